This design comes from an exercise in tuning for small area, a short achievable clock period and few clock cycles per item on the open sky130 flow, not from production work.
At most, simulation tests tie the RTL to the original design; equivalence was not proved.
Runs are listed by start time; runs that overlapped did not see each other's results, and the first one shown may already differ from the original design.
The series may have gaps, and a smaller design here may also do less where the tests do not look.
Function not checked in runs 4 to 6: the RTL went through the layout flow alone.
Power figures rest on the tool's default switching activity, not on a simulated workload.

--- design/flow/config.mk ---
export PLATFORM = sky130hd
export DESIGN_NAME = deque_search
export DESIGN_NICKNAME = deque_search
export VERILOG_FILES = /design/flow/design.v
export SDC_FILE = /design/flow/constraint.sdc
export NUM_CORES = 4
export LEC_CHECK = 0
export CAP_MARGIN = 20
export CORE_MARGIN = 2
export CORE_UTILIZATION = 40
export SLEW_MARGIN = 20
--- design/flow/run.sh ---
#!/bin/bash
# synth_recipe.tcl (not shown) runs the flow's synth.tcl, then flattens the netlist and writes it again
# the make line also repeats each setting of config.mk as NAME=value (left out here)
make -C /OpenROAD-flow-scripts/flow DESIGN_CONFIG=/design/flow/config.mk WORK_HOME=/design/flow/orfs CLKGATE_MAP_FILE= SYNTH_SCRIPT=/design/flow/synth_recipe.tcl finish
--- design/flow/design.v ---
`timescale 1ns / 1ps
package dqvs_pkg;
  localparam int DEPTH_DEF = 64;
  localparam int COUNT_W   = 7;
  localparam logic [2:0] CMD_PUSH_BACK  = 3'd0;
  localparam logic [2:0] CMD_PUSH_FRONT = 3'd1;
  localparam logic [2:0] CMD_POP_FRONT  = 3'd2;
  localparam logic [2:0] CMD_POP_BACK   = 3'd3;
  localparam logic [2:0] CMD_SEARCH     = 3'd4;
  localparam logic [1:0] ST_OK       = 2'd0;
  localparam logic [1:0] ST_EMPTY    = 2'd1;
  localparam logic [1:0] ST_FULL     = 2'd2;
  localparam logic [1:0] ST_NOTFOUND = 2'd3;
  typedef enum logic {
    S_IDLE,
    S_SEARCH
  } state_t;
  typedef struct packed {
    logic [2:0]         cmd;
    logic signed [31:0] value;
  } in_t;
  typedef struct packed {
    logic [1:0]           status;
    logic signed [31:0]   found_value;
    logic [COUNT_W-1:0]   count;
  } out_t;
endpackage
`timescale 1ns / 1ps
module dqvs_mem #(
  parameter int DEPTH = dqvs_pkg::DEPTH_DEF
) (
  input  logic                     clk,
  input  logic                     we,
  input  logic [$clog2(DEPTH)-1:0] waddr,
  input  logic [31:0]              wdata,
  input  logic                     re,
  input  logic [$clog2(DEPTH)-1:0] raddr,
  output logic [31:0]              rdata
);
  logic [31:0] mem_r [DEPTH];
  logic [31:0] rdata_r;
  always_ff @(posedge clk) begin
    if (we) begin
      mem_r[waddr] <= wdata;
    end
  end
  always_ff @(posedge clk) begin
    if (re) begin
      rdata_r <= mem_r[raddr];
    end
  end
  assign rdata = rdata_r;
endmodule
`timescale 1ns / 1ps
module dqvs_ctrl #(
  parameter int DEPTH = dqvs_pkg::DEPTH_DEF
) (
  input  logic                     clk,
  input  logic                     rst_n,
  input  logic                     start,
  output logic                     busy,
  input  dqvs_pkg::in_t            in_data,
  output logic                     out_valid,
  output dqvs_pkg::out_t           out_data,
  output logic                     mem_we,
  output logic [$clog2(DEPTH)-1:0] mem_waddr,
  output logic [31:0]              mem_wdata,
  output logic                     mem_re,
  output logic [$clog2(DEPTH)-1:0] mem_raddr,
  input  logic [31:0]              mem_rdata
);
  localparam int PTR_W = $clog2(DEPTH);
  localparam int CNT_W = $clog2(DEPTH + 1);
  localparam logic [PTR_W-1:0] LAST_PTR = PTR_W'(DEPTH - 1);
  localparam logic [CNT_W-1:0] FULL_CNT = CNT_W'(DEPTH);
  dqvs_pkg::state_t  state_r, state_nxt;
  logic [PTR_W-1:0]  front_r, front_nxt;
  logic [PTR_W-1:0]  back_r, back_nxt;
  logic [CNT_W-1:0]  cnt_r, cnt_nxt;
  logic [31:0]       key_r, key_nxt;
  logic [PTR_W-1:0]  p_r, p_nxt;
  logic [CNT_W-1:0]  idx_r, idx_nxt;
  logic              pend_r, pend_nxt;
  logic              out_valid_r, out_valid_nxt;
  dqvs_pkg::out_t    out_r, out_nxt;
  logic [PTR_W-1:0]  back_inc, front_inc, back_dec, front_dec, p_inc;
  logic              full, empty, hit;
  logic [CNT_W+dqvs_pkg::COUNT_W-1:0] cnt_ext;
  assign back_inc  = (back_r == LAST_PTR) ? '0 : back_r + PTR_W'(1);
  assign front_inc = (front_r == LAST_PTR) ? '0 : front_r + PTR_W'(1);
  assign p_inc     = (p_r == LAST_PTR) ? '0 : p_r + PTR_W'(1);
  assign back_dec  = (back_r == '0) ? LAST_PTR : back_r - PTR_W'(1);
  assign front_dec = (front_r == '0) ? LAST_PTR : front_r - PTR_W'(1);
  assign full  = (cnt_r == FULL_CNT);
  assign empty = (cnt_r == '0);
  assign hit   = pend_r && (mem_rdata == key_r);
  assign cnt_ext = {{dqvs_pkg::COUNT_W{1'b0}}, cnt_nxt};
  always_comb begin
    state_nxt     = state_r;
    front_nxt     = front_r;
    back_nxt      = back_r;
    cnt_nxt       = cnt_r;
    key_nxt       = key_r;
    p_nxt         = p_r;
    idx_nxt       = idx_r;
    pend_nxt      = 1'b0;
    out_valid_nxt = 1'b0;
    out_nxt       = out_r;
    mem_we        = 1'b0;
    mem_waddr     = back_r;
    mem_wdata     = in_data.value;
    mem_re        = 1'b0;
    mem_raddr     = p_r;
    case (state_r)
      dqvs_pkg::S_IDLE: begin
        if (start) begin
          out_valid_nxt       = 1'b1;
          out_nxt.status      = dqvs_pkg::ST_OK;
          out_nxt.found_value = '0;
          case (in_data.cmd)
            dqvs_pkg::CMD_PUSH_BACK: begin
              if (full) begin
                out_nxt.status = dqvs_pkg::ST_FULL;
              end else begin
                mem_we    = 1'b1;
                mem_waddr = back_r;
                back_nxt  = back_inc;
                cnt_nxt   = cnt_r + CNT_W'(1);
              end
            end
            dqvs_pkg::CMD_PUSH_FRONT: begin
              if (full) begin
                out_nxt.status = dqvs_pkg::ST_FULL;
              end else begin
                mem_we    = 1'b1;
                mem_waddr = front_dec;
                front_nxt = front_dec;
                cnt_nxt   = cnt_r + CNT_W'(1);
              end
            end
            dqvs_pkg::CMD_POP_FRONT: begin
              if (empty) begin
                out_nxt.status = dqvs_pkg::ST_EMPTY;
              end else begin
                front_nxt = front_inc;
                cnt_nxt   = cnt_r - CNT_W'(1);
              end
            end
            dqvs_pkg::CMD_POP_BACK: begin
              if (empty) begin
                out_nxt.status = dqvs_pkg::ST_EMPTY;
              end else begin
                back_nxt = back_dec;
                cnt_nxt  = cnt_r - CNT_W'(1);
              end
            end
            dqvs_pkg::CMD_SEARCH: begin
              if (empty) begin
                out_nxt.status = dqvs_pkg::ST_NOTFOUND;
              end else begin
                out_valid_nxt = 1'b0;
                state_nxt     = dqvs_pkg::S_SEARCH;
                key_nxt       = in_data.value;
                p_nxt         = front_r;
                idx_nxt       = '0;
              end
            end
            default: begin
            end
          endcase
          out_nxt.count = cnt_ext[dqvs_pkg::COUNT_W-1:0];
        end
      end
      dqvs_pkg::S_SEARCH: begin
        if (hit) begin
          state_nxt           = dqvs_pkg::S_IDLE;
          out_valid_nxt       = 1'b1;
          out_nxt.status      = dqvs_pkg::ST_OK;
          out_nxt.found_value = key_r;
          out_nxt.count       = cnt_ext[dqvs_pkg::COUNT_W-1:0];
        end else if (idx_r == cnt_r) begin
          state_nxt           = dqvs_pkg::S_IDLE;
          out_valid_nxt       = 1'b1;
          out_nxt.status      = dqvs_pkg::ST_NOTFOUND;
          out_nxt.found_value = '0;
          out_nxt.count       = cnt_ext[dqvs_pkg::COUNT_W-1:0];
        end else begin
          mem_re    = 1'b1;
          mem_raddr = p_r;
          p_nxt     = p_inc;
          idx_nxt   = idx_r + CNT_W'(1);
          pend_nxt  = 1'b1;
        end
      end
      default: begin
        state_nxt = dqvs_pkg::S_IDLE;
      end
    endcase
  end
  always_ff @(posedge clk) begin
    if (!rst_n) begin
      state_r     <= dqvs_pkg::S_IDLE;
      front_r     <= '0;
      back_r      <= '0;
      cnt_r       <= '0;
      pend_r      <= 1'b0;
      out_valid_r <= 1'b0;
    end else begin
      state_r     <= state_nxt;
      front_r     <= front_nxt;
      back_r      <= back_nxt;
      cnt_r       <= cnt_nxt;
      pend_r      <= pend_nxt;
      out_valid_r <= out_valid_nxt;
    end
  end
  always_ff @(posedge clk) begin
    key_r <= key_nxt;
    p_r   <= p_nxt;
    idx_r <= idx_nxt;
    out_r <= out_nxt;
  end
  assign busy      = (state_r != dqvs_pkg::S_IDLE);
  assign out_valid = out_valid_r;
  assign out_data  = out_r;
endmodule
`timescale 1ns / 1ps
module deque_with_value_search #(
  parameter int DEPTH = dqvs_pkg::DEPTH_DEF
) (
  input  logic           clk,
  input  logic           rst_n,
  input  logic           start,
  output logic           busy,
  input  dqvs_pkg::in_t  in_data,
  output logic           out_valid,
  output dqvs_pkg::out_t out_data
);
  localparam int PTR_W = $clog2(DEPTH);
  logic             mem_we, mem_re;
  logic [PTR_W-1:0] mem_waddr, mem_raddr;
  logic [31:0]      mem_wdata, mem_rdata;
  dqvs_ctrl #(
    .DEPTH(DEPTH)
  ) u_ctrl (
    .clk       (clk),
    .rst_n     (rst_n),
    .start     (start),
    .busy      (busy),
    .in_data   (in_data),
    .out_valid (out_valid),
    .out_data  (out_data),
    .mem_we    (mem_we),
    .mem_waddr (mem_waddr),
    .mem_wdata (mem_wdata),
    .mem_re    (mem_re),
    .mem_raddr (mem_raddr),
    .mem_rdata (mem_rdata)
  );
  dqvs_mem #(
    .DEPTH(DEPTH)
  ) u_mem (
    .clk   (clk),
    .we    (mem_we),
    .waddr (mem_waddr),
    .wdata (mem_wdata),
    .re    (mem_re),
    .raddr (mem_raddr),
    .rdata (mem_rdata)
  );
endmodule
`timescale 1ns / 1ps
module deque_search (
  input  logic        clk,
  input  logic        rst_n,
  input  logic        start,
  output logic        busy,
  input  logic [2:0]  in_cmd,
  input  logic [31:0] in_value,
  output logic        out_valid,
  output logic [1:0]  out_status,
  output logic [31:0] out_found_value,
  output logic [6:0]  out_count
);
  dqvs_pkg::in_t  in_data;
  dqvs_pkg::out_t out_data;
  assign in_data.cmd   = in_cmd;
  assign in_data.value = in_value;
  deque_with_value_search #(
    .DEPTH(dqvs_pkg::DEPTH_DEF)
  ) u_deque (
    .clk       (clk),
    .rst_n     (rst_n),
    .start     (start),
    .busy      (busy),
    .in_data   (in_data),
    .out_valid (out_valid),
    .out_data  (out_data)
  );
  assign out_status      = out_data.status;
  assign out_found_value = out_data.found_value;
  assign out_count       = out_data.count;
endmodule
--- design/flow/constraint.sdc ---
create_clock -name core_clock -period 5.0 [get_ports {clk}]
set_input_delay 1.0000 -clock core_clock [delete_from_list [all_inputs] [get_ports {clk}]]
set_output_delay 1.0000 -clock core_clock [all_outputs]
set_load 0.01 [all_outputs]
==> summary.log, run 1 <==
qor: power.power_density_cells 383 nW/µm²
qor: routing.number_of_vias_after_detailed_routing 42000
qor: synthesis.post_synth_instance_area 84400 µm²
qor: power.worst_ir_drop_vdd 0.000341 V
qor: placed_design.gp_routability_congestion 0.901
qor: timing.part_of_the_cycle_the_worst_path_needs 81.8%
qor: timing.layout_min_cycle_time 4.09 ns
qor: clocking.insertion_delay 0.86 ns
qor: finish.final_core_utilization 46.4%
qor: power.pwr-share-clk 42.1%
qor: clocking.clock_tree.buffer_depth 3
qor: critical_path.timing.critical_path.fanout_max 32
qor: floorplanning.ios 81
qor: synthesis.yosysTopAreaCell sky130_fd_sc_hd__edfxtp_1
qor: timing.timing.hold.ws 0.544 ns
qor: clocking.postCtsSetupRepairBufs 0
qor: clocking.deepest_level_of_the_cts_h_tree 4
qor: timing.worst_pin_slew 1.14 ns
qor: synthesis.yosys_most_used_dff sky130_fd_sc_hd__edfxtp_1
qor: placed_design.post-place-cells 6771
qor: critical_path.classification_of_the_worst_setup_path reg -> reg
qor: timing.fmax 0.244 GHz
qor: critical_path.critical_path.most_common_cell sky130_fd_sc_hd__buf_4
qor: synthesis.synth_area_leaders sky130_fd_sc_hd__edfxtp_1 (77%), sky130_fd_sc_hd__mux4_2 (14%), sky130_fd_sc_hd__mux2i_1 (1.2%)
qor: run_status.run_status complete, no violations
qor: placed_design.place_hpwl 145 mm
qor: critical_path.end_kind register
qor: routing.drc_errors_left 0
qor: timing.slew_violations 0
qor: clocking.clockRootBuffer sky130_fd_sc_hd__clkbuf_16
qor: global_routing.vias_in_the_first_global_route 40500
qor: synthesis.synth_edf_count 2166
qor: routing.detailedRoute.firstIterationViolations 6278
qor: finish.stdcell_count 7182
qor: power.p_comb_share 3.5%
qor: routing.remaining_antenna_violation_count_after_routing 0
qor: finish.synthToLayoutAreaGrowth 15.3%
qor: placed_design.postPlaceCellArea 90200 µm²
qor: clocking.clkSinkCount 2188
qor: clocking.tritoncts.num_buffers 214
qor: timing.fin_skew 0.0521 ns
qor: clocking.cts-resized-gates 0
qor: clocking.cts.clk_slew.worst_paths 0.07 ns
qor: critical_path.worst-endpoint-required 5.44 ns
qor: routing.firstDrtPassIters 5
qor: power.cellLeakagePower 0.0303 µW
qor: synthesis.async_set_or_reset_flop_fraction_in_the_synthesized_netlist 0%
qor: global_routing.globalRoute.totalOverflow 0
qor: finish.stdcell_area 97300 µm²
qor: critical_path.worstSetupStartpointType register
qor: critical_path.critical-path-max-stage-delay 0.82 ns
qor: routing.avgRoutedWirePerCell 32.0 µm
qor: synthesis.synthDistinctLibCells 60
qor: critical_path.worstPathCellList inv_1, ha_1, or4b_1, nor3_4, nor4_2, buf_4, or3_1, a21o_1, buf_4, nor2_4
qor: synthesis.synth-warning-count 2
qor: timing.fin_tns_setup 0 ns
qor: global_routing.grt_first_pass_wirelength 319 mm
qor: synthesis.synth_instances 3897
qor: min_path.hold_path.class reg -> reg
qor: power.p_int 29300 µW
qor: synthesis.syn-num-nets 3945
qor: routing.post_detailed_route_via_to_cell_ratio 5.85
qor: synthesis.postSynthAreaPerCell 21.7 µm²
qor: floorplanning.core-area 210000 µm²
qor: timing.number_of_hold_violations_in_the_final_report 0
qor: synthesis.synth_sequential_area_ratio 77.6%
qor: timing.worst_slew_margin_rel 23.7%
qor: timing.setup-violations-final 0
qor: floorplanning.area_of_the_die 215000 µm²
qor: floorplanning.initial_core_util 40.3%
qor: synthesis.synth_largest_type_area_fraction 77.1%
qor: power.power_switching_share 21.3%
qor: power.p_switching 7920 µW
qor: floorplanning.die-height 463 µm
qor: global_routing.grt_usage 21.0%
qor: global_routing.antenna_found_initial 13
qor: finish.fillCellCount 17300
qor: clocking.cts_hold_buf 0
qor: run.cap_violations 0
qor: floorplanning.placement_rows 168
qor: critical_path.timing.critical_path.arrival 4.53 ns
qor: finish.layout_cell_share_with_drive_strength_beyond_1 26.7%
qor: power.portion_of_total_power_attributed_to_sequential_cells 54.4%
qor: synthesis.ys_ff_latch 2188
qor: placed_design.port-buffer-count 80
qor: routing.postRouteWirelength 230 mm
qor: critical_path.crit_path_top_delay_cell sky130_fd_sc_hd__nor2_4
qor: timing.rsz0062_at_grt false
qor: floorplanning.die_width 463 µm
qor: global_routing.grt_start_max_net_pins 129
qor: finish.nNetsFinal 4238
qor: clocking.cts_tree built
==> sequential cells by signal, indices dropped and copies added (netlist names) <==
| signal | flops |
|---|---|
| u_deque.u_ctrl.idx_r | 7 |
| u_deque.u_ctrl.state_r | 1 |
| u_deque.u_ctrl.key_r | 32 |
| u_deque.u_mem.mem_r | 2048 |
| u_deque.u_ctrl.p_r | 6 |
| u_deque.u_ctrl.back_r | 6 |
| u_deque.u_ctrl.out_valid_r | 1 |
| u_deque.u_ctrl.cnt_r | 7 |
| u_deque.u_ctrl.out_r | 41 |
| u_deque.u_ctrl.pend_r | 1 |
| u_deque.u_ctrl.front_r | 6 |
| u_deque.u_mem.rdata_r | 32 |
==> stage by stage <==
step | total power (µW) | setup WS (ns)
2_1_floorplan | 21100 | 0.0484
3_3_place_gp | 21900 | 0.428
3_5_place_dp | 21900 | 0.465
4_1_cts | 37500 | 0.902
5_1_grt | 38200 | 0.728
6_report | 37200 | 0.909
==> power groups by stage <==
stage,logic (µW),registers (µW),clock network (µW)
6_report,1310,20200,15700
2_1_floorplan,489,20600,0
3_3_place_gp,1290,20600,0
3_5_place_dp,1310,20600,0
5_1_grt,1370,20200,16600
4_1_cts,1310,20200,16000
==> layout by cell type, fill, tap and decap left out, types with 7 or more instances in the layout <==
| cell | Yosys | layout |
|---|---|---|
| sky130_fd_sc_hd__and3_1 | 40 | 40 |
| sky130_fd_sc_hd__a21oi_1 | 86 | 86 |
| sky130_fd_sc_hd__xor2_1 | 37 | 37 |
| sky130_fd_sc_hd__buf_12 | 0 | 51 |
| sky130_fd_sc_hd__o211ai_1 | 7 | 7 |
| sky130_fd_sc_hd__edfxtp_1 | 2166 | 2166 |
| sky130_fd_sc_hd__mux4_2 | 506 | 506 |
| sky130_fd_sc_hd__nand3_1 | 22 | 22 |
| sky130_fd_sc_hd__a22oi_1 | 91 | 91 |
| sky130_fd_sc_hd__o22a_1 | 21 | 21 |
| sky130_fd_sc_hd__buf_4 | 15 | 165 |
| sky130_fd_sc_hd__bufinv_16 | 0 | 14 |
| sky130_fd_sc_hd__o22ai_1 | 49 | 49 |
| sky130_fd_sc_hd__clkinv_16 | 0 | 8 |
| sky130_fd_sc_hd__clkinv_2 | 0 | 40 |
| sky130_fd_sc_hd__clkinv_1 | 0 | 54 |
| sky130_fd_sc_hd__nand2_1 | 82 | 82 |
| sky130_fd_sc_hd__a211oi_1 | 24 | 23 |
| sky130_fd_sc_hd__nor2b_1 | 11 | 9 |
| sky130_fd_sc_hd__a31oi_1 | 26 | 26 |
| sky130_fd_sc_hd__buf_2 | 58 | 23 |
| sky130_fd_sc_hd__a211o_1 | 7 | 7 |
| sky130_fd_sc_hd__o21ai_0 | 50 | 50 |
| sky130_fd_sc_hd__xnor2_1 | 15 | 15 |
| sky130_fd_sc_hd__nor4_1 | 13 | 12 |
| sky130_fd_sc_hd__inv_1 | 13 | 13 |
| sky130_fd_sc_hd__nor2_1 | 119 | 52 |
| sky130_fd_sc_hd__clkdlybuf4s50_1 | 0 | 48 |
| sky130_fd_sc_hd__clkbuf_16 | 0 | 215 |
| sky130_fd_sc_hd__dfxtp_1 | 22 | 22 |
| sky130_fd_sc_hd__clkbuf_1 | 114 | 52 |
| sky130_fd_sc_hd__nor3_1 | 26 | 25 |
| sky130_fd_sc_hd__mux2i_1 | 103 | 103 |
| sky130_fd_sc_hd__mux2_2 | 37 | 37 |
| sky130_fd_sc_hd__nor2_4 | 0 | 66 |
| sky130_fd_sc_hd__nand2b_1 | 11 | 11 |
| sky130_fd_sc_hd__ha_1 | 10 | 10 |
| sky130_fd_sc_hd__and2_1 | 16 | 14 |
==> logic make-up after synthesis <==
kind of cell,count (synthesis),synth area share (%)
compound gates,402,3.16
xor+xnor,52,0.540
fa+ha+maj,10,0.148
buf+inv,225,1.15
flops,2188,77.6
mux,646,15.2
simple gates,374,2.17
==> per-layer routing <==
| layer | global-route usage, % | up-vias | routed length [µm] |
|---|---|---|---|
| met4 | 5.38 | 6 | 5630 |
| met1 | 31.7 | 22600 | 98000 |
| li1 | - | 17000 | - |
| met5 | 0 | - | 34 |
| met3 | 4.35 | 269 | 21500 |
| met2 | 31.3 | 2095 | 105000 |
==> synthesized netlist by cell type, drive strengths merged, types with 3 or more instances <==
| cell | count |
|---|---|
| edfxtp | 2166 |
| nand3 | 24 |
| or3 | 5 |
| dfxtp | 22 |
| inv | 13 |
| ha | 10 |
| o22ai | 49 |
| a211oi | 24 |
| nor4 | 14 |
| o22a | 21 |
| clkbuf | 114 |
| a21oi | 86 |
| xnor2 | 15 |
| and2 | 16 |
| a211o | 7 |
| o31ai | 6 |
| nor3 | 27 |
| nor2 | 119 |
| xor2 | 37 |
| o2bb2ai | 3 |
| o311ai | 3 |
| nand3b | 5 |
| mux2 | 37 |
| buf | 98 |
| nor2b | 11 |
| a31o | 3 |
| a311o | 3 |
| nor3b | 8 |
| mux2i | 103 |
| o221ai | 5 |
| a21o | 4 |
| mux4 | 506 |
| o21ai | 52 |
| a31oi | 26 |
| nand4 | 5 |
| nand2 | 82 |
| a22oi | 91 |
| and3 | 40 |
| nand2b | 11 |
| o211ai | 7 |
==> final timing paths <==
path                                                 from                     endpoint  slack (ns)  cells after the start
worst min-delay path            u_deque.u_ctrl.front_r[0]    u_deque.u_ctrl.front_r[0]        0.54                      2
worst max register to register    u_deque.u_ctrl.cnt_r[1]  u_deque.u_mem.mem_r[53][26]        0.91                     10
worst max-delay path              u_deque.u_ctrl.cnt_r[1]  u_deque.u_mem.mem_r[53][26]        0.91                     10
worst min register to register  u_deque.u_ctrl.front_r[0]    u_deque.u_ctrl.front_r[0]        0.54                      2
==> area by class of cell <==
type | count | area (µm²) | area share [%]
multi-input cells | 1484 | 18500 | 19.0
inverters | 13 | 48.8 | 0.0502
flip-flops and latches | 2188 | 65500 | 67.3
well taps | 2805 | 3510 | 3.61
clock inverters | 128 | 1200 | 1.24
diodes | 3 | 7.51 | 0.00772
clock buffers | 272 | 5640 | 5.80
repair buffers | 289 | 2910 | 2.99
==> worst max-delay path: cells and delay by family, from the launching register on <==
kind	cells	cell delay, ns
DFF	1	0.37
and+or+nand+nor	5	2.23
AOI/OAI and AO/OA	1	0.29
buffers and inverters	3	0.54
adders and majority gates	1	0.22
Testbench counts, summed over its fixed seeds: cycles 117,630, commands 12,000.
==> inputs of run 2 (changes only) <==
==> design/flow/design.v (replaced) <==
`timescale 1ns / 1ps
package dqvs_pkg;
  localparam int DEPTH_DEF = 64;
  localparam int COUNT_W   = 7;
  localparam logic [2:0] CMD_PUSH_BACK  = 3'd0;
  localparam logic [2:0] CMD_PUSH_FRONT = 3'd1;
  localparam logic [2:0] CMD_POP_FRONT  = 3'd2;
  localparam logic [2:0] CMD_POP_BACK   = 3'd3;
  localparam logic [2:0] CMD_SEARCH     = 3'd4;
  localparam logic [1:0] ST_OK       = 2'd0;
  localparam logic [1:0] ST_EMPTY    = 2'd1;
  localparam logic [1:0] ST_FULL     = 2'd2;
  localparam logic [1:0] ST_NOTFOUND = 2'd3;
  typedef enum logic {
    S_IDLE,
    S_SEARCH
  } state_t;
  typedef struct packed {
    logic [2:0]         cmd;
    logic signed [31:0] value;
  } in_t;
  typedef struct packed {
    logic [1:0]           status;
    logic signed [31:0]   found_value;
    logic [COUNT_W-1:0]   count;
  } out_t;
endpackage
`timescale 1ns / 1ps
module dqvs_mem #(
  parameter int DEPTH = dqvs_pkg::DEPTH_DEF
) (
  input  logic             clk,
  input  logic [DEPTH-1:0] we,
  input  logic [31:0]      value,
  output logic [DEPTH-1:0] eq
);
  logic [31:0] mem_r [DEPTH];
  for (genvar i = 0; i < DEPTH; i++) begin : g_ent
    always_ff @(posedge clk) begin
      if (we[i]) begin
        mem_r[i] <= value;
      end
    end
    assign eq[i] = (mem_r[i] == value);
  end
endmodule
`timescale 1ns / 1ps
module dqvs_ctrl #(
  parameter int DEPTH = dqvs_pkg::DEPTH_DEF
) (
  input  logic             clk,
  input  logic             rst_n,
  input  logic             start,
  output logic             busy,
  input  dqvs_pkg::in_t    in_data,
  output logic             out_valid,
  output dqvs_pkg::out_t   out_data,
  output logic [DEPTH-1:0] we,
  output logic [31:0]      value,
  input  logic [DEPTH-1:0] eq
);
  localparam int PTR_W = $clog2(DEPTH);
  localparam int CNT_W = $clog2(DEPTH + 1);
  localparam logic [CNT_W-1:0] FULL_CNT = CNT_W'(DEPTH);
  logic              v0_r;
  logic [2:0]        cmd0_r;
  logic [31:0]       val0_r;
  logic [PTR_W-1:0]  front_r;    
  logic [PTR_W-1:0]  back_r;     
  logic [CNT_W-1:0]  cnt_r;
  logic              full_r, empty_r;
  logic [DEPTH-1:0]  held_r;
  logic              v1_r, srch1_r;
  logic [1:0]        st1_r;
  logic [CNT_W-1:0]  cnt1_r;
  logic [31:0]       key1_r;
  logic [DEPTH-1:0]  match1_r;
  logic              out_valid_r;
  dqvs_pkg::out_t    out_r;
  logic [DEPTH-1:0]  dec_front, dec_back;
  logic [DEPTH-1:0]  set_held, clr_held;
  logic              push_b, push_f, pop_f, pop_b, push, pop, srch;
  logic [1:0]        st;
  logic [CNT_W-1:0]  cnt_nxt;
  logic              found;
  always_ff @(posedge clk) begin
    if (!rst_n) begin
      v0_r <= 1'b0;
    end else begin
      v0_r <= start;
    end
  end
  always_ff @(posedge clk) begin
    cmd0_r <= in_data.cmd;
    val0_r <= in_data.value;
  end
  assign push_b = v0_r && (cmd0_r == dqvs_pkg::CMD_PUSH_BACK)  && !full_r;
  assign push_f = v0_r && (cmd0_r == dqvs_pkg::CMD_PUSH_FRONT) && !full_r;
  assign pop_f  = v0_r && (cmd0_r == dqvs_pkg::CMD_POP_FRONT)  && !empty_r;
  assign pop_b  = v0_r && (cmd0_r == dqvs_pkg::CMD_POP_BACK)   && !empty_r;
  assign push   = push_b || push_f;
  assign pop    = pop_f || pop_b;
  assign srch   = (cmd0_r == dqvs_pkg::CMD_SEARCH);
  always_comb begin
    st = dqvs_pkg::ST_OK;
    case (cmd0_r)
      dqvs_pkg::CMD_PUSH_BACK,
      dqvs_pkg::CMD_PUSH_FRONT: if (full_r)  st = dqvs_pkg::ST_FULL;
      dqvs_pkg::CMD_POP_FRONT,
      dqvs_pkg::CMD_POP_BACK:   if (empty_r) st = dqvs_pkg::ST_EMPTY;
      default: ;
    endcase
  end
  always_comb begin
    dec_front = '0;
    dec_back  = '0;
    dec_front[front_r] = 1'b1;
    dec_back[back_r]   = 1'b1;
  end
  for (genvar i = 0; i < DEPTH; i++) begin : g_ent
    localparam int NX = (i + 1) % DEPTH;
    assign we[i]       = (push_b && dec_back[i]) || (push_f && dec_front[NX]);
    assign clr_held[i] = (pop_f && dec_front[i]) || (pop_b && dec_back[NX]);
  end
  assign set_held = we;
  always_comb begin
    cnt_nxt = cnt_r;
    if (push) cnt_nxt = cnt_r + CNT_W'(1);
    else if (pop) cnt_nxt = cnt_r - CNT_W'(1);
  end
  always_ff @(posedge clk) begin
    if (!rst_n) begin
      front_r <= '0;
      back_r  <= '0;
      cnt_r   <= '0;
      full_r  <= 1'b0;
      empty_r <= 1'b1;
      held_r  <= '0;
    end else begin
      if (push_b) back_r <= back_r + PTR_W'(1);
      if (pop_b)  back_r <= back_r - PTR_W'(1);
      if (push_f) front_r <= front_r - PTR_W'(1);
      if (pop_f)  front_r <= front_r + PTR_W'(1);
      cnt_r   <= cnt_nxt;
      full_r  <= (cnt_nxt == FULL_CNT);
      empty_r <= (cnt_nxt == '0);
      held_r  <= (held_r | set_held) & ~clr_held;
    end
  end
  always_ff @(posedge clk) begin
    if (!rst_n) begin
      v1_r <= 1'b0;
    end else begin
      v1_r <= v0_r;
    end
  end
  always_ff @(posedge clk) begin
    srch1_r  <= srch;
    st1_r    <= st;
    cnt1_r   <= cnt_nxt;
    key1_r   <= val0_r;
    match1_r <= eq & held_r;
  end
  assign found = |match1_r;
  always_ff @(posedge clk) begin
    if (!rst_n) begin
      out_valid_r <= 1'b0;
    end else begin
      out_valid_r <= v1_r;
    end
  end
  always_ff @(posedge clk) begin
    out_r.count <= cnt1_r;
    if (srch1_r) begin
      out_r.status      <= found ? dqvs_pkg::ST_OK : dqvs_pkg::ST_NOTFOUND;
      out_r.found_value <= found ? key1_r : '0;
    end else begin
      out_r.status      <= st1_r;
      out_r.found_value <= '0;
    end
  end
  assign value     = val0_r;
  assign busy      = 1'b0;
  assign out_valid = out_valid_r;
  assign out_data  = out_r;
endmodule
`timescale 1ns / 1ps
module deque_with_value_search #(
  parameter int DEPTH = dqvs_pkg::DEPTH_DEF
) (
  input  logic           clk,
  input  logic           rst_n,
  input  logic           start,
  output logic           busy,
  input  dqvs_pkg::in_t  in_data,
  output logic           out_valid,
  output dqvs_pkg::out_t out_data
);
  localparam int PTR_W = $clog2(DEPTH);
  logic [DEPTH-1:0] we, eq;
  logic [31:0]      value;
  dqvs_ctrl #(
    .DEPTH(DEPTH)
  ) u_ctrl (
    .clk       (clk),
    .rst_n     (rst_n),
    .start     (start),
    .busy      (busy),
    .in_data   (in_data),
    .out_valid (out_valid),
    .out_data  (out_data),
    .we        (we),
    .value     (value),
    .eq        (eq)
  );
  dqvs_mem #(
    .DEPTH(DEPTH)
  ) u_mem (
    .clk   (clk),
    .we    (we),
    .value (value),
    .eq    (eq)
  );
endmodule
`timescale 1ns / 1ps
module deque_search (
  input  logic        clk,
  input  logic        rst_n,
  input  logic        start,
  output logic        busy,
  input  logic [2:0]  in_cmd,
  input  logic [31:0] in_value,
  output logic        out_valid,
  output logic [1:0]  out_status,
  output logic [31:0] out_found_value,
  output logic [6:0]  out_count
);
  dqvs_pkg::in_t  in_data;
  dqvs_pkg::out_t out_data;
  assign in_data.cmd   = in_cmd;
  assign in_data.value = in_value;
  deque_with_value_search #(
    .DEPTH(dqvs_pkg::DEPTH_DEF)
  ) u_deque (
    .clk       (clk),
    .rst_n     (rst_n),
    .start     (start),
    .busy      (busy),
    .in_data   (in_data),
    .out_valid (out_valid),
    .out_data  (out_data)
  );
  assign out_status      = out_data.status;
  assign out_found_value = out_data.found_value;
  assign out_count       = out_data.count;
endmodule
==> summary.log, run 2 <==
qor: timing.setup-violations-final 0
qor: clocking.deepest_level_of_the_cts_h_tree 4
qor: timing.part_of_the_cycle_the_worst_path_needs 80.4%
qor: synthesis.ys_ff_latch 2318
qor: routing.drc_errors_left 0
qor: critical_path.classification_of_the_worst_setup_path reg -> reg
qor: power.portion_of_total_power_attributed_to_sequential_cells 52.0%
qor: floorplanning.ios 81
qor: synthesis.synth_largest_type_area_fraction 65.4%
qor: routing.postRouteWirelength 254 mm
qor: clocking.cts_hold_buf 0
qor: floorplanning.initial_core_util 40.1%
qor: routing.firstDrtPassIters 5
qor: timing.timing.hold.ws 0.331 ns
qor: timing.worst_pin_slew 1.15 ns
qor: clocking.postCtsSetupRepairBufs 0
qor: finish.nNetsFinal 6328
qor: routing.post_detailed_route_via_to_cell_ratio 5.25
qor: finish.final_common_cell sky130_fd_sc_hd__edfxtp_1
qor: synthesis.async_set_or_reset_flop_fraction_in_the_synthesized_netlist 0%
qor: timing.fin_tns_setup 0 ns
qor: synthesis.yosys.cell_count.top_type sky130_fd_sc_hd__edfxtp_1
qor: clocking.tritoncts.num_buffers 234
qor: finish.reg_top3 u_deque.u_mem.mem_r x2048, u_deque.u_ctrl.held_r x64, u_deque.u_ctrl.match1_r x64
qor: placed_design.pre_cts_ws 1.02 ns
qor: synthesis.yosys_most_used_dff sky130_fd_sc_hd__edfxtp_1
qor: clocking.clock_tree.buffer_depth 3
qor: power.power_switching_share 22.3%
qor: routing.remaining_antenna_violation_count_after_routing 0
qor: power.cellLeakagePower 0.0334 µW
qor: global_routing.antenna_found_initial 11
qor: clocking.cts_tree built
qor: synthesis.postSynthAreaPerCell 16.0 µm²
qor: synthesis.yosysTopAreaCell sky130_fd_sc_hd__edfxtp_1
qor: synthesis.synthDistinctLibCells 63
qor: finish.layout_cell_share_with_drive_strength_beyond_1 12.5%
qor: critical_path.worst-endpoint-required 5.56 ns
qor: critical_path.end_kind register
qor: clocking.cts.clk_slew.worst_paths 0.06 ns
qor: timing.fmax 0.249 GHz
qor: synthesis.synth_instances 5897
qor: synthesis.post_synth_instance_area 94100 µm²
qor: timing.layout_min_cycle_time 4.02 ns
qor: global_routing.grt_start_max_net_pins 59
qor: clocking.clockRootBuffer sky130_fd_sc_hd__clkbuf_16
qor: critical_path.timing.critical_path.arrival 4.58 ns
qor: power.p_int 31900 µW
qor: clocking.clkSinkCount 2318
qor: timing.postLayoutSetupSlackWorst 0.981 ns
qor: floorplanning.core-area 235000 µm²
qor: floorplanning.placement_rows 178
qor: routing.detailedRoute.firstIterationViolations 4882
qor: global_routing.vias_in_the_first_global_route 50000
qor: critical_path.timing.critical_path.fanout_max 18
qor: placed_design.gp_routability_congestion 0.894
qor: clocking.cts-resized-gates 0
qor: timing.worst_slew_margin_rel 23.3%
qor: finish.regMostFlops u_deque.u_mem.mem_r
qor: floorplanning.die_width 489 µm
qor: finish.largest_reg_flops 2048
qor: timing.rsz0062_at_grt false
qor: routing.number_of_vias_after_detailed_routing 50600
qor: timing.number_of_hold_violations_in_the_final_report 0
qor: global_routing.grt_first_pass_wirelength 364 mm
qor: synthesis.synth_area_leaders sky130_fd_sc_hd__edfxtp_1 (65%), sky130_fd_sc_hd__xnor2_1 (15%), sky130_fd_sc_hd__dfxtp_1 (5.7%)
qor: synthesis.synth_edf_count 2048
qor: power.p_switching 9140 µW
qor: finish.fillCellCount 19900
qor: synthesis.synth-warning-count 3
qor: routing.avgRoutedWirePerCell 26.3 µm
qor: synthesis.ys_top_cells_by_count sky130_fd_sc_hd__edfxtp_1 (2048), sky130_fd_sc_hd__xnor2_1 (1636), sky130_fd_sc_hd__nand4_1 (421)
qor: clocking.insertion_delay 0.91 ns
qor: placed_design.place_hpwl 156 mm
qor: floorplanning.area_of_the_die 239000 µm²
qor: placed_design.port-buffer-count 79
qor: run_status.run_status complete, no violations
qor: power.worst_ir_drop_vdd 0.000389 V
qor: power.power_density_cells 374 nW/µm²
qor: run.cap_violations 0
qor: finish.synthToLayoutAreaGrowth 16.6%
qor: timing.slew_violations 0
qor: power.p_comb_share 5.0%
qor: global_routing.grt_usage 21.0%
qor: synthesis.syn-num-nets 5955
qor: timing.fin_skew 0.0799 ns
qor: global_routing.globalRoute.totalOverflow 0
qor: critical_path.worstSetupStartpointType register
qor: floorplanning.die-height 489 µm
qor: min_path.hold_path.class reg -> reg
qor: synthesis.synth_sequential_area_ratio 71.1%
qor: finish.layout.cells.most_common_list sky130_fd_sc_hd__edfxtp_1 (2048), sky130_fd_sc_hd__xnor2_1 (1636), sky130_fd_sc_hd__nand4_1 (421), sky130_fd_sc_hd__xor2_1 (414), sky130_fd_sc_hd__buf_4 (267)
qor: power.design_power_total 41000 µW
qor: power.pwr-share-clk 43.0%
-- run 2: changes by cell type after synthesis, moves of 90 or more --
cell	change
sky130_fd_sc_hd__xor2_1	+377
sky130_fd_sc_hd__xnor2_1	+1621
sky130_fd_sc_hd__a22oi_1	-90
sky130_fd_sc_hd__mux2i_1	-94
sky130_fd_sc_hd__mux4_2	-506
sky130_fd_sc_hd__dfxtp_1	+248
sky130_fd_sc_hd__edfxtp_1	-118
sky130_fd_sc_hd__nor4_1	+219
sky130_fd_sc_hd__nand4_1	+416
-- run 2: stage by stage --
stage | utilization, % | instance area [µm²] | instances
floorplan | - | 94100 | 5897
global placement | 43.2 | 101000 | 9166
detailed placement | 43.2 | 101000 | 9172
CTS | 46.6 | 109000 | 9617
global route | 46.7 | 110000 | 9630
finish | 46.8 | 110000 | 9634
-- run 2: cell families after synthesis --
group                      count (synthesis)  synth area share [%]
DFF                                     2318                  71.1
and+or+nand+nor                          938                  5.99
other                                      1               0.00399
muxes                                     10                 0.108
buffers and inverters                    300                  1.31
adders and majority gates                 20                 0.282
xor gates and xnor gates                2050                  19.1
AOI/OAI and AO/OA                        260                  2.10
-- run 2: path summary, 6_finish.rpt --
kind / endpoint / depth (start not counted) / slack (ns) / startpoint
max: u_deque.u_mem.mem_r[41][31] / 7 / 0.98 / u_deque.u_ctrl.front_r[0]
min: u_deque.u_ctrl.out_r[6] / 0 / 0.33 / u_deque.u_ctrl.cnt1_r[6]
max reg2reg: u_deque.u_mem.mem_r[41][31] / 7 / 0.98 / u_deque.u_ctrl.front_r[0]
min reg2reg: u_deque.u_ctrl.out_r[6] / 0 / 0.33 / u_deque.u_ctrl.cnt1_r[6]
-- run 2: per-layer routing --
metal  vias to the layer above  wire length (µm)  global-route usage (%)
met5                         -                11                       0
met4                         2              5840                    5.27
met3                       312             12600                    2.73
met2                      1416            120000                    34.2
met1                     26300            115000                    29.9
li1                      22500                 -                       -
-- run 2: cell type report --
class / instances / area [µm²] / share of cell area (%)
clock buffers: 331 / 6660 / 6.07
flip-flops and latches: 2318 / 67000 / 61.1
diodes: 5 / 12.5 / 0.0114
clock inverters: 114 / 1230 / 1.13
inverters: 32 / 120 / 0.110
repair buffers: 405 / 4040 / 3.68
multi-input cells: 3279 / 26600 / 24.3
well taps: 3150 / 3940 / 3.59
-- run 2: critical path: stages, from the launching register on --
cell	delay [ns]
sky130_fd_sc_hd__dfxtp_1	0.57
sky130_fd_sc_hd__inv_1	0.13
sky130_fd_sc_hd__ha_1	0.32
sky130_fd_sc_hd__nor3b_2	0.22
sky130_fd_sc_hd__xnor2_1	0.43
sky130_fd_sc_hd__nand3_2	0.73
sky130_fd_sc_hd__o22ai_4	0.89
sky130_fd_sc_hd__buf_4	0.37
-- run 2: power by group through the flow --
| stage | sequential (µW) | combinational (µW) | clock, µW |
|---|---|---|---|
| final | 21300 | 2040 | 17600 |
| after global routing | 21300 | 2190 | 18700 |
| after CTS | 21300 | 2070 | 18000 |
| after detailed placement | 21700 | 2060 | 0 |
| after global placement | 21700 | 2030 | 0 |
| after floorplan | 21600 | 1170 | 0 |
Testbench counts for the RTL of run 2, summed over its fixed seeds: cycles 12,024, commands 12,000.
==> inputs of run 3 (changes only) <==
--- a/design/flow/config.mk
+++ b/design/flow/config.mk
@@ -8,4 +8,5 @@
 export CAP_MARGIN = 20
 export CORE_MARGIN = 2
 export CORE_UTILIZATION = 40
+export SETUP_SLACK_MARGIN = 2.6
 export SLEW_MARGIN = 20
==> summary.log, run 3 <==
qor: floorplanning.die_width 489 µm
qor: global_routing.antenna_found_initial 19
qor: synthesis.yosysTopAreaCell sky130_fd_sc_hd__edfxtp_1
qor: finish.seq_area 67100 µm²
qor: critical_path.worst-endpoint-required 5.62 ns
qor: finish.regMostFlops u_deque.u_mem.mem_r
qor: finish.synthToLayoutAreaGrowth 30.6%
qor: critical_path.worstSetupStartpointType register
qor: critical_path.cp_top_family buffers and inverters
qor: global_routing.grt_first_pass_wirelength 437 mm
qor: floorplanning.core-area 235000 µm²
qor: routing.drc_errors_left 0
qor: synthesis.synth_area_leaders sky130_fd_sc_hd__edfxtp_1 (65%), sky130_fd_sc_hd__xnor2_1 (15%), sky130_fd_sc_hd__dfxtp_1 (5.7%)
qor: critical_path.classification_of_the_worst_setup_path reg -> reg
qor: clocking.cts_hold_buf 0
qor: routing.postRouteWirelength 317 mm
qor: critical_path.timing.critical_path.arrival 3.54 ns
qor: finish.final_core_utilization 52.4%
qor: timing.fin_skew 0.0590 ns
qor: finish.layout.cells.most_common_list sky130_fd_sc_hd__edfxtp_1 (2048), sky130_fd_sc_hd__xnor2_1 (1629), sky130_fd_sc_hd__nand4_1 (421), sky130_fd_sc_hd__xor2_1 (411), sky130_fd_sc_hd__buf_4 (322)
qor: finish.final_common_cell sky130_fd_sc_hd__edfxtp_1
qor: synthesis.synth-warning-count 3
qor: synthesis.ys_top_cells_by_count sky130_fd_sc_hd__edfxtp_1 (2048), sky130_fd_sc_hd__xnor2_1 (1636), sky130_fd_sc_hd__nand4_1 (421)
qor: finish.largest_reg_flops 2048
qor: synthesis.postSynthAreaPerCell 16.0 µm²
qor: run.cap_violations 0
qor: power.cellLeakagePower 0.0392 µW
qor: routing.post_detailed_route_via_to_cell_ratio 5.54
qor: timing.fin_tns_setup 0 ns
qor: critical_path.timing.critical_path.fanout_max 8
qor: placed_design.gp_routability_congestion 0.895
qor: run_status.run_status complete, no violations
qor: timing.setup-violations-final 0
qor: routing.firstDrtPassIters 6
qor: global_routing.vias_in_the_first_global_route 55400
qor: synthesis.ys_ff_latch 2318
qor: clocking.clockRootBuffer sky130_fd_sc_hd__clkbuf_16
qor: clocking.cts.clk_slew.worst_paths 0.07 ns
qor: timing.worst_slew_margin_rel 30.5%
qor: power.worst_ir_drop_vdd 0.000431 V
qor: timing.timing.hold.ws 0.328 ns
qor: critical_path.end_kind register
qor: timing.slew_violations 0
qor: min_path.hold_path.class reg -> reg
qor: floorplanning.initial_core_util 40.1%
qor: routing.detailedRoute.firstIterationViolations 6845
qor: timing.worst_pin_slew 1.03 ns
qor: power.design_power_total 41900 µW
qor: synthesis.yosys_most_used_dff sky130_fd_sc_hd__edfxtp_1
qor: synthesis.yosys.cell_count.top_type sky130_fd_sc_hd__edfxtp_1
qor: critical_path.critical_path.most_common_cell sky130_fd_sc_hd__buf_4
qor: routing.number_of_vias_after_detailed_routing 57100
qor: timing.fmax 0.343 GHz
qor: finish.reg_top3 u_deque.u_mem.mem_r x2048, u_deque.u_ctrl.held_r x64, u_deque.u_ctrl.match1_r x64
qor: floorplanning.die-height 489 µm
qor: synthesis.syn-num-nets 5955
qor: finish.layout_cell_share_with_drive_strength_beyond_1 23.7%
qor: timing.part_of_the_cycle_the_worst_path_needs 58.3%
qor: synthesis.synthDistinctLibCells 63
qor: synthesis.post_synth_instance_area 94100 µm²
qor: routing.remaining_antenna_violation_count_after_routing 0
qor: synthesis.async_set_or_reset_flop_fraction_in_the_synthesized_netlist 0%
qor: timing.layout_min_cycle_time 2.92 ns
qor: clocking.cts_tree built
qor: placed_design.place_hpwl 155 mm
qor: finish.nNetsFinal 6995
qor: routing.wl_met2 148 mm
qor: critical_path.path_buf_inv 6
qor: global_routing.grt_start_max_net_pins 57
qor: timing.rsz0062_at_grt true
qor: synthesis.synth_edf_count 2048
qor: synthesis.synth_largest_type_area_fraction 65.4%
qor: clocking.clock_tree.buffer_depth 3
qor: global_routing.globalRoute.totalOverflow 0
qor: power.power_density_cells 341 nW/µm²
qor: synthesis.synth_instances 5897
qor: routing.routedLengthMet1 127 mm
qor: routing.highest-signal-layer met5
qor: floorplanning.area_of_the_die 239000 µm²
qor: routing.avgRoutedWirePerCell 30.7 µm
qor: placed_design.port-buffer-count 79
qor: routing.met3WireLength 25.7 mm
qor: finish.multi_input_comb_area 28800 µm²
qor: synthesis.synth_sequential_area_ratio 71.1%
qor: floorplanning.placement_rows 178
qor: floorplanning.ios 81
qor: global_routing.grt_usage 26.0%
qor: clocking.insertion_delay 0.92 ns
qor: clocking.clkSinkCount 2318
qor: finish.fillCellCount 18600
qor: clocking.tritoncts.num_buffers 230
qor: critical_path.crit_path_top_delay_cell sky130_fd_sc_hd__or3_4
qor: clocking.deepest_level_of_the_cts_h_tree 4
qor: critical_path.worstPathCellList buf_6, or2_4, nor4_4, buf_4, xor2_2, buf_4, or3_4, buf_16, buf_8, o22ai_4, clkbuf_16
qor: critical_path.critical-path-max-stage-delay 0.45 ns
qor: timing.number_of_hold_violations_in_the_final_report 0
-- run 3: logic make-up (layout without fill, tap and decap cells) --
family                     Yosys count  count (layout)  synth area share (%)
other                                1              11               0.00399
and+or+nand+nor                    938             941                  5.99
xor gates and xnor gates          2050            2050                  19.1
muxes                               10              10                 0.108
adders and majority gates           20              20                 0.282
AOI/OAI and AO/OA                  260             299                  2.10
DFF                               2318            2318                  71.1
buffers and inverters              300            1505                  1.31
-- run 3: cell type report --
class	instances	share of cell area (%)
diodes	10	0.0204
clock buffers	348	5.43
clock inverters	91	1.02
inverters	32	0.117
multi-input cells	3321	23.5
flip-flops and latches	2318	54.6
well taps	3150	3.21
repair buffers	1034	12.2
-- run 3: routing by layer --
layer / vias up / global-route usage (%)
li1: 24000 / -
met1: 29700 / 35.0
met2: 2679 / 41.7
met3: 641 / 4.21
met4: 4 / 10.8
met5: - / 0
-- run 3: path summary, 6_finish.rpt --
kind / slack [ns] / cells past startpoint / to / startpoint
min reg2reg: 0.33 / 0 / u_deque.u_ctrl.out_r[2] / u_deque.u_ctrl.cnt1_r[2]
min: 0.33 / 0 / u_deque.u_ctrl.out_r[2] / u_deque.u_ctrl.cnt1_r[2]
max: 2.08 / 11 / u_deque.u_mem.mem_r[31][3] / u_deque.u_ctrl.back_r[0]
max reg2reg: 2.08 / 11 / u_deque.u_mem.mem_r[31][3] / u_deque.u_ctrl.back_r[0]
-- run 3: report_power, final --
group | leakage, µW | total [µW] | switching [µW] | internal [µW]
sequential | 0.0206 | 21100 | 70.8 | 21100
clock | 0.00386 | 18000 | 7610 | 10400
combinational | 0.0147 | 2760 | 1730 | 1030
total | 0.0392 | 41900 | 9410 | 32500
-- run 3: stage by stage --
| stage | cell area (µm²) | std cells | setup WS, ns |
|---|---|---|---|
| after floorplan | 95300 | 5897 | 1.91 |
| after global placement | 101000 | 9119 | 1.09 |
| after detailed placement | 102000 | 9126 | 1.38 |
| after CTS | 120000 | 10200 | 2.19 |
| after global routing | 123000 | 10300 | 2.05 |
| final | 123000 | 10300 | 2.08 |
-- run 3: what timing repair did --
item	4_1_cts	5_1_grt
gates resized for setup	685	235
setup buffers	521	54
gates cloned	113	41
pin swaps	87	60
setup endpoints to repair	2260	2159
==> inputs of run 4 (changes only) <==
--- a/design/flow/design.v
+++ b/design/flow/design.v
@@ -63,8 +63,10 @@
   localparam int CNT_W = $clog2(DEPTH + 1);
   localparam logic [CNT_W-1:0] FULL_CNT = CNT_W'(DEPTH);
   logic              v0_r;
-  logic [2:0]        cmd0_r;
+  logic              pb0_r, pf0_r, qf0_r, qb0_r, sr0_r;   
+  logic [1:0]        cls0_r;                              
   logic [31:0]       val0_r;
+  logic              rst0_n_r;                            
   logic [PTR_W-1:0]  front_r;    
   logic [PTR_W-1:0]  back_r;     
   logic [CNT_W-1:0]  cnt_r;
@@ -78,58 +80,59 @@
   logic              out_valid_r;
   dqvs_pkg::out_t    out_r;
   logic [DEPTH-1:0]  dec_front, dec_back;
-  logic [DEPTH-1:0]  set_held, clr_held;
-  logic              push_b, push_f, pop_f, pop_b, push, pop, srch;
+  logic [DEPTH-1:0]  clr_held;
+  logic              push_b, push_f, pop_f, pop_b, push, pop;
   logic [1:0]        st;
   logic [CNT_W-1:0]  cnt_nxt;
   logic              found;
   always_ff @(posedge clk) begin
     if (!rst_n) begin
-      v0_r <= 1'b0;
-    end else begin
-      v0_r <= start;
-    end
-  end
-  always_ff @(posedge clk) begin
-    cmd0_r <= in_data.cmd;
-    val0_r <= in_data.value;
-  end
-  assign push_b = v0_r && (cmd0_r == dqvs_pkg::CMD_PUSH_BACK)  && !full_r;
-  assign push_f = v0_r && (cmd0_r == dqvs_pkg::CMD_PUSH_FRONT) && !full_r;
-  assign pop_f  = v0_r && (cmd0_r == dqvs_pkg::CMD_POP_FRONT)  && !empty_r;
-  assign pop_b  = v0_r && (cmd0_r == dqvs_pkg::CMD_POP_BACK)   && !empty_r;
+      v0_r  <= 1'b0;
+      pb0_r <= 1'b0;
+      pf0_r <= 1'b0;
+      qf0_r <= 1'b0;
+      qb0_r <= 1'b0;
+    end else begin
+      v0_r  <= start;
+      pb0_r <= start && (in_data.cmd == dqvs_pkg::CMD_PUSH_BACK);
+      pf0_r <= start && (in_data.cmd == dqvs_pkg::CMD_PUSH_FRONT);
+      qf0_r <= start && (in_data.cmd == dqvs_pkg::CMD_POP_FRONT);
+      qb0_r <= start && (in_data.cmd == dqvs_pkg::CMD_POP_BACK);
+    end
+  end
+  always_ff @(posedge clk) begin
+    sr0_r    <= (in_data.cmd == dqvs_pkg::CMD_SEARCH);
+    cls0_r   <= {in_data.cmd[2:1] == 2'b00, in_data.cmd[2:1] == 2'b01};
+    val0_r   <= in_data.value;
+    rst0_n_r <= rst_n;
+  end
+  assign push_b = pb0_r && !full_r;
+  assign push_f = pf0_r && !full_r;
+  assign pop_f  = qf0_r && !empty_r;
+  assign pop_b  = qb0_r && !empty_r;
   assign push   = push_b || push_f;
   assign pop    = pop_f || pop_b;
-  assign srch   = (cmd0_r == dqvs_pkg::CMD_SEARCH);
   always_comb begin
     st = dqvs_pkg::ST_OK;
-    case (cmd0_r)
-      dqvs_pkg::CMD_PUSH_BACK,
-      dqvs_pkg::CMD_PUSH_FRONT: if (full_r)  st = dqvs_pkg::ST_FULL;
-      dqvs_pkg::CMD_POP_FRONT,
-      dqvs_pkg::CMD_POP_BACK:   if (empty_r) st = dqvs_pkg::ST_EMPTY;
-      default: ;
-    endcase
-  end
-  always_comb begin
-    dec_front = '0;
-    dec_back  = '0;
-    dec_front[front_r] = 1'b1;
-    dec_back[back_r]   = 1'b1;
+    if (cls0_r[1] && full_r)  st = dqvs_pkg::ST_FULL;
+    if (cls0_r[0] && empty_r) st = dqvs_pkg::ST_EMPTY;
+  end
+  for (genvar i = 0; i < DEPTH; i++) begin : g_dec
+    assign dec_front[i] = (front_r == PTR_W'(i));
+    assign dec_back[i]  = (back_r == PTR_W'(i));
   end
   for (genvar i = 0; i < DEPTH; i++) begin : g_ent
     localparam int NX = (i + 1) % DEPTH;
     assign we[i]       = (push_b && dec_back[i]) || (push_f && dec_front[NX]);
     assign clr_held[i] = (pop_f && dec_front[i]) || (pop_b && dec_back[NX]);
   end
-  assign set_held = we;
   always_comb begin
     cnt_nxt = cnt_r;
     if (push) cnt_nxt = cnt_r + CNT_W'(1);
     else if (pop) cnt_nxt = cnt_r - CNT_W'(1);
   end
   always_ff @(posedge clk) begin
-    if (!rst_n) begin
+    if (!rst0_n_r) begin
       front_r <= '0;
       back_r  <= '0;
       cnt_r   <= '0;
@@ -144,7 +147,7 @@
       cnt_r   <= cnt_nxt;
       full_r  <= (cnt_nxt == FULL_CNT);
       empty_r <= (cnt_nxt == '0);
-      held_r  <= (held_r | set_held) & ~clr_held;
+      held_r  <= (held_r | we) & ~clr_held;
     end
   end
   always_ff @(posedge clk) begin
@@ -155,7 +158,7 @@
     end
   end
   always_ff @(posedge clk) begin
-    srch1_r  <= srch;
+    srch1_r  <= sr0_r;
     st1_r    <= st;
     cnt1_r   <= cnt_nxt;
     key1_r   <= val0_r;
==> summary.log, run 4 <==
qor: timing.worst_pin_slew 1.11 ns
qor: clocking.clock_tree.buffer_depth 3
qor: finish.reg_top3 u_deque.u_mem.mem_r x2048, u_deque.u_ctrl.held_r x64, u_deque.u_ctrl.match1_r x64
qor: finish.fillCellCount 19400
qor: floorplanning.die-height 489 µm
qor: placed_design.place_hpwl 159 mm
qor: clocking.cts_tree built
qor: critical_path.timing.critical_path.arrival 3.25 ns
qor: critical_path.worstSetupStartpointType register
qor: timing.part_of_the_cycle_the_worst_path_needs 50.4%
qor: routing.firstDrtPassIters 8
qor: global_routing.globalRoute.totalOverflow 0
qor: synthesis.synth_fa_ha_area_share 0.160%
qor: clocking.deepest_level_of_the_cts_h_tree 4
qor: global_routing.antenna_found_initial 17
qor: floorplanning.area_of_the_die 239000 µm²
qor: routing.detailedRoute.firstIterationViolations 5899
qor: synthesis.synth-warning-count 3
qor: placed_design.gp_routability_congestion 0.962
qor: power.power_density_cells 363 nW/µm²
qor: synthesis.ys_ff_latch 2323
qor: global_routing.grt-busiest-layer met2
qor: synthesis.ys_top_cells_by_count sky130_fd_sc_hd__edfxtp_1 (2048), sky130_fd_sc_hd__xnor2_1 (1698), sky130_fd_sc_hd__nand4_1 (433)
qor: timing.rsz0062_at_grt true
qor: routing.post_detailed_route_via_to_cell_ratio 5.45
qor: finish.synthToLayoutAreaGrowth 20.9%
qor: finish.regMostFlops u_deque.u_mem.mem_r
qor: critical_path.worst-endpoint-required 5.73 ns
qor: synthesis.yosys_most_used_dff sky130_fd_sc_hd__edfxtp_1
qor: synthesis.yosysTopAreaCell sky130_fd_sc_hd__edfxtp_1
qor: global_routing.grt.met2_usage 38.1%
qor: floorplanning.placement_rows 177
qor: global_routing.vias_in_the_first_global_route 51200
qor: timing.number_of_hold_violations_in_the_final_report 0
qor: synthesis.synth_instances 5841
qor: routing.postRouteWirelength 294 mm
qor: critical_path.timing.critical_path.fanout_max 22
qor: global_routing.grt_start_max_net_pins 52
qor: clocking.insertion_delay 0.92 ns
qor: clocking.clkSinkCount 2323
qor: timing.fin_tns_setup 0 ns
qor: routing.number_of_vias_after_detailed_routing 53400
qor: routing.avgRoutedWirePerCell 30.0 µm
qor: synthesis.synthDistinctLibCells 50
qor: critical_path.classification_of_the_worst_setup_path reg -> reg
qor: global_routing.grt_util_met1 33.7%
qor: min_path.hold_path.class reg -> reg
qor: placed_design.post-place-cells 9069
qor: synthesis.synth_sequential_area_ratio 71.3%
qor: finish.stdcell_count 9804
qor: power.cellLeakagePower 0.0359 µW
qor: global_routing.grt_usage 24.0%
qor: timing.fin_skew 0.0823 ns
qor: global_routing.grtUsageMet3 4.02%
qor: finish.largest_reg_flops 2048
qor: timing.slew_violations 0
qor: synthesis.synth_comb_area_leader XOR/XNOR gates
qor: floorplanning.initial_core_util 40.3%
qor: run_status.run_status complete, no violations
qor: placed_design.port-buffer-count 79
qor: synthesis.post_synth_instance_area 94000 µm²
qor: synthesis.yosys.area_share.xor_xnor 19.1%
qor: timing.setup-violations-final 0
qor: synthesis.synth_simple_gate_area_share 6.03%
qor: synthesis.syn-num-nets 5891
qor: finish.nNetsFinal 6507
qor: power.worst_ir_drop_vdd 0.000337 V
qor: clocking.clockRootBuffer sky130_fd_sc_hd__clkbuf_16
qor: synthesis.synthMuxAreaShare 0%
qor: synthesis.postSynthAreaPerCell 16.1 µm²
qor: synthesis.synth_largest_type_area_fraction 65.4%
qor: timing.worst_slew_margin_rel 25.5%
qor: floorplanning.core-area 233000 µm²
qor: synthesis.async_set_or_reset_flop_fraction_in_the_synthesized_netlist 0%
qor: routing.drc_errors_left 0
qor: synthesis.synth_area_leaders sky130_fd_sc_hd__edfxtp_1 (65%), sky130_fd_sc_hd__xnor2_1 (16%), sky130_fd_sc_hd__dfxtp_1 (5.9%)
qor: finish.layout.cells.most_common_list sky130_fd_sc_hd__edfxtp_1 (2048), sky130_fd_sc_hd__xnor2_1 (1697), sky130_fd_sc_hd__nand4_1 (433), sky130_fd_sc_hd__xor2_1 (353), sky130_fd_sc_hd__buf_4 (298)
qor: global_routing.grt_first_pass_wirelength 403 mm
qor: synthesis.yosys.cell_count.top_type sky130_fd_sc_hd__edfxtp_1
qor: synthesis.synth_compound_area_share 1.88%
qor: synthesis.synth_edf_count 2048
qor: clocking.cts.clk_slew.worst_paths 0.06 ns
qor: floorplanning.die_width 489 µm
qor: finish.final_common_cell sky130_fd_sc_hd__edfxtp_1
qor: run.cap_violations 0
qor: clocking.tritoncts.num_buffers 235
qor: critical_path.end_kind register
qor: timing.layout_min_cycle_time 2.52 ns
qor: timing.fmax 0.397 GHz
qor: floorplanning.ios 81
qor: routing.remaining_antenna_violation_count_after_routing 0
qor: finish.layout_cell_share_with_drive_strength_beyond_1 17.8%
## run 4: cell types whose count changed after synthesis, moves of 62 or more
| cell | before | now |
|---|---|---|
| sky130_fd_sc_hd__buf_2 | 76 | 210 |
| sky130_fd_sc_hd__a221oi_1 | 65 | 3 |
| sky130_fd_sc_hd__xnor2_1 | 1636 | 1698 |
| sky130_fd_sc_hd__o211a_1 | 1 | 64 |
| sky130_fd_sc_hd__a22oi_1 | 1 | 66 |
| sky130_fd_sc_hd__buf_1 | 92 | 1 |
| sky130_fd_sc_hd__clkbuf_1 | 98 | 34 |
## run 4: cell type report
type | count | area [µm²] | area share [%]
inverter | 18 | 67.6 | 0.0594
tap | 3132 | 3920 | 3.45
multi-input combinational | 3248 | 27400 | 24.1
clock inverter | 128 | 1330 | 1.17
timing repair buffer | 631 | 7410 | 6.52
antenna | 4 | 10.0 | 0.00881
sequential | 2323 | 67200 | 59.1
clock buffer | 320 | 6350 | 5.59
## run 4: path summary, 6_finish.rpt
path,startpoint,to,slack [ns],cells past startpoint
setup / recovery,u_deque.u_ctrl.val0_r[14],u_deque.u_ctrl.match1_r[24],2.48,7
hold reg to reg,u_deque.u_ctrl.cnt1_r[6],u_deque.u_ctrl.out_r[6],0.33,0
setup reg to reg,u_deque.u_ctrl.val0_r[14],u_deque.u_ctrl.match1_r[24],2.48,7
hold / removal,u_deque.u_ctrl.cnt1_r[6],u_deque.u_ctrl.out_r[6],0.33,0
## run 4: worst max-delay path, stage by stage (launching register included)
cell                      delay (ns)
sky130_fd_sc_hd__dfxtp_4        0.50
sky130_fd_sc_hd__buf_12         0.25
sky130_fd_sc_hd__buf_8          0.23
sky130_fd_sc_hd__xnor2_1        0.14
sky130_fd_sc_hd__nand4_1        0.13
sky130_fd_sc_hd__nor4_2         0.37
sky130_fd_sc_hd__nand4_1        0.20
sky130_fd_sc_hd__nor4_4         0.54
## run 4: power by group
part	internal, µW	switching [µW]
registers	21100	74.0
clock network	9860	7610
logic	966	1630
## run 4: through the flow
step / utilization [%] / total power [µW] / instance area [µm²] / hold slack (ns) / worst slack [ns]
after CTS: 48.3 / 41500 / 113000 / 0.329 / 2.31
after global placement: 43.3 / 23800 / 101000 / 0.312 / 1.24
after detailed placement: 43.4 / 23800 / 101000 / 0.315 / 1.60
after global routing: 48.7 / 42400 / 114000 / 0.332 / 2.46
after floorplan: - / 22800 / 94400 / 0.310 / 1.87
final: 48.7 / 41300 / 114000 / 0.326 / 2.48
## run 4: kinds of logic (layout without fill, tap and decap cells)
kind of cell,after synthesis,in the layout
XOR/XNOR,2051,2051
other,1,5
flip-flops,2323,2323
AO/OA/AOI/OAI,226,243
buffers and inverters,287,1097
adder cells (fa/ha/maj),12,12
AND/OR/NAND/NOR,941,941
## run 4: per-layer routing
layer | part of all wire (%) | up-vias
met5 | 0.016 | -
met3 | 7.3 | 456
li1 | - | 22900
met1 | 43 | 27900
met2 | 46 | 2112
met4 | 3.2 | 8
## run 4: timing repair
action	CTS	global route
resized for setup	373	123
endpoints found under the setup margin	1692	1208
hold buffers	0	0
setup buffers	222	35
pin swaps	37	27
cloned	19	7
==> inputs of run 5 (changes only) <==
--- a/design/flow/design.v
+++ b/design/flow/design.v
@@ -62,11 +62,6 @@
   localparam int PTR_W = $clog2(DEPTH);
   localparam int CNT_W = $clog2(DEPTH + 1);
   localparam logic [CNT_W-1:0] FULL_CNT = CNT_W'(DEPTH);
-  logic              v0_r;
-  logic              pb0_r, pf0_r, qf0_r, qb0_r, sr0_r;   
-  logic [1:0]        cls0_r;                              
-  logic [31:0]       val0_r;
-  logic              rst0_n_r;                            
   logic [PTR_W-1:0]  front_r;    
   logic [PTR_W-1:0]  back_r;     
   logic [CNT_W-1:0]  cnt_r;
@@ -85,37 +80,26 @@
   logic [1:0]        st;
   logic [CNT_W-1:0]  cnt_nxt;
   logic              found;
-  always_ff @(posedge clk) begin
-    if (!rst_n) begin
-      v0_r  <= 1'b0;
-      pb0_r <= 1'b0;
-      pf0_r <= 1'b0;
-      qf0_r <= 1'b0;
-      qb0_r <= 1'b0;
-    end else begin
-      v0_r  <= start;
-      pb0_r <= start && (in_data.cmd == dqvs_pkg::CMD_PUSH_BACK);
-      pf0_r <= start && (in_data.cmd == dqvs_pkg::CMD_PUSH_FRONT);
-      qf0_r <= start && (in_data.cmd == dqvs_pkg::CMD_POP_FRONT);
-      qb0_r <= start && (in_data.cmd == dqvs_pkg::CMD_POP_BACK);
-    end
-  end
-  always_ff @(posedge clk) begin
-    sr0_r    <= (in_data.cmd == dqvs_pkg::CMD_SEARCH);
-    cls0_r   <= {in_data.cmd[2:1] == 2'b00, in_data.cmd[2:1] == 2'b01};
-    val0_r   <= in_data.value;
-    rst0_n_r <= rst_n;
-  end
-  assign push_b = pb0_r && !full_r;
-  assign push_f = pf0_r && !full_r;
-  assign pop_f  = qf0_r && !empty_r;
-  assign pop_b  = qb0_r && !empty_r;
+  logic              pb0, pf0, qf0, qb0, sr0;   
+  logic [1:0]        cls0;                      
+  logic [31:0]       val0;
+  assign pb0 = start && (in_data.cmd == dqvs_pkg::CMD_PUSH_BACK);
+  assign pf0 = start && (in_data.cmd == dqvs_pkg::CMD_PUSH_FRONT);
+  assign qf0 = start && (in_data.cmd == dqvs_pkg::CMD_POP_FRONT);
+  assign qb0 = start && (in_data.cmd == dqvs_pkg::CMD_POP_BACK);
+  assign sr0 = (in_data.cmd == dqvs_pkg::CMD_SEARCH);
+  assign cls0 = {in_data.cmd[2:1] == 2'b00, in_data.cmd[2:1] == 2'b01};
+  assign val0 = in_data.value;
+  assign push_b = pb0 && !full_r;
+  assign push_f = pf0 && !full_r;
+  assign pop_f  = qf0 && !empty_r;
+  assign pop_b  = qb0 && !empty_r;
   assign push   = push_b || push_f;
   assign pop    = pop_f || pop_b;
   always_comb begin
     st = dqvs_pkg::ST_OK;
-    if (cls0_r[1] && full_r)  st = dqvs_pkg::ST_FULL;
-    if (cls0_r[0] && empty_r) st = dqvs_pkg::ST_EMPTY;
+    if (cls0[1] && full_r)  st = dqvs_pkg::ST_FULL;
+    if (cls0[0] && empty_r) st = dqvs_pkg::ST_EMPTY;
   end
   for (genvar i = 0; i < DEPTH; i++) begin : g_dec
     assign dec_front[i] = (front_r == PTR_W'(i));
@@ -132,7 +116,7 @@
     else if (pop) cnt_nxt = cnt_r - CNT_W'(1);
   end
   always_ff @(posedge clk) begin
-    if (!rst0_n_r) begin
+    if (!rst_n) begin
       front_r <= '0;
       back_r  <= '0;
       cnt_r   <= '0;
@@ -154,14 +138,14 @@
     if (!rst_n) begin
       v1_r <= 1'b0;
     end else begin
-      v1_r <= v0_r;
-    end
-  end
-  always_ff @(posedge clk) begin
-    srch1_r  <= sr0_r;
+      v1_r <= start;
+    end
+  end
+  always_ff @(posedge clk) begin
+    srch1_r  <= sr0;
     st1_r    <= st;
     cnt1_r   <= cnt_nxt;
-    key1_r   <= val0_r;
+    key1_r   <= val0;
     match1_r <= eq & held_r;
   end
   assign found = |match1_r;
@@ -182,7 +166,7 @@
       out_r.found_value <= '0;
     end
   end
-  assign value     = val0_r;
+  assign value     = val0;
   assign busy      = 1'b0;
   assign out_valid = out_valid_r;
   assign out_data  = out_r;
==> summary.log, run 5 <==
qor: timing.setup-violations-final 0
qor: global_routing.vias_in_the_first_global_route 51300
qor: floorplanning.ios 81
qor: power.cellLeakagePower 0.0369 µW
qor: timing.fmax 0.375 GHz
qor: synthesis.synth_area_leaders sky130_fd_sc_hd__edfxtp_1 (66%), sky130_fd_sc_hd__xnor2_1 (15%), sky130_fd_sc_hd__dfxtp_1 (5.0%)
qor: power.worst_ir_drop_vdd 0.000387 V
qor: timing.worst_slew_margin_rel 41.9%
qor: global_routing.grt_first_pass_wirelength 389 mm
qor: floorplanning.die_width 486 µm
qor: timing.rsz0062_at_grt true
qor: finish.layout.cells.most_common_list sky130_fd_sc_hd__edfxtp_1 (2048), sky130_fd_sc_hd__xnor2_1 (1633), sky130_fd_sc_hd__nand4_1 (421), sky130_fd_sc_hd__xor2_1 (413), sky130_fd_sc_hd__clkbuf_16 (310)
qor: routing.remaining_antenna_violation_count_after_routing 0
qor: clocking.clock_tree.buffer_depth 3
qor: floorplanning.placement_rows 177
qor: placed_design.place_hpwl 157 mm
qor: critical_path.critical_path.most_common_cell sky130_fd_sc_hd__buf_12
qor: timing.part_of_the_cycle_the_worst_path_needs 53.3%
qor: global_routing.globalRoute.totalOverflow 0
qor: timing.layout_min_cycle_time 2.67 ns
qor: placed_design.gp_routability_congestion 0.822
qor: finish.fillCellCount 18800
qor: finish.reg_top3 u_deque.u_mem.mem_r x2048, u_deque.u_ctrl.held_r x64, u_deque.u_ctrl.match1_r x64
qor: routing.number_of_vias_after_detailed_routing 53200
qor: finish.multi_input_comb_area 26700 µm²
qor: synthesis.synth_largest_type_area_fraction 66.1%
qor: floorplanning.core-area 232000 µm²
qor: routing.postRouteWirelength 279 mm
qor: routing.detailedRoute.firstIterationViolations 5946
qor: critical_path.critical-path-max-stage-delay 0.62 ns
qor: timing.fin_skew 0.0504 ns
qor: finish.largest_reg_flops 2048
qor: critical_path.end_kind register
qor: routing.post_detailed_route_via_to_cell_ratio 5.45
qor: critical_path.r2r_setup_slack 2.36 ns
qor: synthesis.yosys.cell_count.top_type sky130_fd_sc_hd__edfxtp_1
qor: timing.number_of_hold_violations_in_the_final_report 0
qor: clocking.tritoncts.num_buffers 229
qor: clocking.deepest_level_of_the_cts_h_tree 4
qor: timing.slew_violations 0
qor: finish.layout_cell_share_with_drive_strength_beyond_1 18.5%
qor: global_routing.grt_start_max_net_pins 61
qor: synthesis.synth_instances 5799
qor: clocking.clockRootBuffer sky130_fd_sc_hd__clkbuf_16
qor: critical_path.worstPathCellList clkdlybuf4s15_2, or4b_4, or4_4, buf_6, buf_12, o22ai_4, buf_12, clkbuf_16
qor: critical_path.crit_path_top_delay_cell sky130_fd_sc_hd__or4b_4
qor: global_routing.antenna_found_initial 6
qor: timing.fin_tns_setup 0 ns
qor: floorplanning.initial_core_util 40.1%
qor: routing.avgRoutedWirePerCell 28.6 µm
qor: routing.firstDrtPassIters 5
qor: clocking.insertion_delay 0.89 ns
qor: power.power_density_cells 348 nW/µm²
qor: timing.timing.hold.ws 0.326 ns
qor: finish.seq_area 66200 µm²
qor: run.cap_violations 0
qor: floorplanning.area_of_the_die 236000 µm²
qor: critical_path.worstSetupStartpointType input pin
qor: synthesis.ys_top_cells_by_count sky130_fd_sc_hd__edfxtp_1 (2048), sky130_fd_sc_hd__xnor2_1 (1633), sky130_fd_sc_hd__nand4_1 (421)
qor: synthesis.ys_ff_latch 2282
qor: clocking.cts.clk_slew.worst_paths 0.06 ns
qor: synthesis.synth_sequential_area_ratio 71.2%
qor: critical_path.worst-endpoint-required 5.59 ns
qor: synthesis.yosysTopAreaCell sky130_fd_sc_hd__edfxtp_1
qor: finish.final_common_cell sky130_fd_sc_hd__edfxtp_1
qor: min_path.hold_path.class reg -> reg
qor: run_status.run_status complete, no violations
qor: critical_path.timing.critical_path.arrival 3.25 ns
qor: synthesis.async_set_or_reset_flop_fraction_in_the_synthesized_netlist 0%
qor: floorplanning.die-height 486 µm
qor: routing.drc_errors_left 0
qor: finish.regMostFlops u_deque.u_mem.mem_r
qor: clocking.cts_tree built
qor: synthesis.postSynthAreaPerCell 16.0 µm²
qor: clocking.cts_hold_buf 0
qor: synthesis.syn-num-nets 5849
qor: placed_design.port-buffer-count 79
qor: finish.nNetsFinal 6552
qor: synthesis.post_synth_instance_area 93000 µm²
qor: finish.synthToLayoutAreaGrowth 24.6%
qor: placed_design.postPlaceCellArea 101000 µm²
qor: synthesis.synth-warning-count 3
qor: global_routing.grt_usage 22.8%
qor: synthesis.synth_edf_count 2048
qor: synthesis.yosys_most_used_dff sky130_fd_sc_hd__edfxtp_1
qor: finish.stdcell_area 116000 µm²
qor: clocking.clkSinkCount 2282
qor: synthesis.synthDistinctLibCells 53
qor: critical_path.classification_of_the_worst_setup_path in -> reg
qor: timing.worst_pin_slew 0.871 ns
qor: critical_path.timing.critical_path.fanout_max 8
run 5: changes by cell type after synthesis, sizes merged, moves of 10 or more:
cell and delta:
clkbuf +88, buf -77, xnor2 -65, xor2 +60
nand4 -12, nor2 -14, dfxtp -41, a32oi +17
a22oi -15, nor4 +10
run 5: per-stage QoR:
step	util [%]	total power, µW	worst slack (ns)	cells
after global routing	50.0	41500	2.34	9751
after global placement	43.5	23600	0.693	8993
final	50.0	40400	2.33	9753
after floorplan	-	22500	1.53	5799
after CTS	48.6	40600	2.34	9600
after detailed placement	43.5	23600	0.665	8993
run 5: worst paths after layout:
check                                    end  depth (start not counted)                     start
setup / recovery  u_deque.u_mem.mem_r[24][3]                          8                 in_cmd[2]
hold reg to reg      u_deque.u_ctrl.out_r[1]                          0  u_deque.u_ctrl.cnt1_r[1]
setup reg to reg  u_deque.u_mem.mem_r[24][3]                          7     u_deque.u_ctrl.full_r
hold / removal       u_deque.u_ctrl.out_r[1]                          0  u_deque.u_ctrl.cnt1_r[1]
run 5: where the power goes:
| part | leakage [µW] | internal, µW | switching (µW) |
|---|---|---|---|
| sequential | 0.0203 | 20800 | 29.6 |
| clock | 0.00370 | 9730 | 7370 |
| combinational | 0.0129 | 843 | 1610 |
| total | 0.0369 | 31400 | 9010 |
run 5: cells by family (layout without fill, tap and decap cells):
kind of cell,Yosys count,count (layout),synth area share (%)
xor+xnor,2046,2046,19.3
simple gates,911,911,5.94
flops,2282,2282,71.2
other cells,1,4,0.00403
compound gates,241,241,2.14
buf+inv,306,1214,1.34
fa+ha+maj,12,12,0.161
run 5: cell type report:
cell class,instances,area share (%)
clock inverter,127,1.00
tap,3043,3.29
timing repair buffer,752,9.95
multi-input combinational,3211,23.1
sequential,2282,57.1
inverter,26,0.0842
antenna,3,0.00648
clock buffer,309,5.48
run 5: critical path: cells and delay by family:
| kind | cells | cell delay [ns] |
|---|---|---|
| AOI/OAI and AO/OA | 1 | 0.19 |
| buffers and inverters | 5 | 0.90 |
| and+or+nand+nor | 2 | 1.13 |
run 5: layer usage:
metal	global-route usage (%)	wire length, µm	vias up	part of all wire (%)
met3	3.59	19300	431	6.9
met1	31.7	119000	27800	43
met5	0.286	102	-	0.037
met2	37.0	132000	2045	47
li1	-	-	22900	-
met4	6.88	8210	2	2.9
run 5: timing repair:
action                                  4_1_cts  5_1_grt
endpoints found under the setup margin     2206     2165
pin swaps                                    13       30
resized for setup                           502      132
cloned                                       79       92
setup buffers                                92       58
==> inputs of run 6 (changes only) <==
--- a/design/flow/design.v
+++ b/design/flow/design.v
@@ -74,7 +74,6 @@
   logic [DEPTH-1:0]  match1_r;
   logic              out_valid_r;
   dqvs_pkg::out_t    out_r;
-  logic [DEPTH-1:0]  dec_front, dec_back;
   logic [DEPTH-1:0]  clr_held;
   logic              push_b, push_f, pop_f, pop_b, push, pop;
   logic [1:0]        st;
@@ -101,14 +100,17 @@
     if (cls0[1] && full_r)  st = dqvs_pkg::ST_FULL;
     if (cls0[0] && empty_r) st = dqvs_pkg::ST_EMPTY;
   end
-  for (genvar i = 0; i < DEPTH; i++) begin : g_dec
-    assign dec_front[i] = (front_r == PTR_W'(i));
-    assign dec_back[i]  = (back_r == PTR_W'(i));
+  logic [7:0] fhi, flo, bhi, blo;
+  for (genvar k = 0; k < 8; k++) begin : g_pre
+    assign fhi[k] = (front_r[5:3] == 3'(k));
+    assign flo[k] = (front_r[2:0] == 3'(k));
+    assign bhi[k] = (back_r[5:3] == 3'(k));
+    assign blo[k] = (back_r[2:0] == 3'(k));
   end
   for (genvar i = 0; i < DEPTH; i++) begin : g_ent
     localparam int NX = (i + 1) % DEPTH;
-    assign we[i]       = (push_b && dec_back[i]) || (push_f && dec_front[NX]);
-    assign clr_held[i] = (pop_f && dec_front[i]) || (pop_b && dec_back[NX]);
+    assign we[i]       = (push_b && bhi[i/8] && blo[i%8]) || (push_f && fhi[NX/8] && flo[NX%8]);
+    assign clr_held[i] = (pop_f && fhi[i/8] && flo[i%8]) || (pop_b && bhi[NX/8] && blo[NX%8]);
   end
   always_comb begin
     cnt_nxt = cnt_r;
--- a/design/flow/config.mk
+++ b/design/flow/config.mk
@@ -7,6 +7,7 @@
 export LEC_CHECK = 0
 export CAP_MARGIN = 20
 export CORE_MARGIN = 2
-export CORE_UTILIZATION = 40
+export CORE_UTILIZATION = 55
+export CTS_CLUSTER_SIZE = 30
 export SETUP_SLACK_MARGIN = 2.6
 export SLEW_MARGIN = 20
==> summary.log, run 6 <==
qor: finish.synthToLayoutAreaGrowth 18.0%
qor: critical_path.r2r-end u_deque.u_mem.mem_r[9][25]
qor: critical_path.r2r_setup_slack 2.47 ns
qor: synthesis.synth-warning-count 3
qor: routing.number_of_vias_after_detailed_routing 50900
qor: routing.remaining_antenna_violation_count_after_routing 0
qor: floorplanning.area_of_the_die 172000 µm²
qor: placed_design.postPlaceCellArea 99600 µm²
qor: finish.reg_top3 u_deque.u_mem.mem_r x2048, u_deque.u_ctrl.held_r x64, u_deque.u_ctrl.match1_r x64
qor: timing.setup-violations-final 0
qor: timing.rsz0062_at_grt true
qor: critical_path.critical-path-max-stage-delay 0.51 ns
qor: synthesis.post_synth_instance_area 93000 µm²
qor: synthesis.ys_ff_latch 2282
qor: synthesis.synthDistinctLibCells 61
qor: min_path.holdPathStages 0
qor: finish.stdcell_area 110000 µm²
qor: critical_path.worst-endpoint-required 5.56 ns
qor: routing.firstDrtPassIters 6
qor: critical_path.end_kind register
qor: synthesis.syn-num-nets 5831
qor: timing.postLayoutSetupSlackWorst 2.47 ns
qor: power.cellLeakagePower 0.0346 µW
qor: routing.postRouteWirelength 257 mm
qor: timing.fmax 0.395 GHz
qor: timing.worst_slew_margin_rel 22.3%
qor: synthesis.yosys_most_used_dff sky130_fd_sc_hd__edfxtp_1
qor: floorplanning.placement_rows 150
qor: placed_design.place_hpwl 154 mm
qor: placed_design.port-buffer-count 79
qor: finish.seq_area 66200 µm²
qor: finish.final_common_cell sky130_fd_sc_hd__edfxtp_1
qor: global_routing.antenna_found_initial 7
qor: critical_path.timing.critical_path.fanout_max 8
qor: finish.multi_input_comb_area 26700 µm²
qor: power.p_int 31200 µW
qor: critical_path.worstPathCellList nand2b_4, or4_4, or3_4, buf_12, buf_8, o22ai_4, buf_12, buf_12, buf_16
qor: floorplanning.die_width 415 µm
qor: routing.post_detailed_route_via_to_cell_ratio 5.86
qor: global_routing.vias_in_the_first_global_route 49200
qor: synthesis.postSynthAreaPerCell 16.1 µm²
qor: clocking.insertion_delay 0.86 ns
qor: power.power_density_cells 363 nW/µm²
qor: clocking.cts.clk_slew.worst_paths 0.06 ns
qor: power.worst_ir_drop_vdd 0.000369 V
qor: routing.detailedRoute.firstIterationViolations 5204
qor: finish.nNetsFinal 6329
qor: finish.layout_cell_share_with_drive_strength_beyond_1 15.6%
qor: timing.number_of_hold_violations_in_the_final_report 0
qor: global_routing.grt_start_max_net_pins 89
qor: routing.avgRoutedWirePerCell 29.6 µm
qor: clocking.clock_tree.buffer_depth 3
qor: synthesis.async_set_or_reset_flop_fraction_in_the_synthesized_netlist 0%
qor: floorplanning.core-area 168000 µm²
qor: routing.drc_errors_left 0
qor: global_routing.globalRoute.totalOverflow 0
qor: clocking.clockRootBuffer sky130_fd_sc_hd__clkbuf_16
qor: placed_design.gp_routability_congestion 0.937
qor: synthesis.yosysTopAreaCell sky130_fd_sc_hd__edfxtp_1
qor: finish.largest_reg_flops 2048
qor: critical_path.classification_of_the_worst_setup_path reg -> reg
qor: min_path.hold-path-endpoint u_deque.u_ctrl.out_r[0]
qor: global_routing.grt_usage 29.3%
qor: critical_path.critical_path.most_common_cell sky130_fd_sc_hd__buf_12
qor: synthesis.synth_edf_count 2048
qor: global_routing.grt_first_pass_wirelength 362 mm
qor: power.power_switching_share 21.8%
qor: power.p_switching 8710 µW
qor: synthesis.synth_instances 5781
qor: timing.layout_min_cycle_time 2.53 ns
qor: timing.part_of_the_cycle_the_worst_path_needs 50.7%
qor: clocking.cts_tree built
qor: placed_design.pre_cts_ws 0.478 ns
qor: critical_path.reg2reg_from u_deque.u_ctrl.full_r
qor: clocking.deepest_level_of_the_cts_h_tree 4
qor: finish.layout.cells.most_common_list sky130_fd_sc_hd__edfxtp_1 (2048), sky130_fd_sc_hd__xnor2_1 (1740), sky130_fd_sc_hd__nand4_1 (444), sky130_fd_sc_hd__xor2_1 (309), sky130_fd_sc_hd__clkbuf_16 (279)
qor: timing.worst_pin_slew 1.16 ns
qor: power.portion_of_total_power_attributed_to_sequential_cells 52.3%
qor: floorplanning.initial_core_util 55.5%
qor: critical_path.crit_path_top_delay_cell sky130_fd_sc_hd__or4_4
qor: finish.fillCellCount 11900
qor: timing.timing.hold.ws 0.326 ns
qor: min_path.hold_path.class reg -> reg
qor: synthesis.synth_area_leaders sky130_fd_sc_hd__edfxtp_1 (66%), sky130_fd_sc_hd__xnor2_1 (16%), sky130_fd_sc_hd__dfxtp_1 (5.0%)
qor: power.p_comb_share 6.0%
qor: timing.slew_violations 0
qor: critical_path.timing.reg2reg.worst_path_depth 9
qor: synthesis.yosys.cell_count.top_type sky130_fd_sc_hd__edfxtp_1
qor: run_status.run_status complete, no violations
qor: floorplanning.ios 81
qor: min_path.min_from u_deque.u_ctrl.cnt1_r[0]
qor: clocking.clkSinkCount 2282
qor: synthesis.synth_largest_type_area_fraction 66.1%
qor: critical_path.worstSetupStartpointType register
qor: finish.regMostFlops u_deque.u_mem.mem_r
qor: clocking.tritoncts.num_buffers 228
qor: timing.fin_tns_setup 0 ns
qor: floorplanning.die-height 415 µm
qor: critical_path.timing.critical_path.arrival 3.09 ns
qor: power.pwr-share-clk 41.7%
qor: timing.fin_skew 0.0226 ns
qor: synthesis.ys_top_cells_by_count sky130_fd_sc_hd__edfxtp_1 (2048), sky130_fd_sc_hd__xnor2_1 (1740), sky130_fd_sc_hd__nand4_1 (444)
qor: run.cap_violations 0
qor: synthesis.synth_sequential_area_ratio 71.2%
[run 6: changes by cell type after synthesis, sizes merged, moves of 9 or more]
cell    previous run  this run
xnor2           1633      1740
and2              70        51
xor2             413       309
nor2              13        29
a32oi             18         0
nand4            421       444
and3              15         6
buf              158       217
nor4             237       218
a22oi             51        67
nand3             84        73
clkbuf           122        55
[run 6: layout make-up]
cell class	instances	area share [%]
clock buffers	322	5.82
inverters	21	0.0764
diodes	3	0.00684
flip-flops and latches	2282	60.3
clock inverters	113	0.819
repair buffers	540	6.13
multi-input cells	3206	24.3
well taps	2204	2.51
[run 6: through the flow]
stage                     utilization, %  power (µW)  std cells
after floorplan                        -       22500       5781
after global placement              59.5       23600       8153
after detailed placement            59.5       23600       8153
after CTS                           64.5       40100       8619
after global routing                65.5       41000       8688
final                               65.5       39900       8691
[run 6: what timing repair did]
action	4_1_cts	5_1_grt
cloned	7	41
pin swaps	5	19
endpoints found under the setup margin	2225	2076
hold buffers	0	0
gates resized for setup	377	137
setup buffers	24	28
[run 6: worst max-delay path by stage]
stage | slack (ns) | to | cells after the start | start
after floorplan | 1.30 | u_deque.u_mem.mem_r[55][0] | 6 | in_cmd[1]
after global placement | 0.57 | u_deque.u_mem.mem_r[15][10] | 7 | in_cmd[1]
after detailed placement | 0.48 | u_deque.u_mem.mem_r[15][10] | 7 | in_cmd[1]
after CTS | 2.52 | u_deque.u_mem.mem_r[4][12] | 7 | u_deque.u_ctrl.full_r
after global routing | 2.46 | u_deque.u_mem.mem_r[9][25] | 9 | u_deque.u_ctrl.full_r
final | 2.47 | u_deque.u_mem.mem_r[9][25] | 9 | u_deque.u_ctrl.full_r
[run 6: routing by layer]
| layer | wire length [µm] | vias to the layer above | track usage [%] |
|---|---|---|---|
| met5 | 26 | - | 0 |
| met2 | 120000 | 1768 | 46.3 |
| met4 | 5520 | 4 | 6.90 |
| met1 | 116000 | 26400 | 43.4 |
| li1 | - | 22400 | - |
| met3 | 15500 | 333 | 3.92 |
[run 6: critical path: cells and delay by family (launching register included)]
family	cells	cell delay, ns
flops	1	0.32
compound gates	1	0.17
simple gates	3	1.05
buf+inv	5	0.67
[run 6: cell families (layout without fill, tap and decap cells)]
kind of cell    Yosys count  in the layout  share of synthesized area [%]
other cells               1              4                        0.00403
xor+xnor               2049           2049                           19.3
buf+inv                 293            996                           1.37
flops                  2282           2282                           71.2
simple gates            901            901                           5.96
mux                       6              6                         0.0646
fa+ha+maj                12             12                          0.178
compound gates          237            237                           1.95
[run 6: power by group through the flow]
stage | Clock, µW | Sequential (µW) | Combinational (µW)
finish | 16600 | 20800 | 2390
global route | 17600 | 20800 | 2530
CTS | 16900 | 20800 | 2390
detailed placement | 0 | 21200 | 2360
global placement | 0 | 21200 | 2340
floorplan | 0 | 21200 | 1250
==> inputs of run 7 (changes only) <==
--- a/design/flow/design.v
+++ b/design/flow/design.v
@@ -62,6 +62,11 @@
   localparam int PTR_W = $clog2(DEPTH);
   localparam int CNT_W = $clog2(DEPTH + 1);
   localparam logic [CNT_W-1:0] FULL_CNT = CNT_W'(DEPTH);
+  logic              v0_r;
+  logic              pb0_r, pf0_r, qf0_r, qb0_r, sr0_r;   
+  logic [1:0]        cls0_r;                              
+  logic [31:0]       val0_r;
+  logic              rst0_n_r;                            
   logic [PTR_W-1:0]  front_r;    
   logic [PTR_W-1:0]  back_r;     
   logic [CNT_W-1:0]  cnt_r;
@@ -79,26 +84,37 @@
   logic [1:0]        st;
   logic [CNT_W-1:0]  cnt_nxt;
   logic              found;
-  logic              pb0, pf0, qf0, qb0, sr0;   
-  logic [1:0]        cls0;                      
-  logic [31:0]       val0;
-  assign pb0 = start && (in_data.cmd == dqvs_pkg::CMD_PUSH_BACK);
-  assign pf0 = start && (in_data.cmd == dqvs_pkg::CMD_PUSH_FRONT);
-  assign qf0 = start && (in_data.cmd == dqvs_pkg::CMD_POP_FRONT);
-  assign qb0 = start && (in_data.cmd == dqvs_pkg::CMD_POP_BACK);
-  assign sr0 = (in_data.cmd == dqvs_pkg::CMD_SEARCH);
-  assign cls0 = {in_data.cmd[2:1] == 2'b00, in_data.cmd[2:1] == 2'b01};
-  assign val0 = in_data.value;
-  assign push_b = pb0 && !full_r;
-  assign push_f = pf0 && !full_r;
-  assign pop_f  = qf0 && !empty_r;
-  assign pop_b  = qb0 && !empty_r;
+  always_ff @(posedge clk) begin
+    if (!rst_n) begin
+      v0_r  <= 1'b0;
+      pb0_r <= 1'b0;
+      pf0_r <= 1'b0;
+      qf0_r <= 1'b0;
+      qb0_r <= 1'b0;
+    end else begin
+      v0_r  <= start;
+      pb0_r <= start && (in_data.cmd == dqvs_pkg::CMD_PUSH_BACK);
+      pf0_r <= start && (in_data.cmd == dqvs_pkg::CMD_PUSH_FRONT);
+      qf0_r <= start && (in_data.cmd == dqvs_pkg::CMD_POP_FRONT);
+      qb0_r <= start && (in_data.cmd == dqvs_pkg::CMD_POP_BACK);
+    end
+  end
+  always_ff @(posedge clk) begin
+    sr0_r    <= (in_data.cmd == dqvs_pkg::CMD_SEARCH);
+    cls0_r   <= {in_data.cmd[2:1] == 2'b00, in_data.cmd[2:1] == 2'b01};
+    val0_r   <= in_data.value;
+    rst0_n_r <= rst_n;
+  end
+  assign push_b = pb0_r && !full_r;
+  assign push_f = pf0_r && !full_r;
+  assign pop_f  = qf0_r && !empty_r;
+  assign pop_b  = qb0_r && !empty_r;
   assign push   = push_b || push_f;
   assign pop    = pop_f || pop_b;
   always_comb begin
     st = dqvs_pkg::ST_OK;
-    if (cls0[1] && full_r)  st = dqvs_pkg::ST_FULL;
-    if (cls0[0] && empty_r) st = dqvs_pkg::ST_EMPTY;
+    if (cls0_r[1] && full_r)  st = dqvs_pkg::ST_FULL;
+    if (cls0_r[0] && empty_r) st = dqvs_pkg::ST_EMPTY;
   end
   logic [7:0] fhi, flo, bhi, blo;
   for (genvar k = 0; k < 8; k++) begin : g_pre
@@ -118,7 +134,7 @@
     else if (pop) cnt_nxt = cnt_r - CNT_W'(1);
   end
   always_ff @(posedge clk) begin
-    if (!rst_n) begin
+    if (!rst0_n_r) begin
       front_r <= '0;
       back_r  <= '0;
       cnt_r   <= '0;
@@ -140,14 +156,14 @@
     if (!rst_n) begin
       v1_r <= 1'b0;
     end else begin
-      v1_r <= start;
-    end
-  end
-  always_ff @(posedge clk) begin
-    srch1_r  <= sr0;
+      v1_r <= v0_r;
+    end
+  end
+  always_ff @(posedge clk) begin
+    srch1_r  <= sr0_r;
     st1_r    <= st;
     cnt1_r   <= cnt_nxt;
-    key1_r   <= val0;
+    key1_r   <= val0_r;
     match1_r <= eq & held_r;
   end
   assign found = |match1_r;
@@ -168,7 +184,7 @@
       out_r.found_value <= '0;
     end
   end
-  assign value     = val0;
+  assign value     = val0_r;
   assign busy      = 1'b0;
   assign out_valid = out_valid_r;
   assign out_data  = out_r;
--- a/design/flow/config.mk
+++ b/design/flow/config.mk
@@ -8,6 +8,7 @@
 export CAP_MARGIN = 20
 export CORE_MARGIN = 2
 export CORE_UTILIZATION = 55
-export CTS_CLUSTER_SIZE = 30
+export CTS_CLUSTER_DIAMETER = 100
+export CTS_CLUSTER_SIZE = 24
 export SETUP_SLACK_MARGIN = 2.6
 export SLEW_MARGIN = 20
==> summary.log, run 7 <==
qor: critical_path.worst-endpoint-required 5.68 ns
qor: finish.synthToLayoutAreaGrowth 14.8%
qor: global_routing.globalRoute.totalOverflow 0
qor: floorplanning.die-height 419 µm
qor: clocking.clkSinkCount 2323
qor: clocking.clock_tree.buffer_depth 3
qor: clocking.cts_hold_buf 0
qor: critical_path.timing.critical_path.arrival 3.16 ns
qor: clocking.deepest_level_of_the_cts_h_tree 3
qor: floorplanning.placement_rows 152
qor: synthesis.synth-warning-count 3
qor: synthesis.synth_area_leaders sky130_fd_sc_hd__edfxtp_1 (65%), sky130_fd_sc_hd__xnor2_1 (16%), sky130_fd_sc_hd__dfxtp_1 (5.8%)
qor: critical_path.timing.critical_path.fanout_max 8
qor: finish.regMostFlops u_deque.u_mem.mem_r
qor: routing.detailedRoute.firstIterationViolations 5965
qor: synthesis.synth_sequential_area_ratio 70.8%
qor: timing.layout_min_cycle_time 2.48 ns
qor: timing.postLayoutSetupSlackWorst 2.52 ns
qor: timing.part_of_the_cycle_the_worst_path_needs 49.6%
qor: clocking.cts_tree built
qor: power.worst_ir_drop_vdd 0.000308 V
qor: placed_design.gp_routability_congestion 0.929
qor: synthesis.async_set_or_reset_flop_fraction_in_the_synthesized_netlist 0%
qor: clocking.cts.clk_slew.worst_paths 0.09 ns
qor: placed_design.pre_cts_ws 1.69 ns
qor: finish.nNetsFinal 6384
qor: synthesis.yosys.cell_count.top_type sky130_fd_sc_hd__edfxtp_1
qor: critical_path.r2r-end u_deque.u_ctrl.held_r[14]
qor: synthesis.post_synth_instance_area 94600 µm²
qor: timing.setup-violations-final 0
qor: finish.final_core_utilization 63.4%
qor: critical_path.timing.reg2reg.worst_path_depth 6
qor: power.power_density_cells 312 nW/µm²
qor: timing.worst_pin_slew 1.07 ns
qor: timing.worst_slew_margin_rel 28.2%
qor: finish.largest_reg_flops 2048
qor: critical_path.crit_path_top_delay_cell sky130_fd_sc_hd__nor3_2
qor: critical_path.classification_of_the_worst_setup_path reg -> reg
qor: synthesis.ys_ff_latch 2323
qor: power.cellLeakagePower 0.0337 µW
qor: placed_design.port-buffer-count 79
qor: routing.number_of_vias_after_detailed_routing 52200
qor: finish.reg_top3 u_deque.u_mem.mem_r x2048, u_deque.u_ctrl.held_r x64, u_deque.u_ctrl.match1_r x64
qor: placed_design.postPlaceCellArea 101000 µm²
qor: clocking.clockRootBuffer sky130_fd_sc_hd__clkbuf_16
qor: finish.stdcell_area 109000 µm²
qor: synthesis.yosysTopAreaCell sky130_fd_sc_hd__edfxtp_1
qor: timing.fmax 0.403 GHz
qor: synthesis.ys_top_cells_by_count sky130_fd_sc_hd__edfxtp_1 (2048), sky130_fd_sc_hd__xnor2_1 (1740), sky130_fd_sc_hd__nand4_1 (445)
qor: routing.postRouteWirelength 281 mm
qor: synthesis.synth_largest_type_area_fraction 65.0%
qor: floorplanning.area_of_the_die 175000 µm²
qor: clocking.insertion_delay 0.80 ns
qor: clocking.tritoncts.num_buffers 106
qor: min_path.hold_path.class reg -> reg
qor: critical_path.worstPathCellList nor2b_4, inv_4, buf_4, nor3_2, a22oi_1, o211a_1
qor: min_path.min_from u_deque.u_ctrl.cnt1_r[1]
qor: synthesis.syn-num-nets 5902
qor: synthesis.synth_instances 5852
qor: synthesis.synthDistinctLibCells 75
qor: timing.fin_tns_setup 0 ns
qor: global_routing.grt_start_max_net_pins 59
qor: routing.avgRoutedWirePerCell 32.2 µm
qor: run_status.run_status complete, no violations
qor: routing.post_detailed_route_via_to_cell_ratio 5.97
qor: critical_path.reg2reg_from u_deque.u_ctrl.empty_r
qor: global_routing.grt_usage 31.4%
qor: global_routing.antenna_found_initial 13
qor: synthesis.yosys_most_used_dff sky130_fd_sc_hd__edfxtp_1
qor: finish.final_common_cell sky130_fd_sc_hd__edfxtp_1
qor: timing.number_of_hold_violations_in_the_final_report 0
qor: min_path.holdPathStages 0
qor: critical_path.startpoint u_deque.u_ctrl.empty_r
qor: finish.layout.cells.most_common_list sky130_fd_sc_hd__edfxtp_1 (2048), sky130_fd_sc_hd__xnor2_1 (1739), sky130_fd_sc_hd__nand4_1 (445), sky130_fd_sc_hd__xor2_1 (304), sky130_fd_sc_hd__buf_4 (294)
qor: floorplanning.initial_core_util 55.2%
qor: floorplanning.core-area 171000 µm²
qor: critical_path.worstSetupStartpointType register
qor: global_routing.grt_first_pass_wirelength 385 mm
qor: critical_path.end_kind register
qor: floorplanning.die_width 419 µm
qor: routing.drc_errors_left 0
qor: finish.layout_cell_share_with_drive_strength_beyond_1 14.1%
qor: floorplanning.ios 81
qor: timing.fin_skew 0.0390 ns
qor: synthesis.synth_edf_count 2048
qor: routing.firstDrtPassIters 6
qor: global_routing.vias_in_the_first_global_route 49100
qor: timing.slew_violations 0
qor: critical_path.critical-path-max-stage-delay 0.70 ns
qor: routing.remaining_antenna_violation_count_after_routing 0
qor: placed_design.place_hpwl 148 mm
qor: critical_path.r2r_setup_slack 2.52 ns
qor: synthesis.postSynthAreaPerCell 16.2 µm²
qor: min_path.hold-path-endpoint u_deque.u_ctrl.out_r[1]
qor: timing.rsz0062_at_grt true
qor: run.cap_violations 0
-- run 7: cell types whose count changed in the layout (fill, tap and decap cells not counted), sizes merged, moves of 8 or more --
cell,change
inv,-8
o21ai,-11
nand2,+10
dfxtp,+41
nand3,+9
buf,+59
clkinv,-93
o22ai,+10
bufinv,-13
clkdlybuf4s50,+37
clkbuf,-174
clkdlybuf4s15,+42
-- run 7: critical path: cells and delay by family (launching register included) --
kind	cells	cell delay [ns]
simple gates	2	1.01
flops	1	0.37
buf+inv	2	0.25
compound gates	2	0.74
-- run 7: repair_timing --
| item | 4_1_cts | 5_1_grt |
|---|---|---|
| setup buffers | 235 | 43 |
| gates resized for setup | 200 | 107 |
| pin swaps | 38 | 13 |
| setup endpoints to repair | 1958 | 1330 |
| gates cloned | 16 | 6 |
-- run 7: routing by layer --
| layer | up-vias | GRT usage (%) | part of all wire (%) |
|---|---|---|---|
| met4 | 6 | 9.17 | 3.2 |
| li1 | 22500 | - | - |
| met1 | 27300 | 45.8 | 43 |
| met5 | - | 0 | 0.012 |
| met3 | 342 | 3.50 | 6.8 |
| met2 | 2007 | 50.3 | 47 |
-- run 7: area by class of cell --
cell class	instances	area (µm²)
Timing Repair Buffer	636	8090
Clock inverter	2	17.5
Multi-Input combinational cell	3248	27300
Sequential cell	2323	67100
Antenna cell	3	7.51
Inverter	19	77.6
Clock buffer	194	3070
Tap cell	2310	2890
Fill cell	12400	62700
-- run 7: how the worst max path moves through the flow --
stage | end | cells past startpoint
3_3_place_gp | u_deque.u_ctrl.match1_r[54] | 5
6_report | u_deque.u_ctrl.held_r[14] | 6
3_5_place_dp | u_deque.u_ctrl.match1_r[43] | 6
5_1_grt | u_deque.u_ctrl.out_r[31] | 5
2_1_floorplan | u_deque.u_mem.mem_r[13][0] | 5
4_1_cts | u_deque.u_mem.mem_r[4][7] | 5
-- run 7: through the flow --
stage	std cells	hold slack (ns)	power, µW
final	8735	0.335	33900
after global routing	8732	0.341	34800
after CTS	8683	0.338	34000
after detailed placement	8236	0.315	23800
after global placement	8216	0.313	23700
after floorplan	5852	0.310	22900
-- run 7: cells by family (layout without fill, tap and decap cells) --
group                    Yosys count  count (layout)  share of synthesized area (%)
multiplexers                       1               1                         0.0106
other                              1               4                        0.00396
XOR/XNOR                        2045            2045                           18.9
adder cells (fa/ha/maj)           12              12                          0.175
buffers and inverters            293             851                           2.02
AO/OA/AOI/OAI                    247             259                           2.07
AND/OR/NAND/NOR                  930             930                           5.97
flip-flops                      2323            2323                           70.8
-- run 7: report_power, final --
part / internal [µW] / switching [µW]
sequential: 21100 / 77.4
combinational: 980 / 1630
clock: 4180 / 5980
Testbench counts for the RTL of run 7, summed over its fixed seeds: cycles 12,024, commands 12,000.
==> inputs of run 8 (changes only) <==
--- a/design/flow/config.mk
+++ b/design/flow/config.mk
@@ -10,5 +10,5 @@
 export CORE_UTILIZATION = 55
 export CTS_CLUSTER_DIAMETER = 100
 export CTS_CLUSTER_SIZE = 24
-export SETUP_SLACK_MARGIN = 2.6
+export SETUP_SLACK_MARGIN = 3.0
 export SLEW_MARGIN = 20
==> summary.log, run 8 <==
qor: run_status.run_status complete, no violations
qor: min_path.hold_path.class reg -> reg
qor: critical_path.r2r_setup_slack 2.63 ns
qor: global_routing.vias_in_the_first_global_route 55000
qor: floorplanning.die-height 419 µm
qor: synthesis.ys_ff_latch 2323
qor: finish.final_common_cell sky130_fd_sc_hd__edfxtp_1
qor: power.design_power_total 35500 µW
qor: synthesis.ys_top_cells_by_count sky130_fd_sc_hd__edfxtp_1 (2048), sky130_fd_sc_hd__xnor2_1 (1740), sky130_fd_sc_hd__nand4_1 (445)
qor: power.p_switching 8500 µW
qor: floorplanning.area_of_the_die 175000 µm²
qor: clocking.cts.clk_slew.worst_paths 0.10 ns
qor: global_routing.grt_usage 41.3%
qor: critical_path.r2r-end u_deque.u_ctrl.match1_r[21]
qor: synthesis.synth_largest_type_area_fraction 65.0%
qor: floorplanning.ios 81
qor: synthesis.yosys_most_used_dff sky130_fd_sc_hd__edfxtp_1
qor: clocking.clockRootBuffer sky130_fd_sc_hd__clkbuf_16
qor: finish.seq_area 67200 µm²
qor: global_routing.antenna_found_initial 35
qor: critical_path.worst-endpoint-required 5.63 ns
qor: critical_path.end_kind register
qor: routing.number_of_vias_after_detailed_routing 62400
qor: min_path.holdPathStages 0
qor: routing.remaining_antenna_violation_count_after_routing 0
qor: synthesis.yosysTopAreaCell sky130_fd_sc_hd__edfxtp_1
qor: placed_design.postPlaceCellArea 100000 µm²
qor: critical_path.timing.critical_path.fanout_max 6
qor: min_path.min_from u_deque.u_ctrl.cnt1_r[0]
qor: critical_path.crit_path_top_delay_cell sky130_fd_sc_hd__nor4_4
qor: timing.fin_tns_setup 0 ns
qor: placed_design.place_hpwl 157 mm
qor: routing.firstDrtPassIters 7
qor: placed_design.gp_routability_congestion 0.969
qor: power.portion_of_total_power_attributed_to_sequential_cells 59.6%
qor: finish.regMostFlops u_deque.u_mem.mem_r
qor: power.power_switching_share 24.0%
qor: synthesis.async_set_or_reset_flop_fraction_in_the_synthesized_netlist 0%
qor: floorplanning.core-area 171000 µm²
qor: global_routing.globalRoute.totalOverflow 0
qor: synthesis.synth_sequential_area_ratio 70.8%
qor: timing.worst_slew_margin_rel 29.0%
qor: critical_path.reg2reg_from u_deque.u_ctrl.val0_r[31]
qor: clocking.clock_tree.buffer_depth 3
qor: power.worst_ir_drop_vdd 0.000369 V
qor: routing.post_detailed_route_via_to_cell_ratio 6.49
qor: min_path.hold-path-endpoint u_deque.u_ctrl.out_r[0]
qor: routing.drc_errors_left 0
qor: timing.fin_skew 0.0502 ns
qor: routing.postRouteWirelength 381 mm
qor: routing.detailedRoute.firstIterationViolations 10400
qor: power.power_density_cells 285 nW/µm²
qor: critical_path.worstPathCellList buf_12, buf_16, xnor2_2, nand4_1, nor4_4, nand4_1, nor4_4
qor: finish.reg_top3 u_deque.u_mem.mem_r x2048, u_deque.u_ctrl.held_r x64, u_deque.u_ctrl.match1_r x64
qor: critical_path.worstSetupStartpointType register
qor: run.cap_violations 0
qor: synthesis.synthDistinctLibCells 75
qor: finish.final_core_utilization 72.5%
qor: timing.setup-violations-final 0
qor: finish.fillCellCount 10600
qor: synthesis.post_synth_instance_area 94600 µm²
qor: power.p_comb_share 11.3%
qor: finish.synthToLayoutAreaGrowth 31.4%
qor: floorplanning.placement_rows 152
qor: floorplanning.initial_core_util 55.2%
qor: timing.fmax 0.422 GHz
qor: timing.part_of_the_cycle_the_worst_path_needs 47.4%
qor: finish.layout.cells.most_common_list sky130_fd_sc_hd__edfxtp_1 (2048), sky130_fd_sc_hd__xnor2_1 (1604), sky130_fd_sc_hd__buf_4 (660), sky130_fd_sc_hd__nand4_1 (445), sky130_fd_sc_hd__buf_12 (302)
qor: timing.worst_pin_slew 1.06 ns
qor: synthesis.synth_area_leaders sky130_fd_sc_hd__edfxtp_1 (65%), sky130_fd_sc_hd__xnor2_1 (16%), sky130_fd_sc_hd__dfxtp_1 (5.8%)
qor: power.cellLeakagePower 0.0415 µW
qor: power.p_int 27000 µW
qor: placed_design.port-buffer-count 79
qor: power.pwr-share-clk 29.1%
qor: timing.rsz0062_at_grt true
qor: global_routing.grt_first_pass_wirelength 485 mm
qor: critical_path.timing.reg2reg.worst_path_depth 7
qor: clocking.deepest_level_of_the_cts_h_tree 3
qor: critical_path.classification_of_the_worst_setup_path reg -> reg
qor: floorplanning.die_width 419 µm
qor: finish.layout_cell_share_with_drive_strength_beyond_1 29.7%
qor: finish.largest_reg_flops 2048
qor: synthesis.yosys.cell_count.top_type sky130_fd_sc_hd__edfxtp_1
qor: finish.stdcell_area 124000 µm²
qor: clocking.cts_tree built
qor: synthesis.syn-num-nets 5902
qor: clocking.clkSinkCount 2323
qor: timing.slew_violations 0
qor: finish.multi_input_comb_area 30600 µm²
qor: routing.avgRoutedWirePerCell 39.6 µm
qor: synthesis.synth_edf_count 2048
qor: synthesis.synth-warning-count 3
qor: synthesis.postSynthAreaPerCell 16.2 µm²
qor: global_routing.grt_start_max_net_pins 50
qor: clocking.cts_hold_buf 0
qor: timing.layout_min_cycle_time 2.37 ns
qor: finish.nNetsFinal 7246
qor: timing.number_of_hold_violations_in_the_final_report 0
qor: critical_path.critical-path-max-stage-delay 0.50 ns
qor: critical_path.timing.critical_path.arrival 3.00 ns
qor: synthesis.synth_instances 5852
qor: timing.timing.hold.ws 0.328 ns
qor: clocking.tritoncts.num_buffers 106
qor: clocking.insertion_delay 0.82 ns
==> run 8: what timing repair did <==
item	in CTS	in global routing
endpoints found under the setup margin	2266	1775
setup buffers	747	258
gates resized for setup	1032	413
pin swaps	363	260
gates cloned	126	50
==> run 8: power by group through the flow <==
stage | combinational [µW] | sequential (µW) | clock [µW]
finish | 4010 | 21100 | 10300
global route | 4030 | 21100 | 10900
CTS | 3600 | 21100 | 10300
detailed placement | 2020 | 21800 | 0
global placement | 1990 | 21800 | 0
floorplan | 1230 | 21700 | 0
==> run 8: per-layer routing <==
layer	global-route usage [%]	part of all wire, %	routed length [µm]
met3	9.27	13	48300
met5	0	0.031	117
met4	21.9	7.6	28900
met2	62.2	44	167000
met1	56.3	36	137000
==> run 8: area by class of cell <==
cell class	count	area share, %
Sequential cell	2323	54.1
Clock buffer	195	2.46
Tap cell	2310	2.33
Inverter	19	0.0654
Antenna cell	18	0.0362
Clock inverter	3	0.0181
Timing Repair Buffer	1469	16.4
Multi-Input combinational cell	3277	24.6
==> run 8: logic make-up after synthesis <==
kind of cell | synth area share, %
AO/OA/AOI/OAI | 2.07
multiplexers | 0.0106
adder cells (fa/ha/maj) | 0.175
other | 0.00396
XOR/XNOR | 18.9
AND/OR/NAND/NOR | 5.97
flip-flops | 70.8
buffers and inverters | 2.02
==> run 8: how the worst max path moves through the flow <==
| stage | from | endpoint | slack [ns] | cells past startpoint |
|---|---|---|---|---|
| after floorplan | u_deque.u_ctrl.pb0_r | u_deque.u_mem.mem_r[50][0] | 2.48 | 4 |
| after global placement | u_deque.u_ctrl.val0_r[17] | u_deque.u_ctrl.match1_r[55] | 0.47 | 6 |
| after detailed placement | u_deque.u_ctrl.val0_r[31] | u_deque.u_ctrl.match1_r[21] | 1.62 | 6 |
| after CTS | u_deque.u_ctrl.val0_r[27] | u_deque.u_ctrl.match1_r[21] | 2.70 | 8 |
| after global routing | u_deque.u_ctrl.val0_r[29] | u_deque.u_ctrl.match1_r[40] | 2.63 | 8 |
| final | u_deque.u_ctrl.val0_r[31] | u_deque.u_ctrl.match1_r[21] | 2.63 | 7 |
==> run 8: per-stage QoR <==
step	setup WS [ns]	instances
2_1_floorplan	2.48	5852
3_3_place_gp	0.465	8207
3_5_place_dp	1.62	8217
4_1_cts	2.70	9288
5_1_grt	2.63	9600
6_report	2.63	9614
==> run 8: worst max-delay path: cells and delay by family (launching register included) <==
kind | cells | cell delay, ns
flip-flops | 1 | 0.43
XOR/XNOR | 1 | 0.11
buffers and inverters | 2 | 0.35
AND/OR/NAND/NOR | 4 | 1.27
==> inputs of run 9 (changes only) <==
--- a/design/flow/design.v
+++ b/design/flow/design.v
@@ -67,8 +67,8 @@
   logic [1:0]        cls0_r;                              
   logic [31:0]       val0_r;
   logic              rst0_n_r;                            
-  logic [PTR_W-1:0]  front_r;    
-  logic [PTR_W-1:0]  back_r;     
+  logic [7:0]        fhi_r, flo_r;   
+  logic [7:0]        bhi_r, blo_r;   
   logic [CNT_W-1:0]  cnt_r;
   logic              full_r, empty_r;
   logic [DEPTH-1:0]  held_r;
@@ -76,7 +76,7 @@
   logic [1:0]        st1_r;
   logic [CNT_W-1:0]  cnt1_r;
   logic [31:0]       key1_r;
-  logic [DEPTH-1:0]  match1_r;
+  logic [DEPTH/2-1:0] match1_r;   
   logic              out_valid_r;
   dqvs_pkg::out_t    out_r;
   logic [DEPTH-1:0]  clr_held;
@@ -117,12 +117,10 @@
     if (cls0_r[0] && empty_r) st = dqvs_pkg::ST_EMPTY;
   end
   logic [7:0] fhi, flo, bhi, blo;
-  for (genvar k = 0; k < 8; k++) begin : g_pre
-    assign fhi[k] = (front_r[5:3] == 3'(k));
-    assign flo[k] = (front_r[2:0] == 3'(k));
-    assign bhi[k] = (back_r[5:3] == 3'(k));
-    assign blo[k] = (back_r[2:0] == 3'(k));
-  end
+  assign fhi = fhi_r;
+  assign flo = flo_r;
+  assign bhi = bhi_r;
+  assign blo = blo_r;
   for (genvar i = 0; i < DEPTH; i++) begin : g_ent
     localparam int NX = (i + 1) % DEPTH;
     assign we[i]       = (push_b && bhi[i/8] && blo[i%8]) || (push_f && fhi[NX/8] && flo[NX%8]);
@@ -135,17 +133,31 @@
   end
   always_ff @(posedge clk) begin
     if (!rst0_n_r) begin
-      front_r <= '0;
-      back_r  <= '0;
+      fhi_r   <= 8'd1;
+      flo_r   <= 8'd1;
+      bhi_r   <= 8'd1;
+      blo_r   <= 8'd1;
       cnt_r   <= '0;
       full_r  <= 1'b0;
       empty_r <= 1'b1;
       held_r  <= '0;
     end else begin
-      if (push_b) back_r <= back_r + PTR_W'(1);
-      if (pop_b)  back_r <= back_r - PTR_W'(1);
-      if (push_f) front_r <= front_r - PTR_W'(1);
-      if (pop_f)  front_r <= front_r + PTR_W'(1);
+      if (push_b) begin
+        blo_r <= {blo_r[6:0], blo_r[7]};
+        if (blo_r[7]) bhi_r <= {bhi_r[6:0], bhi_r[7]};
+      end
+      if (pop_b) begin
+        blo_r <= {blo_r[0], blo_r[7:1]};
+        if (blo_r[0]) bhi_r <= {bhi_r[0], bhi_r[7:1]};
+      end
+      if (pop_f) begin
+        flo_r <= {flo_r[6:0], flo_r[7]};
+        if (flo_r[7]) fhi_r <= {fhi_r[6:0], fhi_r[7]};
+      end
+      if (push_f) begin
+        flo_r <= {flo_r[0], flo_r[7:1]};
+        if (flo_r[0]) fhi_r <= {fhi_r[0], fhi_r[7:1]};
+      end
       cnt_r   <= cnt_nxt;
       full_r  <= (cnt_nxt == FULL_CNT);
       empty_r <= (cnt_nxt == '0);
@@ -164,7 +176,9 @@
     st1_r    <= st;
     cnt1_r   <= cnt_nxt;
     key1_r   <= val0_r;
-    match1_r <= eq & held_r;
+    for (int k = 0; k < DEPTH / 2; k++) begin
+      match1_r[k] <= (eq[2*k] && held_r[2*k]) || (eq[2*k+1] && held_r[2*k+1]);
+    end
   end
   assign found = |match1_r;
   always_ff @(posedge clk) begin
--- a/design/flow/config.mk
+++ b/design/flow/config.mk
@@ -10,5 +10,5 @@
 export CORE_UTILIZATION = 55
 export CTS_CLUSTER_DIAMETER = 100
 export CTS_CLUSTER_SIZE = 24
-export SETUP_SLACK_MARGIN = 3.0
+export SETUP_SLACK_MARGIN = 2.6
 export SLEW_MARGIN = 20
==> summary.log, run 9 <==
qor: critical_path.crit_path_top_delay_cell sky130_fd_sc_hd__nor2_2
qor: routing.avgRoutedWirePerCell 30.2 µm
qor: run_status.run_status complete, no violations
qor: clocking.insertion_delay 0.79 ns
qor: floorplanning.placement_rows 151
qor: min_path.min_from u_deque.u_ctrl.cnt1_r[6]
qor: routing.number_of_vias_after_detailed_routing 51000
qor: global_routing.globalRoute.totalOverflow 0
qor: clocking.deepest_level_of_the_cts_h_tree 3
qor: critical_path.timing.critical_path.fanout_max 33
qor: synthesis.synthDistinctLibCells 54
qor: global_routing.grt_start_max_net_pins 59
qor: routing.wl_met2 120 mm
qor: timing.slew_violations 0
qor: critical_path.cp_top_family simple AND/OR/NAND/NOR gates
qor: critical_path.classification_of_the_worst_setup_path reg -> reg
qor: clocking.clock_tree.buffer_depth 3
qor: critical_path.timing.critical_path.arrival 2.82 ns
qor: routing.routedLengthMet1 115 mm
qor: clocking.clkSinkCount 2311
qor: synthesis.ys_top_cells_by_count sky130_fd_sc_hd__edfxtp_1 (2048), sky130_fd_sc_hd__xnor2_1 (1047), sky130_fd_sc_hd__xor2_1 (1000)
qor: finish.reg_top3 u_deque.u_mem.mem_r x2048, u_deque.u_ctrl.held_r x64, u_deque.u_ctrl.out_r x41
qor: finish.synthToLayoutAreaGrowth 11.3%
qor: floorplanning.area_of_the_die 174000 µm²
qor: synthesis.synth_area_leaders sky130_fd_sc_hd__edfxtp_1 (66%), sky130_fd_sc_hd__xnor2_1 (9.8%), sky130_fd_sc_hd__xor2_1 (9.3%)
qor: min_path.holdPathStages 0
qor: timing.number_of_hold_violations_in_the_final_report 0
qor: critical_path.timing.reg2reg.worst_path_depth 5
qor: clocking.clockRootBuffer sky130_fd_sc_hd__clkbuf_16
qor: timing.part_of_the_cycle_the_worst_path_needs 48.0%
qor: synthesis.synth-warning-count 3
qor: routing.remaining_antenna_violation_count_after_routing 0
qor: clocking.tritoncts.num_buffers 106
qor: timing.fmax 0.416 GHz
qor: routing.post_detailed_route_via_to_cell_ratio 5.95
qor: critical_path.path_buf_inv 2
qor: critical_path.critical_path.most_common_cell sky130_fd_sc_hd__buf_4
qor: finish.layout.cells.most_common_list sky130_fd_sc_hd__edfxtp_1 (2048), sky130_fd_sc_hd__xnor2_1 (1047), sky130_fd_sc_hd__xor2_1 (1000), sky130_fd_sc_hd__nand4_1 (313), sky130_fd_sc_hd__nor4_1 (269)
qor: critical_path.worstPathCellList nand2b_1, buf_4, nor2_2, a22o_1, buf_4
qor: critical_path.reg2reg_from u_deque.u_ctrl.full_r
qor: synthesis.syn-num-nets 5989
qor: clocking.cts_hold_buf 0
qor: timing.fin_tns_setup 0 ns
qor: synthesis.yosysTopAreaCell sky130_fd_sc_hd__edfxtp_1
qor: power.p_int 26000 µW
qor: critical_path.worstSetupStartpointType register
qor: floorplanning.ios 81
qor: synthesis.synth_instances 5949
qor: timing.fin_skew 0.0399 ns
qor: timing.rsz0062_at_grt true
qor: floorplanning.core-area 169000 µm²
qor: timing.worst_pin_slew 1.12 ns
qor: routing.firstDrtPassIters 6
qor: critical_path.r2r_setup_slack 2.60 ns
qor: synthesis.post_synth_instance_area 93900 µm²
qor: power.p_comb_share 7.0%
qor: floorplanning.die-height 417 µm
qor: timing.worst_slew_margin_rel 25.1%
qor: synthesis.synth_largest_type_area_fraction 65.5%
qor: routing.drc_errors_left 0
qor: finish.final_common_cell sky130_fd_sc_hd__edfxtp_1
qor: global_routing.vias_in_the_first_global_route 48700
qor: min_path.hold_path.class reg -> reg
qor: run.cap_violations 0
qor: critical_path.worst-endpoint-required 5.41 ns
qor: floorplanning.die_width 417 µm
qor: critical_path.r2r-end u_deque.u_mem.mem_r[40][22]
qor: synthesis.postSynthAreaPerCell 15.8 µm²
qor: placed_design.post-place-cells 8198
qor: global_routing.antenna_found_initial 11
qor: synthesis.yosys_most_used_dff sky130_fd_sc_hd__edfxtp_1
qor: power.cellLeakagePower 0.0331 µW
qor: finish.largest_reg_flops 2048
qor: synthesis.yosys.cell_count.top_type sky130_fd_sc_hd__edfxtp_1
qor: finish.regMostFlops u_deque.u_mem.mem_r
qor: power.power_switching_share 22.4%
qor: timing.setup-violations-final 0
qor: timing.layout_min_cycle_time 2.40 ns
qor: power.power_density_cells 321 nW/µm²
qor: synthesis.synth_edf_count 2048
qor: synthesis.async_set_or_reset_flop_fraction_in_the_synthesized_netlist 0%
qor: placed_design.place_hpwl 139 mm
qor: routing.highest-signal-layer met5
qor: clocking.cts_tree built
qor: routing.detailedRoute.firstIterationViolations 5413
qor: power.worst_ir_drop_vdd 0.000357 V
qor: global_routing.grt_usage 29.6%
qor: clocking.cts.clk_slew.worst_paths 0.09 ns
qor: routing.postRouteWirelength 259 mm
qor: power.p_switching 7510 µW
qor: min_path.hold-path-endpoint u_deque.u_ctrl.out_r[6]
qor: critical_path.critical-path-max-stage-delay 0.46 ns
qor: floorplanning.initial_core_util 55.4%
qor: placed_design.gp_routability_congestion 0.882
qor: finish.stdcell_count 8572
qor: synthesis.ys_ff_latch 2311
qor: placed_design.port-buffer-count 79
qor: power.pwr-share-clk 30.1%
qor: synthesis.synth_sequential_area_ratio 71.1%
qor: finish.layout_cell_share_with_drive_strength_beyond_1 10.2%
qor: power.portion_of_total_power_attributed_to_sequential_cells 62.9%
qor: global_routing.grt_first_pass_wirelength 366 mm
qor: finish.nNetsFinal 6301
qor: critical_path.end_kind register
qor: routing.met3WireLength 16.5 mm
[run 9: changes by cell type after synthesis, moves of 63 or more]
cell                       previous run  this run
sky130_fd_sc_hd__a22o_1               0       112
sky130_fd_sc_hd__a22oi_1             64         0
sky130_fd_sc_hd__buf_6               70         0
sky130_fd_sc_hd__clkbuf_1            26        98
sky130_fd_sc_hd__nand4_1            445       313
sky130_fd_sc_hd__nor2_1              30        93
sky130_fd_sc_hd__nor3_1              17       125
sky130_fd_sc_hd__o211a_1             66         2
sky130_fd_sc_hd__xnor2_1           1740      1047
sky130_fd_sc_hd__xor2_1             304      1000
[run 9: how the worst max path moves through the flow]
stage | to | startpoint | slack (ns) | depth (start not counted)
finish | u_deque.u_mem.mem_r[40][22] | u_deque.u_ctrl.full_r | 2.60 | 5
global route | u_deque.u_mem.mem_r[40][16] | u_deque.u_ctrl.full_r | 2.59 | 5
CTS | out_found_value[24] | u_deque.u_ctrl.out_r[31] | 2.60 | 1
detailed placement | u_deque.u_mem.mem_r[23][0] | u_deque.u_ctrl.pf0_r | 1.97 | 4
global placement | u_deque.u_mem.mem_r[32][18] | u_deque.u_ctrl.pb0_r | 1.99 | 5
floorplan | u_deque.u_mem.mem_r[7][0] | u_deque.u_ctrl.pf0_r | 2.23 | 4
[run 9: cell families (layout without fill, tap and decap cells)]
group           Yosys count  in the layout  synth area share, %
flops                  2311           2311                 71.1
xor+xnor               2047           2047                 19.1
simple gates           1020           1020                 6.18
buf+inv                 322            724                 1.51
compound gates          232            234                 1.89
mux                      14             14                0.152
fa+ha+maj                 2              2               0.0267
other cells               1              2              0.00400
[run 9: power groups by stage]
stage | clock, µW | sequential, µW | combinational [µW]
after floorplan | 0 | 21600 | 1090
after global placement | 0 | 21700 | 1820
after detailed placement | 0 | 21700 | 1840
after CTS | 10300 | 21100 | 2290
after global routing | 10900 | 21100 | 2480
final | 10100 | 21100 | 2360
[run 9: through the flow]
step	hold WS (ns)	setup WS [ns]	instance area [µm²]	utilization [%]	power, µW
2_1_floorplan	0.310	2.23	93900	-	22700
4_1_cts	0.337	2.60	104000	61.3	33700
5_1_grt	0.343	2.59	104000	61.6	34400
3_3_place_gp	0.313	1.99	98900	58.4	23500
6_report	0.332	2.60	104000	61.6	33500
3_5_place_dp	0.313	1.97	98900	58.4	23600
[run 9: final cells by class]
class	instances	area [µm²]
antenna	1	2.50
clock buffer	196	3050
clock inverter	4	42.5
fill	12700	65000
inverter	16	61.3
multi-input combinational	3318	25900
sequential	2311	66900
tap	2218	2780
timing repair buffer	508	5770
[run 9: repair_timing]
action                                   CTS  global route
cloned                                     2             0
setup buffers                            127            44
pin swaps                                  2             2
resized for setup                        113            55
endpoints found under the setup margin  2048          1525
endpoints found under the hold margin      0             0
[run 9: layer usage]
metal | up-vias | global-route usage, %
li1 | 22300 | -
met1 | 26700 | 44.1
met2 | 1757 | 46.2
met3 | 328 | 3.77
met4 | 8 | 7.92
met5 | - | 0
Testbench counts for the RTL of run 9, summed over its fixed seeds: cycles 12,024, commands 12,000.
==> inputs of run 10 (changes only) <==
--- a/design/flow/design.v
+++ b/design/flow/design.v
@@ -31,17 +31,18 @@
 ) (
   input  logic             clk,
   input  logic [DEPTH-1:0] we,
-  input  logic [31:0]      value,
+  input  logic [31:0]      wdata,
+  input  logic [31:0]      key,
   output logic [DEPTH-1:0] eq
 );
   logic [31:0] mem_r [DEPTH];
   for (genvar i = 0; i < DEPTH; i++) begin : g_ent
     always_ff @(posedge clk) begin
       if (we[i]) begin
-        mem_r[i] <= value;
-      end
-    end
-    assign eq[i] = (mem_r[i] == value);
+        mem_r[i] <= wdata;
+      end
+    end
+    assign eq[i] = (mem_r[i] == key);
   end
 endmodule
 `timescale 1ns / 1ps
@@ -56,17 +57,11 @@
   output logic             out_valid,
   output dqvs_pkg::out_t   out_data,
   output logic [DEPTH-1:0] we,
-  output logic [31:0]      value,
+  output logic [31:0]      key,
   input  logic [DEPTH-1:0] eq
 );
-  localparam int PTR_W = $clog2(DEPTH);
   localparam int CNT_W = $clog2(DEPTH + 1);
   localparam logic [CNT_W-1:0] FULL_CNT = CNT_W'(DEPTH);
-  logic              v0_r;
-  logic              pb0_r, pf0_r, qf0_r, qb0_r, sr0_r;   
-  logic [1:0]        cls0_r;                              
-  logic [31:0]       val0_r;
-  logic              rst0_n_r;                            
   logic [7:0]        fhi_r, flo_r;   
   logic [7:0]        bhi_r, blo_r;   
   logic [CNT_W-1:0]  cnt_r;
@@ -76,7 +71,11 @@
   logic [1:0]        st1_r;
   logic [CNT_W-1:0]  cnt1_r;
   logic [31:0]       key1_r;
-  logic [DEPTH/2-1:0] match1_r;   
+  logic              v2_r, srch2_r;
+  logic [1:0]        st2_r;
+  logic [CNT_W-1:0]  cnt2_r;
+  logic [31:0]       key2_r;
+  logic [DEPTH/2-1:0] match2_r;   
   logic              out_valid_r;
   dqvs_pkg::out_t    out_r;
   logic [DEPTH-1:0]  clr_held;
@@ -84,47 +83,23 @@
   logic [1:0]        st;
   logic [CNT_W-1:0]  cnt_nxt;
   logic              found;
-  always_ff @(posedge clk) begin
-    if (!rst_n) begin
-      v0_r  <= 1'b0;
-      pb0_r <= 1'b0;
-      pf0_r <= 1'b0;
-      qf0_r <= 1'b0;
-      qb0_r <= 1'b0;
-    end else begin
-      v0_r  <= start;
-      pb0_r <= start && (in_data.cmd == dqvs_pkg::CMD_PUSH_BACK);
-      pf0_r <= start && (in_data.cmd == dqvs_pkg::CMD_PUSH_FRONT);
-      qf0_r <= start && (in_data.cmd == dqvs_pkg::CMD_POP_FRONT);
-      qb0_r <= start && (in_data.cmd == dqvs_pkg::CMD_POP_BACK);
-    end
-  end
-  always_ff @(posedge clk) begin
-    sr0_r    <= (in_data.cmd == dqvs_pkg::CMD_SEARCH);
-    cls0_r   <= {in_data.cmd[2:1] == 2'b00, in_data.cmd[2:1] == 2'b01};
-    val0_r   <= in_data.value;
-    rst0_n_r <= rst_n;
-  end
-  assign push_b = pb0_r && !full_r;
-  assign push_f = pf0_r && !full_r;
-  assign pop_f  = qf0_r && !empty_r;
-  assign pop_b  = qb0_r && !empty_r;
+  assign push_b = start && (in_data.cmd == dqvs_pkg::CMD_PUSH_BACK)  && !full_r;
+  assign push_f = start && (in_data.cmd == dqvs_pkg::CMD_PUSH_FRONT) && !full_r;
+  assign pop_f  = start && (in_data.cmd == dqvs_pkg::CMD_POP_FRONT)  && !empty_r;
+  assign pop_b  = start && (in_data.cmd == dqvs_pkg::CMD_POP_BACK)   && !empty_r;
   assign push   = push_b || push_f;
   assign pop    = pop_f || pop_b;
   always_comb begin
     st = dqvs_pkg::ST_OK;
-    if (cls0_r[1] && full_r)  st = dqvs_pkg::ST_FULL;
-    if (cls0_r[0] && empty_r) st = dqvs_pkg::ST_EMPTY;
-  end
-  logic [7:0] fhi, flo, bhi, blo;
-  assign fhi = fhi_r;
-  assign flo = flo_r;
-  assign bhi = bhi_r;
-  assign blo = blo_r;
+    if ((in_data.cmd[2:1] == 2'b00) && full_r)  st = dqvs_pkg::ST_FULL;
+    if ((in_data.cmd[2:1] == 2'b01) && empty_r) st = dqvs_pkg::ST_EMPTY;
+  end
   for (genvar i = 0; i < DEPTH; i++) begin : g_ent
     localparam int NX = (i + 1) % DEPTH;
-    assign we[i]       = (push_b && bhi[i/8] && blo[i%8]) || (push_f && fhi[NX/8] && flo[NX%8]);
-    assign clr_held[i] = (pop_f && fhi[i/8] && flo[i%8]) || (pop_b && bhi[NX/8] && blo[NX%8]);
+    assign we[i]       = (push_b && bhi_r[i/8] && blo_r[i%8]) ||
+                         (push_f && fhi_r[NX/8] && flo_r[NX%8]);
+    assign clr_held[i] = (pop_f && fhi_r[i/8] && flo_r[i%8]) ||
+                         (pop_b && bhi_r[NX/8] && blo_r[NX%8]);
   end
   always_comb begin
     cnt_nxt = cnt_r;
@@ -132,7 +107,7 @@
     else if (pop) cnt_nxt = cnt_r - CNT_W'(1);
   end
   always_ff @(posedge clk) begin
-    if (!rst0_n_r) begin
+    if (!rst_n) begin
       fhi_r   <= 8'd1;
       flo_r   <= 8'd1;
       bhi_r   <= 8'd1;
@@ -168,37 +143,50 @@
     if (!rst_n) begin
       v1_r <= 1'b0;
     end else begin
-      v1_r <= v0_r;
-    end
-  end
-  always_ff @(posedge clk) begin
-    srch1_r  <= sr0_r;
-    st1_r    <= st;
-    cnt1_r   <= cnt_nxt;
-    key1_r   <= val0_r;
+      v1_r <= start;
+    end
+  end
+  always_ff @(posedge clk) begin
+    srch1_r <= (in_data.cmd == dqvs_pkg::CMD_SEARCH);
+    st1_r   <= st;
+    cnt1_r  <= cnt_nxt;
+    key1_r  <= in_data.value;
+  end
+  always_ff @(posedge clk) begin
+    if (!rst_n) begin
+      v2_r <= 1'b0;
+    end else begin
+      v2_r <= v1_r;
+    end
+  end
+  always_ff @(posedge clk) begin
+    srch2_r <= srch1_r;
+    st2_r   <= st1_r;
+    cnt2_r  <= cnt1_r;
+    key2_r  <= key1_r;
     for (int k = 0; k < DEPTH / 2; k++) begin
-      match1_r[k] <= (eq[2*k] && held_r[2*k]) || (eq[2*k+1] && held_r[2*k+1]);
-    end
-  end
-  assign found = |match1_r;
+      match2_r[k] <= (eq[2*k] && held_r[2*k]) || (eq[2*k+1] && held_r[2*k+1]);
+    end
+  end
+  assign found = |match2_r;
   always_ff @(posedge clk) begin
     if (!rst_n) begin
       out_valid_r <= 1'b0;
     end else begin
-      out_valid_r <= v1_r;
-    end
-  end
-  always_ff @(posedge clk) begin
-    out_r.count <= cnt1_r;
-    if (srch1_r) begin
+      out_valid_r <= v2_r;
+    end
+  end
+  always_ff @(posedge clk) begin
+    out_r.count <= cnt2_r;
+    if (srch2_r) begin
       out_r.status      <= found ? dqvs_pkg::ST_OK : dqvs_pkg::ST_NOTFOUND;
-      out_r.found_value <= found ? key1_r : '0;
-    end else begin
-      out_r.status      <= st1_r;
+      out_r.found_value <= found ? key2_r : '0;
+    end else begin
+      out_r.status      <= st2_r;
       out_r.found_value <= '0;
     end
   end
-  assign value     = val0_r;
+  assign key       = key1_r;
   assign busy      = 1'b0;
   assign out_valid = out_valid_r;
   assign out_data  = out_r;
@@ -215,9 +203,8 @@
   output logic           out_valid,
   output dqvs_pkg::out_t out_data
 );
-  localparam int PTR_W = $clog2(DEPTH);
   logic [DEPTH-1:0] we, eq;
-  logic [31:0]      value;
+  logic [31:0]      key;
   dqvs_ctrl #(
     .DEPTH(DEPTH)
   ) u_ctrl (
@@ -229,7 +216,7 @@
     .out_valid (out_valid),
     .out_data  (out_data),
     .we        (we),
-    .value     (value),
+    .key       (key),
     .eq        (eq)
   );
   dqvs_mem #(
@@ -237,7 +224,8 @@
   ) u_mem (
     .clk   (clk),
     .we    (we),
-    .value (value),
+    .wdata (in_data.value),
+    .key   (key),
     .eq    (eq)
   );
 endmodule
==> summary.log, run 10 <==
qor: run_status.run_status complete, no violations
qor: timing.worst_pin_slew 1.25 ns
qor: global_routing.grt_start_max_net_pins 96
qor: clocking.deepest_level_of_the_cts_h_tree 3
qor: min_path.holdPathStages 0
qor: finish.final_core_utilization 62.2%
qor: critical_path.end_kind register
qor: critical_path.worstSetupStartpointType register
qor: placed_design.postPlaceCellArea 99800 µm²
qor: critical_path.path_buf_inv 1
qor: critical_path.r2r_setup_slack 2.55 ns
qor: clocking.tritoncts.num_buffers 106
qor: critical_path.worstPathCellList nand3_1, a21oi_4, buf_6
qor: placed_design.port-buffer-count 79
qor: finish.regMostFlops u_deque.u_mem.mem_r
qor: finish.layout_cell_share_with_drive_strength_beyond_1 12.7%
qor: finish.fillCellCount 12600
qor: global_routing.grtUsageMet3 7.87%
qor: floorplanning.ios 81
qor: timing.setup-violations-final 0
qor: placed_design.place_hpwl 179 mm
qor: power.p_int 26100 µW
qor: timing.layout_min_cycle_time 2.45 ns
qor: min_path.hold_path.class reg -> reg
qor: timing.fin_tns_setup 0 ns
qor: finish.final_common_cell sky130_fd_sc_hd__edfxtp_1
qor: power.portion_of_total_power_attributed_to_sequential_cells 61.3%
qor: synthesis.yosys_most_used_dff sky130_fd_sc_hd__edfxtp_1
qor: global_routing.vias_in_the_first_global_route 53000
qor: floorplanning.core-area 171000 µm²
qor: clocking.insertion_delay 0.80 ns
qor: global_routing.grt-busiest-layer met2
qor: power.power_density_cells 325 nW/µm²
qor: timing.slew_violations 0
qor: synthesis.synthDistinctLibCells 66
qor: power.p_comb_share 8.9%
qor: synthesis.yosys.cell_count.top_type sky130_fd_sc_hd__edfxtp_1
qor: routing.remaining_antenna_violation_count_after_routing 0
qor: power.worst_ir_drop_vdd 0.000335 V
qor: routing.avgRoutedWirePerCell 41.3 µm
qor: min_path.hold-path-endpoint u_deque.u_ctrl.out_r[1]
qor: critical_path.timing.reg2reg.worst_path_depth 3
qor: timing.part_of_the_cycle_the_worst_path_needs 48.9%
qor: routing.postRouteWirelength 360 mm
qor: clocking.cts_hold_buf 0
qor: min_path.min_from u_deque.u_ctrl.cnt2_r[1]
qor: critical_path.reg2reg_from u_deque.u_ctrl.flo_r[3]
qor: critical_path.cp_top_family flip-flops
qor: synthesis.postSynthAreaPerCell 15.6 µm²
qor: clocking.cts_tree built
qor: power.cellLeakagePower 0.0336 µW
qor: synthesis.async_set_or_reset_flop_fraction_in_the_synthesized_netlist 0%
qor: finish.nNetsFinal 6410
qor: power.p_switching 8400 µW
qor: synthesis.post_synth_instance_area 94500 µm²
qor: routing.number_of_vias_after_detailed_routing 58300
qor: clocking.clkSinkCount 2313
qor: critical_path.critical-path-max-stage-delay 1.12 ns
qor: routing.drc_errors_left 0
qor: routing.detailedRoute.firstIterationViolations 10500
qor: synthesis.synth_sequential_area_ratio 70.7%
qor: clocking.cts.clk_slew.worst_paths 0.09 ns
qor: floorplanning.die-height 418 µm
qor: synthesis.synth_area_leaders sky130_fd_sc_hd__edfxtp_1 (65%), sky130_fd_sc_hd__xnor2_1 (10%), sky130_fd_sc_hd__xor2_1 (8.6%)
qor: global_routing.grt.met2_usage 62.2%
qor: floorplanning.placement_rows 152
qor: synthesis.synth_largest_type_area_fraction 65.1%
qor: finish.stdcell_area 106000 µm²
qor: critical_path.r2r-end u_deque.u_mem.mem_r[10][16]
qor: finish.synthToLayoutAreaGrowth 12.6%
qor: global_routing.grt_util_met1 56.7%
qor: critical_path.timing.critical_path.fanout_max 25
qor: run.cap_violations 0
qor: synthesis.synth_instances 6064
qor: synthesis.ys_ff_latch 2313
qor: floorplanning.die_width 418 µm
qor: finish.seq_area 67000 µm²
qor: synthesis.synth_edf_count 2048
qor: timing.fin_skew 0.0316 ns
qor: global_routing.grt_usage 40.5%
qor: routing.firstDrtPassIters 5
qor: finish.largest_reg_flops 2048
qor: timing.worst_slew_margin_rel 16.5%
qor: synthesis.synth-warning-count 3
qor: floorplanning.initial_core_util 55.2%
qor: routing.post_detailed_route_via_to_cell_ratio 6.70
qor: floorplanning.area_of_the_die 175000 µm²
qor: placed_design.gp_routability_congestion 0.851
qor: synthesis.syn-num-nets 6104
qor: power.power_switching_share 24.3%
qor: global_routing.grt_first_pass_wirelength 473 mm
qor: timing.fmax 0.409 GHz
qor: global_routing.globalRoute.totalOverflow 0
qor: clocking.clock_tree.buffer_depth 3
qor: synthesis.ys_top_cells_by_count sky130_fd_sc_hd__edfxtp_1 (2048), sky130_fd_sc_hd__xnor2_1 (1099), sky130_fd_sc_hd__xor2_1 (930)
qor: synthesis.yosysTopAreaCell sky130_fd_sc_hd__edfxtp_1
qor: global_routing.antenna_found_initial 32
qor: critical_path.timing.critical_path.arrival 2.92 ns
qor: timing.rsz0062_at_grt true
qor: finish.multi_input_comb_area 27800 µm²
qor: critical_path.crit_path_top_delay_cell sky130_fd_sc_hd__dfxtp_2
qor: critical_path.classification_of_the_worst_setup_path reg -> reg
qor: finish.reg_top3 u_deque.u_mem.mem_r x2048, u_deque.u_ctrl.held_r x64, u_deque.u_ctrl.out_r x41
qor: critical_path.worst-endpoint-required 5.48 ns
qor: power.pwr-share-clk 29.8%
qor: clocking.clockRootBuffer sky130_fd_sc_hd__clkbuf_16
qor: finish.layout.cells.most_common_list sky130_fd_sc_hd__edfxtp_1 (2048), sky130_fd_sc_hd__xnor2_1 (1099), sky130_fd_sc_hd__xor2_1 (930), sky130_fd_sc_hd__nand4_1 (322), sky130_fd_sc_hd__buf_4 (285)
qor: timing.number_of_hold_violations_in_the_final_report 0
run 10: cell type report:
class,instances,area share (%)
Clock inverter,2,0.0235
Multi-Input combinational cell,3433,26.1
Clock buffer,197,2.91
Tap cell,2233,2.63
Sequential cell,2313,62.9
Antenna cell,13,0.0306
Inverter,22,0.0776
Timing Repair Buffer,494,5.28
run 10: how the worst max path moves through the flow:
stage                             startpoint                          end  slack (ns)  depth (start not counted)
floorplan                          in_cmd[1]    u_deque.u_ctrl.held_r[10]        2.12                          7
CTS                 u_deque.u_ctrl.key1_r[3]  u_deque.u_ctrl.match2_r[27]        2.41                          7
finish               u_deque.u_ctrl.flo_r[3]  u_deque.u_mem.mem_r[10][16]        2.55                          3
global placement                   in_cmd[1]   u_deque.u_mem.mem_r[22][0]        1.02                          5
detailed placement                 in_cmd[1]  u_deque.u_mem.mem_r[62][28]        0.99                          5
global route        u_deque.u_ctrl.key1_r[2]  u_deque.u_ctrl.match2_r[24]        2.54                          6
run 10: logic make-up (layout without fill, tap and decap cells):
logic type	after synthesis	count (layout)	share of synthesized area, %
other	1	14	0.00397
XOR/XNOR	2029	2029	18.8
flip-flops	2313	2313	70.7
AND/OR/NAND/NOR	1037	1041	6.33
multiplexers	10	10	0.106
adder cells (fa/ha/maj)	2	2	0.0265
AO/OA/AOI/OAI	309	350	2.42
buffers and inverters	363	715	1.60
run 10: power by group through the flow:
stage / Clock, µW / Sequential [µW] / Combinational, µW
final: 10300 / 21200 / 3070
after global routing: 10900 / 21200 / 3070
after CTS: 10300 / 21200 / 2930
after detailed placement: 0 / 21800 / 2480
after global placement: 0 / 21800 / 2470
after floorplan: 0 / 21500 / 1180
run 10: what timing repair did:
action                     in CTS  in global routing
setup endpoints to repair    2232                742
gates resized for setup       191                 68
setup buffers                 146                 21
gates cloned                   52                  4
pin swaps                      14                  6
run 10: layer usage:
metal	wire length, µm	vias to the layer above	share of wire [%]
met4	18600	6	5.2
li1	-	22900	-
met3	44300	745	12
met5	44	-	0.012
met1	135000	30500	38
met2	161000	4180	45
run 10: through the flow:
step / worst slack [ns] / instances / hold slack (ns) / total power [µW]
4_1_cts: 2.41 / 8669 / 0.336 / 34400
3_5_place_dp: 0.986 / 8272 / 0.313 / 24300
5_1_grt: 2.54 / 8694 / 0.340 / 35200
3_3_place_gp: 1.02 / 8272 / 0.310 / 24300
6_report: 2.55 / 8707 / 0.334 / 34500
2_1_floorplan: 2.12 / 6064 / 0.310 / 22700
run 10: worst reg2reg max path: stages, from the launching register on:
cell and delay (ns):
sky130_fd_sc_hd__dfxtp_2 1.12, sky130_fd_sc_hd__nand3_1 0.29, sky130_fd_sc_hd__a21oi_4 0.41, sky130_fd_sc_hd__buf_6 0.31
Testbench counts for the RTL of run 10, summed over its fixed seeds: cycles 12,024, commands 12,000.
==> inputs of run 11 (changes only) <==
--- a/design/flow/design.v
+++ b/design/flow/design.v
@@ -31,18 +31,17 @@
 ) (
   input  logic             clk,
   input  logic [DEPTH-1:0] we,
-  input  logic [31:0]      wdata,
-  input  logic [31:0]      key,
+  input  logic [31:0]      value,
   output logic [DEPTH-1:0] eq
 );
   logic [31:0] mem_r [DEPTH];
   for (genvar i = 0; i < DEPTH; i++) begin : g_ent
     always_ff @(posedge clk) begin
       if (we[i]) begin
-        mem_r[i] <= wdata;
-      end
-    end
-    assign eq[i] = (mem_r[i] == key);
+        mem_r[i] <= value;
+      end
+    end
+    assign eq[i] = (mem_r[i] == value);
   end
 endmodule
 `timescale 1ns / 1ps
@@ -57,11 +56,17 @@
   output logic             out_valid,
   output dqvs_pkg::out_t   out_data,
   output logic [DEPTH-1:0] we,
-  output logic [31:0]      key,
+  output logic [31:0]      value,
   input  logic [DEPTH-1:0] eq
 );
+  localparam int PTR_W = $clog2(DEPTH);
   localparam int CNT_W = $clog2(DEPTH + 1);
   localparam logic [CNT_W-1:0] FULL_CNT = CNT_W'(DEPTH);
+  logic              v0_r;
+  logic              pb0_ok_r, pf0_ok_r, qf0_ok_r, qb0_ok_r, sr0_r;
+  logic [1:0]        cls0_r;                              
+  logic [31:0]       val0_r;
+  logic              rst0_n_r;                            
   logic [7:0]        fhi_r, flo_r;   
   logic [7:0]        bhi_r, blo_r;   
   logic [CNT_W-1:0]  cnt_r;
@@ -71,11 +76,7 @@
   logic [1:0]        st1_r;
   logic [CNT_W-1:0]  cnt1_r;
   logic [31:0]       key1_r;
-  logic              v2_r, srch2_r;
-  logic [1:0]        st2_r;
-  logic [CNT_W-1:0]  cnt2_r;
-  logic [31:0]       key2_r;
-  logic [DEPTH/2-1:0] match2_r;   
+  logic [DEPTH/2-1:0] match1_r;   
   logic              out_valid_r;
   dqvs_pkg::out_t    out_r;
   logic [DEPTH-1:0]  clr_held;
@@ -83,31 +84,58 @@
   logic [1:0]        st;
   logic [CNT_W-1:0]  cnt_nxt;
   logic              found;
-  assign push_b = start && (in_data.cmd == dqvs_pkg::CMD_PUSH_BACK)  && !full_r;
-  assign push_f = start && (in_data.cmd == dqvs_pkg::CMD_PUSH_FRONT) && !full_r;
-  assign pop_f  = start && (in_data.cmd == dqvs_pkg::CMD_POP_FRONT)  && !empty_r;
-  assign pop_b  = start && (in_data.cmd == dqvs_pkg::CMD_POP_BACK)   && !empty_r;
+  logic              full_nxt, empty_nxt;
+  always_ff @(posedge clk) begin
+    if (!rst_n) begin
+      v0_r  <= 1'b0;
+      pb0_ok_r <= 1'b0;
+      pf0_ok_r <= 1'b0;
+      qf0_ok_r <= 1'b0;
+      qb0_ok_r <= 1'b0;
+    end else begin
+      v0_r  <= start;
+      pb0_ok_r <= start && (in_data.cmd == dqvs_pkg::CMD_PUSH_BACK)  && !full_nxt;
+      pf0_ok_r <= start && (in_data.cmd == dqvs_pkg::CMD_PUSH_FRONT) && !full_nxt;
+      qf0_ok_r <= start && (in_data.cmd == dqvs_pkg::CMD_POP_FRONT)  && !empty_nxt;
+      qb0_ok_r <= start && (in_data.cmd == dqvs_pkg::CMD_POP_BACK)   && !empty_nxt;
+    end
+  end
+  always_ff @(posedge clk) begin
+    sr0_r    <= (in_data.cmd == dqvs_pkg::CMD_SEARCH);
+    cls0_r   <= {in_data.cmd[2:1] == 2'b00, in_data.cmd[2:1] == 2'b01};
+    val0_r   <= in_data.value;
+    rst0_n_r <= rst_n;
+  end
+  assign push_b = pb0_ok_r;
+  assign push_f = pf0_ok_r;
+  assign pop_f  = qf0_ok_r;
+  assign pop_b  = qb0_ok_r;
   assign push   = push_b || push_f;
   assign pop    = pop_f || pop_b;
   always_comb begin
     st = dqvs_pkg::ST_OK;
-    if ((in_data.cmd[2:1] == 2'b00) && full_r)  st = dqvs_pkg::ST_FULL;
-    if ((in_data.cmd[2:1] == 2'b01) && empty_r) st = dqvs_pkg::ST_EMPTY;
-  end
+    if (cls0_r[1] && full_r)  st = dqvs_pkg::ST_FULL;
+    if (cls0_r[0] && empty_r) st = dqvs_pkg::ST_EMPTY;
+  end
+  logic [7:0] fhi, flo, bhi, blo;
+  assign fhi = fhi_r;
+  assign flo = flo_r;
+  assign bhi = bhi_r;
+  assign blo = blo_r;
   for (genvar i = 0; i < DEPTH; i++) begin : g_ent
     localparam int NX = (i + 1) % DEPTH;
-    assign we[i]       = (push_b && bhi_r[i/8] && blo_r[i%8]) ||
-                         (push_f && fhi_r[NX/8] && flo_r[NX%8]);
-    assign clr_held[i] = (pop_f && fhi_r[i/8] && flo_r[i%8]) ||
-                         (pop_b && bhi_r[NX/8] && blo_r[NX%8]);
+    assign we[i]       = (push_b && bhi[i/8] && blo[i%8]) || (push_f && fhi[NX/8] && flo[NX%8]);
+    assign clr_held[i] = (pop_f && fhi[i/8] && flo[i%8]) || (pop_b && bhi[NX/8] && blo[NX%8]);
   end
   always_comb begin
     cnt_nxt = cnt_r;
     if (push) cnt_nxt = cnt_r + CNT_W'(1);
     else if (pop) cnt_nxt = cnt_r - CNT_W'(1);
   end
-  always_ff @(posedge clk) begin
-    if (!rst_n) begin
+  assign full_nxt  = rst0_n_r && ((push && cnt_r == FULL_CNT - CNT_W'(1)) || (full_r && !pop));
+  assign empty_nxt = !rst0_n_r || (pop && cnt_r == CNT_W'(1)) || (empty_r && !push);
+  always_ff @(posedge clk) begin
+    if (!rst0_n_r) begin
       fhi_r   <= 8'd1;
       flo_r   <= 8'd1;
       bhi_r   <= 8'd1;
@@ -134,8 +162,8 @@
         if (flo_r[0]) fhi_r <= {fhi_r[0], fhi_r[7:1]};
       end
       cnt_r   <= cnt_nxt;
-      full_r  <= (cnt_nxt == FULL_CNT);
-      empty_r <= (cnt_nxt == '0);
+      full_r  <= full_nxt;
+      empty_r <= empty_nxt;
       held_r  <= (held_r | we) & ~clr_held;
     end
   end
@@ -143,50 +171,37 @@
     if (!rst_n) begin
       v1_r <= 1'b0;
     end else begin
-      v1_r <= start;
-    end
-  end
-  always_ff @(posedge clk) begin
-    srch1_r <= (in_data.cmd == dqvs_pkg::CMD_SEARCH);
-    st1_r   <= st;
-    cnt1_r  <= cnt_nxt;
-    key1_r  <= in_data.value;
-  end
-  always_ff @(posedge clk) begin
-    if (!rst_n) begin
-      v2_r <= 1'b0;
-    end else begin
-      v2_r <= v1_r;
-    end
-  end
-  always_ff @(posedge clk) begin
-    srch2_r <= srch1_r;
-    st2_r   <= st1_r;
-    cnt2_r  <= cnt1_r;
-    key2_r  <= key1_r;
+      v1_r <= v0_r;
+    end
+  end
+  always_ff @(posedge clk) begin
+    srch1_r  <= sr0_r;
+    st1_r    <= st;
+    cnt1_r   <= cnt_nxt;
+    key1_r   <= val0_r;
     for (int k = 0; k < DEPTH / 2; k++) begin
-      match2_r[k] <= (eq[2*k] && held_r[2*k]) || (eq[2*k+1] && held_r[2*k+1]);
-    end
-  end
-  assign found = |match2_r;
+      match1_r[k] <= (eq[2*k] && held_r[2*k]) || (eq[2*k+1] && held_r[2*k+1]);
+    end
+  end
+  assign found = |match1_r;
   always_ff @(posedge clk) begin
     if (!rst_n) begin
       out_valid_r <= 1'b0;
     end else begin
-      out_valid_r <= v2_r;
-    end
-  end
-  always_ff @(posedge clk) begin
-    out_r.count <= cnt2_r;
-    if (srch2_r) begin
+      out_valid_r <= v1_r;
+    end
+  end
+  always_ff @(posedge clk) begin
+    out_r.count <= cnt1_r;
+    if (srch1_r) begin
       out_r.status      <= found ? dqvs_pkg::ST_OK : dqvs_pkg::ST_NOTFOUND;
-      out_r.found_value <= found ? key2_r : '0;
-    end else begin
-      out_r.status      <= st2_r;
+      out_r.found_value <= found ? key1_r : '0;
+    end else begin
+      out_r.status      <= st1_r;
       out_r.found_value <= '0;
     end
   end
-  assign key       = key1_r;
+  assign value     = val0_r;
   assign busy      = 1'b0;
   assign out_valid = out_valid_r;
   assign out_data  = out_r;
@@ -203,8 +218,9 @@
   output logic           out_valid,
   output dqvs_pkg::out_t out_data
 );
+  localparam int PTR_W = $clog2(DEPTH);
   logic [DEPTH-1:0] we, eq;
-  logic [31:0]      key;
+  logic [31:0]      value;
   dqvs_ctrl #(
     .DEPTH(DEPTH)
   ) u_ctrl (
@@ -216,7 +232,7 @@
     .out_valid (out_valid),
     .out_data  (out_data),
     .we        (we),
-    .key       (key),
+    .value     (value),
     .eq        (eq)
   );
   dqvs_mem #(
@@ -224,8 +240,7 @@
   ) u_mem (
     .clk   (clk),
     .we    (we),
-    .wdata (in_data.value),
-    .key   (key),
+    .value (value),
     .eq    (eq)
   );
 endmodule
==> summary.log, run 11 <==
qor: synthesis.synth_largest_type_area_fraction 65.1%
qor: critical_path.critical-path-max-stage-delay 0.47 ns
qor: floorplanning.die_width 418 µm
qor: timing.fmax 0.409 GHz
qor: placed_design.post-place-cells 8156
qor: synthesis.synth_comb_area_leader XOR/XNOR gates
qor: global_routing.globalRoute.totalOverflow 0
qor: run_status.run_status complete, no violations
qor: synthesis.ys_ff_latch 2311
qor: floorplanning.core-area 171000 µm²
qor: finish.fillCellCount 12800
qor: critical_path.classification_of_the_worst_setup_path reg -> reg
qor: floorplanning.initial_core_util 55.2%
qor: clocking.cts.clk_slew.worst_paths 0.10 ns
qor: routing.postRouteWirelength 266 mm
qor: critical_path.critical_path.most_common_cell sky130_fd_sc_hd__nand4_1
qor: timing.layout_min_cycle_time 2.44 ns
qor: power.power_density_cells 323 nW/µm²
qor: critical_path.timing.critical_path.arrival 3.07 ns
qor: routing.number_of_vias_after_detailed_routing 50800
qor: finish.nNetsFinal 6228
qor: floorplanning.ios 81
qor: synthesis.synth_compound_area_share 2.30%
qor: finish.multi_input_comb_area 25700 µm²
qor: synthesis.yosys.area_share.xor_xnor 19.1%
qor: clocking.clockRootBuffer sky130_fd_sc_hd__clkbuf_16
qor: floorplanning.die-height 418 µm
qor: critical_path.worst-endpoint-required 5.62 ns
qor: critical_path.worstPathCellList buf_16, buf_6, xnor2_1, nand4_1, nor4_1, nand4_1, o22ai_4
qor: floorplanning.area_of_the_die 175000 µm²
qor: synthesis.yosysTopAreaCell sky130_fd_sc_hd__edfxtp_1
qor: routing.remaining_antenna_violation_count_after_routing 0
qor: timing.fin_tns_setup 0 ns
qor: routing.firstDrtPassIters 5
qor: finish.stdcell_count 8515
qor: synthesis.postSynthAreaPerCell 16.1 µm²
qor: synthesis.synth_sequential_area_ratio 70.7%
qor: routing.drc_errors_left 0
qor: routing.detailedRoute.firstIterationViolations 6229
qor: finish.reg_top3 u_deque.u_mem.mem_r x2048, u_deque.u_ctrl.held_r x64, u_deque.u_ctrl.out_r x41
qor: synthesis.synth_area_leaders sky130_fd_sc_hd__edfxtp_1 (65%), sky130_fd_sc_hd__xnor2_1 (10%), sky130_fd_sc_hd__xor2_1 (8.9%)
qor: power.worst_ir_drop_vdd 0.000376 V
qor: synthesis.synth_fa_ha_area_share 0.0398%
qor: critical_path.timing.critical_path.fanout_max 18
qor: timing.part_of_the_cycle_the_worst_path_needs 48.9%
qor: global_routing.grt_usage 29.9%
qor: critical_path.path_buf_inv 2
qor: critical_path.crit_path_top_delay_cell sky130_fd_sc_hd__dfxtp_4
qor: finish.layout.cells.most_common_list sky130_fd_sc_hd__edfxtp_1 (2048), sky130_fd_sc_hd__xnor2_1 (1089), sky130_fd_sc_hd__xor2_1 (963), sky130_fd_sc_hd__nand4_1 (323), sky130_fd_sc_hd__buf_4 (301)
qor: synthesis.async_set_or_reset_flop_fraction_in_the_synthesized_netlist 0%
qor: synthesis.synthMuxAreaShare 0.0954%
qor: finish.seq_area 66900 µm²
qor: min_path.hold_path.class reg -> reg
qor: clocking.cts_tree built
qor: routing.post_detailed_route_via_to_cell_ratio 5.97
qor: critical_path.worstSetupStartpointType register
qor: placed_design.place_hpwl 147 mm
qor: run.cap_violations 0
qor: power.cellLeakagePower 0.0336 µW
qor: finish.regMostFlops u_deque.u_mem.mem_r
qor: finish.synthToLayoutAreaGrowth 10.5%
qor: synthesis.synth_edf_count 2048
qor: timing.slew_violations 0
qor: clocking.clock_tree.buffer_depth 3
qor: synthesis.yosys.cell_count.top_type sky130_fd_sc_hd__edfxtp_1
qor: timing.timing.hold.ws 0.334 ns
qor: timing.rsz0062_at_grt true
qor: synthesis.synth_instances 5874
qor: finish.final_common_cell sky130_fd_sc_hd__edfxtp_1
qor: synthesis.syn-num-nets 5915
qor: global_routing.grt_start_max_net_pins 81
qor: critical_path.cp_top_family simple AND/OR/NAND/NOR gates
qor: placed_design.port-buffer-count 79
qor: clocking.cts_hold_buf 0
qor: timing.fin_skew 0.0328 ns
qor: global_routing.grt_first_pass_wirelength 370 mm
qor: routing.avgRoutedWirePerCell 31.3 µm
qor: clocking.clkSinkCount 2311
qor: finish.layout_cell_share_with_drive_strength_beyond_1 10.1%
qor: synthesis.synth-warning-count 3
qor: finish.largest_reg_flops 2048
qor: synthesis.yosys_most_used_dff sky130_fd_sc_hd__edfxtp_1
qor: timing.setup-violations-final 0
qor: global_routing.antenna_found_initial 16
qor: floorplanning.placement_rows 152
qor: timing.worst_pin_slew 0.853 ns
qor: timing.number_of_hold_violations_in_the_final_report 0
qor: finish.final_core_utilization 61.0%
qor: synthesis.ys_top_cells_by_count sky130_fd_sc_hd__edfxtp_1 (2048), sky130_fd_sc_hd__xnor2_1 (1090), sky130_fd_sc_hd__xor2_1 (963)
qor: clocking.deepest_level_of_the_cts_h_tree 3
qor: global_routing.vias_in_the_first_global_route 47800
qor: timing.worst_slew_margin_rel 43.1%
qor: synthesis.synthDistinctLibCells 45
qor: clocking.tritoncts.num_buffers 106
qor: critical_path.end_kind register
qor: clocking.insertion_delay 0.78 ns
qor: synthesis.synth_simple_gate_area_share 5.57%
qor: placed_design.gp_routability_congestion 0.919
qor: synthesis.post_synth_instance_area 94400 µm²
qor: power.design_power_total 33700 µW
## run 11: cell types whose count changed in the layout (fill, tap and decap cells not counted), sizes merged, moves of 40 or more
cell | previous run | this run
nor2 | 78 | 17
a21oi | 72 | 15
nand3 | 109 | 66
a22oi | 14 | 56
o221a | 42 | 0
o211a | 16 | 56
## run 11: final timing paths
check                            startpoint                           to  slack (ns)  cells after the start
hold reg to reg    u_deque.u_ctrl.cnt1_r[3]      u_deque.u_ctrl.out_r[3]        0.33                      0
setup / recovery  u_deque.u_ctrl.val0_r[12]  u_deque.u_ctrl.match1_r[30]        2.56                      7
hold / removal     u_deque.u_ctrl.cnt1_r[3]      u_deque.u_ctrl.out_r[3]        0.33                      0
setup reg to reg  u_deque.u_ctrl.val0_r[12]  u_deque.u_ctrl.match1_r[30]        2.56                      7
## run 11: power breakdown
part	internal (µW)	leakage, µW	switching (µW)
Sequential	21000	0.0206	84.4
Clock	4320	0.00151	5980
Combinational	853	0.0115	1520
## run 11: area by class of cell
class | instances | share of cell area (%)
clock inverter | 5 | 0.0792
tap | 2233 | 2.68
sequential | 2311 | 64.1
multi-input combinational | 3242 | 24.7
inverter | 8 | 0.0288
clock buffer | 193 | 2.96
antenna | 5 | 0.0120
timing repair buffer | 518 | 5.44
## run 11: per-layer routing
metal / wire [µm] / track usage (%) / vias to the layer above
met5: 13 / 0 / -
met4: 5870 / 6.01 / 2
met3: 17700 / 3.11 / 237
met2: 122000 / 46.8 / 1925
met1: 120000 / 45.9 / 26600
li1: - / - / 22000
## run 11: logic make-up (layout without fill, tap and decap cells)
| kind of cell | after synthesis | count (layout) |
|---|---|---|
| buffers and inverters | 321 | 724 |
| muxes | 9 | 9 |
| DFF | 2311 | 2311 |
| adders and majority gates | 3 | 3 |
| AOI/OAI and AO/OA | 277 | 277 |
| and+or+nand+nor | 898 | 898 |
| xor gates and xnor gates | 2054 | 2054 |
| other | 1 | 6 |
## run 11: through the flow
step | setup slack, ns | instance area, µm²
finish | 2.56 | 104000
global route | 2.51 | 104000
CTS | 2.45 | 104000
detailed placement | 1.61 | 98900
global placement | 1.64 | 98900
floorplan | 2.65 | 94400
## run 11: what timing repair did
item,in CTS,in global routing
gates cloned,0,3
setup buffers,152,1
resized for setup,107,38
setup endpoints to repair,1497,1041
pin swaps,0,2
Testbench counts for the RTL of run 11, summed over its fixed seeds: cycles 12,024, commands 12,000.
==> inputs of run 12 (changes only) <==
--- a/design/flow/config.mk
+++ b/design/flow/config.mk
@@ -10,5 +10,5 @@
 export CORE_UTILIZATION = 55
 export CTS_CLUSTER_DIAMETER = 100
 export CTS_CLUSTER_SIZE = 24
-export SETUP_SLACK_MARGIN = 2.6
+export SETUP_SLACK_MARGIN = 2.3
 export SLEW_MARGIN = 20
==> summary.log, run 12 <==
qor: run_status.run_status complete, no violations
qor: routing.postRouteWirelength 259 mm
qor: synthesis.async_set_or_reset_flop_fraction_in_the_synthesized_netlist 0%
qor: routing.detailedRoute.firstIterationViolations 5971
qor: routing.number_of_vias_after_detailed_routing 50200
qor: routing.drc_errors_left 0
qor: power.cellLeakagePower 0.0333 µW
qor: critical_path.worstSetupStartpointType register
qor: timing.rsz0062_at_grt true
qor: synthesis.ys_top_cells_by_count sky130_fd_sc_hd__edfxtp_1 (2048), sky130_fd_sc_hd__xnor2_1 (1090), sky130_fd_sc_hd__xor2_1 (963)
qor: global_routing.vias_in_the_first_global_route 47500
qor: min_path.holdPathStages 0
qor: clocking.cts_tree built
qor: placed_design.port-buffer-count 79
qor: critical_path.timing.critical_path.fanout_max 80
qor: placed_design.gp_routability_congestion 0.919
qor: clocking.deepest_level_of_the_cts_h_tree 3
qor: clocking.tritoncts.num_buffers 106
qor: global_routing.grt_usage 29.3%
qor: timing.fin_skew 0.0383 ns
qor: critical_path.worstPathCellList buf_12, xnor2_1, nand4_1, nor4_1, nand4_1, o22ai_4
qor: finish.reg_top3 u_deque.u_mem.mem_r x2048, u_deque.u_ctrl.held_r x64, u_deque.u_ctrl.out_r x41
qor: placed_design.post-place-cells 8156
qor: synthesis.synth-warning-count 3
qor: floorplanning.placement_rows 152
qor: floorplanning.die_width 418 µm
qor: critical_path.timing.reg2reg.worst_path_depth 6
qor: timing.layout_min_cycle_time 2.80 ns
qor: synthesis.yosys_most_used_dff sky130_fd_sc_hd__edfxtp_1
qor: power.worst_ir_drop_vdd 0.000374 V
qor: global_routing.globalRoute.totalOverflow 0
qor: timing.setup-violations-final 0
qor: global_routing.antenna_found_initial 12
qor: critical_path.classification_of_the_worst_setup_path reg -> reg
qor: synthesis.ys_ff_latch 2311
qor: synthesis.yosysTopAreaCell sky130_fd_sc_hd__edfxtp_1
qor: timing.worst_pin_slew 1.26 ns
qor: floorplanning.area_of_the_die 175000 µm²
qor: clocking.clock_tree.buffer_depth 3
qor: synthesis.synth_area_leaders sky130_fd_sc_hd__edfxtp_1 (65%), sky130_fd_sc_hd__xnor2_1 (10%), sky130_fd_sc_hd__xor2_1 (8.9%)
qor: finish.synthToLayoutAreaGrowth 9.60%
qor: routing.avgRoutedWirePerCell 30.6 µm
qor: routing.remaining_antenna_violation_count_after_routing 0
qor: routing.post_detailed_route_via_to_cell_ratio 5.94
qor: timing.fmax 0.357 GHz
qor: routing.firstDrtPassIters 6
qor: placed_design.pre_cts_ws 1.61 ns
qor: critical_path.end_kind register
qor: critical_path.critical_path.most_common_cell sky130_fd_sc_hd__nand4_1
qor: synthesis.synthDistinctLibCells 45
qor: finish.largest_reg_flops 2048
qor: global_routing.grt_start_max_net_pins 81
qor: clocking.cts.clk_slew.worst_paths 0.10 ns
qor: min_path.hold_path.class reg -> reg
qor: floorplanning.initial_core_util 55.2%
qor: timing.part_of_the_cycle_the_worst_path_needs 56.0%
qor: critical_path.crit_path_top_delay_cell sky130_fd_sc_hd__o22ai_4
qor: timing.slew_violations 0
qor: finish.final_common_cell sky130_fd_sc_hd__edfxtp_1
qor: finish.layout_cell_share_with_drive_strength_beyond_1 8.67%
qor: synthesis.synth_edf_count 2048
qor: critical_path.critical-path-max-stage-delay 0.49 ns
qor: run.cap_violations 0
qor: clocking.clkSinkCount 2311
qor: synthesis.synth_sequential_area_ratio 70.7%
qor: synthesis.post_synth_instance_area 94400 µm²
qor: clocking.clockRootBuffer sky130_fd_sc_hd__clkbuf_16
qor: timing.number_of_hold_violations_in_the_final_report 0
qor: finish.stdcell_count 8452
qor: finish.nNetsFinal 6166
qor: synthesis.postSynthAreaPerCell 16.1 µm²
qor: clocking.insertion_delay 0.78 ns
qor: power.power_density_cells 325 nW/µm²
qor: synthesis.synth_largest_type_area_fraction 65.1%
qor: placed_design.place_hpwl 147 mm
qor: timing.timing.hold.ws 0.334 ns
qor: global_routing.grt_first_pass_wirelength 364 mm
qor: floorplanning.core-area 171000 µm²
qor: timing.fin_tns_setup 0 ns
qor: finish.regMostFlops u_deque.u_mem.mem_r
qor: finish.final_core_utilization 60.5%
qor: synthesis.syn-num-nets 5915
qor: finish.layout.cells.most_common_list sky130_fd_sc_hd__edfxtp_1 (2048), sky130_fd_sc_hd__xnor2_1 (1090), sky130_fd_sc_hd__xor2_1 (963), sky130_fd_sc_hd__nand4_1 (323), sky130_fd_sc_hd__buf_4 (271)
qor: clocking.cts_hold_buf 0
qor: synthesis.yosys.cell_count.top_type sky130_fd_sc_hd__edfxtp_1
qor: floorplanning.ios 81
qor: synthesis.synth_instances 5874
qor: critical_path.timing.critical_path.arrival 3.42 ns
qor: floorplanning.die-height 418 µm
qor: timing.postLayoutSetupSlackWorst 2.20 ns
qor: critical_path.worst-endpoint-required 5.62 ns
qor: timing.worst_slew_margin_rel 16.0%
run 12: layout make-up:
type / count / area (µm²)
Fill cell: 12900 / 67500
Sequential cell: 2311 / 66900
Multi-Input combinational cell: 3242 / 25600
Timing Repair Buffer: 456 / 4960
Clock buffer: 193 / 3090
Tap cell: 2233 / 2790
Clock inverter: 5 / 82.6
Inverter: 8 / 30.0
Antenna cell: 4 / 10.0
run 12: path summary, 6_finish.rpt:
path	start	endpoint	slack [ns]
worst min register to register	u_deque.u_ctrl.cnt1_r[3]	u_deque.u_ctrl.out_r[3]	0.33
worst max register to register	u_deque.u_ctrl.val0_r[28]	u_deque.u_ctrl.match1_r[30]	2.20
worst max-delay path	u_deque.u_ctrl.val0_r[28]	u_deque.u_ctrl.match1_r[30]	2.20
worst min-delay path	u_deque.u_ctrl.cnt1_r[3]	u_deque.u_ctrl.out_r[3]	0.33
run 12: per-stage QoR:
stage	area, µm²	power (µW)
floorplan	94400	22700
global placement	98900	23500
detailed placement	98900	23600
CTS	103000	33800
global route	103000	34500
finish	103000	33600
run 12: report_power, final:
part | internal [µW] | switching (µW)
combinational | 792 | 1400
clock | 4310 | 5950
sequential | 21000 | 151
total | 26100 | 7500
run 12: metal layers:
metal	routed length, µm	share of wire [%]	up-vias	track usage, %
li1	-	-	21900	-
met1	119000	46	26400	45.0
met2	119000	46	1691	45.7
met3	15900	6.2	210	3.48
met4	4870	1.9	2	5.45
met5	20	0.0077	-	0
run 12: timing repair:
item                                    CTS  global route
gates resized for setup                  11            12
endpoints found under the setup margin    9           206
setup buffers                            69            25
pin swaps                                 0             1
run 12: critical path: cells and delay by family, from the launching register on:
kind / cells / cell delay [ns]
simple gates: 3 / 0.67
compound gates: 1 / 0.49
xor+xnor: 1 / 0.44
flops: 1 / 0.39
buf+inv: 1 / 0.19
run 12: kinds of logic after synthesis:
group / share of synthesized area (%)
buffers and inverters: 2.20
muxes: 0.0954
DFF: 70.7
other: 0.00397
AOI/OAI and AO/OA: 2.30
adders and majority gates: 0.0398
and+or+nand+nor: 5.57
xor gates and xnor gates: 19.1
==> inputs of run 13 (changes only) <==
--- a/design/flow/design.v
+++ b/design/flow/design.v
@@ -92,12 +92,20 @@
       pf0_ok_r <= 1'b0;
       qf0_ok_r <= 1'b0;
       qb0_ok_r <= 1'b0;
+      pbl_r    <= '0;
+      pfl_r    <= '0;
+      qfl_r    <= '0;
+      qbl_r    <= '0;
     end else begin
       v0_r  <= start;
       pb0_ok_r <= start && (in_data.cmd == dqvs_pkg::CMD_PUSH_BACK)  && !full_nxt;
       pf0_ok_r <= start && (in_data.cmd == dqvs_pkg::CMD_PUSH_FRONT) && !full_nxt;
       qf0_ok_r <= start && (in_data.cmd == dqvs_pkg::CMD_POP_FRONT)  && !empty_nxt;
       qb0_ok_r <= start && (in_data.cmd == dqvs_pkg::CMD_POP_BACK)   && !empty_nxt;
+      pbl_r    <= {8{start && (in_data.cmd == dqvs_pkg::CMD_PUSH_BACK)  && !full_nxt}}  & blo_nxt;
+      pfl_r    <= {8{start && (in_data.cmd == dqvs_pkg::CMD_PUSH_FRONT) && !full_nxt}}  & flo_nxt;
+      qfl_r    <= {8{start && (in_data.cmd == dqvs_pkg::CMD_POP_FRONT)  && !empty_nxt}} & flo_nxt;
+      qbl_r    <= {8{start && (in_data.cmd == dqvs_pkg::CMD_POP_BACK)   && !empty_nxt}} & blo_nxt;
     end
   end
   always_ff @(posedge clk) begin
@@ -117,15 +125,40 @@
     if (cls0_r[1] && full_r)  st = dqvs_pkg::ST_FULL;
     if (cls0_r[0] && empty_r) st = dqvs_pkg::ST_EMPTY;
   end
-  logic [7:0] fhi, flo, bhi, blo;
-  assign fhi = fhi_r;
-  assign flo = flo_r;
-  assign bhi = bhi_r;
-  assign blo = blo_r;
+  logic [7:0] pbl_r, pfl_r, qfl_r, qbl_r;   
+  logic [7:0] fhi_nxt, flo_nxt, bhi_nxt, blo_nxt;
   for (genvar i = 0; i < DEPTH; i++) begin : g_ent
     localparam int NX = (i + 1) % DEPTH;
-    assign we[i]       = (push_b && bhi[i/8] && blo[i%8]) || (push_f && fhi[NX/8] && flo[NX%8]);
-    assign clr_held[i] = (pop_f && fhi[i/8] && flo[i%8]) || (pop_b && bhi[NX/8] && blo[NX%8]);
+    assign we[i]       = (bhi_r[i/8] && pbl_r[i%8]) || (fhi_r[NX/8] && pfl_r[NX%8]);
+    assign clr_held[i] = (fhi_r[i/8] && qfl_r[i%8]) || (bhi_r[NX/8] && qbl_r[NX%8]);
+  end
+  always_comb begin
+    fhi_nxt = fhi_r;
+    flo_nxt = flo_r;
+    bhi_nxt = bhi_r;
+    blo_nxt = blo_r;
+    if (push_b) begin
+      blo_nxt = {blo_r[6:0], blo_r[7]};
+      if (blo_r[7]) bhi_nxt = {bhi_r[6:0], bhi_r[7]};
+    end
+    if (pop_b) begin
+      blo_nxt = {blo_r[0], blo_r[7:1]};
+      if (blo_r[0]) bhi_nxt = {bhi_r[0], bhi_r[7:1]};
+    end
+    if (pop_f) begin
+      flo_nxt = {flo_r[6:0], flo_r[7]};
+      if (flo_r[7]) fhi_nxt = {fhi_r[6:0], fhi_r[7]};
+    end
+    if (push_f) begin
+      flo_nxt = {flo_r[0], flo_r[7:1]};
+      if (flo_r[0]) fhi_nxt = {fhi_r[0], fhi_r[7:1]};
+    end
+    if (!rst0_n_r) begin
+      fhi_nxt = 8'd1;
+      flo_nxt = 8'd1;
+      bhi_nxt = 8'd1;
+      blo_nxt = 8'd1;
+    end
   end
   always_comb begin
     cnt_nxt = cnt_r;
@@ -145,22 +178,10 @@
       empty_r <= 1'b1;
       held_r  <= '0;
     end else begin
-      if (push_b) begin
-        blo_r <= {blo_r[6:0], blo_r[7]};
-        if (blo_r[7]) bhi_r <= {bhi_r[6:0], bhi_r[7]};
-      end
-      if (pop_b) begin
-        blo_r <= {blo_r[0], blo_r[7:1]};
-        if (blo_r[0]) bhi_r <= {bhi_r[0], bhi_r[7:1]};
-      end
-      if (pop_f) begin
-        flo_r <= {flo_r[6:0], flo_r[7]};
-        if (flo_r[7]) fhi_r <= {fhi_r[6:0], fhi_r[7]};
-      end
-      if (push_f) begin
-        flo_r <= {flo_r[0], flo_r[7:1]};
-        if (flo_r[0]) fhi_r <= {fhi_r[0], fhi_r[7:1]};
-      end
+      fhi_r   <= fhi_nxt;
+      flo_r   <= flo_nxt;
+      bhi_r   <= bhi_nxt;
+      blo_r   <= blo_nxt;
       cnt_r   <= cnt_nxt;
       full_r  <= full_nxt;
       empty_r <= empty_nxt;
--- a/design/flow/config.mk
+++ b/design/flow/config.mk
@@ -10,5 +10,5 @@
 export CORE_UTILIZATION = 55
 export CTS_CLUSTER_DIAMETER = 100
 export CTS_CLUSTER_SIZE = 24
-export SETUP_SLACK_MARGIN = 2.3
+export SETUP_SLACK_MARGIN = 2.6
 export SLEW_MARGIN = 20
==> summary.log, run 13 <==
qor: timing.rsz0062_at_grt true
qor: synthesis.async_set_or_reset_flop_fraction_in_the_synthesized_netlist 0%
qor: run.cap_violations 0
qor: synthesis.ys_top_cells_by_count sky130_fd_sc_hd__edfxtp_1 (2048), sky130_fd_sc_hd__xnor2_1 (1051), sky130_fd_sc_hd__xor2_1 (993)
qor: critical_path.timing.critical_path.arrival 3.03 ns
qor: clocking.clkSinkCount 2343
qor: timing.layout_min_cycle_time 2.39 ns
qor: timing.part_of_the_cycle_the_worst_path_needs 47.8%
qor: routing.drc_errors_left 0
qor: timing.postLayoutSetupSlackWorst 2.61 ns
qor: finish.nNetsFinal 6305
qor: timing.fin_tns_setup 0 ns
qor: routing.firstDrtPassIters 6
qor: synthesis.synthDistinctLibCells 45
qor: floorplanning.die_width 419 µm
qor: critical_path.critical-path-max-stage-delay 0.52 ns
qor: placed_design.port-buffer-count 79
qor: clocking.clockRootBuffer sky130_fd_sc_hd__clkbuf_16
qor: finish.synthToLayoutAreaGrowth 11.0%
qor: global_routing.globalRoute.totalOverflow 0
qor: routing.postRouteWirelength 263 mm
qor: timing.slew_violations 0
qor: critical_path.classification_of_the_worst_setup_path reg -> reg
qor: floorplanning.ios 81
qor: floorplanning.initial_core_util 55.3%
qor: synthesis.synth_largest_type_area_fraction 64.9%
qor: synthesis.synth_edf_count 2048
qor: timing.number_of_hold_violations_in_the_final_report 0
qor: routing.avgRoutedWirePerCell 30.4 µm
qor: clocking.deepest_level_of_the_cts_h_tree 3
qor: critical_path.cp_top_family buffers and inverters
qor: power.power_switching_share 22.5%
qor: clocking.cts.clk_slew.worst_paths 0.10 ns
qor: critical_path.worstSetupStartpointType register
qor: placed_design.pre_cts_ws 2.00 ns
qor: synthesis.synth_sequential_area_ratio 71.2%
qor: finish.reg_top3 u_deque.u_mem.mem_r x2048, u_deque.u_ctrl.held_r x64, u_deque.u_ctrl.out_r x41
qor: placed_design.gp_routability_congestion 0.810
qor: timing.fmax 0.419 GHz
qor: critical_path.worst-endpoint-required 5.65 ns
qor: power.p_int 26300 µW
qor: finish.seq_area 67500 µm²
qor: synthesis.yosysTopAreaCell sky130_fd_sc_hd__edfxtp_1
qor: timing.setup-violations-final 0
qor: power.power_density_cells 323 nW/µm²
qor: critical_path.crit_path_top_delay_cell sky130_fd_sc_hd__dfxtp_4
qor: synthesis.postSynthAreaPerCell 15.9 µm²
qor: routing.number_of_vias_after_detailed_routing 51100
qor: global_routing.grt_usage 29.7%
qor: synthesis.yosys_most_used_dff sky130_fd_sc_hd__edfxtp_1
qor: finish.layout.cells.most_common_list sky130_fd_sc_hd__edfxtp_1 (2048), sky130_fd_sc_hd__xnor2_1 (1051), sky130_fd_sc_hd__xor2_1 (993), sky130_fd_sc_hd__buf_4 (317), sky130_fd_sc_hd__nand4_1 (311)
qor: synthesis.syn-num-nets 5990
qor: clocking.insertion_delay 0.79 ns
qor: power.worst_ir_drop_vdd 0.000364 V
qor: floorplanning.area_of_the_die 176000 µm²
qor: global_routing.vias_in_the_first_global_route 48800
qor: synthesis.ys_ff_latch 2343
qor: finish.fillCellCount 12900
qor: power.pwr-share-clk 30.2%
qor: finish.final_common_cell sky130_fd_sc_hd__edfxtp_1
qor: critical_path.timing.critical_path.fanout_max 35
qor: routing.detailedRoute.firstIterationViolations 5082
qor: global_routing.antenna_found_initial 14
qor: clocking.cts_tree built
qor: routing.remaining_antenna_violation_count_after_routing 0
qor: synthesis.synth-warning-count 3
qor: floorplanning.placement_rows 152
qor: timing.timing.hold.ws 0.321 ns
qor: min_path.hold_path.class reg -> reg
qor: critical_path.path_buf_inv 2
qor: run_status.run_status complete, no violations
qor: global_routing.grt_start_max_net_pins 55
qor: floorplanning.core-area 171000 µm²
qor: power.p_switching 7630 µW
qor: power.portion_of_total_power_attributed_to_sequential_cells 62.9%
qor: global_routing.grtUsageMet3 3.82%
qor: timing.worst_slew_margin_rel 20.8%
qor: finish.regMostFlops u_deque.u_mem.mem_r
qor: global_routing.grt_first_pass_wirelength 369 mm
qor: clocking.tritoncts.num_buffers 107
qor: clocking.cts_hold_buf 0
qor: timing.fin_skew 0.0401 ns
qor: power.cellLeakagePower 0.0343 µW
qor: finish.layout_cell_share_with_drive_strength_beyond_1 9.77%
qor: global_routing.grt-busiest-layer met2
qor: timing.worst_pin_slew 1.19 ns
qor: power.p_comb_share 6.9%
qor: global_routing.grt_util_met1 44.1%
qor: synthesis.synth_instances 5949
qor: finish.multi_input_comb_area 25700 µm²
qor: critical_path.worstPathCellList buf_12, buf_4, xor2_1, nor4_1, nand4_1, o22ai_2
qor: synthesis.synth_area_leaders sky130_fd_sc_hd__edfxtp_1 (65%), sky130_fd_sc_hd__xnor2_1 (9.7%), sky130_fd_sc_hd__xor2_1 (9.2%)
qor: placed_design.place_hpwl 143 mm
qor: critical_path.end_kind register
qor: routing.post_detailed_route_via_to_cell_ratio 5.90
qor: global_routing.grt.met2_usage 46.6%
qor: finish.largest_reg_flops 2048
qor: floorplanning.die-height 419 µm
qor: synthesis.yosys.cell_count.top_type sky130_fd_sc_hd__edfxtp_1
qor: synthesis.post_synth_instance_area 94700 µm²
qor: clocking.clock_tree.buffer_depth 3
==> run 13: cell types whose count changed after synthesis, sizes merged, moves of 22 or more <==
cell and delta:
nand3 +33, o211a +22, xnor2 -40, nor2 +25
and2 -34, inv +26, xor2 +30, dfxtp +32
==> run 13: path summary, 6_finish.rpt <==
kind / from / end / slack [ns] / cells after the start
max: u_deque.u_ctrl.val0_r[25] / u_deque.u_ctrl.match1_r[1] / 2.61 / 6
min: u_deque.u_ctrl.sr0_r / u_deque.u_ctrl.srch1_r / 0.32 / 0
max reg2reg: u_deque.u_ctrl.val0_r[25] / u_deque.u_ctrl.match1_r[1] / 2.61 / 6
min reg2reg: u_deque.u_ctrl.sr0_r / u_deque.u_ctrl.srch1_r / 0.32 / 0
==> run 13: worst register-to-register path: stages (launching register included) <==
cell	delay (ns)
sky130_fd_sc_hd__dfxtp_4	0.52
sky130_fd_sc_hd__buf_12	0.35
sky130_fd_sc_hd__buf_4	0.35
sky130_fd_sc_hd__xor2_1	0.11
sky130_fd_sc_hd__nor4_1	0.37
sky130_fd_sc_hd__nand4_1	0.19
sky130_fd_sc_hd__o22ai_2	0.36
==> run 13: cells by family (layout without fill, tap and decap cells) <==
family / Yosys count / count (layout) / share of synthesized area, %
multiplexers: 16 / 16 / 0.169
buffers and inverters: 356 / 765 / 1.81
flip-flops: 2343 / 2343 / 71.2
XOR/XNOR: 2044 / 2044 / 18.9
AO/OA/AOI/OAI: 282 / 282 / 2.41
adder cells (fa/ha/maj): 3 / 3 / 0.0396
AND/OR/NAND/NOR: 904 / 904 / 5.51
other: 1 / 6 / 0.00396
==> run 13: stage by stage <==
step,util [%],total power (µW),cell area (µm²),std cells
after floorplan,-,22900,94800,5949
after global placement,58.2,23800,99700,8288
after detailed placement,58.2,23800,99700,8288
after CTS,61.0,34000,104000,8611
after global routing,61.3,34900,105000,8668
final,61.3,33900,105000,8673
==> run 13: timing repair <==
action | 4_1_cts | 5_1_grt
setup buffers | 120 | 56
gates cloned | 0 | 1
gates resized for setup | 90 | 17
setup endpoints to repair | 143 | 45
==> run 13: routing by layer <==
layer  share of wire, %  vias up
li1                   -    22300
met1                 44    26800
met2                 46     1794
met3                7.0      288
met4                2.7       10
met5              0.027        -
==> run 13: final cells by class <==
cell class | count | share of cell area [%]
Antenna cell | 5 | 0.0119
Clock buffer | 197 | 2.93
Clock inverter | 6 | 0.0619
Inverter | 34 | 0.121
Multi-Input combinational cell | 3250 | 24.4
Sequential cell | 2343 | 64.3
Tap cell | 2310 | 2.75
Timing Repair Buffer | 528 | 5.44
==> run 13: power by group through the flow <==
| stage | clock [µW] | sequential (µW) | combinational (µW) |
|---|---|---|---|
| 4_1_cts | 10400 | 21400 | 2240 |
| 2_1_floorplan | 0 | 21800 | 1090 |
| 5_1_grt | 11100 | 21300 | 2460 |
| 3_3_place_gp | 0 | 22000 | 1810 |
| 6_report | 10300 | 21300 | 2330 |
| 3_5_place_dp | 0 | 22000 | 1830 |
Testbench counts for the RTL of run 13, summed over its fixed seeds: cycles 12,024, commands 12,000.
==> inputs of run 14 (changes only) <==
==> design/flow/design.v: back to that of run 11 <==
--- a/design/flow/config.mk
+++ b/design/flow/config.mk
@@ -10,5 +10,5 @@
 export CORE_UTILIZATION = 55
 export CTS_CLUSTER_DIAMETER = 100
 export CTS_CLUSTER_SIZE = 24
-export SETUP_SLACK_MARGIN = 2.6
+export SETUP_SLACK_MARGIN = 2.75
 export SLEW_MARGIN = 20
==> summary.log, run 14 <==
qor: run_status.run_status complete, no violations
qor: finish.seq_area 66900 µm²
qor: critical_path.classification_of_the_worst_setup_path reg -> reg
qor: timing.part_of_the_cycle_the_worst_path_needs 45.9%
qor: routing.drc_errors_left 0
qor: global_routing.vias_in_the_first_global_route 48100
qor: critical_path.timing.critical_path.fanout_max 10
qor: floorplanning.die-height 418 µm
qor: synthesis.synth_compound_area_share 2.30%
qor: synthesis.synth_area_leaders sky130_fd_sc_hd__edfxtp_1 (65%), sky130_fd_sc_hd__xnor2_1 (10%), sky130_fd_sc_hd__xor2_1 (8.9%)
qor: global_routing.grt_first_pass_wirelength 385 mm
qor: placed_design.port-buffer-count 79
qor: floorplanning.die_width 418 µm
qor: critical_path.worstSetupStartpointType register
qor: clocking.deepest_level_of_the_cts_h_tree 3
qor: timing.layout_min_cycle_time 2.30 ns
qor: finish.final_common_cell sky130_fd_sc_hd__edfxtp_1
qor: power.worst_ir_drop_vdd 0.000277 V
qor: routing.number_of_vias_after_detailed_routing 52600
qor: timing.worst_slew_margin_rel 43.1%
qor: power.power_density_cells 320 nW/µm²
qor: floorplanning.initial_core_util 55.2%
qor: routing.post_detailed_route_via_to_cell_ratio 6.13
qor: critical_path.critical-path-max-stage-delay 0.50 ns
qor: run.cap_violations 0
qor: critical_path.worstPathCellList buf_16, xnor2_1, nand4_1, nor4_2, nand4_1, o22ai_4
qor: finish.synthToLayoutAreaGrowth 12.5%
qor: critical_path.cp_top_family simple AND/OR/NAND/NOR gates
qor: synthesis.post_synth_instance_area 94400 µm²
qor: finish.nNetsFinal 6290
qor: synthesis.synth_largest_type_area_fraction 65.1%
qor: timing.number_of_hold_violations_in_the_final_report 0
qor: timing.worst_pin_slew 0.852 ns
qor: synthesis.synth_instances 5874
qor: synthesis.yosysTopAreaCell sky130_fd_sc_hd__edfxtp_1
qor: min_path.hold_path.class reg -> reg
qor: global_routing.antenna_found_initial 15
qor: routing.avgRoutedWirePerCell 33.4 µm
qor: synthesis.yosys_most_used_dff sky130_fd_sc_hd__edfxtp_1
qor: timing.setup-violations-final 0
qor: synthesis.ys_top_cells_by_count sky130_fd_sc_hd__edfxtp_1 (2048), sky130_fd_sc_hd__xnor2_1 (1090), sky130_fd_sc_hd__xor2_1 (963)
qor: finish.layout_cell_share_with_drive_strength_beyond_1 12.5%
qor: synthesis.synth-warning-count 3
qor: synthesis.ys_ff_latch 2311
qor: synthesis.synth_fa_ha_area_share 0.0398%
qor: critical_path.critical_path.most_common_cell sky130_fd_sc_hd__nand4_1
qor: synthesis.postSynthAreaPerCell 16.1 µm²
qor: power.cellLeakagePower 0.0346 µW
qor: routing.detailedRoute.firstIterationViolations 6800
qor: finish.layout.cells.most_common_list sky130_fd_sc_hd__edfxtp_1 (2048), sky130_fd_sc_hd__xnor2_1 (1087), sky130_fd_sc_hd__xor2_1 (963), sky130_fd_sc_hd__nand4_1 (323), sky130_fd_sc_hd__buf_4 (290)
qor: finish.regMostFlops u_deque.u_mem.mem_r
qor: synthesis.async_set_or_reset_flop_fraction_in_the_synthesized_netlist 0%
qor: routing.postRouteWirelength 287 mm
qor: critical_path.worst-endpoint-required 5.61 ns
qor: floorplanning.ios 81
qor: finish.multi_input_comb_area 26100 µm²
qor: placed_design.gp_routability_congestion 0.907
qor: timing.fin_tns_setup 0 ns
qor: finish.fillCellCount 12600
qor: clocking.insertion_delay 0.78 ns
qor: clocking.clock_tree.buffer_depth 3
qor: finish.largest_reg_flops 2048
qor: synthesis.synthMuxAreaShare 0.0954%
qor: clocking.cts.clk_slew.worst_paths 0.10 ns
qor: timing.fmax 0.436 GHz
qor: synthesis.synth_simple_gate_area_share 5.57%
qor: timing.rsz0062_at_grt true
qor: global_routing.grt_start_max_net_pins 73
qor: placed_design.place_hpwl 143 mm
qor: critical_path.end_kind register
qor: synthesis.yosys.area_share.xor_xnor 19.1%
qor: synthesis.synth_comb_area_leader XOR/XNOR gates
qor: critical_path.timing.critical_path.arrival 2.91 ns
qor: timing.postLayoutSetupSlackWorst 2.70 ns
qor: clocking.clkSinkCount 2311
qor: floorplanning.core-area 171000 µm²
qor: global_routing.grt_usage 31.5%
qor: routing.remaining_antenna_violation_count_after_routing 0
qor: synthesis.synth_sequential_area_ratio 70.7%
qor: finish.reg_top3 u_deque.u_mem.mem_r x2048, u_deque.u_ctrl.held_r x64, u_deque.u_ctrl.out_r x41
qor: floorplanning.placement_rows 152
qor: synthesis.syn-num-nets 5915
qor: clocking.tritoncts.num_buffers 106
qor: floorplanning.area_of_the_die 175000 µm²
qor: synthesis.yosys.cell_count.top_type sky130_fd_sc_hd__edfxtp_1
qor: timing.slew_violations 0
qor: synthesis.synthDistinctLibCells 45
qor: timing.fin_skew 0.0252 ns
qor: global_routing.globalRoute.totalOverflow 0
qor: routing.firstDrtPassIters 8
qor: placed_design.pre_cts_ws 1.63 ns
qor: clocking.clockRootBuffer sky130_fd_sc_hd__clkbuf_16
qor: synthesis.synth_edf_count 2048
qor: critical_path.crit_path_top_delay_cell sky130_fd_sc_hd__dfxtp_4
qor: critical_path.path_buf_inv 1
qor: clocking.cts_tree built
## run 14: timing repair
action | in CTS | in global routing
setup buffers | 185 | 21
setup endpoints to repair | 2224 | 903
cloned | 19 | 13
resized for setup | 287 | 106
hold buffers | 0 | 0
pin swaps | 10 | 20
## run 14: worst paths after layout
path	cells after the start	to	slack (ns)	from
worst min register to register	0	u_deque.u_ctrl.out_r[5]	0.33	u_deque.u_ctrl.cnt1_r[5]
worst max-delay path	6	u_deque.u_ctrl.match1_r[3]	2.70	u_deque.u_ctrl.val0_r[22]
worst min-delay path	0	u_deque.u_ctrl.out_r[5]	0.33	u_deque.u_ctrl.cnt1_r[5]
worst max register to register	6	u_deque.u_ctrl.match1_r[3]	2.70	u_deque.u_ctrl.val0_r[22]
## run 14: final cells by class
class | instances | share of cell area, %
sequential | 2311 | 63.0
clock buffer | 197 | 2.94
clock inverter | 3 | 0.0236
tap | 2233 | 2.63
inverter | 8 | 0.0283
timing repair buffer | 580 | 6.79
antenna | 4 | 0.00942
multi-input combinational | 3242 | 24.6
## run 14: cells by family after synthesis
family | after synthesis
flops | 2311
xor+xnor | 2054
simple gates | 898
buf+inv | 321
compound gates | 277
mux | 9
fa+ha+maj | 3
other cells | 1
## run 14: report_power, final
part           total [µW]  switching, µW  leakage, µW  internal (µW)
logic                2660           1670       0.0125            990
registers           21100           88.2       0.0206          21000
clock network       10300           6010      0.00149           4250
total               34000           7770       0.0346          26200
## run 14: through the flow
step                      util, %  power, µW  instances  hold slack (ns)  instance area (µm²)
after CTS                    61.5      34000       8540            0.332               105000
after detailed placement     57.7      23500       8136            0.312                98700
final                        62.1      34000       8578            0.334               106000
after global placement       57.7      23500       8136            0.315                98700
after global routing         62.1      34800       8575            0.346               106000
after floorplan                 -      22700       5874            0.310                94400
## run 14: per-layer routing
layer  routed length [µm]  GRT usage [%]
met1               125000           48.0
met2               133000           49.9
met3                21100           3.08
met4                 7200           5.66
met5                    9              0
## run 14: worst register-to-register path: stages, from the launching register on
cell and delay [ns]:
sky130_fd_sc_hd__dfxtp_4 0.50, sky130_fd_sc_hd__buf_16 0.24, sky130_fd_sc_hd__xnor2_1 0.24, sky130_fd_sc_hd__nand4_1 0.17
sky130_fd_sc_hd__nor4_2 0.33, sky130_fd_sc_hd__nand4_1 0.20, sky130_fd_sc_hd__o22ai_4 0.42
Testbench counts for the RTL of run 14, summed over its fixed seeds: cycles 12,024, commands 12,000.
==> inputs of run 15 (changes only) <==
==> design/flow/design.v: back to that of run 13 <==
--- a/design/flow/config.mk
+++ b/design/flow/config.mk
@@ -10,5 +10,6 @@
 export CORE_UTILIZATION = 55
 export CTS_CLUSTER_DIAMETER = 100
 export CTS_CLUSTER_SIZE = 24
-export SETUP_SLACK_MARGIN = 2.75
+export PLACE_DENSITY = 0.7
+export SETUP_SLACK_MARGIN = 2.6
 export SLEW_MARGIN = 20
==> summary.log, run 15 <==
qor: timing.slew_violations 0
qor: global_routing.antenna_found_initial 12
qor: floorplanning.initial_core_util 55.3%
qor: synthesis.synth_sequential_area_ratio 71.2%
qor: timing.fin_skew 0.0393 ns
qor: global_routing.grt_start_max_net_pins 71
qor: clocking.insertion_delay 0.79 ns
qor: clocking.tritoncts.num_buffers 108
qor: synthesis.ys_ff_latch 2343
qor: synthesis.synth_area_leaders sky130_fd_sc_hd__edfxtp_1 (65%), sky130_fd_sc_hd__xnor2_1 (9.7%), sky130_fd_sc_hd__xor2_1 (9.2%)
qor: routing.firstDrtPassIters 6
qor: synthesis.ys_top_cells_by_count sky130_fd_sc_hd__edfxtp_1 (2048), sky130_fd_sc_hd__xnor2_1 (1051), sky130_fd_sc_hd__xor2_1 (993)
qor: finish.reg_top3 u_deque.u_mem.mem_r x2048, u_deque.u_ctrl.held_r x64, u_deque.u_ctrl.out_r x41
qor: floorplanning.core-area 171000 µm²
qor: timing.layout_min_cycle_time 2.37 ns
qor: timing.rsz0062_at_grt true
qor: finish.nNetsFinal 6293
qor: floorplanning.area_of_the_die 176000 µm²
qor: placed_design.pre_cts_ws 2.18 ns
qor: placed_design.gp_routability_congestion 0.863
qor: clocking.clkSinkCount 2343
qor: floorplanning.die_width 419 µm
qor: run.cap_violations 0
qor: power.power_density_cells 323 nW/µm²
qor: routing.number_of_vias_after_detailed_routing 52400
qor: synthesis.postSynthAreaPerCell 15.9 µm²
qor: critical_path.worstSetupStartpointType register
qor: clocking.deepest_level_of_the_cts_h_tree 3
qor: routing.postRouteWirelength 259 mm
qor: power.design_power_total 33900 µW
qor: timing.fmax 0.422 GHz
qor: global_routing.grt_usage 28.9%
qor: global_routing.grtUsageMet3 5.36%
qor: synthesis.synth_simple_gate_area_share 5.51%
qor: routing.remaining_antenna_violation_count_after_routing 0
qor: synthesis.synth-warning-count 3
qor: critical_path.path_buf_inv 1
qor: finish.synthToLayoutAreaGrowth 10.7%
qor: synthesis.yosys_most_used_dff sky130_fd_sc_hd__edfxtp_1
qor: timing.worst_pin_slew 1.13 ns
qor: floorplanning.placement_rows 152
qor: timing.number_of_hold_violations_in_the_final_report 0
qor: clocking.cts_tree built
qor: timing.postLayoutSetupSlackWorst 2.63 ns
qor: finish.final_common_cell sky130_fd_sc_hd__edfxtp_1
qor: critical_path.classification_of_the_worst_setup_path reg -> reg
qor: synthesis.post_synth_instance_area 94700 µm²
qor: routing.drc_errors_left 0
qor: routing.post_detailed_route_via_to_cell_ratio 6.05
qor: critical_path.crit_path_top_delay_cell sky130_fd_sc_hd__dfxtp_4
qor: synthesis.synth_comb_area_leader XOR/XNOR gates
qor: run_status.run_status complete, no violations
qor: synthesis.synth_largest_type_area_fraction 64.9%
qor: clocking.clockRootBuffer sky130_fd_sc_hd__clkbuf_16
qor: min_path.holdPathStages 0
qor: timing.worst_slew_margin_rel 24.5%
qor: timing.part_of_the_cycle_the_worst_path_needs 47.4%
qor: floorplanning.die-height 419 µm
qor: power.worst_ir_drop_vdd 0.000337 V
qor: critical_path.timing.critical_path.fanout_max 42
qor: timing.fin_tns_setup 0 ns
qor: clocking.cts_hold_buf 0
qor: synthesis.synthDistinctLibCells 45
qor: min_path.hold_path.class reg -> reg
qor: finish.layout.cells.most_common_list sky130_fd_sc_hd__edfxtp_1 (2048), sky130_fd_sc_hd__xnor2_1 (1051), sky130_fd_sc_hd__xor2_1 (993), sky130_fd_sc_hd__buf_4 (322), sky130_fd_sc_hd__nand4_1 (311)
qor: global_routing.grt-busiest-layer met2
qor: placed_design.port-buffer-count 79
qor: critical_path.timing.critical_path.arrival 3.08 ns
qor: clocking.clock_tree.buffer_depth 3
qor: finish.largest_reg_flops 2048
qor: clocking.cts.clk_slew.worst_paths 0.09 ns
qor: critical_path.end_kind register
qor: synthesis.synth_edf_count 2048
qor: floorplanning.ios 81
qor: synthesis.synth_compound_area_share 2.41%
qor: timing.setup-violations-final 0
qor: global_routing.grt.met2_usage 44.7%
qor: critical_path.worstPathCellList buf_12, xor2_1, nor4_1, nand4_1, or4_1, o22ai_1
qor: timing.timing.hold.ws 0.335 ns
qor: synthesis.async_set_or_reset_flop_fraction_in_the_synthesized_netlist 0%
qor: placed_design.place_hpwl 141 mm
qor: critical_path.worst-endpoint-required 5.71 ns
qor: routing.avgRoutedWirePerCell 29.9 µm
qor: synthesis.synth_instances 5949
qor: synthesis.yosysTopAreaCell sky130_fd_sc_hd__edfxtp_1
qor: global_routing.vias_in_the_first_global_route 49400
qor: synthesis.yosys.area_share.xor_xnor 18.9%
qor: critical_path.timing.reg2reg.worst_path_depth 6
qor: critical_path.cp_top_family simple AND/OR/NAND/NOR gates
qor: global_routing.grt_util_met1 41.8%
qor: synthesis.synthMuxAreaShare 0.169%
qor: critical_path.critical-path-max-stage-delay 0.62 ns
qor: power.cellLeakagePower 0.0342 µW
qor: routing.detailedRoute.firstIterationViolations 6908
qor: finish.layout_cell_share_with_drive_strength_beyond_1 9.85%
qor: synthesis.synth_fa_ha_area_share 0.0396%
qor: synthesis.yosys.cell_count.top_type sky130_fd_sc_hd__edfxtp_1
qor: global_routing.globalRoute.totalOverflow 0
qor: synthesis.syn-num-nets 5990
qor: finish.regMostFlops u_deque.u_mem.mem_r
qor: critical_path.worst-path-stages 6
qor: global_routing.grt_first_pass_wirelength 363 mm
run 15: cell type report:
type                    instances  area, µm²
repair buffers                515       5410
diodes                          5       12.5
well taps                    2310       2890
fillers                     12400      66500
inverters                      34        128
flip-flops and latches       2343      67500
multi-input cells            3250      25700
clock buffers                 193       3040
clock inverters                 9        141
run 15: final timing paths:
check	from	to	slack (ns)
worst max-delay path	u_deque.u_ctrl.val0_r[31]	u_deque.u_ctrl.match1_r[15]	2.63
worst min-delay path	u_deque.u_ctrl.cnt1_r[4]	u_deque.u_ctrl.out_r[4]	0.34
worst max register to register	u_deque.u_ctrl.val0_r[31]	u_deque.u_ctrl.match1_r[15]	2.63
worst min register to register	u_deque.u_ctrl.cnt1_r[4]	u_deque.u_ctrl.out_r[4]	0.34
run 15: cell families (layout without fill, tap and decap cells):
group,after synthesis,after routing
AO/OA/AOI/OAI,282,282
XOR/XNOR,2044,2044
adder cells (fa/ha/maj),3,3
buffers and inverters,356,751
flip-flops,2343,2343
multiplexers,16,16
other,1,6
AND/OR/NAND/NOR,904,904
run 15: what timing repair did:
item,CTS,global route
resized for setup,130,18
endpoints found under the setup margin,105,86
gates cloned,1,2
setup buffers,103,74
run 15: stage by stage:
stage,util [%],area (µm²),instances
2_1_floorplan,-,94800,5949
3_3_place_gp,58.0,99400,8272
3_5_place_dp,58.0,99400,8272
4_1_cts,60.7,104000,8578
5_1_grt,61.2,105000,8656
6_report,61.2,105000,8659
run 15: power breakdown:
| group | total [µW] | leakage (µW) | internal (µW) | switching, µW |
|---|---|---|---|---|
| sequential | 21300 | 0.0208 | 21200 | 99.5 |
| combinational | 2300 | 0.0119 | 819 | 1480 |
| clock | 10200 | 0.00151 | 4210 | 6040 |
run 15: per-layer routing:
metal	vias to the layer above	wire, µm
met4	10	8090
met2	2683	118000
li1	22300	-
met1	27100	106000
met5	-	81
met3	369	26100
Testbench counts for the RTL of run 15, summed over its fixed seeds: cycles 12,024, commands 12,000.
==> inputs of run 16 (changes only) <==
--- a/design/flow/config.mk
+++ b/design/flow/config.mk
@@ -10,6 +10,5 @@
 export CORE_UTILIZATION = 55
 export CTS_CLUSTER_DIAMETER = 100
 export CTS_CLUSTER_SIZE = 24
-export PLACE_DENSITY = 0.7
-export SETUP_SLACK_MARGIN = 2.6
+export SETUP_SLACK_MARGIN = 2.75
 export SLEW_MARGIN = 20
==> summary.log, run 16 <==
qor: timing.worst_slew_margin_rel 23.6%
qor: clocking.cts_tree built
qor: power.p_int 26400 µW
qor: power.power_switching_share 22.7%
qor: routing.postRouteWirelength 276 mm
qor: run.cap_violations 0
qor: run_status.run_status complete, no violations
qor: timing.timing.hold.ws 0.321 ns
qor: clocking.tritoncts.num_buffers 107
qor: timing.fin_tns_setup 0 ns
qor: synthesis.synth_instances 5949
qor: power.power_density_cells 321 nW/µm²
qor: finish.synthToLayoutAreaGrowth 12.1%
qor: floorplanning.core-area 171000 µm²
qor: synthesis.yosys.cell_count.top_type sky130_fd_sc_hd__edfxtp_1
qor: timing.rsz0062_at_grt true
qor: critical_path.r2r_setup_slack 2.75 ns
qor: critical_path.timing.critical_path.arrival 2.92 ns
qor: power.pwr-share-clk 30.2%
qor: critical_path.reg2reg_from u_deque.u_ctrl.match1_r[9]
qor: floorplanning.placement_rows 152
qor: floorplanning.die_width 419 µm
qor: global_routing.grt_usage 30.3%
qor: routing.post_detailed_route_via_to_cell_ratio 5.98
qor: synthesis.yosysTopAreaCell sky130_fd_sc_hd__edfxtp_1
qor: placed_design.port-buffer-count 79
qor: synthesis.yosys_most_used_dff sky130_fd_sc_hd__edfxtp_1
qor: floorplanning.area_of_the_die 176000 µm²
qor: synthesis.ys_top_cells_by_count sky130_fd_sc_hd__edfxtp_1 (2048), sky130_fd_sc_hd__xnor2_1 (1051), sky130_fd_sc_hd__xor2_1 (993)
qor: clocking.clock_tree.buffer_depth 3
qor: placed_design.gp_routability_congestion 0.810
qor: finish.nNetsFinal 6340
qor: global_routing.grt_start_max_net_pins 55
qor: critical_path.timing.critical_path.fanout_max 24
qor: timing.setup-violations-final 0
qor: synthesis.syn-num-nets 5990
qor: global_routing.grt_first_pass_wirelength 375 mm
qor: global_routing.antenna_found_initial 12
qor: finish.layout_cell_share_with_drive_strength_beyond_1 11.6%
qor: global_routing.vias_in_the_first_global_route 49100
qor: power.portion_of_total_power_attributed_to_sequential_cells 62.4%
qor: floorplanning.initial_core_util 55.3%
qor: clocking.deepest_level_of_the_cts_h_tree 3
qor: critical_path.timing.reg2reg.worst_path_depth 5
qor: routing.firstDrtPassIters 5
qor: power.design_power_total 34100 µW
qor: critical_path.r2r-end u_deque.u_ctrl.out_r[14]
qor: timing.fmax 0.445 GHz
qor: timing.slew_violations 0
qor: finish.largest_reg_flops 2048
qor: clocking.clkSinkCount 2343
qor: synthesis.synthDistinctLibCells 45
qor: synthesis.synth-warning-count 3
qor: placed_design.place_hpwl 143 mm
qor: routing.drc_errors_left 0
qor: synthesis.async_set_or_reset_flop_fraction_in_the_synthesized_netlist 0%
qor: power.p_switching 7760 µW
qor: synthesis.postSynthAreaPerCell 15.9 µm²
qor: clocking.clockRootBuffer sky130_fd_sc_hd__clkbuf_16
qor: synthesis.synth_sequential_area_ratio 71.2%
qor: routing.remaining_antenna_violation_count_after_routing 0
qor: finish.fillCellCount 12700
qor: synthesis.post_synth_instance_area 94700 µm²
qor: synthesis.synth_largest_type_area_fraction 64.9%
qor: timing.fin_skew 0.0380 ns
qor: routing.number_of_vias_after_detailed_routing 52100
qor: synthesis.synth_edf_count 2048
qor: critical_path.worst-endpoint-required 5.67 ns
qor: finish.layout.cells.most_common_list sky130_fd_sc_hd__edfxtp_1 (2048), sky130_fd_sc_hd__xnor2_1 (1050), sky130_fd_sc_hd__xor2_1 (993), sky130_fd_sc_hd__nand4_1 (311), sky130_fd_sc_hd__buf_4 (301)
qor: finish.reg_top3 u_deque.u_mem.mem_r x2048, u_deque.u_ctrl.held_r x64, u_deque.u_ctrl.out_r x41
qor: power.worst_ir_drop_vdd 0.000363 V
qor: clocking.cts.clk_slew.worst_paths 0.10 ns
qor: critical_path.startpoint u_deque.u_ctrl.match1_r[9]
qor: critical_path.crit_path_top_delay_cell sky130_fd_sc_hd__nor4_2
qor: clocking.insertion_delay 0.79 ns
qor: synthesis.ys_ff_latch 2343
qor: timing.part_of_the_cycle_the_worst_path_needs 45.0%
qor: critical_path.critical-path-max-stage-delay 0.51 ns
qor: synthesis.synth_area_leaders sky130_fd_sc_hd__edfxtp_1 (65%), sky130_fd_sc_hd__xnor2_1 (9.7%), sky130_fd_sc_hd__xor2_1 (9.2%)
qor: clocking.cts_hold_buf 0
qor: critical_path.end_kind register
qor: min_path.hold_path.class reg -> reg
qor: floorplanning.die-height 419 µm
qor: routing.detailedRoute.firstIterationViolations 6075
qor: floorplanning.ios 81
qor: routing.avgRoutedWirePerCell 31.7 µm
qor: timing.layout_min_cycle_time 2.25 ns
qor: finish.final_common_cell sky130_fd_sc_hd__edfxtp_1
qor: critical_path.classification_of_the_worst_setup_path reg -> reg
qor: finish.regMostFlops u_deque.u_mem.mem_r
qor: timing.worst_pin_slew 1.14 ns
qor: global_routing.globalRoute.totalOverflow 0
qor: power.cellLeakagePower 0.0348 µW
qor: critical_path.worstSetupStartpointType register
qor: critical_path.setup.worst_path.end u_deque.u_ctrl.out_r[14]
qor: power.p_comb_share 7.4%
qor: critical_path.worstPathCellList nor4_2, nand4_1, o21a_4, buf_4, and2_1
qor: timing.number_of_hold_violations_in_the_final_report 0
[run 16: cell counts after synthesis]
No cell type changed its count.
[run 16: kinds of logic after synthesis]
group / count (synthesis) / synth area share, %
simple gates: 904 / 5.51
flops: 2343 / 71.2
fa+ha+maj: 3 / 0.0396
mux: 16 / 0.169
other cells: 1 / 0.00396
buf+inv: 356 / 1.81
compound gates: 282 / 2.41
xor+xnor: 2044 / 18.9
[run 16: timing repair]
| action | 4_1_cts | 5_1_grt |
|---|---|---|
| setup buffers | 163 | 34 |
| resized for setup | 227 | 100 |
| endpoints found under the setup margin | 191 | 128 |
| pin swaps | 2 | 14 |
| cloned | 2 | 13 |
[run 16: layout make-up]
type                            instances  area (µm²)  area share (%)
Sequential cell                      2343       67600            63.6
Tap cell                             2310        2890            2.72
Multi-Input combinational cell       3250       25900            24.4
Clock buffer                          197        3080            2.90
Inverter                               34         128           0.120
Antenna cell                            6        15.0          0.0141
Clock inverter                          6        65.1          0.0613
Timing Repair Buffer                  563        6600            6.21
[run 16: worst max-delay path, delay by kind of cell, from the launching register on]
family          cells  cell delay [ns]
flops               1             0.41
buf+inv             1             0.27
compound gates      1             0.38
simple gates        3             1.04
[run 16: per-stage QoR]
stage	cells	util, %	worst slack, ns	area, µm²
after floorplan	5949	-	2.84	94800
after global placement	8288	58.2	2.04	99700
after detailed placement	8288	58.2	2.00	99700
after CTS	8656	61.3	2.65	105000
after global routing	8703	62.0	2.71	106000
final	8709	62.0	2.75	106000
[run 16: power groups by stage]
stage	Combinational (µW)	Sequential, µW	Clock (µW)
after floorplan	1090	21800	0
after global placement	1810	22000	0
after detailed placement	1830	22000	0
after CTS	2380	21300	10400
after global routing	2630	21300	11100
final	2530	21300	10300
[run 16: per-layer routing]
layer  routed length, µm  up-vias  global-route usage [%]  share of wire (%)
met1              119000    27300                    45.1                 43
met4                7090        6                    7.91                2.6
li1                    -    22400                       -                  -
met5                  40        -                       0              0.015
met3               21600      299                    3.82                7.8
met2              128000     2064                    47.6                 46
[run 16: worst min-delay path by stage]
stage | from | to | slack [ns] | depth (start not counted)
floorplan | u_deque.u_ctrl.cnt1_r[0] | u_deque.u_ctrl.out_r[0] | 0.31 | 0
global route | u_deque.u_ctrl.cnt1_r[6] | u_deque.u_ctrl.out_r[6] | 0.33 | 0
finish | u_deque.u_ctrl.sr0_r | u_deque.u_ctrl.srch1_r | 0.32 | 0
CTS | u_deque.u_ctrl.sr0_r | u_deque.u_ctrl.srch1_r | 0.33 | 0
global placement | u_deque.u_ctrl.sr0_r | u_deque.u_ctrl.srch1_r | 0.31 | 0
detailed placement | u_deque.u_ctrl.cnt1_r[4] | u_deque.u_ctrl.out_r[4] | 0.31 | 0
==> inputs of run 17 (changes only) <==
--- a/design/flow/config.mk
+++ b/design/flow/config.mk
@@ -12,3 +12,4 @@
 export CTS_CLUSTER_SIZE = 24
 export SETUP_SLACK_MARGIN = 2.75
 export SLEW_MARGIN = 20
+export TNS_END_PERCENT = 10
==> summary.log, run 17 <==
qor: timing.fin_tns_setup 0 ns
qor: critical_path.worst-endpoint-required 5.66 ns
qor: synthesis.synth_instances 5949
qor: synthesis.yosysTopAreaCell sky130_fd_sc_hd__edfxtp_1
qor: global_routing.grt_usage 30.1%
qor: synthesis.async_set_or_reset_flop_fraction_in_the_synthesized_netlist 0%
qor: routing.postRouteWirelength 279 mm
qor: synthesis.yosys_most_used_dff sky130_fd_sc_hd__edfxtp_1
qor: timing.part_of_the_cycle_the_worst_path_needs 47.0%
qor: global_routing.grt_start_max_net_pins 55
qor: power.power_density_cells 321 nW/µm²
qor: critical_path.worstPathCellList nor4_2, nand4_1, o21a_2, buf_4, and2_1
qor: floorplanning.die_width 419 µm
qor: finish.fillCellCount 12700
qor: power.p_switching 7770 µW
qor: synthesis.ys_ff_latch 2343
qor: global_routing.vias_in_the_first_global_route 49000
qor: global_routing.globalRoute.totalOverflow 0
qor: routing.detailedRoute.firstIterationViolations 5825
qor: clocking.clockRootBuffer sky130_fd_sc_hd__clkbuf_16
qor: floorplanning.placement_rows 152
qor: finish.layout_cell_share_with_drive_strength_beyond_1 11.4%
qor: synthesis.yosys.cell_count.top_type sky130_fd_sc_hd__edfxtp_1
qor: floorplanning.initial_core_util 55.3%
qor: power.p_comb_share 7.5%
qor: global_routing.grt_first_pass_wirelength 373 mm
qor: clocking.clock_tree.buffer_depth 3
qor: placed_design.gp_routability_congestion 0.810
qor: synthesis.synth_largest_type_area_fraction 64.9%
qor: timing.timing.hold.ws 0.322 ns
qor: clocking.cts.clk_slew.worst_paths 0.10 ns
qor: critical_path.path_buf_inv 1
qor: critical_path.timing.critical_path.fanout_max 24
qor: min_path.hold_path.class reg -> reg
qor: run.cap_violations 0
qor: placed_design.place_hpwl 143 mm
qor: routing.number_of_vias_after_detailed_routing 52200
qor: clocking.cts_tree built
qor: synthesis.synth_area_leaders sky130_fd_sc_hd__edfxtp_1 (65%), sky130_fd_sc_hd__xnor2_1 (9.7%), sky130_fd_sc_hd__xor2_1 (9.2%)
qor: critical_path.cp_top_family simple AND/OR/NAND/NOR gates
qor: critical_path.critical-path-max-stage-delay 0.51 ns
qor: run_status.run_status complete, no violations
qor: synthesis.syn-num-nets 5990
qor: clocking.deepest_level_of_the_cts_h_tree 3
qor: synthesis.synth_sequential_area_ratio 71.2%
qor: finish.nNetsFinal 6364
qor: floorplanning.die-height 419 µm
qor: timing.worst_pin_slew 1.19 ns
qor: timing.rsz0062_at_grt true
qor: timing.setup-violations-final 0
qor: floorplanning.core-area 171000 µm²
qor: power.cellLeakagePower 0.0349 µW
qor: critical_path.timing.critical_path.arrival 3.01 ns
qor: finish.reg_top3 u_deque.u_mem.mem_r x2048, u_deque.u_ctrl.held_r x64, u_deque.u_ctrl.out_r x41
qor: routing.avgRoutedWirePerCell 31.9 µm
qor: routing.firstDrtPassIters 7
qor: synthesis.postSynthAreaPerCell 15.9 µm²
qor: synthesis.synth-warning-count 3
qor: power.worst_ir_drop_vdd 0.000457 V
qor: synthesis.ys_top_cells_by_count sky130_fd_sc_hd__edfxtp_1 (2048), sky130_fd_sc_hd__xnor2_1 (1051), sky130_fd_sc_hd__xor2_1 (993)
qor: synthesis.synthDistinctLibCells 45
qor: power.power_switching_share 22.8%
qor: clocking.clkSinkCount 2343
qor: routing.post_detailed_route_via_to_cell_ratio 5.98
qor: finish.largest_reg_flops 2048
qor: routing.remaining_antenna_violation_count_after_routing 0
qor: synthesis.post_synth_instance_area 94700 µm²
qor: clocking.insertion_delay 0.79 ns
qor: placed_design.port-buffer-count 79
qor: timing.slew_violations 0
qor: finish.regMostFlops u_deque.u_mem.mem_r
qor: timing.worst_slew_margin_rel 20.4%
qor: timing.fin_skew 0.0384 ns
qor: routing.drc_errors_left 0
qor: critical_path.end_kind register
qor: finish.synthToLayoutAreaGrowth 12.2%
qor: floorplanning.ios 81
qor: critical_path.worstSetupStartpointType register
qor: power.pwr-share-clk 30.1%
qor: global_routing.antenna_found_initial 10
qor: critical_path.crit_path_top_delay_cell sky130_fd_sc_hd__nor4_2
qor: finish.layout.cells.most_common_list sky130_fd_sc_hd__edfxtp_1 (2048), sky130_fd_sc_hd__xnor2_1 (1050), sky130_fd_sc_hd__xor2_1 (993), sky130_fd_sc_hd__buf_4 (329), sky130_fd_sc_hd__nand4_1 (311)
qor: floorplanning.area_of_the_die 176000 µm²
qor: clocking.tritoncts.num_buffers 107
qor: power.p_int 26400 µW
qor: synthesis.synth_edf_count 2048
qor: timing.layout_min_cycle_time 2.35 ns
qor: timing.fmax 0.426 GHz
qor: critical_path.classification_of_the_worst_setup_path reg -> reg
qor: power.portion_of_total_power_attributed_to_sequential_cells 62.4%
qor: finish.final_common_cell sky130_fd_sc_hd__edfxtp_1
qor: timing.number_of_hold_violations_in_the_final_report 0
==> run 17: cell counts after synthesis <==
Identical to the previous run, type by type.
==> run 17: logic make-up after synthesis <==
| group | synth area share (%) |
|---|---|
| compound gates | 2.41 |
| xor+xnor | 18.9 |
| fa+ha+maj | 0.0396 |
| buf+inv | 1.81 |
| flops | 71.2 |
| mux | 0.169 |
| other cells | 0.00396 |
| simple gates | 5.51 |
==> run 17: routing by layer <==
| metal | up-vias | global-route usage [%] | routed length (µm) |
|---|---|---|---|
| met5 | - | 0 | 26 |
| met2 | 2121 | 47.3 | 129000 |
| met3 | 327 | 4.07 | 21800 |
| li1 | 22400 | - | - |
| met1 | 27400 | 44.6 | 119000 |
| met4 | 4 | 7.67 | 8220 |
==> run 17: final timing paths <==
| kind | from | endpoint | slack (ns) | cells after the start |
|---|---|---|---|---|
| hold reg to reg | u_deque.u_ctrl.sr0_r | u_deque.u_ctrl.srch1_r | 0.32 | 0 |
| setup / recovery | u_deque.u_ctrl.match1_r[9] | u_deque.u_ctrl.out_r[14] | 2.65 | 5 |
| hold / removal | u_deque.u_ctrl.sr0_r | u_deque.u_ctrl.srch1_r | 0.32 | 0 |
| setup reg to reg | u_deque.u_ctrl.match1_r[9] | u_deque.u_ctrl.out_r[14] | 2.65 | 5 |
==> run 17: through the flow <==
step	util, %	power (µW)	instances	cell area [µm²]	worst slack, ns
floorplan	-	22900	5949	94800	2.84
global placement	58.2	23800	8288	99700	2.04
detailed placement	58.2	23800	8288	99700	2.00
CTS	61.2	34100	8638	105000	2.59
global route	62.0	35100	8727	106000	2.64
finish	62.0	34100	8733	106000	2.65
==> run 17: worst reg2reg max path, cell delays in order (launching register included) <==
cell and delay (ns):
sky130_fd_sc_hd__dfxtp_1 0.42, sky130_fd_sc_hd__nor4_2 0.52, sky130_fd_sc_hd__nand4_1 0.29, sky130_fd_sc_hd__o21a_2 0.45, sky130_fd_sc_hd__buf_4 0.32, sky130_fd_sc_hd__and2_1 0.26
==> run 17: repair_timing <==
action	in CTS	in global routing
gates resized for setup	115	119
pin swaps	0	12
hold buffers	0	0
endpoints found under the hold margin	0	0
cloned	1	17
setup endpoints to repair	191	212
setup buffers	146	72
==> run 17: final cells by class <==
type	instances	area, µm²	area share [%]
diodes	6	15.0	0.0141
well taps	2310	2890	2.72
flip-flops and latches	2343	67500	63.6
inverters	34	128	0.120
clock buffers	197	3080	2.90
multi-input cells	3250	25800	24.3
repair buffers	587	6740	6.34
clock inverters	6	65.1	0.0612
==> run 17: power by group through the flow <==
stage / sequential (µW) / combinational, µW / clock, µW
after CTS: 21300 / 2330 / 10400
after detailed placement: 22000 / 1830 / 0
after global routing: 21300 / 2670 / 11100
final: 21300 / 2560 / 10300
after floorplan: 21800 / 1090 / 0
after global placement: 22000 / 1810 / 0
==> inputs of run 18 (changes only) <==
--- a/design/flow/config.mk
+++ b/design/flow/config.mk
@@ -10,6 +10,5 @@
 export CORE_UTILIZATION = 55
 export CTS_CLUSTER_DIAMETER = 100
 export CTS_CLUSTER_SIZE = 24
-export SETUP_SLACK_MARGIN = 2.75
+export SETUP_SLACK_MARGIN = 2.9
 export SLEW_MARGIN = 20
-export TNS_END_PERCENT = 10
==> summary.log, run 18 <==
qor: run_status.run_status complete, no violations
qor: timing.slew_violations 0
qor: synthesis.synth_instances 5949
qor: finish.layout_cell_share_with_drive_strength_beyond_1 14.2%
qor: finish.reg_top3 u_deque.u_mem.mem_r x2048, u_deque.u_ctrl.held_r x64, u_deque.u_ctrl.out_r x41
qor: finish.num_antenna_cells 0
qor: synthesis.synth_edf_count 2048
qor: timing.timing.hold.ws 0.330 ns
qor: synthesis.async_set_or_reset_flop_fraction_in_the_synthesized_netlist 0%
qor: routing.routedLengthMet1 125 mm
qor: synthesis.ys_ff_latch 2343
qor: timing.number_of_hold_violations_in_the_final_report 0
qor: finish.layout.cells.most_common_list sky130_fd_sc_hd__edfxtp_1 (2048), sky130_fd_sc_hd__xnor2_1 (1049), sky130_fd_sc_hd__xor2_1 (992), sky130_fd_sc_hd__buf_4 (377), sky130_fd_sc_hd__nand4_1 (311)
qor: finish.nNetsFinal 6481
qor: finish.multi_input_comb_area 26200 µm²
qor: power.design_power_total 34400 µW
qor: power.power_density_cells 317 nW/µm²
qor: global_routing.vias_in_the_first_global_route 49500
qor: routing.remaining_antenna_violation_count_after_routing 0
qor: global_routing.grt_usage 32.2%
qor: timing.setup-violations-final 0
qor: placed_design.gp_routability_congestion 0.820
qor: finish.largest_reg_flops 2048
qor: placed_design.port-buffer-count 79
qor: floorplanning.die_width 419 µm
qor: routing.postRouteWirelength 297 mm
qor: critical_path.worst-endpoint-required 4.00 ns
qor: finish.final_common_cell sky130_fd_sc_hd__edfxtp_1
qor: routing.highest-signal-layer met5
qor: synthesis.yosys_most_used_dff sky130_fd_sc_hd__edfxtp_1
qor: synthesis.ys_top_cells_by_count sky130_fd_sc_hd__edfxtp_1 (2048), sky130_fd_sc_hd__xnor2_1 (1051), sky130_fd_sc_hd__xor2_1 (993)
qor: critical_path.cp_top_family flip-flops
qor: critical_path.path_buf_inv 1
qor: synthesis.synth_largest_type_area_fraction 64.9%
qor: floorplanning.core-area 171000 µm²
qor: routing.drc_errors_left 0
qor: synthesis.synthDistinctLibCells 45
qor: placed_design.place_hpwl 144 mm
qor: clocking.clockRootBuffer sky130_fd_sc_hd__clkbuf_16
qor: synthesis.yosysTopAreaCell sky130_fd_sc_hd__edfxtp_1
qor: finish.fillCellCount 12500
qor: clocking.insertion_delay 0.79 ns
qor: finish.stdcell_count 8842
qor: timing.rsz0062_at_grt true
qor: floorplanning.initial_core_util 55.3%
qor: synthesis.synth-warning-count 3
qor: placed_design.post-place-cells 8291
qor: routing.avgRoutedWirePerCell 33.5 µm
qor: clocking.cts_tree built
qor: routing.met3WireLength 26.4 mm
qor: timing.worst_slew_margin_rel 25.4%
qor: global_routing.antenna_found_initial 27
qor: global_routing.globalRoute.totalOverflow 0
qor: global_routing.grt_first_pass_wirelength 393 mm
qor: finish.seq_area 67600 µm²
qor: run.cap_violations 0
qor: synthesis.post_synth_instance_area 94700 µm²
qor: global_routing.grt_start_max_net_pins 52
qor: clocking.tritoncts.num_buffers 107
qor: floorplanning.placement_rows 152
qor: routing.number_of_vias_after_detailed_routing 53900
qor: finish.final_core_utilization 63.3%
qor: clocking.deepest_level_of_the_cts_h_tree 3
qor: critical_path.end_kind primary output
qor: routing.firstDrtPassIters 6
qor: synthesis.syn-num-nets 5990
qor: critical_path.worstSetupStartpointType register
qor: timing.worst_pin_slew 1.12 ns
qor: critical_path.crit_path_top_delay_cell sky130_fd_sc_hd__dfxtp_2
qor: routing.post_detailed_route_via_to_cell_ratio 6.09
qor: synthesis.postSynthAreaPerCell 15.9 µm²
qor: timing.part_of_the_cycle_the_worst_path_needs 44.4%
qor: critical_path.timing.critical_path.arrival 1.22 ns
qor: floorplanning.die-height 419 µm
qor: floorplanning.area_of_the_die 176000 µm²
qor: power.worst_ir_drop_vdd 0.000365 V
qor: min_path.hold_path.class reg -> reg
qor: timing.fmax 0.450 GHz
qor: floorplanning.ios 81
qor: clocking.cts_hold_buf 0
qor: synthesis.synth_sequential_area_ratio 71.2%
qor: clocking.clkSinkCount 2343
qor: timing.layout_min_cycle_time 2.22 ns
qor: clocking.cts.clk_slew.worst_paths 0.10 ns
qor: routing.wl_met2 136 mm
qor: clocking.clock_tree.buffer_depth 3
qor: power.cellLeakagePower 0.0361 µW
qor: finish.regMostFlops u_deque.u_mem.mem_r
qor: finish.synthToLayoutAreaGrowth 14.5%
qor: timing.fin_tns_setup 0 ns
qor: critical_path.classification_of_the_worst_setup_path reg -> out
qor: timing.fin_skew 0.0283 ns
qor: synthesis.yosys.cell_count.top_type sky130_fd_sc_hd__edfxtp_1
qor: critical_path.worstPathCellList buf_6
qor: synthesis.synth_area_leaders sky130_fd_sc_hd__edfxtp_1 (65%), sky130_fd_sc_hd__xnor2_1 (9.7%), sky130_fd_sc_hd__xor2_1 (9.2%)
qor: critical_path.timing.critical_path.fanout_max 1
qor: routing.detailedRoute.firstIterationViolations 7488
qor: critical_path.critical-path-max-stage-delay 0.33 ns
-- run 18: cell counts after synthesis --
No cell type changed its count.
-- run 18: report_power, final --
group	internal, µW	switching [µW]
Sequential	21200	69.0
Clock	4190	6100
Combinational	1080	1750
Total	26500	7920
-- run 18: cell families after synthesis --
| logic type | after synthesis | synth area share, % |
|---|---|---|
| adder cells (fa/ha/maj) | 3 | 0.0396 |
| other | 1 | 0.00396 |
| multiplexers | 16 | 0.169 |
| XOR/XNOR | 2044 | 18.9 |
| AND/OR/NAND/NOR | 904 | 5.51 |
| flip-flops | 2343 | 71.2 |
| buffers and inverters | 356 | 1.81 |
| AO/OA/AOI/OAI | 282 | 2.41 |
-- run 18: worst paths after layout --
| check | slack (ns) | depth (start not counted) | end | startpoint |
|---|---|---|---|---|
| max | 2.78 | 1 | out_found_value[23] | u_deque.u_ctrl.out_r[30] |
| min | 0.33 | 0 | u_deque.u_ctrl.out_r[5] | u_deque.u_ctrl.cnt1_r[5] |
| max reg2reg | 2.83 | 8 | u_deque.u_ctrl.match1_r[2] | u_deque.u_ctrl.val0_r[18] |
| min reg2reg | 0.33 | 0 | u_deque.u_ctrl.out_r[5] | u_deque.u_ctrl.cnt1_r[5] |
-- run 18: stage by stage --
step	worst slack [ns]	instance area, µm²
final	2.78	108000
after global routing	2.71	108000
after CTS	2.72	107000
after detailed placement	2.18	99600
after global placement	2.22	99600
after floorplan	2.88	94800
-- run 18: per-layer routing --
layer | global-route usage (%) | vias to the layer above
met4 | 8.80 | 4
li1 | - | 22600
met3 | 4.67 | 418
met5 | 0 | -
met1 | 47.8 | 28200
met2 | 49.9 | 2575
-- run 18: timing repair --
| action | CTS | global route |
|---|---|---|
| gates resized for setup | 300 | 154 |
| gates cloned | 22 | 17 |
| endpoints found under the setup margin | 684 | 186 |
| pin swaps | 22 | 46 |
| setup buffers | 220 | 91 |
-- run 18: layout make-up --
type	count	area share [%]
tap	2310	2.66
timing repair buffer	704	7.95
clock inverter	8	0.0900
inverter	34	0.118
clock buffer	193	2.79
multi-input combinational	3250	24.1
sequential	2343	62.3
==> inputs of run 19 (changes only) <==
--- a/design/flow/config.mk
+++ b/design/flow/config.mk
@@ -8,7 +8,7 @@
 export CAP_MARGIN = 20
 export CORE_MARGIN = 2
 export CORE_UTILIZATION = 55
-export CTS_CLUSTER_DIAMETER = 100
-export CTS_CLUSTER_SIZE = 24
-export SETUP_SLACK_MARGIN = 2.9
+export CTS_CLUSTER_DIAMETER = 80
+export CTS_CLUSTER_SIZE = 20
+export SETUP_SLACK_MARGIN = 2.75
 export SLEW_MARGIN = 20
==> summary.log, run 19 <==
qor: timing.part_of_the_cycle_the_worst_path_needs 45.3%
qor: critical_path.timing.critical_path.arrival 3.02 ns
qor: clocking.cts.clk_slew.worst_paths 0.08 ns
qor: timing.layout_min_cycle_time 2.27 ns
qor: finish.final_core_utilization 62.6%
qor: floorplanning.die-height 419 µm
qor: timing.setup-violations-final 0
qor: critical_path.setup.worst_path.end u_deque.u_ctrl.match1_r[29]
qor: clocking.clkSinkCount 2343
qor: routing.number_of_vias_after_detailed_routing 52300
qor: finish.layout_cell_share_with_drive_strength_beyond_1 12.4%
qor: routing.firstDrtPassIters 6
qor: finish.regMostFlops u_deque.u_mem.mem_r
qor: timing.postLayoutSetupSlackWorst 2.73 ns
qor: synthesis.postSynthAreaPerCell 15.9 µm²
qor: clocking.deepest_level_of_the_cts_h_tree 4
qor: placed_design.gp_routability_congestion 0.810
qor: finish.stdcell_count 8763
qor: synthesis.syn-num-nets 5990
qor: clocking.insertion_delay 0.83 ns
qor: timing.rsz0062_at_grt true
qor: routing.drc_errors_left 0
qor: clocking.clock_tree.buffer_depth 3
qor: placed_design.place_hpwl 143 mm
qor: clocking.cts_tree built
qor: power.power_density_cells 335 nW/µm²
qor: synthesis.async_set_or_reset_flop_fraction_in_the_synthesized_netlist 0%
qor: synthesis.synthDistinctLibCells 45
qor: critical_path.timing.critical_path.fanout_max 36
qor: critical_path.worst-endpoint-required 5.75 ns
qor: run.cap_violations 0
qor: critical_path.worstSetupStartpointType register
qor: global_routing.antenna_found_initial 10
qor: power.cellLeakagePower 0.0354 µW
qor: finish.fillCellCount 12600
qor: clocking.cts_hold_buf 0
qor: global_routing.grt_usage 30.5%
qor: synthesis.synth_instances 5949
qor: global_routing.grt_start_max_net_pins 55
qor: critical_path.startpoint u_deque.u_ctrl.val0_r[6]
qor: timing.fin_skew 0.0380 ns
qor: synthesis.synth_edf_count 2048
qor: finish.nNetsFinal 6378
qor: synthesis.ys_top_cells_by_count sky130_fd_sc_hd__edfxtp_1 (2048), sky130_fd_sc_hd__xnor2_1 (1051), sky130_fd_sc_hd__xor2_1 (993)
qor: synthesis.synth_sequential_area_ratio 71.2%
qor: finish.synthToLayoutAreaGrowth 13.3%
qor: global_routing.vias_in_the_first_global_route 49400
qor: floorplanning.die_width 419 µm
qor: timing.fmax 0.441 GHz
qor: timing.worst_pin_slew 1.15 ns
qor: placed_design.post-place-cells 8288
qor: min_path.hold_path.class reg -> reg
qor: global_routing.grt_first_pass_wirelength 376 mm
qor: finish.final_common_cell sky130_fd_sc_hd__edfxtp_1
qor: critical_path.end_kind register
qor: routing.post_detailed_route_via_to_cell_ratio 5.97
qor: synthesis.yosys_most_used_dff sky130_fd_sc_hd__edfxtp_1
qor: synthesis.post_synth_instance_area 94700 µm²
qor: timing.worst_slew_margin_rel 22.9%
qor: critical_path.reg2reg_from u_deque.u_ctrl.val0_r[6]
qor: routing.detailedRoute.firstIterationViolations 5865
qor: routing.postRouteWirelength 277 mm
qor: critical_path.classification_of_the_worst_setup_path reg -> reg
qor: timing.fin_tns_setup 0 ns
qor: critical_path.r2r-end u_deque.u_ctrl.match1_r[29]
qor: floorplanning.area_of_the_die 176000 µm²
qor: routing.remaining_antenna_violation_count_after_routing 0
qor: global_routing.globalRoute.totalOverflow 0
qor: synthesis.ys_ff_latch 2343
qor: clocking.clockRootBuffer sky130_fd_sc_hd__clkbuf_16
qor: floorplanning.ios 81
qor: synthesis.yosysTopAreaCell sky130_fd_sc_hd__edfxtp_1
qor: timing.slew_violations 0
qor: synthesis.synth-warning-count 3
qor: finish.largest_reg_flops 2048
qor: power.worst_ir_drop_vdd 0.000398 V
qor: finish.layout.cells.most_common_list sky130_fd_sc_hd__edfxtp_1 (2048), sky130_fd_sc_hd__xnor2_1 (1050), sky130_fd_sc_hd__xor2_1 (993), sky130_fd_sc_hd__nand4_1 (311), sky130_fd_sc_hd__buf_4 (308)
qor: routing.avgRoutedWirePerCell 31.7 µm
qor: synthesis.synth_largest_type_area_fraction 64.9%
qor: floorplanning.initial_core_util 55.3%
qor: clocking.tritoncts.num_buffers 139
qor: floorplanning.core-area 171000 µm²
qor: synthesis.yosys.cell_count.top_type sky130_fd_sc_hd__edfxtp_1
qor: synthesis.synth_area_leaders sky130_fd_sc_hd__edfxtp_1 (65%), sky130_fd_sc_hd__xnor2_1 (9.7%), sky130_fd_sc_hd__xor2_1 (9.2%)
qor: placed_design.pre_cts_ws 2.00 ns
qor: timing.number_of_hold_violations_in_the_final_report 0
qor: critical_path.r2r_setup_slack 2.73 ns
qor: critical_path.timing.reg2reg.worst_path_depth 7
qor: finish.reg_top3 u_deque.u_mem.mem_r x2048, u_deque.u_ctrl.held_r x64, u_deque.u_ctrl.out_r x41
qor: placed_design.port-buffer-count 79
qor: floorplanning.placement_rows 152
qor: run_status.run_status complete, no violations
-- run 19: cell counts after synthesis --
No cell type changed its count.
-- run 19: final cells by class --
| type | count | area [µm²] | share of cell area (%) |
|---|---|---|---|
| Clock inverter | 27 | 199 | 0.185 |
| Timing Repair Buffer | 569 | 6650 | 6.20 |
| Clock buffer | 226 | 4070 | 3.79 |
| Tap cell | 2310 | 2890 | 2.69 |
| Sequential cell | 2343 | 67600 | 62.9 |
| Antenna cell | 4 | 10.0 | 0.00933 |
| Multi-Input combinational cell | 3250 | 25800 | 24.1 |
| Inverter | 34 | 128 | 0.119 |
-- run 19: kinds of logic after synthesis --
kind of cell    share of synthesized area, %
mux                                    0.169
fa+ha+maj                             0.0396
xor+xnor                                18.9
simple gates                            5.51
compound gates                          2.41
other cells                          0.00396
buf+inv                                 1.81
flops                                   71.2
-- run 19: timing repair --
| item | 4_1_cts | 5_1_grt |
|---|---|---|
| gates resized for setup | 215 | 95 |
| setup buffers | 161 | 41 |
| cloned | 2 | 14 |
| endpoints found under the setup margin | 190 | 176 |
| pin swaps | 1 | 9 |
-- run 19: where the power goes --
group,internal (µW),switching [µW]
registers,21200,74.4
logic,922,1610
clock network,5700,6430
total,27900,8110
-- run 19: critical path: stages (launching register included) --
cell and delay [ns]:
sky130_fd_sc_hd__dfxtp_4 0.38, sky130_fd_sc_hd__buf_4 0.18, sky130_fd_sc_hd__buf_12 0.30, sky130_fd_sc_hd__xor2_1 0.11, sky130_fd_sc_hd__nor4_1 0.29, sky130_fd_sc_hd__nand4_1 0.15
sky130_fd_sc_hd__or4_1 0.57, sky130_fd_sc_hd__o22ai_1 0.15
-- run 19: worst min-delay path by stage --
stage                        startpoint  slack [ns]                 endpoint  depth (start not counted)
5_1_grt        u_deque.u_ctrl.cnt1_r[0]        0.33  u_deque.u_ctrl.out_r[0]                          0
2_1_floorplan  u_deque.u_ctrl.cnt1_r[0]        0.31  u_deque.u_ctrl.out_r[0]                          0
3_5_place_dp   u_deque.u_ctrl.cnt1_r[4]        0.31  u_deque.u_ctrl.out_r[4]                          0
6_report           u_deque.u_ctrl.sr0_r        0.33   u_deque.u_ctrl.srch1_r                          0
4_1_cts            u_deque.u_ctrl.sr0_r        0.33   u_deque.u_ctrl.srch1_r                          0
3_3_place_gp       u_deque.u_ctrl.sr0_r        0.31   u_deque.u_ctrl.srch1_r                          0
-- run 19: per-stage QoR --
stage | cell area (µm²) | power, µW | hold WS, ns
final | 107000 | 36000 | 0.328
after global routing | 107000 | 36900 | 0.332
after CTS | 106000 | 36000 | 0.332
after detailed placement | 99700 | 23800 | 0.314
after global placement | 99700 | 23800 | 0.311
after floorplan | 94800 | 22900 | 0.310
-- run 19: routing by layer --
metal | up-vias | wire [µm] | global-route usage, % | part of all wire [%]
met5 | - | 25 | 0 | 0.0090
met4 | 4 | 7290 | 7.93 | 2.6
met3 | 355 | 21100 | 4.28 | 7.6
met2 | 2016 | 128000 | 47.7 | 46
met1 | 27400 | 121000 | 45.0 | 43
li1 | 22500 | - | - | -
==> inputs of run 20 (changes only) <==
--- a/design/flow/config.mk
+++ b/design/flow/config.mk
@@ -8,7 +8,7 @@
 export CAP_MARGIN = 20
 export CORE_MARGIN = 2
 export CORE_UTILIZATION = 55
-export CTS_CLUSTER_DIAMETER = 80
-export CTS_CLUSTER_SIZE = 20
-export SETUP_SLACK_MARGIN = 2.75
+export CTS_CLUSTER_DIAMETER = 100
+export CTS_CLUSTER_SIZE = 24
+export SETUP_SLACK_MARGIN = 3.05
 export SLEW_MARGIN = 20
==> summary.log, run 20 <==
qor: clocking.insertion_delay 0.81 ns
qor: power.pwr-share-clk 29.5%
qor: global_routing.vias_in_the_first_global_route 50900
qor: critical_path.classification_of_the_worst_setup_path reg -> reg
qor: synthesis.synth_instances 5949
qor: timing.fin_tns_setup 0 ns
qor: timing.setup-violations-final 0
qor: timing.slew_violations 0
qor: clocking.cts_hold_buf 0
qor: timing.layout_min_cycle_time 2.26 ns
qor: placed_design.post-place-cells 8269
qor: routing.postRouteWirelength 329 mm
qor: critical_path.critical_path.most_common_cell sky130_fd_sc_hd__nand4_1
qor: clocking.clock_tree.buffer_depth 3
qor: floorplanning.placement_rows 152
qor: synthesis.yosys_most_used_dff sky130_fd_sc_hd__edfxtp_1
qor: clocking.clockRootBuffer sky130_fd_sc_hd__clkbuf_16
qor: finish.regMostFlops u_deque.u_mem.mem_r
qor: power.cellLeakagePower 0.0385 µW
qor: global_routing.grt_start_max_net_pins 51
qor: routing.avgRoutedWirePerCell 36.4 µm
qor: global_routing.antenna_found_initial 22
qor: power.portion_of_total_power_attributed_to_sequential_cells 60.8%
qor: timing.timing.hold.ws 0.314 ns
qor: routing.firstDrtPassIters 8
qor: routing.wl_met2 147 mm
qor: synthesis.yosysTopAreaCell sky130_fd_sc_hd__edfxtp_1
qor: power.power_density_cells 309 nW/µm²
qor: finish.layout.cells.most_common_list sky130_fd_sc_hd__edfxtp_1 (2048), sky130_fd_sc_hd__xor2_1 (982), sky130_fd_sc_hd__xnor2_1 (975), sky130_fd_sc_hd__buf_4 (420), sky130_fd_sc_hd__nand4_1 (311)
qor: finish.synthToLayoutAreaGrowth 19.6%
qor: finish.layout_cell_share_with_drive_strength_beyond_1 19.0%
qor: finish.stdcell_count 9044
qor: timing.postLayoutSetupSlackWorst 2.74 ns
qor: critical_path.crit_path_top_delay_cell sky130_fd_sc_hd__dfxtp_4
qor: critical_path.worstPathCellList buf_12, buf_6, xnor2_1, nand4_1, nor4_2, nand4_1, o22ai_4
qor: timing.number_of_hold_violations_in_the_final_report 0
qor: routing.drc_errors_left 0
qor: synthesis.synth_largest_type_area_fraction 64.9%
qor: timing.rsz0062_at_grt true
qor: clocking.cts_tree built
qor: global_routing.globalRoute.totalOverflow 0
qor: synthesis.yosys.cell_count.top_type sky130_fd_sc_hd__edfxtp_1
qor: finish.largest_reg_flops 2048
qor: synthesis.synth-warning-count 3
qor: synthesis.async_set_or_reset_flop_fraction_in_the_synthesized_netlist 0%
qor: power.worst_ir_drop_vdd 0.000328 V
qor: power.p_comb_share 9.7%
qor: floorplanning.initial_core_util 55.3%
qor: timing.fin_skew 0.0305 ns
qor: placed_design.pre_cts_ws 1.54 ns
qor: min_path.hold_path.class reg -> reg
qor: routing.remaining_antenna_violation_count_after_routing 0
qor: critical_path.critical-path-max-stage-delay 0.47 ns
qor: routing.highest-signal-layer met5
qor: power.p_int 26800 µW
qor: finish.nNetsFinal 6677
qor: floorplanning.core-area 171000 µm²
qor: critical_path.worst-endpoint-required 5.66 ns
qor: placed_design.port-buffer-count 79
qor: run.cap_violations 0
qor: global_routing.grt_first_pass_wirelength 431 mm
qor: synthesis.ys_top_cells_by_count sky130_fd_sc_hd__edfxtp_1 (2048), sky130_fd_sc_hd__xnor2_1 (1051), sky130_fd_sc_hd__xor2_1 (993)
qor: routing.post_detailed_route_via_to_cell_ratio 6.24
qor: finish.reg_top3 u_deque.u_mem.mem_r x2048, u_deque.u_ctrl.held_r x64, u_deque.u_ctrl.out_r x41
qor: synthesis.synth_edf_count 2048
qor: clocking.clkSinkCount 2343
qor: timing.worst_slew_margin_rel 27.3%
qor: floorplanning.die-height 419 µm
qor: timing.worst_pin_slew 1.09 ns
qor: finish.final_core_utilization 66.1%
qor: clocking.cts.clk_slew.worst_paths 0.10 ns
qor: critical_path.timing.critical_path.arrival 2.92 ns
qor: critical_path.path_buf_inv 2
qor: synthesis.postSynthAreaPerCell 15.9 µm²
qor: run_status.run_status complete, no violations
qor: finish.final_common_cell sky130_fd_sc_hd__edfxtp_1
qor: global_routing.grt_usage 36.1%
qor: timing.fmax 0.443 GHz
qor: clocking.tritoncts.num_buffers 107
qor: synthesis.syn-num-nets 5990
qor: routing.routedLengthMet1 130 mm
qor: floorplanning.area_of_the_die 176000 µm²
qor: power.power_switching_share 23.4%
qor: critical_path.end_kind register
qor: synthesis.post_synth_instance_area 94700 µm²
qor: synthesis.synth_sequential_area_ratio 71.2%
qor: clocking.deepest_level_of_the_cts_h_tree 3
qor: routing.met3WireLength 36.5 mm
qor: critical_path.worstSetupStartpointType register
qor: finish.fillCellCount 12000
qor: power.p_switching 8180 µW
qor: routing.number_of_vias_after_detailed_routing 56400
qor: floorplanning.ios 81
qor: routing.detailedRoute.firstIterationViolations 8831
qor: critical_path.timing.critical_path.fanout_max 19
qor: synthesis.synth_area_leaders sky130_fd_sc_hd__edfxtp_1 (65%), sky130_fd_sc_hd__xnor2_1 (9.7%), sky130_fd_sc_hd__xor2_1 (9.2%)
qor: synthesis.synthDistinctLibCells 45
qor: synthesis.ys_ff_latch 2343
qor: placed_design.place_hpwl 148 mm
qor: critical_path.cp_top_family simple AND/OR/NAND/NOR gates
qor: placed_design.gp_routability_congestion 0.812
qor: timing.part_of_the_cycle_the_worst_path_needs 45.2%
qor: floorplanning.die_width 419 µm
-- run 20: power groups by stage --
stage                     clock network, µW  logic [µW]  registers (µW)
final                                 10300        3390           21300
after global routing                  11000        3440           21300
after CTS                             10400        3070           21300
after detailed placement                  0        1850           21900
after global placement                    0        1840           21900
after floorplan                           0        1090           21800
-- run 20: final timing paths --
| check | to | start | slack [ns] | depth (start not counted) |
|---|---|---|---|---|
| hold / removal | u_deque.u_ctrl.out_r[5] | u_deque.u_ctrl.cnt1_r[5] | 0.31 | 0 |
| setup / recovery | u_deque.u_ctrl.match1_r[20] | u_deque.u_ctrl.val0_r[8] | 2.74 | 7 |
| setup reg to reg | u_deque.u_ctrl.match1_r[20] | u_deque.u_ctrl.val0_r[8] | 2.74 | 7 |
| hold reg to reg | u_deque.u_ctrl.out_r[5] | u_deque.u_ctrl.cnt1_r[5] | 0.31 | 0 |
-- run 20: layer usage --
| metal | up-vias | global-route usage [%] |
|---|---|---|
| li1 | 23100 | - |
| met1 | 29300 | 52.1 |
| met2 | 3469 | 55.0 |
| met3 | 535 | 6.97 |
| met4 | 8 | 12.4 |
| met5 | - | 0 |
-- run 20: logic make-up after synthesis --
| kind of cell | count (synthesis) | synth area share (%) |
|---|---|---|
| DFF | 2343 | 71.2 |
| xor gates and xnor gates | 2044 | 18.9 |
| and+or+nand+nor | 904 | 5.51 |
| buffers and inverters | 356 | 1.81 |
| AOI/OAI and AO/OA | 282 | 2.41 |
| muxes | 16 | 0.169 |
| adders and majority gates | 3 | 0.0396 |
| other | 1 | 0.00396 |
-- run 20: cell type report --
| type | count | area [µm²] | area share (%) |
|---|---|---|---|
| Sequential cell | 2343 | 67600 | 59.7 |
| Antenna cell | 6 | 15.0 | 0.0133 |
| Timing Repair Buffer | 899 | 12000 | 10.6 |
| Clock inverter | 2 | 17.5 | 0.0155 |
| Inverter | 34 | 128 | 0.113 |
| Clock buffer | 199 | 3110 | 2.74 |
| Multi-Input combinational cell | 3251 | 27500 | 24.2 |
| Tap cell | 2310 | 2890 | 2.55 |
-- run 20: stage by stage --
step / total power, µW / instance area (µm²)
after floorplan: 22900 / 94800
after global placement: 23800 / 99500
after detailed placement: 23800 / 99500
after CTS: 34800 / 110000
after global routing: 35700 / 113000
final: 35000 / 113000
-- run 20: repair_timing --
item,CTS,global route
pin swaps,169,180
resized for setup,640,257
gates cloned,61,15
endpoints found under the hold margin,0,0
setup buffers,355,137
endpoints found under the setup margin,945,531

==> what the ideal ports hide <==
The flow's constraints put no driver on any port. The routed layouts listed below were extracted and timed again, unchanged, in two steps.
Step 1, drivers: a clkbuf_16 drives clk and a buf_2 each remaining input, both assumed.
Step 2 moves the port delays by t, midway between the first and last clock arrival at a register: inputs arrive t later, outputs are due t later. That takes back most of the time a late clock gives input paths.
Three values: ideal ports, drivers, drivers and shift; two values: the first two.
run	shift t [ns]	slack for setup (ns)	slew at the worst register clock pin (ns)	worst data-port slew with drivers (ns)
run 1	0.924	0.909 / 0.909 / 0.376	0.07 / 0.07	0.08
run 2	0.971	0.981 / 0.981 / 0.981	0.07 / 0.07	0.04
run 3	0.984	2.083 / 2.083 / 1.665	0.07 / 0.07	0.05
run 4	0.974	2.478 / 2.478 / 2.282	0.07 / 0.07	0.08
run 5	0.957	2.333 / 2.361 / 1.434	0.07 / 0.07	0.11
run 6	0.935	2.467 / 2.467 / 1.596	0.07 / 0.07	0.11
run 7	0.877	2.520 / 2.520 / 2.325	0.11 / 0.11	0.04
run 8	0.881	2.630 / 2.630 / 2.630	0.11 / 0.11	0.06
run 9	0.851	2.598 / 2.578 / 2.598	0.11 / 0.11	0.05
run 10	0.880	2.554 / 2.552 / 1.768	0.11 / 0.11	0.11
run 11	0.847	2.557 / 2.557 / 2.557	0.11 / 0.11	0.06
run 12	0.849	2.201 / 2.201 / 2.201	0.11 / 0.11	0.06
run 13	0.854	2.611 / 2.577 / 2.142	0.10 / 0.10	0.07
run 14	0.855	2.704 / 2.704 / 2.704	0.11 / 0.11	0.09
run 15	0.860	2.628 / 2.565 / 2.248	0.10 / 0.10	0.05
run 16	0.857	2.751 / 2.685 / 2.284	0.11 / 0.11	0.07
run 17	0.860	2.652 / 2.603 / 2.129	0.10 / 0.10	0.07
run 18	0.861	2.778 / 2.690 / 2.365	0.11 / 0.11	0.11
run 19	0.893	2.735 / 2.661 / 2.286	0.09 / 0.09	0.07
run 20	0.877	2.741 / 2.669 / 2.330	0.11 / 0.11	0.07
After both steps setup and hold are still met in every run listed. For run 5, which loses most, drivers alone change the setup slack by +0.028 ns; drivers and shift together by -0.899 ns.
